Source: an optimization exercise on an open RTL-to-GDS flow (aim: small area, a short achievable clock period and few clock cycles). Production flows keep margins and buffers that such runs may drop. The RTL was checked by simulation tests, not by an equivalence proof against the original design. Order is by start time. A run may have started before the one above it ended, and the first run may already hold edits. The series may have gaps, and a smaller design here may also do less where the tests do not look.

`flow/run.sh`:
```
#!/bin/bash
# synth_recipe.tcl (not shown) runs the flow's synth.tcl, then flattens the netlist and writes it again
# the make line also repeats each setting of config.mk as NAME=value (left out here)
make -C /OpenROAD-flow-scripts/flow DESIGN_CONFIG=/design/flow/config.mk WORK_HOME=/design/flow/orfs CLKGATE_MAP_FILE= SYNTH_SCRIPT=/design/flow/synth_recipe.tcl finish
```
`flow/config.mk`:
```
export PLATFORM = sky130hd
export DESIGN_NAME = one_shot_periodic_timer_bank_top
export DESIGN_NICKNAME = one_shot_periodic_timer_bank_top
export VERILOG_FILES = /design/flow/design.v
export SDC_FILE = /design/flow/constraint.sdc
export NUM_CORES = 4
export LEC_CHECK = 0
export CAP_MARGIN = 20
export CORE_MARGIN = 2
export CORE_UTILIZATION = 40
export SLEW_MARGIN = 20
```
`flow/constraint.sdc`:
```
create_clock -name core_clock -period 10.0 [get_ports {clk}]
set_input_delay 2.0000 -clock core_clock [delete_from_list [all_inputs] [get_ports {clk}]]
set_output_delay 2.0000 -clock core_clock [all_outputs]
set_load 0.01 [all_outputs]
```
`flow/design.v`:
```
`default_nettype none
package tmrbank_pkg;
  localparam int OP_W   = 3;
  localparam int SLOT_W = 4;
  localparam int INT_W  = 31;
  localparam int EV_W   = 2;
  localparam int STS_W  = 2;
  localparam logic [OP_W-1:0] OP_TICK       = 3'd0;
  localparam logic [OP_W-1:0] OP_START_ONE  = 3'd1;
  localparam logic [OP_W-1:0] OP_START_PER  = 3'd2;
  localparam logic [OP_W-1:0] OP_RESTART    = 3'd3;
  localparam logic [OP_W-1:0] OP_CANCEL     = 3'd4;
  localparam logic [OP_W-1:0] OP_CANCEL_ALL = 3'd5;
  localparam logic [EV_W-1:0] EV_EXPIRED = 2'd0;
  localparam logic [EV_W-1:0] EV_CREATED = 2'd1;
  localparam logic [EV_W-1:0] EV_ACK     = 2'd2;
  localparam logic [STS_W-1:0] STS_OK       = 2'd0;
  localparam logic [STS_W-1:0] STS_FULL     = 2'd1;
  localparam logic [STS_W-1:0] STS_INACTIVE = 2'd2;
  localparam int MAX_RES = 16;
  localparam int CNT_W   = 5;
  localparam int QDEPTH = 2;
  localparam int QCNT_W = 2;
  typedef struct packed {
    logic [OP_W-1:0]   op;
    logic [SLOT_W-1:0] slot;
    logic              slot_ok;
    logic [INT_W-1:0]  interval;
  } cmd_t;
endpackage
`default_nettype wire
`default_nettype none
import tmrbank_pkg::*;
module tmrbank_front #(
  parameter int SLOT_COUNT = 16
) (
  input  wire logic                         clk,
  input  wire logic                         rst_n,
  input  wire logic                         in_valid,
  output logic                              in_ready,
  input  wire logic [tmrbank_pkg::OP_W-1:0]   in_operation,
  input  wire logic [tmrbank_pkg::SLOT_W-1:0] in_slot,
  input  wire logic [tmrbank_pkg::INT_W-1:0]  in_interval_ms,
  output logic                              q_valid,
  output tmrbank_pkg::cmd_t                 q_cmd,
  input  wire logic                         q_pop
);
  localparam logic [8:0] SC = SLOT_COUNT;
  tmrbank_pkg::cmd_t q_mem0_r;
  tmrbank_pkg::cmd_t q_mem1_r;
  logic              wptr_r, wptr_nxt;
  logic              rptr_r, rptr_nxt;
  logic [QCNT_W-1:0] cnt_r, cnt_nxt;
  logic              known_op;
  logic              push;
  tmrbank_pkg::cmd_t push_cmd;
  always_comb begin
    known_op = (in_operation == OP_TICK) || (in_operation == OP_START_ONE) ||
               (in_operation == OP_START_PER) || (in_operation == OP_RESTART) ||
               (in_operation == OP_CANCEL) || (in_operation == OP_CANCEL_ALL);
    push_cmd.op       = in_operation;
    push_cmd.slot     = in_slot;
    push_cmd.slot_ok  = ({5'd0, in_slot} < SC);
    push_cmd.interval = in_interval_ms;
  end
  assign in_ready = (cnt_r != QCNT_W'(QDEPTH));
  assign push     = in_valid && in_ready && known_op;
  assign q_valid  = (cnt_r != '0);
  assign q_cmd    = rptr_r ? q_mem1_r : q_mem0_r;
  always_comb begin
    wptr_nxt = push ? ~wptr_r : wptr_r;
    rptr_nxt = q_pop ? ~rptr_r : rptr_r;
    cnt_nxt  = cnt_r;
    if (push && !q_pop) begin
      cnt_nxt = cnt_r + QCNT_W'(1);
    end else if (!push && q_pop) begin
      cnt_nxt = cnt_r - QCNT_W'(1);
    end
  end
  always_ff @(posedge clk) begin
    if (push && !wptr_r) begin
      q_mem0_r <= push_cmd;
    end
    if (push && wptr_r) begin
      q_mem1_r <= push_cmd;
    end
  end
  always_ff @(posedge clk) begin
    if (!rst_n) begin
      wptr_r <= 1'b0;
      rptr_r <= 1'b0;
      cnt_r  <= '0;
    end else begin
      wptr_r <= wptr_nxt;
      rptr_r <= rptr_nxt;
      cnt_r  <= cnt_nxt;
    end
  end
endmodule
`default_nettype wire
`default_nettype none
import tmrbank_pkg::*;
module tmrbank_back #(
  parameter int SLOT_COUNT = 16,
  parameter int TIME_BITS  = 32
) (
  input  wire logic                         clk,
  input  wire logic                         rst_n,
  input  wire logic                         q_valid,
  input  wire tmrbank_pkg::cmd_t            q_cmd,
  output logic                              q_pop,
  input  wire logic                         out_ready,
  output logic                              out_valid,
  output logic [tmrbank_pkg::EV_W-1:0]      out_event_res,
  output logic [tmrbank_pkg::SLOT_W-1:0]    out_slot_id,
  output logic [tmrbank_pkg::STS_W-1:0]     out_status,
  output logic                              out_was_periodic,
  output logic                              out_last
);
  localparam int SW = (SLOT_COUNT > 1) ? $clog2(SLOT_COUNT) : 1;
  localparam int CW = (TIME_BITS > INT_W) ? TIME_BITS : INT_W;
  localparam logic [SW-1:0] LAST_SLOT = SW'(SLOT_COUNT - 1);
  localparam logic [1:0] ST_IDLE  = 2'd0;
  localparam logic [1:0] ST_SCAN  = 2'd1;
  localparam logic [1:0] ST_ALLOC = 2'd2;
  localparam logic [1:0] ST_FLUSH = 2'd3;
  logic [1:0]            state_r, state_nxt;
  logic [SW-1:0]         idx_r, idx_nxt;
  logic [CNT_W-1:0]      cnt_r, cnt_nxt;
  logic [TIME_BITS-1:0]  now_r, now_nxt;
  logic [SLOT_COUNT-1:0] act_r, act_nxt;
  logic [SLOT_COUNT-1:0] per_r, per_nxt;
  logic                  pend_v_r, pend_v_nxt;
  logic [SLOT_W-1:0]     pend_id_r, pend_id_nxt;
  logic                  pend_per_r, pend_per_nxt;
  logic                  alloc_per_r, alloc_per_nxt;
  logic [INT_W-1:0]      alloc_int_r, alloc_int_nxt;
  logic                  out_valid_r, out_valid_nxt;
  logic [EV_W-1:0]       out_ev_r, out_ev_nxt;
  logic [SLOT_W-1:0]     out_id_r, out_id_nxt;
  logic [STS_W-1:0]      out_sts_r, out_sts_nxt;
  logic                  out_per_r, out_per_nxt;
  logic                  out_last_r, out_last_nxt;
  logic [INT_W-1:0]      int_mem [SLOT_COUNT];
  logic [TIME_BITS-1:0]  start_mem [SLOT_COUNT];
  logic [INT_W-1:0]      rd_int_r;
  logic [TIME_BITS-1:0]  rd_start_r;
  logic                  rd_en;
  logic [SW-1:0]         rd_addr;
  logic                  st_we;
  logic                  it_we;
  logic [SW-1:0]         wa;
  logic                  out_free;
  logic [SW-1:0]         cmd_idx;
  logic                  cmd_hit;
  logic [TIME_BITS-1:0]  elapsed;
  logic                  hit;
  logic                  scan_done;
  function automatic logic [SLOT_W-1:0] id_of(input logic [SW-1:0] i);
    logic [SW+SLOT_W-1:0] e;
    e = {{SLOT_W{1'b0}}, i};
    id_of = e[SLOT_W-1:0];
  endfunction
  function automatic logic [SW-1:0] idx_of(input logic [SLOT_W-1:0] s);
    logic [SW+SLOT_W-1:0] e;
    e = {{SW{1'b0}}, s};
    idx_of = e[SW-1:0];
  endfunction
  always_comb begin
    out_free  = !out_valid_r || out_ready;
    cmd_idx   = idx_of(q_cmd.slot);
    cmd_hit   = q_cmd.slot_ok && act_r[cmd_idx];
    elapsed   = now_r - rd_start_r;
    hit       = act_r[idx_r] && (CW'(elapsed) >= CW'(rd_int_r));
    scan_done = (idx_r == LAST_SLOT) || (hit && (cnt_r == CNT_W'(MAX_RES - 1)));
  end
  always_comb begin
    state_nxt     = state_r;
    idx_nxt       = idx_r;
    cnt_nxt       = cnt_r;
    now_nxt       = now_r;
    act_nxt       = act_r;
    per_nxt       = per_r;
    pend_v_nxt    = pend_v_r;
    pend_id_nxt   = pend_id_r;
    pend_per_nxt  = pend_per_r;
    alloc_per_nxt = alloc_per_r;
    alloc_int_nxt = alloc_int_r;
    out_valid_nxt = out_valid_r && !out_ready;
    out_ev_nxt    = out_ev_r;
    out_id_nxt    = out_id_r;
    out_sts_nxt   = out_sts_r;
    out_per_nxt   = out_per_r;
    out_last_nxt  = out_last_r;
    q_pop         = 1'b0;
    rd_en         = 1'b0;
    rd_addr       = idx_r;
    st_we         = 1'b0;
    it_we         = 1'b0;
    wa            = idx_r;
    unique case (state_r)
      ST_IDLE: begin
        if (q_valid) begin
          unique case (q_cmd.op)
            OP_TICK: begin
              q_pop     = 1'b1;
              now_nxt   = now_r + TIME_BITS'(1);
              idx_nxt   = '0;
              cnt_nxt   = '0;
              rd_en     = 1'b1;
              rd_addr   = '0;
              state_nxt = ST_SCAN;
            end
            OP_START_ONE, OP_START_PER: begin
              q_pop         = 1'b1;
              alloc_per_nxt = (q_cmd.op == OP_START_PER);
              alloc_int_nxt = q_cmd.interval;
              idx_nxt       = '0;
              state_nxt     = ST_ALLOC;
            end
            OP_RESTART, OP_CANCEL: begin
              if (out_free) begin
                q_pop         = 1'b1;
                out_valid_nxt = 1'b1;
                out_ev_nxt    = EV_ACK;
                out_id_nxt    = q_cmd.slot;
                out_sts_nxt   = cmd_hit ? STS_OK : STS_INACTIVE;
                out_per_nxt   = 1'b0;
                out_last_nxt  = 1'b1;
                if (cmd_hit) begin
                  if (q_cmd.op == OP_RESTART) begin
                    st_we = 1'b1;
                    wa    = cmd_idx;
                  end else begin
                    act_nxt[cmd_idx] = 1'b0;
                  end
                end
              end
            end
            OP_CANCEL_ALL: begin
              if (out_free) begin
                q_pop         = 1'b1;
                act_nxt       = '0;
                out_valid_nxt = 1'b1;
                out_ev_nxt    = EV_ACK;
                out_id_nxt    = '0;
                out_sts_nxt   = STS_OK;
                out_per_nxt   = 1'b0;
                out_last_nxt  = 1'b1;
              end
            end
            default: begin
              q_pop = 1'b1;
            end
          endcase
        end
      end
      ST_SCAN: begin
        if (!(hit && pend_v_r && !out_free)) begin
          if (hit) begin
            if (pend_v_r) begin
              out_valid_nxt = 1'b1;
              out_ev_nxt    = EV_EXPIRED;
              out_id_nxt    = pend_id_r;
              out_sts_nxt   = STS_OK;
              out_per_nxt   = pend_per_r;
              out_last_nxt  = 1'b0;
            end
            pend_v_nxt   = 1'b1;
            pend_id_nxt  = id_of(idx_r);
            pend_per_nxt = per_r[idx_r];
            cnt_nxt      = cnt_r + CNT_W'(1);
            if (per_r[idx_r]) begin
              st_we = 1'b1;
              wa    = idx_r;
            end else begin
              act_nxt[idx_r] = 1'b0;
            end
          end
          if (scan_done) begin
            state_nxt = ST_FLUSH;
          end else begin
            idx_nxt = idx_r + SW'(1);
            rd_en   = 1'b1;
            rd_addr = idx_r + SW'(1);
          end
        end
      end
      ST_ALLOC: begin
        if (!act_r[idx_r]) begin
          if (out_free) begin
            act_nxt[idx_r] = 1'b1;
            per_nxt[idx_r] = alloc_per_r;
            st_we          = 1'b1;
            it_we          = 1'b1;
            wa             = idx_r;
            out_valid_nxt  = 1'b1;
            out_ev_nxt     = EV_CREATED;
            out_id_nxt     = id_of(idx_r);
            out_sts_nxt    = STS_OK;
            out_per_nxt    = 1'b0;
            out_last_nxt   = 1'b1;
            state_nxt      = ST_IDLE;
          end
        end else if (idx_r == LAST_SLOT) begin
          if (out_free) begin
            out_valid_nxt = 1'b1;
            out_ev_nxt    = EV_CREATED;
            out_id_nxt    = '0;
            out_sts_nxt   = STS_FULL;
            out_per_nxt   = 1'b0;
            out_last_nxt  = 1'b1;
            state_nxt     = ST_IDLE;
          end
        end else begin
          idx_nxt = idx_r + SW'(1);
        end
      end
      ST_FLUSH: begin
        if (!pend_v_r) begin
          state_nxt = ST_IDLE;
        end else if (out_free) begin
          out_valid_nxt = 1'b1;
          out_ev_nxt    = EV_EXPIRED;
          out_id_nxt    = pend_id_r;
          out_sts_nxt   = STS_OK;
          out_per_nxt   = pend_per_r;
          out_last_nxt  = 1'b1;
          pend_v_nxt    = 1'b0;
          state_nxt     = ST_IDLE;
        end
      end
      default: begin
        state_nxt = ST_IDLE;
      end
    endcase
  end
  always_ff @(posedge clk) begin
    if (it_we) begin
      int_mem[wa] <= alloc_int_r;
    end
    if (st_we) begin
      start_mem[wa] <= now_r;
    end
    if (rd_en) begin
      rd_int_r   <= int_mem[rd_addr];
      rd_start_r <= start_mem[rd_addr];
    end
  end
  always_ff @(posedge clk) begin
    pend_id_r   <= pend_id_nxt;
    pend_per_r  <= pend_per_nxt;
    alloc_per_r <= alloc_per_nxt;
    alloc_int_r <= alloc_int_nxt;
    out_ev_r    <= out_ev_nxt;
    out_id_r    <= out_id_nxt;
    out_sts_r   <= out_sts_nxt;
    out_per_r   <= out_per_nxt;
    out_last_r  <= out_last_nxt;
    idx_r       <= idx_nxt;
    cnt_r       <= cnt_nxt;
  end
  always_ff @(posedge clk) begin
    if (!rst_n) begin
      state_r     <= ST_IDLE;
      now_r       <= '0;
      act_r       <= '0;
      per_r       <= '0;
      pend_v_r    <= 1'b0;
      out_valid_r <= 1'b0;
    end else begin
      state_r     <= state_nxt;
      now_r       <= now_nxt;
      act_r       <= act_nxt;
      per_r       <= per_nxt;
      pend_v_r    <= pend_v_nxt;
      out_valid_r <= out_valid_nxt;
    end
  end
  assign out_valid        = out_valid_r;
  assign out_event_res    = out_ev_r;
  assign out_slot_id      = out_id_r;
  assign out_status       = out_sts_r;
  assign out_was_periodic = out_per_r;
  assign out_last         = out_last_r;
endmodule
`default_nettype wire
`default_nettype none
import tmrbank_pkg::*;
module one_shot_periodic_timer_bank_top #(
  parameter int SLOT_COUNT = 16,
  parameter int TIME_BITS  = 16
) (
  input  wire logic                           clk,
  input  wire logic                           rst_n,
  input  wire logic                           in_valid,
  output logic                                in_ready,
  input  wire logic [tmrbank_pkg::OP_W-1:0]   in_operation,
  input  wire logic [tmrbank_pkg::SLOT_W-1:0] in_slot,
  input  wire logic [tmrbank_pkg::INT_W-1:0]  in_interval_ms,
  output logic                                out_valid,
  input  wire logic                           out_ready,
  output logic [tmrbank_pkg::EV_W-1:0]        out_event_res,
  output logic [tmrbank_pkg::SLOT_W-1:0]      out_slot_id,
  output logic [tmrbank_pkg::STS_W-1:0]       out_status,
  output logic                                out_was_periodic,
  output logic                                out_last
);
  logic q_valid;
  logic q_pop;
  tmrbank_pkg::cmd_t q_cmd;
  tmrbank_front #(
    .SLOT_COUNT(SLOT_COUNT)
  ) u_front (
    .clk           (clk),
    .rst_n         (rst_n),
    .in_valid      (in_valid),
    .in_ready      (in_ready),
    .in_operation  (in_operation),
    .in_slot       (in_slot),
    .in_interval_ms(in_interval_ms),
    .q_valid       (q_valid),
    .q_cmd         (q_cmd),
    .q_pop         (q_pop)
  );
  tmrbank_back #(
    .SLOT_COUNT(SLOT_COUNT),
    .TIME_BITS (TIME_BITS)
  ) u_back (
    .clk             (clk),
    .rst_n           (rst_n),
    .q_valid         (q_valid),
    .q_cmd           (q_cmd),
    .q_pop           (q_pop),
    .out_ready       (out_ready),
    .out_valid       (out_valid),
    .out_event_res   (out_event_res),
    .out_slot_id     (out_slot_id),
    .out_status      (out_status),
    .out_was_periodic(out_was_periodic),
    .out_last        (out_last)
  );
endmodule
`default_nettype wire
```
==> run_results.csv, run 1 <==
group,metric,value,unit
die,top_level_ports,54,
logic_synthesis,netlist_area,0.0402,sq mm
die,fp.dieArea,0.103,sq mm
clock_network,cts_tree,"built",
layout,post_route_cells_drive_above_1_share,11.5,%
place,portBuffers,53,
logic_synthesis,netlist.area_leader.share,69.5,%
global_route,grt.total_usage,18.4,%
sta,slew_violations,0,
global_route,grt_first_pass_wirelength,141000,microns
logic_synthesis,yosysWarningCount,2,
setup_path,worstSetupStartpointType,"register",
setup_path,timing.critical_path.depth,24,
setup_path,logic_depth_of_the_worst_register_to_register_path,24,
logic_synthesis,count_of_state_elements_after_synthesis,987,
setup_path,cp_slowest_cell,"sky130_fd_sc_hd__buf_4",
setup_path,cpMostUsedCell,"sky130_fd_sc_hd__o21ai_0",
setup_path,critical_path_class,"register to register",
job,cap_viol_max_count,0,
route,drt_first_pass_iters,6,
sta,min_period_over_period,76.3,%
logic_synthesis,synthArstFlopShare,0,%
setup_path,crit_fanout,42,
clock_network,cts.root.buffer_cell,"sky130_fd_sc_hd__clkbuf_16",
logic_synthesis,synth-seq-area-share,72.3,%
layout,finish.net_count,2687,
logic_synthesis,yosys-top-cells-area,"sky130_fd_sc_hd__edfxtp_1, sky130_fd_sc_hd__mux2i_1, sky130_fd_sc_hd__o22ai_1",
logic_synthesis,avg_cell_area_syn,16.1,sq um
sta,slew_headroom,31.2,%
clock_network,postCtsHoldBufs,0,
sta,timing.final.hold_violations,0,
setup_path,worst_path_dominant_cell_family,"compound AO/OA/AOI/OAI gates",
die,die_y,321,microns
layout,area.growth.synth_to_final,13.6,%
logic_synthesis,synth_simple_gate_area_share,5.44,%
route,drcViolationCount,0,
clock_network,clock_insertion_delay_worst_skew,690,ps
route,antenna_left,0,
clock_network,h_tree_levels,3,
setup_path,timing.critical_path.cells,"inv_1, ha_1, fa_1, nor2b_1, o21ai_0, a21boi_0, o21ai_0, a21boi_0, o21ai_0, a21oi_1, nor2_1, xnor2_1, ha_1, nand2_1, nor2_1, a31oi_1, a2111oi_4, o221ai_2, a211o_1, a31oi_4, buf_4, mux2i_1, o22ai_1, or4_1",
setup_path,required,10410,ps
clock_network,post_cts_setup_buffer_count,0,
clock_network,cts_inserted_buffers,99,
logic_synthesis,synth_area_leader_cell,"sky130_fd_sc_hd__edfxtp_1",
clock_network,post_cts_resize_count,0,
route,drt_iter0_markers,1911,
die,die_w,321,microns
route,avgViaCountPerCell,5.57,
sta,max_freq,0.131,GHz
global_route,maximum_number_of_pins_on_one_net_before_global_route_repair,90,
sta,setup_repair_after_global_routing_missed_its_margin,"no",
hold_path,worstHoldPathCells,2,
sta,final-setup-viol-count,0,
logic_synthesis,synth_enable_flop_cells,931,
setup_path,setup.worst_path.end_class,"register",
die,rows,116,
setup_path,cp.buffers_inverters,2,
logic_synthesis,synthCells,2507,
logic_synthesis,synth.mux.area_fraction,11.4,%
logic_synthesis,synth-xor-area-share,0.718,%
logic_synthesis,synth-main-ff-cell,"sky130_fd_sc_hd__edfxtp_1",
global_route,antenna_found_initial,0,
logic_synthesis,synthDistinctLibCells,69,
route,routed-via-count,22200,
sta,final_period_minus_worst_setup_slack,7630,ps
setup_path,critical-path-max-stage-delay,710,ps
hold_path,min-delay-path-class,"register to register",
clock_network,clk_transition_reported_paths,60,ps
sta,tightest_slew,1030,ps
status,result_of_the_run,"no timing/DRC/antenna violations",
die,fp.coreArea,0.0999,sq mm
logic_synthesis,syn_nets,2599,
place,gpl.final_weighted_congestion,0.836,
sta,setup-tns-final,0,ps
clock_network,numClockSinks,987,
route,routedWlPerCell,24.2,microns
layout,antennaDiodeCount,0,
place,place_hpwl,52000,microns
die,starting_density_of_the_core,40.3,%
logic_synthesis,yosys.area_share.adder,1.57,%
logic_synthesis,synth_comb_area_leader,"multiplexers",
sta,timing.clock.skew,38.7,ps
setup_path,critical_path_arrival,8030,ps
route,drt_wl_total,96300,microns
global_route,grt_pass1_vias,22200,
clock_network,clk_path_buf_depth,3,
logic_synthesis,synth_compound_area_share,6.30,%
global_route,overflow,0,
## worst reg2reg max path: cells and delay by family, from the launching register on
family	cells	cell delay, ps
compound gates	12	3270
xor+xnor	1	160
fa+ha+maj	3	1050
simple gates	5	960
mux	1	360
flops	1	670
buf+inv	2	890
## layout make-up
cell class	count	area, sq um
Fill cell	8538	54100
Sequential cell	987	29100
Multi-Input combinational cell	1337	10400
Clock buffer	121	2620
Tap cell	1298	1620
Timing Repair Buffer	111	1010
Clock inverter	65	733
Inverter	59	221
## final timing paths
kind                                                       end  slack, ps                          from
worst min-delay path              u_back.per_r[8]$_SDFFE_PN0P_        510  u_back.per_r[8]$_SDFFE_PN0P_
worst min register to register    u_back.per_r[8]$_SDFFE_PN0P_        510  u_back.per_r[8]$_SDFFE_PN0P_
worst max register to register  u_back.rd_start_r[6]$_DFFE_PP_       2370  u_back.now_r[0]$_SDFFE_PN0P_
worst max-delay path            u_back.rd_start_r[6]$_DFFE_PP_       2370  u_back.now_r[0]$_SDFFE_PN0P_
## flip-flops by register name, summed over array words and instances (netlist names), 2 cells and up, named ones only
name / count
u_back.alloc_int_r: 31
u_back.cnt_r: 5
u_back.idx_r: 4
u_back.int_mem: 496
u_back.now_r: 16
u_back.out_ev_r: 2
u_back.out_id_r: 4
u_back.out_sts_r: 2
u_back.pend_id_r: 4
u_back.per_r: 16
u_back.rd_int_r: 31
u_back.rd_start_r: 16
u_back.start_mem: 256
u_back.state_r: 2
u_front.cnt_r: 2
u_front.q_mem0_r: 38
u_front.q_mem1_r: 38
## cell usage after synthesis, drive strengths merged, types with 3 or more instances
cell type / n
or4: 48
nand2: 98
o31ai: 5
buf: 92
o21ai: 56
nor2: 104
nor4: 4
ha: 49
a21oi: 48
or2: 5
nor2b: 29
a22oi: 14
and3: 16
mux2: 32
or3: 9
mux4: 14
xor2: 3
a21boi: 19
a311oi: 9
o22ai: 201
o211a: 3
a31oi: 6
mux2i: 389
and2: 30
edfxtp: 931
nor3: 10
nand3: 46
clkbuf: 32
inv: 58
a222oi: 4
a31o: 3
xnor2: 30
dfxtp: 56
nand4: 4
nand2b: 19
## kinds of logic (layout without fill, tap and decap cells)
kind of cell,Yosys count,after routing
fa+ha+maj,50,50
buf+inv,183,356
simple gates,428,428
compound gates,391,391
mux,435,435
xor+xnor,33,33
flops,987,987
## through the flow
stage | setup slack [ps] | hold WS, ps | utilization (%) | cells | instance area, sq um
after floorplan | 4230 | 421 | - | 2507 | 40200
after global placement | 2590 | 485 | 42.4 | 3792 | 42300
after detailed placement | 2400 | 483 | 42.4 | 3792 | 42400
after CTS | 2410 | 501 | 45.8 | 3978 | 45700
after global routing | 1810 | 553 | 45.8 | 3978 | 45700
final | 2370 | 508 | 45.8 | 3978 | 45700
## cell usage in the layout, fill, tap and decap left out, drive strengths merged, types with 16 or more instances in the layout
cell / n
buf: 59
inv: 63
nand2b: 19
and2: 30
nand3: 46
dfxtp: 56
o22ai: 201
a21boi: 19
and3: 16
mux2: 32
o21ai: 56
a21oi: 48
edfxtp: 931
clkbuf: 121
clkdlybuf4s50: 52
or4: 48
ha: 49
nand2: 98
clkinv: 43
nor2b: 29
mux2i: 389
nor2: 104
xnor2: 30
## per-layer routing
layer	routed length, microns	up-vias	global-route usage (%)
met2	47700	695	31.2
li1	-	10000	-
met3	5020	161	2.17
met5	0	-	0
met1	41400	11300	24.9
met4	2250	0	5.74
Testbench counts, summed over its fixed seeds: cycles 344,733.
Power of run 1 is not shown: the default activity estimate is doubtful for this run.
==> run 2, diff against run 1 <==
==> flow/design.v (replaced) <==
`default_nettype none
package tmrbank_pkg;
  localparam int OP_W   = 3;
  localparam int SLOT_W = 4;
  localparam int INT_W  = 31;
  localparam int EV_W   = 2;
  localparam int STS_W  = 2;
  localparam logic [OP_W-1:0] OP_TICK       = 3'd0;
  localparam logic [OP_W-1:0] OP_START_ONE  = 3'd1;
  localparam logic [OP_W-1:0] OP_START_PER  = 3'd2;
  localparam logic [OP_W-1:0] OP_RESTART    = 3'd3;
  localparam logic [OP_W-1:0] OP_CANCEL     = 3'd4;
  localparam logic [OP_W-1:0] OP_CANCEL_ALL = 3'd5;
  localparam logic [EV_W-1:0] EV_EXPIRED = 2'd0;
  localparam logic [EV_W-1:0] EV_CREATED = 2'd1;
  localparam logic [EV_W-1:0] EV_ACK     = 2'd2;
  localparam logic [STS_W-1:0] STS_OK       = 2'd0;
  localparam logic [STS_W-1:0] STS_FULL     = 2'd1;
  localparam logic [STS_W-1:0] STS_INACTIVE = 2'd2;
  localparam int MAX_RES = 16;
  localparam int CNT_W   = 5;
  localparam int QDEPTH = 2;
  localparam int QCNT_W = 2;
  typedef struct packed {
    logic [OP_W-1:0]   op;
    logic [SLOT_W-1:0] slot;
    logic              slot_ok;
    logic [INT_W-1:0]  interval;
  } cmd_t;
endpackage
`default_nettype wire
`default_nettype none
`default_nettype wire
`default_nettype none
`default_nettype wire
`default_nettype none
import tmrbank_pkg::*;
module one_shot_periodic_timer_bank_top #(
  parameter int SLOT_COUNT = 16,
  parameter int TIME_BITS  = 16
) (
  input  wire logic                           clk,
  input  wire logic                           rst_n,
  input  wire logic                           in_valid,
  output logic                                in_ready,
  input  wire logic [tmrbank_pkg::OP_W-1:0]   in_operation,
  input  wire logic [tmrbank_pkg::SLOT_W-1:0] in_slot,
  input  wire logic [tmrbank_pkg::INT_W-1:0]  in_interval_ms,
  output logic                                out_valid,
  input  wire logic                           out_ready,
  output logic [tmrbank_pkg::EV_W-1:0]        out_event_res,
  output logic [tmrbank_pkg::SLOT_W-1:0]      out_slot_id,
  output logic [tmrbank_pkg::STS_W-1:0]       out_status,
  output logic                                out_was_periodic,
  output logic                                out_last
);
  localparam int N = 16;
  localparam int TW = 16;
  logic [N-1:0]  a_r, b_r;
  logic [TW-1:0] dl_r [N];    
  logic [TW-1:0] em_r [N];    
  logic [TW-1:0] c_r;         
  logic [N-1:0]  pm_r;        
  logic          rdy_r;
  logic          rl_v_r;      
  logic [3:0]    rl_id_r;
  logic          ov_r, sv_r;
  logic [9:0]    ob_r, sb_r;   
  logic exec, o_free;
  assign exec   = in_valid && rdy_r;
  assign o_free = !ov_r || out_ready;
  logic is_tick, is_start, is_restart, is_cancel, is_cancel_all;
  assign is_tick       = exec && (in_operation == OP_TICK);
  assign is_start      = exec && ((in_operation == OP_START_ONE) || (in_operation == OP_START_PER));
  assign is_restart    = exec && (in_operation == OP_RESTART);
  assign is_cancel     = exec && (in_operation == OP_CANCEL);
  assign is_cancel_all = exec && (in_operation == OP_CANCEL_ALL);
  logic [TW-1:0] em_sel;
  assign em_sel = em_r[rl_id_r];
  logic [N-1:0] hit;
  always_comb begin
    for (int i = 0; i < N; i++) begin
      if (rl_v_r && (rl_id_r == 4'(i)))
        hit[i] = a_r[i] && (em_sel == '0);
      else
        hit[i] = a_r[i] && (dl_r[i] == c_r);
    end
  end
  function automatic logic [N-1:0] low_bit(input logic [N-1:0] m);
    low_bit = m & (~m + N'(1));
  endfunction
  function automatic logic [3:0] enc(input logic [N-1:0] oh);
    logic [3:0] r;
    r = '0;
    for (int i = 0; i < N; i++) if (oh[i]) r = r | 4'(i);
    enc = r;
  endfunction
  logic [N-1:0] h_low, p_low;
  logic [3:0]   h_idx, p_idx;
  logic [N-1:0] h_rest, p_rest;
  assign h_low  = low_bit(hit);
  assign h_idx  = enc(h_low);
  assign h_rest = hit & ~h_low;
  assign p_low  = low_bit(pm_r);
  assign p_idx  = enc(p_low);
  assign p_rest = pm_r & ~p_low;
  logic [N-1:0] act, free_low;
  logic [3:0]   free_idx;
  logic         full;
  assign act      = a_r | b_r;
  assign free_low = low_bit(~act);
  assign free_idx = enc(free_low);
  assign full     = &act;
  logic         big;
  logic [TW-1:0] iv_m1;
  assign big   = |in_interval_ms[INT_W-1:TW];
  assign iv_m1 = (in_interval_ms[TW-1:0] == '0) ? '0 : in_interval_ms[TW-1:0] - TW'(1);
  logic sl_act;
  assign sl_act = act[in_slot];
  logic       x_beat;      
  logic [9:0] x_b;
  logic       x_rl;        
  logic [3:0] x_rl_id;
  always_comb begin
    x_beat  = 1'b0;
    x_b     = '0;
    x_rl    = 1'b0;
    x_rl_id = h_idx;
    if (is_tick) begin
      x_beat  = |hit;
      x_b     = {EV_EXPIRED, h_idx, STS_OK, b_r[h_idx], (h_rest == '0)};
      x_rl    = (|hit) && b_r[h_idx];
      x_rl_id = h_idx;
    end else if (is_start) begin
      x_beat  = 1'b1;
      x_b     = {EV_CREATED, full ? 4'd0 : free_idx, full ? STS_FULL : STS_OK, 1'b0, 1'b1};
      x_rl    = !full;
      x_rl_id = free_idx;
    end else if (is_restart || is_cancel) begin
      x_beat  = 1'b1;
      x_b     = {EV_ACK, in_slot, sl_act ? STS_OK : STS_INACTIVE, 1'b0, 1'b1};
      x_rl    = is_restart && sl_act;
      x_rl_id = in_slot;
    end else if (is_cancel_all) begin
      x_beat  = 1'b1;
      x_b     = {EV_ACK, 4'd0, STS_OK, 1'b0, 1'b1};
    end
  end
  logic       p_go;        
  assign p_go = (pm_r != '0) && o_free && !sv_r;
  logic       ov_n, sv_n;
  logic [9:0] ob_n, sb_n;
  logic [N-1:0] pm_n;
  always_comb begin
    ov_n = ov_r && !out_ready;
    ob_n = ob_r;
    sv_n = sv_r;
    sb_n = sb_r;
    pm_n = pm_r;
    if (o_free && sv_r) begin
      ov_n = 1'b1;
      ob_n = sb_r;
      sv_n = 1'b0;
    end else if (p_go) begin
      ov_n = 1'b1;
      ob_n = {EV_EXPIRED, p_idx, STS_OK, b_r[p_idx], (p_rest == '0)};
      pm_n = p_rest;
    end
    if (x_beat) begin
      if (o_free) begin
        ov_n = 1'b1;
        ob_n = x_b;
      end else begin
        sv_n = 1'b1;
        sb_n = x_b;
      end
    end
    if (is_tick) pm_n = h_rest;
  end
  always_ff @(posedge clk) begin
    if (!rst_n) begin
      a_r     <= '0;
      b_r     <= '0;
      c_r     <= TW'(1);
      pm_r    <= '0;
      rdy_r   <= 1'b1;
      rl_v_r  <= 1'b0;
      ov_r    <= 1'b0;
      sv_r    <= 1'b0;
    end else begin
      ov_r   <= ov_n;
      sv_r   <= sv_n;
      pm_r   <= pm_n;
      rdy_r  <= (pm_n == '0) && !sv_n;
      rl_v_r <= x_rl || (p_go && b_r[p_idx]);
      if (is_tick) begin
        c_r <= c_r + TW'(1);
        a_r <= a_r & ~(hit & ~b_r);
      end
      if (is_start && !full) begin
        a_r <= a_r | (free_low & {N{!big}});
        b_r <= (b_r & ~free_low) | (free_low & {N{big || (in_operation == OP_START_PER)}});
      end
      if (is_cancel && sl_act) begin
        a_r[in_slot] <= 1'b0;
        b_r[in_slot] <= 1'b0;
      end
      if (is_cancel_all) begin
        a_r <= '0;
        b_r <= '0;
      end
    end
  end
  always_ff @(posedge clk) begin
    ob_r    <= ob_n;
    sb_r    <= sb_n;
    rl_id_r <= (p_go && !exec) ? p_idx : x_rl_id;
    if (rl_v_r) dl_r[rl_id_r] <= c_r + em_sel;
    if (is_start && !full) em_r[free_idx] <= iv_m1;
  end
  assign in_ready         = rdy_r;
  assign out_valid        = ov_r;
  assign {out_event_res, out_slot_id, out_status, out_was_periodic, out_last} = ob_r;
endmodule
`default_nettype wire
==> run 2 against run 1 <==
Synthesized area is 32% lower. Cell area is 32% lower. Sequential share of layout area is 8.2 points lower. Worst hold slack worse by 11 ps. Cell count is 24% lower. Synthesized cell count is 21% lower. Global-route usage is 2.4 points higher. Clock-buffer cell count is 41 lower. Via count is 22% lower. Wire length is 24% lower.
==> run_results.csv, run 2 <==
group,metric,value,unit
logic_synthesis,avg_cell_area_syn,13.8,sq um
layout,finalNonFillerCells,3012,
global_route,grt_pass1_vias,17200,
sta,tightest_slew,1330,ps
setup_path,required,10300,ps
route,routed-via-count,17300,
sta,slew_headroom,10.4,%
clock_network,clk_path_buf_depth,3,
die,die_y,266,microns
global_route,overflow,0,
sta,timing.clock.skew,39.1,ps
route,avgViaCountPerCell,5.73,
die,fp.dieArea,0.0705,sq mm
setup_path,cp.buffers_inverters,1,
sta,final_period_minus_worst_setup_slack,6180,ps
sta,setup-tns-final,0,ps
clock_network,numClockSinks,604,
hold_path,worstHoldPathCells,2,
route,drt_first_pass_iters,5,
logic_synthesis,netlist_area,0.0274,sq mm
job,cap_viol_max_count,0,
setup_path,cp_slowest_cell,"sky130_fd_sc_hd__buf_4",
sta,min_period_over_period,61.8,%
layout,largest_registers,"dl_r (256), em_r (256)",
setup_path,worst_path_dominant_cell_family,"compound AO/OA/AOI/OAI gates",
setup_path,logic_depth_of_the_worst_register_to_register_path,19,
hold_path,hp-start,"ob_r[9]$_DFF_P_",
clock_network,postCtsHoldBufs,0,
global_route,grt_first_pass_wirelength,109000,microns
setup_path,critical_path_arrival,6480,ps
layout,post_route_cells_drive_above_1_share,13.8,%
logic_synthesis,netlist.area_leader.share,57.3,%
hold_path,min-delay-path-class,"register to register",
clock_network,cts.root.buffer_cell,"sky130_fd_sc_hd__clkbuf_16",
logic_synthesis,synth-seq-area-share,63.3,%
clock_network,clock_insertion_delay_worst_skew,610,ps
logic_synthesis,synth-main-ff-cell,"sky130_fd_sc_hd__edfxtp_1",
sta,setup_repair_after_global_routing_missed_its_margin,"no",
setup_path,setup.worst_path.end_class,"register",
sta,max_freq,0.162,GHz
route,drt_iter0_markers,1734,
logic_synthesis,synthArstFlopShare,0,%
die,top_level_ports,54,
route,drt_wl_total,73500,microns
clock_network,post_cts_resize_count,0,
setup_path,worstSetupStartpointType,"register",
layout,area.growth.synth_to_final,14.3,%
clock_network,h_tree_levels,3,
global_route,grt.total_usage,20.8,%
logic_synthesis,yosys.cell_count.top_type,"sky130_fd_sc_hd__edfxtp_1",
setup_path,timing.critical_path.depth,19,
setup_path,timing.rr.start,"rl_id_r[0]$_DFF_P_",
clock_network,cts_inserted_buffers,66,
layout,finish.net_count,2154,
global_route,maximum_number_of_pins_on_one_net_before_global_route_repair,51,
setup_path,crit_fanout,50,
layout,most-common-layout-cells,"sky130_fd_sc_hd__edfxtp_1, sky130_fd_sc_hd__xnor2_1, sky130_fd_sc_hd__nor2_1",
setup_path,cpMostUsedCell,"sky130_fd_sc_hd__a21oi_1",
logic_synthesis,yosys-top-cells-area,"sky130_fd_sc_hd__edfxtp_1, sky130_fd_sc_hd__xnor2_1, sky130_fd_sc_hd__dfxtp_1",
place,placed_cells_incl_taps,2894,
clock_network,clk_transition_reported_paths,60,ps
die,die_w,266,microns
logic_synthesis,synth_area_leader_cell,"sky130_fd_sc_hd__edfxtp_1",
place,portBuffers,53,
die,rows,95,
place,place_hpwl,45600,microns
setup_path,timing.critical_path.cells,"buf_4, mux4_2, a22oi_1, nand2_1, ha_1, a21o_1, a21oi_1, o21ai_0, a21oi_1, o21ai_0, a21oi_1, o21ai_0, a21oi_1, o21ai_0, a21oi_1, o21ai_0, a21o_1, a21oi_1, xnor2_2",
route,antenna_left,0,
status,result_of_the_run,"no timing/DRC/antenna violations",
layout,antennaDiodeCount,0,
setup_path,critical_path.startpoint,"rl_id_r[0]$_DFF_P_",
route,drcViolationCount,0,
place,gpl.final_weighted_congestion,0.867,
global_route,antenna_found_initial,0,
logic_synthesis,synth_enable_flop_cells,522,
setup_path,critical-path-max-stage-delay,800,ps
logic_synthesis,synthCells,1988,
logic_synthesis,synthDistinctLibCells,74,
die,starting_density_of_the_core,40.5,%
sta,slew_violations,0,
logic_synthesis,count_of_state_elements_after_synthesis,604,
layout,mostFrequentLayoutCell,"sky130_fd_sc_hd__edfxtp_1",
die,fp.coreArea,0.0675,sq mm
clock_network,cts_tree,"built",
setup_path,critical_path_class,"register to register",
logic_synthesis,synth.top_cells.by_count,"sky130_fd_sc_hd__edfxtp_1, sky130_fd_sc_hd__xnor2_1, sky130_fd_sc_hd__nor2_1, sky130_fd_sc_hd__nand2_1, sky130_fd_sc_hd__dfxtp_1",
logic_synthesis,yosysWarningCount,1,
route,routedWlPerCell,24.4,microns
sta,timing.final.hold_violations,0,
clock_network,post_cts_setup_buffer_count,0,
logic_synthesis,syn_nets,2052,
sta,final-setup-viol-count,0,
## run 2: kinds of logic (layout without fill, tap and decap cells)
logic type      Yosys count  after routing  share of synthesized area (%)
compound gates          299            299                           7.23
simple gates            542            542                           10.2
xor+xnor                290            290                           9.28
flops                   604            604                           63.3
fa+ha+maj                27             27                           1.22
buf+inv                 124            275                           2.04
mux                     102            102                           6.83
## run 2: per-stage QoR
step	hold slack [ps]	util, %	cell area, sq um	setup WS (ps)
final	498	46.3	31300	3820
after global routing	530	46.3	31300	3260
after CTS	497	46.3	31200	3690
after detailed placement	489	43.3	29300	3760
after global placement	478	43.3	29300	3860
after floorplan	473	-	27400	5080
## run 2: path summary, 6_finish.rpt
path         slack (ps)                     end
min reg2reg         500         ob_r[9]$_DFF_P_
max reg2reg        3820  dl_r[15][15]$_DFFE_PP_
min                 500         ob_r[9]$_DFF_P_
max                3820  dl_r[15][15]$_DFFE_PP_
## run 2: final cells by class
type	count	area [sq um]
Clock buffer	80	1700
Clock inverter	37	292
Fill cell	5866	36200
Inverter	33	124
Multi-Input combinational cell	1260	9670
Sequential cell	604	17300
Tap cell	873	1090
Timing Repair Buffer	125	1080
## run 2: worst min-delay path, delay by kind of cell, from the launching register on
family          cells  cell delay (ps)
flops               1              310
simple gates        1               60
compound gates      1               80
## run 2: layer usage
metal / track usage, % / vias to the layer above / wire length, microns
met2: 33.5 / 560 / 34600
li1: - / 7750 / -
met1: 28.7 / 8837 / 32100
met5: 0 / - / 0
met3: 3.41 / 124 / 4410
met4: 7.53 / 0 / 2380
Testbench counts for the RTL of run 2, summed over its fixed seeds: cycles 39,453.
Power of run 2 is not shown: the default activity estimate is doubtful for this run.
==> run 3, diff against run 2 <==
==> flow/design.v (replaced) <==
`default_nettype none
package tmrbank_pkg;
  localparam int OP_W   = 3;
  localparam int SLOT_W = 4;
  localparam int INT_W  = 31;
  localparam int EV_W   = 2;
  localparam int STS_W  = 2;
  localparam logic [OP_W-1:0] OP_TICK       = 3'd0;
  localparam logic [OP_W-1:0] OP_START_ONE  = 3'd1;
  localparam logic [OP_W-1:0] OP_START_PER  = 3'd2;
  localparam logic [OP_W-1:0] OP_RESTART    = 3'd3;
  localparam logic [OP_W-1:0] OP_CANCEL     = 3'd4;
  localparam logic [OP_W-1:0] OP_CANCEL_ALL = 3'd5;
  localparam logic [EV_W-1:0] EV_EXPIRED = 2'd0;
  localparam logic [EV_W-1:0] EV_CREATED = 2'd1;
  localparam logic [EV_W-1:0] EV_ACK     = 2'd2;
  localparam logic [STS_W-1:0] STS_OK       = 2'd0;
  localparam logic [STS_W-1:0] STS_FULL     = 2'd1;
  localparam logic [STS_W-1:0] STS_INACTIVE = 2'd2;
  localparam int MAX_RES = 16;
  localparam int CNT_W   = 5;
  localparam int QDEPTH = 2;
  localparam int QCNT_W = 2;
  typedef struct packed {
    logic [OP_W-1:0]   op;
    logic [SLOT_W-1:0] slot;
    logic              slot_ok;
    logic [INT_W-1:0]  interval;
  } cmd_t;
endpackage
`default_nettype wire
`default_nettype none
`default_nettype wire
`default_nettype none
`default_nettype wire
`default_nettype none
import tmrbank_pkg::*;
module one_shot_periodic_timer_bank_top #(
  parameter int SLOT_COUNT = 16,
  parameter int TIME_BITS  = 16
) (
  input  wire logic                           clk,
  input  wire logic                           rst_n,
  input  wire logic                           in_valid,
  output logic                                in_ready,
  input  wire logic [tmrbank_pkg::OP_W-1:0]   in_operation,
  input  wire logic [tmrbank_pkg::SLOT_W-1:0] in_slot,
  input  wire logic [tmrbank_pkg::INT_W-1:0]  in_interval_ms,
  output logic                                out_valid,
  input  wire logic                           out_ready,
  output logic [tmrbank_pkg::EV_W-1:0]        out_event_res,
  output logic [tmrbank_pkg::SLOT_W-1:0]      out_slot_id,
  output logic [tmrbank_pkg::STS_W-1:0]       out_status,
  output logic                                out_was_periodic,
  output logic                                out_last
);
  localparam int N  = 16;
  localparam int TW = 16;
  logic [N-1:0]  a_r, b_r;
  logic [TW-1:0] dl_r [N];    
  logic [TW-1:0] em_r [N];    
  logic [TW-1:0] c_r;         
  logic [N-1:0]  pm_r;        
  logic [N-1:0]  rl_r;        
  logic          rdy_r;
  logic          xv_r;
  logic [2:0]    xop_r;
  logic [3:0]    xslot_r;
  logic          xbig_r;       
  logic [TW-1:0] xlo_r;        
  logic          ov_r, sv_r;
  logic [9:0]    ob_r, sb_r;   
  function automatic logic [N-1:0] low_bit(input logic [N-1:0] m);
    low_bit = m & (~m + N'(1));
  endfunction
  function automatic logic [3:0] enc(input logic [N-1:0] oh);
    logic [3:0] r;
    r = '0;
    for (int i = 0; i < N; i++) if (oh[i]) r = r | 4'(i);
    enc = r;
  endfunction
  logic exec, o_free;
  assign exec   = xv_r && rdy_r;
  assign o_free = !ov_r || out_ready;
  logic is_tick, is_start, is_restart, is_cancel, is_cancel_all;
  assign is_tick       = exec && (xop_r == OP_TICK);
  assign is_start      = exec && ((xop_r == OP_START_ONE) || (xop_r == OP_START_PER));
  assign is_restart    = exec && (xop_r == OP_RESTART);
  assign is_cancel     = exec && (xop_r == OP_CANCEL);
  assign is_cancel_all = exec && (xop_r == OP_CANCEL_ALL);
  logic [TW-1:0] em_sel;
  always_comb begin
    em_sel = '0;
    for (int i = 0; i < N; i++) em_sel = em_sel | (em_r[i] & {TW{rl_r[i]}});
  end
  logic [N-1:0] hit;
  always_comb begin
    for (int i = 0; i < N; i++) begin
      if (rl_r[i]) hit[i] = a_r[i] && (em_r[i] == '0);
      else         hit[i] = a_r[i] && (dl_r[i] == c_r);
    end
  end
  logic [N-1:0] h_low, p_low;
  logic [N-1:0] h_rest, p_rest;
  assign h_low  = low_bit(hit);
  assign h_rest = hit & ~h_low;
  assign p_low  = low_bit(pm_r);
  assign p_rest = pm_r & ~p_low;
  logic [N-1:0]  act, free_low;
  logic          full;
  logic [TW-1:0] iv_m1;
  assign act      = a_r | b_r;
  assign free_low = low_bit(~act);
  assign full     = &act;
  assign iv_m1    = (xlo_r == '0) ? '0 : xlo_r - TW'(1);
  logic [N-1:0] sl_oh;
  logic         sl_act;
  assign sl_oh  = N'(1) << xslot_r;
  assign sl_act = |(act & sl_oh);
  logic       x_beat;
  logic [9:0] x_b;
  always_comb begin
    x_beat = 1'b0;
    x_b    = {EV_EXPIRED, enc(h_low), STS_OK, |(h_low & b_r), (h_rest == '0)};
    unique case (xop_r)
      OP_TICK: begin
        x_beat = |hit;
      end
      OP_START_ONE, OP_START_PER: begin
        x_beat = 1'b1;
        x_b    = {EV_CREATED, full ? 4'd0 : enc(free_low), full ? STS_FULL : STS_OK, 1'b0, 1'b1};
      end
      OP_RESTART, OP_CANCEL: begin
        x_beat = 1'b1;
        x_b    = {EV_ACK, xslot_r, sl_act ? STS_OK : STS_INACTIVE, 1'b0, 1'b1};
      end
      OP_CANCEL_ALL: begin
        x_beat = 1'b1;
        x_b    = {EV_ACK, 4'd0, STS_OK, 1'b0, 1'b1};
      end
      default: ;
    endcase
    x_beat = x_beat && exec;
  end
  logic p_any, p_go;
  assign p_any = (pm_r != '0);
  assign p_go  = p_any && o_free && !sv_r;
  logic [9:0] nb;
  logic       nbv;
  always_comb begin
    if (sv_r) begin
      nb  = sb_r;
      nbv = 1'b1;
    end else if (p_any) begin
      nb  = {EV_EXPIRED, enc(p_low), STS_OK, |(p_low & b_r), (p_rest == '0)};
      nbv = 1'b1;
    end else begin
      nb  = x_b;
      nbv = x_beat;
    end
  end
  logic [N-1:0] pm_n;
  logic         pm_z_n, sv_n, xv_n;
  always_comb begin
    pm_n   = pm_r;
    pm_z_n = !p_any;
    if (is_tick) begin
      pm_n   = h_rest;
      pm_z_n = (h_rest == '0);
    end else if (p_go) begin
      pm_n   = p_rest;
      pm_z_n = (p_rest == '0);
    end
    sv_n = !o_free && (sv_r || x_beat);
    xv_n = rdy_r ? in_valid : xv_r;
  end
  always_ff @(posedge clk) begin
    if (!rst_n) begin
      a_r    <= '0;
      b_r    <= '0;
      c_r    <= TW'(1);
      pm_r   <= '0;
      rl_r   <= '0;
      rdy_r  <= 1'b1;
      xv_r   <= 1'b0;
      ov_r   <= 1'b0;
      sv_r   <= 1'b0;
    end else begin
      if (o_free) ov_r <= nbv;
      sv_r   <= sv_n;
      pm_r   <= pm_n;
      xv_r   <= xv_n;
      rdy_r  <= !xv_n || (pm_z_n && !sv_n);
      rl_r   <= p_go ? (p_low & b_r) :
                is_tick ? (h_low & b_r) :
                (is_start && !full) ? free_low :
                (is_restart && sl_act) ? sl_oh : '0;
      if (is_tick) begin
        c_r <= c_r + TW'(1);
        a_r <= a_r & ~(hit & ~b_r);
      end
      if (is_start && !full) begin
        a_r <= a_r | (free_low & {N{!xbig_r}});
        b_r <= (b_r & ~free_low) | (free_low & {N{xbig_r || (xop_r == OP_START_PER)}});
      end
      if (is_cancel) begin
        a_r <= a_r & ~sl_oh;
        b_r <= b_r & ~sl_oh;
      end
      if (is_cancel_all) begin
        a_r <= '0;
        b_r <= '0;
      end
    end
  end
  always_ff @(posedge clk) begin
    if (o_free) ob_r <= nb;
    if (!o_free && x_beat) sb_r <= x_b;
    if (rdy_r) begin
      xop_r   <= in_operation;
      xslot_r <= in_slot;
      xbig_r  <= |in_interval_ms[INT_W-1:TW];
      xlo_r   <= in_interval_ms[TW-1:0];
    end
    for (int i = 0; i < N; i++) begin
      if (rl_r[i]) dl_r[i] <= c_r + em_sel;
      if (is_start && !full && free_low[i]) em_r[i] <= iv_m1;
    end
  end
  assign in_ready         = rdy_r;
  assign out_valid        = ov_r;
  assign {out_event_res, out_slot_id, out_status, out_was_periodic, out_last} = ob_r;
endmodule
`default_nettype wire
==> run 3 against run 2 <==
Utilization is 0.34 points lower. Synthesized cell count is 23% higher. Clock-buffer cell count is 2 lower. Setup slack better by 1200 ps. Cell area is 9.8% higher. Wire length is 48% higher. Critical path depth is 4 lower. Non-clock buffer count is 1 lower. Clock skew is 0.86 ps higher. Via count is 32% higher. Worst hold slack better by 50 ps. Die area is 11% higher. Critical endpoint is now dl_r[10][14]$_DFFE_PP_. Highest routed layer unchanged.
==> run_results.csv, run 3 <==
group,metric,value,unit
die,starting_density_of_the_core,40.6,%
setup_path,reg2reg_setup_slack,5000,ps
place,portBuffers,53,
logic_synthesis,syn_nets,2510,
logic_synthesis,synthDistinctLibCells,95,
die,die_w,279,microns
logic_synthesis,synth-xor-area-share,8.58,%
logic_synthesis,yosys.cell_count.top_type,"sky130_fd_sc_hd__edfxtp_1",
sta,max_freq,0.200,GHz
logic_synthesis,count_of_state_elements_after_synthesis,639,
global_route,antenna_found_initial,2,
sta,final-setup-viol-count,0,
setup_path,crit_fanout,19,
clock_network,clock_insertion_delay_worst_skew,640,ps
logic_synthesis,synth-seq-area-share,60.6,%
clock_network,cts_inserted_buffers,69,
route,antenna_left,0,
setup_path,timing.rr.start,"rl_r[7]$_SDFF_PN0_",
setup_path,cpMostUsedCell,"sky130_fd_sc_hd__a21oi_1",
route,avgViaCountPerCell,6.41,
route,drt_iter0_markers,3441,
global_route,overflow,0,
global_route,grt_first_pass_wirelength,156000,microns
sta,slew_violations,0,
clock_network,clk_path_buf_depth,3,
setup_path,required,10280,ps
setup_path,critical_path_arrival,5280,ps
route,routed-via-count,22700,
setup_path,cp_slowest_cell,"sky130_fd_sc_hd__dfxtp_1",
sta,tightest_slew,1150,ps
setup_path,logic_depth_of_the_worst_register_to_register_path,15,
hold_path,worstHoldPathCells,2,
logic_synthesis,synthCells,2449,
logic_synthesis,yosys-top-cells-area,"sky130_fd_sc_hd__edfxtp_1, sky130_fd_sc_hd__xnor2_1, sky130_fd_sc_hd__dfxtp_1",
die,fp.coreArea,0.0747,sq mm
sta,slew_headroom,23.7,%
sta,timing.final.hold_violations,0,
route,drt_first_pass_iters,6,
logic_synthesis,yosysWarningCount,3,
hold_path,hp-start,"sb_r[6]$_DFFE_PP_",
layout,largest_registers,"dl_r (256), em_r (256)",
clock_network,postCtsHoldBufs,0,
die,top_level_ports,54,
sta,final_period_minus_worst_setup_slack,5000,ps
sta,final_setup_margin,5000,ps
setup_path,setup.worst_path.end_class,"register",
logic_synthesis,synth.mux.area_fraction,0.0702,%
place,place_worst_setup_slack,5040,ps
logic_synthesis,netlist.area_leader.share,55.1,%
sta,timing.clock.skew,39.9,ps
logic_synthesis,synth_enable_flop_cells,556,
clock_network,numClockSinks,639,
clock_network,cts_tree,"built",
setup_path,critical-path-max-stage-delay,620,ps
logic_synthesis,yosys.area_share.adder,1.01,%
clock_network,h_tree_levels,3,
hold_path,hold-path-endpoint,"ob_r[6]$_DFFE_PN_",
job,cap_viol_max_count,0,
setup_path,critical_path_class,"register to register",
logic_synthesis,synth_area_leader_cell,"sky130_fd_sc_hd__edfxtp_1",
route,drt_wl_total,109000,microns
clock_network,post_cts_resize_count,0,
status,result_of_the_run,"no timing/DRC/antenna violations",
setup_path,r2r_endpoint,"dl_r[10][14]$_DFFE_PP_",
place,gpl.final_weighted_congestion,0.997,
layout,post_route_cells_drive_above_1_share,10.5,%
layout,area.growth.synth_to_final,13.3,%
setup_path,critical_path.startpoint,"rl_r[7]$_SDFF_PN0_",
logic_synthesis,synth-main-ff-cell,"sky130_fd_sc_hd__edfxtp_1",
layout,antennaDiodeCount,0,
hold_path,min-delay-path-class,"register to register",
route,drcViolationCount,0,
sta,setup-tns-final,0,ps
clock_network,post_cts_setup_buffer_count,0,
place,place_hpwl,74800,microns
die,fp.dieArea,0.0780,sq mm
layout,finish.net_count,2583,
global_route,grt_pass1_vias,21900,
setup_path,worstSetupStartpointType,"register",
global_route,maximum_number_of_pins_on_one_net_before_global_route_repair,47,
logic_synthesis,synth_comb_area_leader,"simple AND/OR/NAND/NOR gates",
sta,setup_repair_after_global_routing_missed_its_margin,"no",
clock_network,cts.root.buffer_cell,"sky130_fd_sc_hd__clkbuf_16",
setup_path,timing.critical_path.cells,"buf_4, a221oi_1, nand4_1, ha_1, fa_1, a21o_1, a21oi_1, o21bai_1, a21o_1, a21oi_1, o21ai_0, a2111o_1, a31o_2, a21oi_1, xnor2_2",
layout,most-common-layout-cells,"sky130_fd_sc_hd__edfxtp_1, sky130_fd_sc_hd__xnor2_1, sky130_fd_sc_hd__nor2_1",
clock_network,clk_transition_reported_paths,70,ps
logic_synthesis,synth_simple_gate_area_share,16.2,%
logic_synthesis,avg_cell_area_syn,12.4,sq um
logic_synthesis,synth_compound_area_share,10.7,%
logic_synthesis,synthArstFlopShare,0,%
layout,mostFrequentLayoutCell,"sky130_fd_sc_hd__edfxtp_1",
logic_synthesis,netlist_area,0.0303,sq mm
logic_synthesis,synth.top_cells.by_count,"sky130_fd_sc_hd__edfxtp_1, sky130_fd_sc_hd__xnor2_1, sky130_fd_sc_hd__nor2_1, sky130_fd_sc_hd__nand2_1, sky130_fd_sc_hd__nor3_1",
die,rows,100,
global_route,grt.total_usage,27.9,%
sta,min_period_over_period,50.0,%
route,routedWlPerCell,30.8,microns
die,die_y,279,microns
## run 3: layer usage
| metal | track usage [%] | part of all wire (%) |
|---|---|---|
| met5 | 0 | 0 |
| met4 | 11.9 | 4.4 |
| met3 | 6.43 | 11 |
| met2 | 42.3 | 44 |
| met1 | 38.4 | 40 |
## run 3: worst max-delay path by stage
stage | to | depth (start not counted)
final | dl_r[10][14]$_DFFE_PP_ | 15
after global routing | dl_r[8][14]$_DFFE_PP_ | 15
after CTS | dl_r[8][14]$_DFFE_PP_ | 15
after detailed placement | pm_r[1]$_SDFFE_PN0P_ | 7
after global placement | pm_r[1]$_SDFFE_PN0P_ | 7
after floorplan | dl_r[0][14]$_DFFE_PP_ | 17
## run 3: logic make-up after synthesis
kind of cell	count (synthesis)
xor gates and xnor gates	296
buffers and inverters	156
muxes	2
AOI/OAI and AO/OA	440
adders and majority gates	25
DFF	639
and+or+nand+nor	891
## run 3: critical path: cells and delay by family, from the launching register on
kind                     cells  cell delay [ps]
adder cells (fa/ha/maj)      2              690
AO/OA/AOI/OAI               10             2420
AND/OR/NAND/NOR              1              140
buffers and inverters        1              380
XOR/XNOR                     1              370
flip-flops                   1              620
## run 3: cell type report
type / count / area (sq um)
Fill cell: 6670 / 40300
Sequential cell: 639 / 18400
Multi-Input combinational cell: 1654 / 11300
Clock buffer: 78 / 1780
Tap cell: 969 / 1210
Timing Repair Buffer: 124 / 1060
Clock inverter: 47 / 503
Inverter: 34 / 128
## run 3: per-stage QoR
step / util, % / cell area (sq um) / hold slack [ps] / cells
finish: 46.0 / 34300 / 548 / 3545
global placement: 42.9 / 32000 / 514 / 3420
global route: 46.0 / 34300 / 573 / 3545
detailed placement: 42.9 / 32000 / 534 / 3420
CTS: 46.0 / 34300 / 547 / 3545
floorplan: - / 30300 / 478 / 2449
Testbench counts for the RTL of run 3, summed over its fixed seeds: cycles 39,461.
Power of run 3 is not shown: the default activity estimate is doubtful for this run.
==> run 4, diff against run 3 <==
--- a/flow/design.v
+++ b/flow/design.v
@@ -73,3 +73,17 @@
   function automatic logic [N-1:0] low_bit(input logic [N-1:0] m);
-    low_bit = m & (~m + N'(1));
+    logic [N-1:0] p;
+    p = m;
+    for (int s = 1; s < N; s = s * 2) p = p | (p << s);
+    low_bit = m & ~(p << 1);
+  endfunction
+  function automatic logic [TW-1:0] ks_add(input logic [TW-1:0] a, input logic [TW-1:0] b);
+    logic [TW-1:0] g, p, t;
+    t = a ^ b;
+    g = a & b;
+    p = t;
+    for (int s = 1; s < TW; s = s * 2) begin
+      g = g | (p & (g << s));
+      p = p & (p << s);
+    end
+    ks_add = t ^ (g << 1);
   endfunction
@@ -225,3 +239,3 @@
     for (int i = 0; i < N; i++) begin
-      if (rl_r[i]) dl_r[i] <= c_r + em_sel;
+      if (rl_r[i]) dl_r[i] <= ks_add(c_r, em_sel);
       if (is_start && !full && free_low[i]) em_r[i] <= iv_m1;
--- a/flow/config.mk
+++ b/flow/config.mk
@@ -10,2 +10,3 @@
 export CORE_UTILIZATION = 40
+export SETUP_SLACK_MARGIN = 5
 export SLEW_MARGIN = 20
==> run 4 against run 3 <==
Still clean on timing, DRC and antenna. First-iteration DRC count shrank 13%. Sequential share of layout area grew 0.58 points. Cell count shrank 1.7%. Wire length shrank 6.2%. Synthesized area shrank 1.8%. Worst hold slack lost 37 ps. Critical path type unchanged. Largest cell class unchanged.
==> run_results.csv, run 4 <==
group,metric,value,unit
setup_path,cp.buffers_inverters,1,
setup_path,r2r_endpoint,"dl_r[1][14]$_DFFE_PP_",
hold_path,hold-path-endpoint,"pm_r[13]$_SDFFE_PN0P_",
clock_network,h_tree_levels,3,
sta,final_period_minus_worst_setup_slack,4740,ps
clock_network,post_cts_resize_count,0,
layout,largest_registers,"dl_r (256), em_r (256)",
die,fp.coreArea,0.0741,sq mm
logic_synthesis,synth_compound_area_share,11.0,%
logic_synthesis,synthDistinctLibCells,84,
layout,post_route_cells_drive_above_1_share,9.99,%
logic_synthesis,count_of_state_elements_after_synthesis,639,
logic_synthesis,synthArstFlopShare,0,%
die,rows,100,
layout,mostFrequentLayoutCell,"sky130_fd_sc_hd__edfxtp_1",
logic_synthesis,synth_comb_area_leader,"simple AND/OR/NAND/NOR gates",
logic_synthesis,netlist.area_leader.share,56.1,%
sta,setup-tns-final,0,ps
route,avgViaCountPerCell,6.30,
setup_path,timing.rr.start,"rl_r[1]$_SDFF_PN0_",
setup_path,cp_slowest_cell,"sky130_fd_sc_hd__dfxtp_1",
logic_synthesis,synth.top_cells.by_count,"sky130_fd_sc_hd__edfxtp_1, sky130_fd_sc_hd__nor2_1, sky130_fd_sc_hd__xnor2_1, sky130_fd_sc_hd__nand2_1, sky130_fd_sc_hd__xor2_1",
global_route,antenna_found_initial,4,
die,die_y,277,microns
setup_path,required,10360,ps
die,top_level_ports,54,
clock_network,post_cts_setup_buffer_count,0,
layout,area.growth.synth_to_final,14.2,%
sta,timing.final.hold_violations,0,
die,fp.dieArea,0.0766,sq mm
clock_network,postCtsHoldBufs,0,
clock_network,cts_tree,"built",
status,result_of_the_run,"no timing/DRC/antenna violations",
sta,slew_violations,0,
route,drt_iter0_markers,2978,
route,drt_wl_total,102000,microns
sta,min_period_over_period,47.4,%
layout,most-common-layout-cells,"sky130_fd_sc_hd__edfxtp_1, sky130_fd_sc_hd__nor2_1, sky130_fd_sc_hd__xnor2_1",
job,cap_viol_max_count,0,
logic_synthesis,synth-seq-area-share,61.7,%
setup_path,cpMostUsedCell,"sky130_fd_sc_hd__a21oi_1",
route,routed-via-count,22000,
logic_synthesis,synth-main-ff-cell,"sky130_fd_sc_hd__edfxtp_1",
clock_network,numClockSinks,639,
route,drt_first_pass_iters,6,
route,routedWlPerCell,29.4,microns
clock_network,cts_inserted_buffers,70,
clock_network,clock_insertion_delay_worst_skew,630,ps
clock_network,cts.root.buffer_cell,"sky130_fd_sc_hd__clkbuf_16",
sta,setup_repair_after_global_routing_missed_its_margin,"no",
setup_path,worst_path_dominant_cell_family,"compound AO/OA/AOI/OAI gates",
global_route,grt.total_usage,26.2,%
setup_path,critical_path_class,"register to register",
logic_synthesis,synth_enable_flop_cells,556,
setup_path,critical_path_arrival,5100,ps
logic_synthesis,netlist_area,0.0298,sq mm
sta,timing.clock.skew,29.0,ps
logic_synthesis,yosys.cell_count.top_type,"sky130_fd_sc_hd__edfxtp_1",
global_route,overflow,0,
setup_path,logic_depth_of_the_worst_register_to_register_path,15,
logic_synthesis,synthCells,2378,
global_route,maximum_number_of_pins_on_one_net_before_global_route_repair,47,
logic_synthesis,synth.mux.area_fraction,0.248,%
place,place_hpwl,70100,microns
sta,tightest_slew,1200,ps
sta,slew_headroom,19.9,%
place,portBuffers,53,
place,gpl.final_weighted_congestion,0.974,
die,die_w,277,microns
global_route,grt_first_pass_wirelength,146000,microns
route,drcViolationCount,0,
logic_synthesis,synth_area_leader_cell,"sky130_fd_sc_hd__edfxtp_1",
route,antenna_left,0,
die,starting_density_of_the_core,40.2,%
setup_path,setup.worst_path.end_class,"register",
setup_path,crit_fanout,19,
sta,max_freq,0.211,GHz
hold_path,hp-start,"pm_r[13]$_SDFFE_PN0P_",
setup_path,critical-path-max-stage-delay,570,ps
hold_path,min-delay-path-class,"register to register",
clock_network,clk_path_buf_depth,3,
setup_path,worstSetupStartpointType,"register",
logic_synthesis,yosys.area_share.adder,0.992,%
sta,final-setup-viol-count,0,
logic_synthesis,avg_cell_area_syn,12.5,sq um
logic_synthesis,syn_nets,2439,
global_route,grt_pass1_vias,21400,
logic_synthesis,synth-xor-area-share,8.77,%
logic_synthesis,synth_simple_gate_area_share,14.7,%
clock_network,clk_transition_reported_paths,60,ps
logic_synthesis,yosysWarningCount,3,
setup_path,timing.critical_path.cells,"buf_4, a221oi_1, nand4_1, ha_1, fa_1, a21o_1, a21o_1, a21oi_1, o21bai_1, a21oi_1, o21ai_0, a21boi_0, o31ai_1, a21oi_1, xnor2_4",
layout,finish.net_count,2517,
logic_synthesis,yosys-top-cells-area,"sky130_fd_sc_hd__edfxtp_1, sky130_fd_sc_hd__xnor2_1, sky130_fd_sc_hd__dfxtp_1",
hold_path,worstHoldPathCells,2,
setup_path,reg2reg_setup_slack,5260,ps
[run 4: cell types whose count changed after synthesis, moves of 11 or more]
cell                       change
sky130_fd_sc_hd__buf_2        -12
sky130_fd_sc_hd__buf_4        +19
sky130_fd_sc_hd__buf_6        -15
sky130_fd_sc_hd__nand2_1      -20
sky130_fd_sc_hd__nand3b_1     -12
sky130_fd_sc_hd__nor2_1       +11
sky130_fd_sc_hd__nor3_1       -50
sky130_fd_sc_hd__nor4_1       -18
sky130_fd_sc_hd__o21ai_0      +17
sky130_fd_sc_hd__xnor2_1      -11
sky130_fd_sc_hd__xor2_1       +14
[run 4: worst max-delay path by stage]
stage                  startpoint  slack [ps]                      to  cells after the start
2_1_floorplan  rl_r[2]$_SDFF_PN0_        5910   dl_r[0][12]$_DFFE_PP_                     16
3_3_place_gp   rl_r[2]$_SDFF_PN0_        5310  dl_r[14][12]$_DFFE_PP_                     15
3_5_place_dp   rl_r[2]$_SDFF_PN0_        5090  dl_r[14][12]$_DFFE_PP_                     15
4_1_cts        rl_r[2]$_SDFF_PN0_        5040  dl_r[14][12]$_DFFE_PP_                     15
5_1_grt        rl_r[1]$_SDFF_PN0_        4980   dl_r[7][15]$_DFFE_PP_                     15
6_report       rl_r[1]$_SDFF_PN0_        5260   dl_r[1][14]$_DFFE_PP_                     15
[run 4: per-stage QoR]
step	util, %	hold slack (ps)	std cells	setup WS, ps	cell area (sq um)
final	45.9	510	3484	5260	34000
after global placement	42.6	496	3353	5310	31500
after CTS	45.8	514	3482	5040	33900
after global routing	45.9	543	3482	4980	34000
after floorplan	-	475	2378	5910	29800
after detailed placement	42.6	505	3353	5090	31600
[run 4: area by class of cell]
type	instances	area [sq um]
antenna	2	5.00
clock buffer	88	1890
clock inverter	41	454
fill	6633	40100
inverter	38	143
multi-input combinational	1587	10900
sequential	639	18400
tap	969	1210
timing repair buffer	120	1030
[run 4: worst reg2reg max path, stage by stage (launching register included)]
cell	delay, ps
sky130_fd_sc_hd__dfxtp_1	570
sky130_fd_sc_hd__buf_4	370
sky130_fd_sc_hd__a221oi_1	410
sky130_fd_sc_hd__nand4_1	210
sky130_fd_sc_hd__ha_1	260
sky130_fd_sc_hd__fa_1	440
sky130_fd_sc_hd__a21o_1	200
sky130_fd_sc_hd__a21o_1	230
sky130_fd_sc_hd__a21oi_1	180
sky130_fd_sc_hd__o21bai_1	140
sky130_fd_sc_hd__a21oi_1	230
sky130_fd_sc_hd__o21ai_0	140
sky130_fd_sc_hd__a21boi_0	330
sky130_fd_sc_hd__o31ai_1	120
sky130_fd_sc_hd__a21oi_1	370
sky130_fd_sc_hd__xnor2_4	280
[run 4: layer usage]
metal / global-route usage (%) / vias up / routed length, microns
met5: 0 / - / 40
met1: 35.7 / 10900 / 41700
met4: 10.4 / 6 / 3990
met3: 6.44 / 250 / 11400
li1: - / 9357 / -
met2: 40.2 / 1428 / 45300
[run 4: cells by family after synthesis]
kind of cell | after synthesis
multiplexers | 7
flip-flops | 639
AO/OA/AOI/OAI | 457
buffers and inverters | 152
AND/OR/NAND/NOR | 801
XOR/XNOR | 298
adder cells (fa/ha/maj) | 24
Testbench counts for the RTL of run 4, summed over its fixed seeds: cycles 39,461.
Power of run 4 is not shown: the default activity estimate is doubtful for this run.
==> run 5, diff against run 4 <==
--- a/flow/design.v
+++ b/flow/design.v
@@ -64,2 +64,4 @@
   logic [N-1:0]  rl_r;        
+  logic [N-1:0]  rb_r;        
+  logic [TW-1:0] rb_e_r;      
   logic          rdy_r;
@@ -109,7 +111,10 @@
   end
+  logic         rb_z;
   logic [N-1:0] hit;
+  assign rb_z = (rb_e_r == '0);
   always_comb begin
     for (int i = 0; i < N; i++) begin
-      if (rl_r[i]) hit[i] = a_r[i] && (em_r[i] == '0);
-      else         hit[i] = a_r[i] && (dl_r[i] == c_r);
+      if (rl_r[i])      hit[i] = a_r[i] && (em_r[i] == '0);
+      else if (rb_r[i]) hit[i] = a_r[i] && rb_z;
+      else              hit[i] = a_r[i] && (dl_r[i] == c_r);
     end
@@ -197,2 +202,3 @@
       rl_r   <= '0;
+      rb_r   <= '0;
       rdy_r  <= 1'b1;
@@ -207,2 +213,3 @@
       rdy_r  <= !xv_n || (pm_z_n && !sv_n);
+      rb_r   <= rl_r;
       rl_r   <= p_go ? (p_low & b_r) :
@@ -230,2 +237,3 @@
   always_ff @(posedge clk) begin
+    rb_e_r <= is_tick ? em_sel - TW'(1) : em_sel;
     if (o_free) ob_r <= nb;
@@ -239,3 +247,3 @@
     for (int i = 0; i < N; i++) begin
-      if (rl_r[i]) dl_r[i] <= ks_add(c_r, em_sel);
+      if (rb_r[i]) dl_r[i] <= ks_add(c_r, rb_e_r);
       if (is_start && !full && free_low[i]) em_r[i] <= iv_m1;
--- a/flow/config.mk
+++ b/flow/config.mk
@@ -9,4 +9,3 @@
 export CORE_MARGIN = 2
-export CORE_UTILIZATION = 40
-export SETUP_SLACK_MARGIN = 5
+export CORE_UTILIZATION = 60
 export SLEW_MARGIN = 20
==> run 5 against run 4 <==
Register-to-register slack gained 60 ps. Setup slack gained 60 ps. Cell count shrank 5.6%. Wire length grew 4.0%. Via count grew 6.0%. Utilization grew 22 points. Synthesized area grew 3.9%. Flip-flop and latch count grew 32. Sequential share of layout area grew 0.92 points. Worst hold slack gained 13 ps. Synthesized cell count grew 4.0%. Highest routed layer unchanged.
==> run_results.csv, run 5 <==
group,metric,value,unit
status,result_of_the_run,"no timing/DRC/antenna violations",
route,routed-via-count,23300,
sta,slew_violations,0,
setup_path,critical_path_class,"register to register",
clock_network,cts.root.buffer_cell,"sky130_fd_sc_hd__clkbuf_16",
logic_synthesis,yosys.cell_count.top_type,"sky130_fd_sc_hd__edfxtp_1",
sta,slew_headroom,25.8,%
route,drt_wl_total,107000,microns
hold_path,worstHoldPathCells,2,
logic_synthesis,yosys.area_share.adder,0.923,%
setup_path,crit_path_end,"a_r[10]$_SDFFE_PP0P_",
route,antenna_left,0,
logic_synthesis,netlist_area,0.0309,sq mm
logic_synthesis,synthCells,2474,
global_route,maximum_number_of_pins_on_one_net_before_global_route_repair,45,
die,top_level_ports,54,
sta,tightest_slew,1110,ps
route,drt_iter0_markers,3747,
place,place_worst_setup_slack,5600,ps
clock_network,clock_insertion_delay_worst_skew,630,ps
layout,area.growth.synth_to_final,11.8,%
global_route,grt.total_usage,39.8,%
global_route,overflow,0,
setup_path,critical_path_arrival,5150,ps
logic_synthesis,synthArstFlopShare,0,%
place,place_area,0.0323,sq mm
setup_path,logic_depth_of_the_worst_register_to_register_path,10,
place,place_hpwl,72500,microns
hold_path,min-delay-path-class,"register to register",
layout,antennaDiodeCount,0,
setup_path,reg2reg_setup_slack,5320,ps
clock_network,cts_inserted_buffers,71,
logic_synthesis,count_of_state_elements_after_synthesis,671,
logic_synthesis,synth_area_leader_cell,"sky130_fd_sc_hd__edfxtp_1",
route,drt_first_pass_iters,7,
clock_network,h_tree_levels,3,
setup_path,setup.worst_path.end_class,"register",
sta,final_period_minus_worst_setup_slack,4680,ps
job,cap_viol_max_count,0,
global_route,antenna_found_initial,3,
die,die_w,231,microns
layout,post_route_cells_drive_above_1_share,9.31,%
route,drcViolationCount,0,
place,gpl.final_weighted_congestion,0.985,
die,fp.coreArea,0.0511,sq mm
layout,stdcell_area,0.0346,sq mm
logic_synthesis,synth-seq-area-share,61.4,%
place,portBuffers,53,
logic_synthesis,synth_enable_flop_cells,556,
layout,mostFrequentLayoutCell,"sky130_fd_sc_hd__edfxtp_1",
logic_synthesis,syn_nets,2535,
setup_path,r2r_endpoint,"a_r[10]$_SDFFE_PP0P_",
logic_synthesis,avg_cell_area_syn,12.5,sq um
layout,largest_registers,"dl_r (256), em_r (256)",
die,die_y,231,microns
global_route,grt_pass1_vias,22000,
logic_synthesis,synth_comb_area_leader,"simple AND/OR/NAND/NOR gates",
clock_network,cts_tree,"built",
setup_path,worstSetupStartpointType,"register",
logic_synthesis,synth_simple_gate_area_share,16.1,%
logic_synthesis,synth-main-ff-cell,"sky130_fd_sc_hd__edfxtp_1",
logic_synthesis,synth_compound_area_share,9.82,%
layout,finish.net_count,2617,
clock_network,post_cts_resize_count,0,
layout,most-common-layout-cells,"sky130_fd_sc_hd__edfxtp_1, sky130_fd_sc_hd__xnor2_1, sky130_fd_sc_hd__nor2_1",
logic_synthesis,synth.mux.area_fraction,0.206,%
sta,timing.final.hold_violations,0,
route,avgViaCountPerCell,7.07,
sta,final_setup_margin,5320,ps
sta,min_period_over_period,46.8,%
setup_path,timing.rr.start,"a_r[0]$_SDFFE_PP0P_",
clock_network,numClockSinks,671,
logic_synthesis,yosysWarningCount,3,
setup_path,critical_path.startpoint,"a_r[0]$_SDFFE_PP0P_",
route,routedWlPerCell,32.4,microns
die,fp.dieArea,0.0534,sq mm
die,rows,83,
logic_synthesis,synth.top_cells.by_count,"sky130_fd_sc_hd__edfxtp_1, sky130_fd_sc_hd__xnor2_1, sky130_fd_sc_hd__nor2_1, sky130_fd_sc_hd__dfxtp_1, sky130_fd_sc_hd__nand4_1",
sta,setup_repair_after_global_routing_missed_its_margin,"no",
setup_path,crit_fanout,10,
clock_network,post_cts_setup_buffer_count,0,
sta,final-setup-viol-count,0,
logic_synthesis,netlist.area_leader.share,54.0,%
logic_synthesis,yosys-top-cells-area,"sky130_fd_sc_hd__edfxtp_1, sky130_fd_sc_hd__dfxtp_1, sky130_fd_sc_hd__xnor2_1",
die,starting_density_of_the_core,60.5,%
setup_path,required,10470,ps
layout,fillerInstances,3773,
logic_synthesis,synth-xor-area-share,8.72,%
clock_network,clk_transition_reported_paths,60,ps
clock_network,postCtsHoldBufs,0,
global_route,grt_first_pass_wirelength,152000,microns
logic_synthesis,synthDistinctLibCells,102,
sta,max_freq,0.214,GHz
clock_network,clk_path_buf_depth,3,
sta,setup-tns-final,0,ps
sta,timing.clock.skew,25.3,ps
==> run 5: worst min-delay path by stage <==
stage / start / endpoint / slack [ps]
floorplan: register / rl_r[6]$_SDFF_PN0_ / 480
global placement: sb_r[2]$_DFFE_PP_ / ob_r[2]$_DFFE_PN_ / 500
detailed placement: sb_r[2]$_DFFE_PP_ / ob_r[2]$_DFFE_PN_ / 510
CTS: sb_r[2]$_DFFE_PP_ / ob_r[2]$_DFFE_PN_ / 520
global route: sb_r[2]$_DFFE_PP_ / ob_r[2]$_DFFE_PN_ / 550
finish: sb_r[2]$_DFFE_PP_ / ob_r[2]$_DFFE_PN_ / 520
==> run 5: layout make-up <==
cell class                 count  area (sq um)  area share (%)
timing repair buffer         126          1080            3.13
sequential                   671         19000            54.9
tap                          680           851            2.46
clock buffer                  99          1970            5.69
inverter                      38           143           0.413
multi-input combinational   1648         11300            32.6
clock inverter                28           251           0.727
==> run 5: worst max-delay path, stage by stage (launching register included) <==
cell and delay, ps:
sky130_fd_sc_hd__dfxtp_1 690, sky130_fd_sc_hd__o22ai_1 350, sky130_fd_sc_hd__or3_1 530, sky130_fd_sc_hd__nor4_4 600, sky130_fd_sc_hd__a21oi_2 240, sky130_fd_sc_hd__nand2_1 510, sky130_fd_sc_hd__nand2_1 400, sky130_fd_sc_hd__nor3_1 740
sky130_fd_sc_hd__o21ai_0 210, sky130_fd_sc_hd__a22oi_1 210, sky130_fd_sc_hd__nor2_1 60
==> run 5: cells by family (layout without fill, tap and decap cells) <==
logic type      after synthesis  count (layout)
xor+xnor                    308             308
buf+inv                     155             291
mux                           6               6
flops                       671             671
simple gates                875             875
compound gates              436             436
fa+ha+maj                    23              23
==> run 5: per-layer routing <==
| metal | GRT usage (%) | up-vias | part of all wire, % |
|---|---|---|---|
| li1 | - | 9717 | - |
| met1 | 54.5 | 11300 | 37 |
| met2 | 59.8 | 1894 | 44 |
| met3 | 8.40 | 399 | 13 |
| met4 | 21.6 | 4 | 6.3 |
| met5 | 0 | - | 0.018 |
==> run 5: through the flow <==
stage / hold slack [ps] / utilization [%] / instances
2_1_floorplan: 479 / - / 2474
3_3_place_gp: 496 / 63.2 / 3162
3_5_place_dp: 510 / 63.2 / 3163
4_1_cts: 524 / 67.6 / 3290
5_1_grt: 549 / 67.7 / 3290
6_report: 524 / 67.7 / 3290
Testbench counts for the RTL of run 5, summed over its fixed seeds: cycles 39,461.
Power of run 5 is not shown: the default activity estimate is doubtful for this run.
==> run 6, diff against run 5 <==
--- a/flow/design.v
+++ b/flow/design.v
@@ -67,3 +67,2 @@
   logic          rdy_r;
-  logic          xv_r;
   logic [2:0]    xop_r;
@@ -72,2 +71,6 @@
   logic [TW-1:0] xlo_r;        
+  assign xop_r   = in_operation;
+  assign xslot_r = in_slot;
+  assign xbig_r  = |in_interval_ms[INT_W-1:TW];
+  assign xlo_r   = in_interval_ms[TW-1:0];
   logic          ov_r, sv_r;
@@ -98,3 +101,3 @@
   logic exec, o_free;
-  assign exec   = xv_r && rdy_r;
+  assign exec   = in_valid && rdy_r;
   assign o_free = !ov_r || out_ready;
@@ -181,3 +184,3 @@
   logic [N-1:0] pm_n;
-  logic         pm_z_n, sv_n, xv_n;
+  logic         pm_z_n, sv_n;
   always_comb begin
@@ -193,3 +196,2 @@
     sv_n = !o_free && (sv_r || x_beat);
-    xv_n = rdy_r ? in_valid : xv_r;
   end
@@ -204,3 +206,2 @@
       rdy_r  <= 1'b1;
-      xv_r   <= 1'b0;
       ov_r   <= 1'b0;
@@ -211,4 +212,3 @@
       pm_r   <= pm_n;
-      xv_r   <= xv_n;
-      rdy_r  <= !xv_n || (pm_z_n && !sv_n);
+      rdy_r  <= pm_z_n && !sv_n;
       rb_r   <= rl_r;
@@ -240,8 +240,2 @@
     if (!o_free && x_beat) sb_r <= x_b;
-    if (rdy_r) begin
-      xop_r   <= in_operation;
-      xslot_r <= in_slot;
-      xbig_r  <= |in_interval_ms[INT_W-1:TW];
-      xlo_r   <= in_interval_ms[TW-1:0];
-    end
     for (int i = 0; i < N; i++) begin
==> run 6 against run 5 <==
Global-route usage down 0.23 points. Die area fell by 2.1%. Non-clock buffer count grew 6. Utilization up 0.19 points. Synthesized area down 2.2%. Worst hold slack worse by 8.0 ps. Clock skew rose by 7.6 ps. Register-to-register slack worse by 490 ps. Sequential share of layout area decreased by 1.1 points. Synthesized cell count up 0.77%. Critical path type unchanged. Highest routed layer is now met4.
==> run_results.csv, run 6 <==
group,metric,value,unit
route,antenna_left,0,
logic_synthesis,synthCells,2493,
setup_path,critical_path_arrival,5530,ps
place,portBuffers,53,
setup_path,critical_path_class,"register to register",
layout,post_route_cells_drive_above_1_share,8.89,%
die,starting_density_of_the_core,60.5,%
sta,setup-tns-final,0,ps
logic_synthesis,yosys.cell_count.top_type,"sky130_fd_sc_hd__edfxtp_1",
sta,final_period_minus_worst_setup_slack,5170,ps
global_route,maximum_number_of_pins_on_one_net_before_global_route_repair,43,
logic_synthesis,yosys-top-cells-area,"sky130_fd_sc_hd__edfxtp_1, sky130_fd_sc_hd__dfxtp_1, sky130_fd_sc_hd__xnor2_1",
clock_network,cts.root.buffer_cell,"sky130_fd_sc_hd__clkbuf_16",
status,result_of_the_run,"no timing/DRC/antenna violations",
die,fp.coreArea,0.0500,sq mm
sta,setup_repair_after_global_routing_missed_its_margin,"no",
clock_network,h_tree_levels,3,
setup_path,worstSetupStartpointType,"register",
route,drcViolationCount,0,
clock_network,post_cts_setup_buffer_count,0,
sta,final.hold.worst_slack,516,ps
clock_network,clock_insertion_delay_worst_skew,630,ps
route,drt_wl_total,104000,microns
clock_network,cts_tree,"built",
sta,final-setup-viol-count,0,
route,routed-via-count,23300,
layout,stdcell_area,0.0339,sq mm
hold_path,min-delay-path-class,"register to register",
sta,timing.clock.skew,32.9,ps
sta,max_freq,0.194,GHz
die,fp.dieArea,0.0522,sq mm
setup_path,critical-path-max-stage-delay,800,ps
die,rows,82,
logic_synthesis,synth_enable_flop_cells,532,
logic_synthesis,synthArstFlopShare,0,%
logic_synthesis,netlist.area_leader.share,52.8,%
sta,timing.final.hold_violations,0,
clock_network,post_cts_resize_count,0,
place,place_hpwl,71400,microns
job,cap_viol_max_count,0,
die,top_level_ports,54,
place,place_area,0.0318,sq mm
place,place_worst_setup_slack,4420,ps
logic_synthesis,synth_area_leader_cell,"sky130_fd_sc_hd__edfxtp_1",
route,drt_iter0_markers,3711,
clock_network,postCtsHoldBufs,0,
global_route,grt.total_usage,39.5,%
place,gpl.final_weighted_congestion,1.02,
layout,mostFrequentLayoutCell,"sky130_fd_sc_hd__edfxtp_1",
logic_synthesis,synthDistinctLibCells,83,
clock_network,clk_transition_reported_paths,60,ps
layout,area.growth.synth_to_final,12.1,%
logic_synthesis,avg_cell_area_syn,12.1,sq um
sta,final_setup_margin,4830,ps
die,die_y,229,microns
setup_path,cp_slowest_cell,"sky130_fd_sc_hd__nor4b_1",
sta,min_period_over_period,51.7,%
route,drt_first_pass_iters,6,
setup_path,worst_path_dominant_cell_family,"simple AND/OR/NAND/NOR gates",
logic_synthesis,synth.top_cells.by_count,"sky130_fd_sc_hd__edfxtp_1, sky130_fd_sc_hd__xnor2_1, sky130_fd_sc_hd__nor2_1, sky130_fd_sc_hd__nand2_1, sky130_fd_sc_hd__dfxtp_1",
sta,slew_violations,0,
logic_synthesis,count_of_state_elements_after_synthesis,646,
layout,fillerInstances,3731,
global_route,grt_pass1_vias,22300,
clock_network,numClockSinks,646,
logic_synthesis,syn_nets,2554,
setup_path,crit_fanout,10,
setup_path,timing.critical_path.cells,"nor4b_1, nand4_1, o22ai_1, a41oi_2, or4b_1, nor4_1, or4_1, o31a_1, o311a_1",
sta,slew_headroom,23.7,%
global_route,antenna_found_initial,1,
clock_network,cts_inserted_buffers,68,
route,avgViaCountPerCell,7.07,
logic_synthesis,yosysWarningCount,3,
logic_synthesis,netlist_area,0.0302,sq mm
layout,most-common-layout-cells,"sky130_fd_sc_hd__edfxtp_1, sky130_fd_sc_hd__xnor2_1, sky130_fd_sc_hd__nor2_1",
setup_path,cp.buffers_inverters,0,
sta,tightest_slew,1130,ps
die,die_w,229,microns
setup_path,required,10360,ps
route,routedWlPerCell,31.5,microns
global_route,overflow,0,
layout,largest_registers,"dl_r (256), em_r (256)",
logic_synthesis,synth-main-ff-cell,"sky130_fd_sc_hd__edfxtp_1",
setup_path,setup.worst_path.end_class,"register",
global_route,grt_first_pass_wirelength,150000,microns
logic_synthesis,synth-seq-area-share,60.4,%
layout,finish.net_count,2630,
clock_network,clk_path_buf_depth,3,
## run 6: worst min-delay path: stages, from the launching register on
cell and delay [ps]:
sky130_fd_sc_hd__edfxtp_1 320, sky130_fd_sc_hd__nand2_1 50, sky130_fd_sc_hd__nand2_1 50
## run 6: final timing paths
| path | from | end | slack (ps) | cells after the start |
|---|---|---|---|---|
| hold reg to reg | sb_r[3]$_DFFE_PP_ | ob_r[3]$_DFFE_PN_ | 520 | 2 |
| setup reg to reg | a_r[5]$_SDFFE_PP0P_ | ob_r[4]$_DFFE_PN_ | 4830 | 9 |
| hold / removal | sb_r[3]$_DFFE_PP_ | ob_r[3]$_DFFE_PN_ | 520 | 2 |
| setup / recovery | a_r[5]$_SDFFE_PP0P_ | ob_r[4]$_DFFE_PN_ | 4830 | 9 |
## run 6: cells by family after synthesis
kind of cell               after synthesis  synth area share (%)
and+or+nand+nor                        877                  16.2
DFF                                    646                  60.4
AOI/OAI and AO/OA                      470                  11.0
xor gates and xnor gates               303                  8.77
buffers and inverters                  169                  2.47
adders and majority gates               24                 0.976
muxes                                    4                 0.141
## run 6: layout make-up
type	instances	area, sq um	share of cell area, %
Multi-Input combinational cell	1678	11400	33.7
Sequential cell	646	18300	53.8
Clock inverter	32	253	0.745
Clock buffer	91	1830	5.39
Timing Repair Buffer	132	1130	3.35
Tap cell	672	841	2.48
Inverter	43	161	0.476
Antenna cell	1	2.50	0.00738
## run 6: per-stage QoR
stage	util [%]	std cells
3_3_place_gp	63.6	3169
6_report	67.9	3295
4_1_cts	67.8	3293
3_5_place_dp	63.6	3170
5_1_grt	67.9	3294
2_1_floorplan	-	2493
## run 6: routing by layer
metal | routed length [microns] | track usage, %
met2 | 46000 | 60.2
met1 | 38600 | 53.8
met5 | 0 | 0
met3 | 13200 | 8.46
met4 | 6030 | 20.6
Testbench counts for the RTL of run 6, summed over its fixed seeds: cycles 39,453.
Power of run 6 is not shown: the default activity estimate is doubtful for this run.
==> run 7, diff against run 6 <==
==> flow/flow/run.sh (new file) <==
#!/bin/bash
# The standard layout (standard.sh: ORFS synthesis through finish, unchanged),
# with the timing repair after CTS and after global routing told to aim for
# SETUP_SLACK_MARGIN ns of setup slack, so it works toward a shorter period
# than the 10 ns clock. make's whole output goes to flow_make.log here; ORFS
# also keeps each step's log under orfs/logs.
set -euo pipefail
bash standard.sh SETUP_SLACK_MARGIN=6.5 finish > flow_make.log 2>&1
==> flow/standard.sh (new file) <==
#!/bin/bash
# synth_recipe.tcl (not shown) runs the flow's synth.tcl, then flattens the netlist and writes it again
# the make line also repeats each setting of config.mk as NAME=value (left out here)
make -C /OpenROAD-flow-scripts/flow DESIGN_CONFIG=/design/flow/config.mk WORK_HOME=/design/flow/orfs CLKGATE_MAP_FILE= SYNTH_SCRIPT=/design/flow/synth_recipe.tcl "${@:-finish}"
removed: flow/run.sh
==> run 7 against run 6 <==
Utilization grew 6.8 points. Die area is the same. Register-to-register slack gained 1500 ps. Cell area grew 10%. Critical endpoint unchanged. Largest cell class unchanged.
==> run_results.csv, run 7 <==
group,metric,value,unit
sta,timing.final.hold_violations,0,
clock_network,clk_transition_reported_paths,60,ps
global_route,maximum_number_of_pins_on_one_net_before_global_route_repair,34,
layout,fillerInstances,3244,
setup_path,worst_path_dominant_cell_family,"simple AND/OR/NAND/NOR gates",
logic_synthesis,synth_area_leader_cell,"sky130_fd_sc_hd__edfxtp_1",
sta,timing.clock.skew,32.5,ps
layout,most-common-layout-cells,"sky130_fd_sc_hd__edfxtp_1, sky130_fd_sc_hd__xnor2_1, sky130_fd_sc_hd__buf_4",
sta,min_period_over_period,36.8,%
logic_synthesis,synth.top_cells.by_count,"sky130_fd_sc_hd__edfxtp_1, sky130_fd_sc_hd__xnor2_1, sky130_fd_sc_hd__nor2_1, sky130_fd_sc_hd__nand2_1, sky130_fd_sc_hd__dfxtp_1",
sta,max_freq,0.272,GHz
die,fp.dieArea,0.0522,sq mm
layout,largest_registers,"dl_r (256), em_r (256)",
sta,setup-tns-final,0,ps
logic_synthesis,yosys-top-cells-area,"sky130_fd_sc_hd__edfxtp_1, sky130_fd_sc_hd__dfxtp_1, sky130_fd_sc_hd__xnor2_1",
status,result_of_the_run,"no timing/DRC/antenna violations",
route,detailroute.wirelength.met2,50500,microns
die,fp.coreArea,0.0500,sq mm
clock_network,cts.root.buffer_cell,"sky130_fd_sc_hd__clkbuf_16",
route,route.top_layer_used,"met5",
hold_path,hp-start,"sb_r[3]$_DFFE_PP_",
clock_network,cts_inserted_buffers,66,
sta,slew_headroom,16.6,%
route,drt_iter0_markers,3996,
logic_synthesis,synth-main-ff-cell,"sky130_fd_sc_hd__edfxtp_1",
die,top_level_ports,54,
die,starting_density_of_the_core,60.5,%
setup_path,timing.critical_path.cells,"nor4_4, nand4_1, o32ai_1, a21o_2, or4_4, nor4_4, or4_4, o31a_1, o311a_1",
sta,final_period_minus_worst_setup_slack,3680,ps
setup_path,cp_slowest_cell,"sky130_fd_sc_hd__or4_4",
route,routedWlPerCell,33.5,microns
layout,area.growth.synth_to_final,23.3,%
layout,multi_input_combinational_cell_area,0.0131,sq mm
setup_path,cp.buffers_inverters,0,
global_route,overflow,0,
logic_synthesis,yosys.cell_count.top_type,"sky130_fd_sc_hd__edfxtp_1",
setup_path,critical_path_class,"register to register",
route,route.layer.met1.wl,40100,microns
sta,final-setup-viol-count,0,
logic_synthesis,synth_enable_flop_cells,532,
setup_path,critical_path.startpoint,"em_r[2][2]$_DFFE_PP_",
layout,antennaDiodeCount,0,
place,placed_cells_incl_taps,3160,
die,rows,82,
layout,mostFrequentLayoutCell,"sky130_fd_sc_hd__edfxtp_1",
setup_path,critical-path-max-stage-delay,560,ps
layout,ff_latch_area,0.0183,sq mm
global_route,grt_first_pass_wirelength,162000,microns
global_route,grt_pass1_vias,23500,
global_route,antenna_found_initial,2,
clock_network,numClockSinks,646,
global_route,grt.total_usage,43.1,%
route,avgViaCountPerCell,7.18,
layout,post_route_cells_drive_above_1_share,22.0,%
logic_synthesis,count_of_state_elements_after_synthesis,646,
setup_path,worstSetupStartpointType,"register",
die,die_w,229,microns
logic_synthesis,synthArstFlopShare,0,%
logic_synthesis,synth-seq-area-share,60.4,%
place,portBuffers,53,
sta,setup_repair_after_global_routing_missed_its_margin,"yes",
place,gpl.final_weighted_congestion,1.04,
route,drt_first_pass_iters,6,
route,route.met3.wl,14800,microns
layout,finalNonFillerCells,3427,
route,drcViolationCount,0,
setup_path,required,10340,ps
logic_synthesis,syn_nets,2554,
logic_synthesis,yosysWarningCount,3,
clock_network,clk_path_buf_depth,3,
job,cap_viol_max_count,0,
logic_synthesis,netlist.area_leader.share,52.8,%
setup_path,timing.rr.start,"em_r[2][2]$_DFFE_PP_",
logic_synthesis,synthCells,2493,
clock_network,h_tree_levels,3,
die,die_y,229,microns
route,antenna_left,0,
logic_synthesis,avg_cell_area_syn,12.1,sq um
setup_path,setup.worst_path.end_class,"register",
logic_synthesis,netlist_area,0.0302,sq mm
place,place_hpwl,72900,microns
route,drt_wl_total,115000,microns
clock_network,cts_tree,"built",
layout,finish.net_count,2764,
sta,slew_violations,0,
setup_path,crit_fanout,5,
logic_synthesis,synthDistinctLibCells,83,
hold_path,min-delay-path-class,"register to register",
sta,tightest_slew,1240,ps
clock_network,clock_insertion_delay_worst_skew,620,ps
setup_path,critical_path_arrival,4020,ps
route,routed-via-count,24600,
==> run 7: cell counts after synthesis <==
Identical to the previous run, type by type.
==> run 7: final cells by class <==
cell class / count / area share, %
Timing Repair Buffer: 264 / 7.42
Tap cell: 672 / 2.25
Clock buffer: 86 / 4.88
Sequential cell: 646 / 49.1
Multi-Input combinational cell: 1682 / 35.2
Clock inverter: 34 / 0.718
Inverter: 43 / 0.446
==> run 7: cell families after synthesis <==
logic type                 synth area share (%)
buffers and inverters                      2.47
adders and majority gates                 0.976
muxes                                     0.141
DFF                                        60.4
xor gates and xnor gates                   8.77
AOI/OAI and AO/OA                          11.0
and+or+nand+nor                            16.2
==> run 7: final timing paths <==
check | endpoint | slack (ps) | cells after the start
max reg2reg | ob_r[4]$_DFFE_PN_ | 6320 | 9
max | ob_r[4]$_DFFE_PN_ | 6320 | 9
min reg2reg | ob_r[3]$_DFFE_PN_ | 530 | 2
min | ob_r[3]$_DFFE_PN_ | 530 | 2
==> run 7: per-layer routing <==
layer,track usage [%],up-vias
li1,-,10100
met4,27.2,2
met1,55.5,12000
met5,0,-
met2,65.6,2013
met3,10.9,541
==> run 7: repair_timing <==
item	CTS	global route
hold buffers	0	0
endpoints found under the setup margin	703	302
pin swaps	51	66
gates cloned	9	2
resized for setup	300	132
setup buffers	96	40
==> run 7: through the flow <==
| stage | hold WS [ps] | worst slack (ps) | cell area [sq um] | utilization, % |
|---|---|---|---|---|
| 3_3_place_gp | 511 | 4730 | 32100 | 64.2 |
| 3_5_place_dp | 522 | 4570 | 32100 | 64.2 |
| 2_1_floorplan | 495 | 5750 | 30800 | - |
| 4_1_cts | 539 | 6350 | 36400 | 72.8 |
| 5_1_grt | 571 | 6320 | 37300 | 74.6 |
| 6_report | 530 | 6320 | 37300 | 74.6 |
==> run 7: worst reg2reg max path, delay by kind of cell (launching register included) <==
kind	cells	cell delay, ps
simple gates	5	1760
flops	1	440
compound gates	4	1220
Power of run 7 is not shown: the default activity estimate is doubtful for this run.
==> run 8, diff against run 7 <==
--- a/flow/design.v
+++ b/flow/design.v
@@ -67,2 +67,3 @@
   logic          rdy_r;
+  logic          xv_r;
   logic [2:0]    xop_r;
@@ -71,6 +72,2 @@
   logic [TW-1:0] xlo_r;        
-  assign xop_r   = in_operation;
-  assign xslot_r = in_slot;
-  assign xbig_r  = |in_interval_ms[INT_W-1:TW];
-  assign xlo_r   = in_interval_ms[TW-1:0];
   logic          ov_r, sv_r;
@@ -101,3 +98,3 @@
   logic exec, o_free;
-  assign exec   = in_valid && rdy_r;
+  assign exec   = xv_r && rdy_r;
   assign o_free = !ov_r || out_ready;
@@ -184,3 +181,3 @@
   logic [N-1:0] pm_n;
-  logic         pm_z_n, sv_n;
+  logic         pm_z_n, sv_n, xv_n;
   always_comb begin
@@ -196,2 +193,3 @@
     sv_n = !o_free && (sv_r || x_beat);
+    xv_n = rdy_r ? in_valid : xv_r;
   end
@@ -206,2 +204,3 @@
       rdy_r  <= 1'b1;
+      xv_r   <= 1'b0;
       ov_r   <= 1'b0;
@@ -212,3 +211,4 @@
       pm_r   <= pm_n;
-      rdy_r  <= pm_z_n && !sv_n;
+      xv_r   <= xv_n;
+      rdy_r  <= !xv_n || (pm_z_n && !sv_n);
       rb_r   <= rl_r;
@@ -240,2 +240,8 @@
     if (!o_free && x_beat) sb_r <= x_b;
+    if (rdy_r) begin
+      xop_r   <= in_operation;
+      xslot_r <= in_slot;
+      xbig_r  <= |in_interval_ms[INT_W-1:TW];
+      xlo_r   <= in_interval_ms[TW-1:0];
+    end
     for (int i = 0; i < N; i++) begin
--- a/flow/config.mk
+++ b/flow/config.mk
@@ -10,2 +10,3 @@
 export CORE_UTILIZATION = 60
+export CTS_CLUSTER_SIZE = 22
 export SLEW_MARGIN = 20
==> run 8 against run 7 <==
Largest cell class unchanged. Clock skew is 8.4 ps lower. Maximum frequency is 1.8% higher. Cell area is 3.0% lower. Still clean on timing, DRC and antenna. Worst hold slack worse by 8.7 ps. Register-to-register slack better by 70 ps.
==> run_results.csv, run 8 <==
group,metric,value,unit
global_route,maximum_number_of_pins_on_one_net_before_global_route_repair,46,
hold_path,min-delay-path-class,"register to register",
layout,multi_input_combinational_cell_area,0.0122,sq mm
layout,mostFrequentLayoutCell,"sky130_fd_sc_hd__edfxtp_1",
layout,largest_registers,"dl_r (256), em_r (256)",
route,drt_wl_total,108000,microns
layout,area.growth.synth_to_final,17.0,%
setup_path,reg2reg_setup_slack,6390,ps
layout,fillerInstances,3595,
logic_synthesis,synthArstFlopShare,0,%
clock_network,clock_insertion_delay_worst_skew,630,ps
sta,slew_violations,0,
job,cap_viol_max_count,0,
sta,setup-tns-final,0,ps
logic_synthesis,synth_area_leader_cell,"sky130_fd_sc_hd__edfxtp_1",
die,starting_density_of_the_core,60.5,%
logic_synthesis,netlist_area,0.0309,sq mm
die,rows,83,
layout,ff_latch_area,0.0190,sq mm
sta,final_setup_margin,6390,ps
hold_path,hp-start,"sb_r[9]$_DFFE_PP_",
sta,timing.final.hold_violations,0,
place,placed_cells_incl_taps,3162,
status,result_of_the_run,"no timing/DRC/antenna violations",
global_route,grt_pass1_vias,22500,
route,drcViolationCount,0,
route,drt_iter0_markers,3964,
logic_synthesis,synth.top_cells.by_count,"sky130_fd_sc_hd__edfxtp_1, sky130_fd_sc_hd__xnor2_1, sky130_fd_sc_hd__nor2_1, sky130_fd_sc_hd__dfxtp_1, sky130_fd_sc_hd__nand4_1",
setup_path,logic_depth_of_the_worst_register_to_register_path,11,
sta,final-setup-viol-count,0,
clock_network,cts_inserted_buffers,72,
logic_synthesis,synthCells,2474,
clock_network,numClockSinks,671,
sta,min_period_over_period,36.1,%
logic_synthesis,synth_compound_area_share,9.82,%
setup_path,setup.worst_path.end_class,"register",
clock_network,clk_transition_reported_paths,60,ps
setup_path,r2r_endpoint,"ob_r[1]$_DFFE_PN_",
logic_synthesis,synth.mux.area_fraction,0.206,%
logic_synthesis,yosys.cell_count.top_type,"sky130_fd_sc_hd__edfxtp_1",
layout,post_route_cells_drive_above_1_share,15.9,%
clock_network,clk_path_buf_depth,3,
setup_path,worstSetupStartpointType,"register",
clock_network,cts_tree,"built",
die,die_y,231,microns
clock_network,h_tree_levels,3,
layout,finalNonFillerCells,3337,
logic_synthesis,synth-main-ff-cell,"sky130_fd_sc_hd__edfxtp_1",
route,avgViaCountPerCell,7.04,
global_route,grt_first_pass_wirelength,154000,microns
logic_synthesis,netlist.area_leader.share,54.0,%
logic_synthesis,synthDistinctLibCells,102,
hold_path,hold-path-endpoint,"ob_r[9]$_DFFE_PN_",
layout,most-common-layout-cells,"sky130_fd_sc_hd__edfxtp_1, sky130_fd_sc_hd__xnor2_1, sky130_fd_sc_hd__nor2_1",
setup_path,timing.rr.start,"a_r[0]$_SDFFE_PP0P_",
setup_path,required,10350,ps
logic_synthesis,syn_nets,2535,
logic_synthesis,synth_simple_gate_area_share,16.1,%
sta,max_freq,0.277,GHz
setup_path,crit_fanout,10,
sta,tightest_slew,1130,ps
place,gpl.final_weighted_congestion,0.976,
logic_synthesis,synth_comb_area_leader,"simple AND/OR/NAND/NOR gates",
place,place_worst_setup_slack,5170,ps
logic_synthesis,synth-seq-area-share,61.4,%
hold_path,worstHoldPathCells,2,
logic_synthesis,count_of_state_elements_after_synthesis,671,
global_route,grt.total_usage,40.1,%
place,place_hpwl,72400,microns
global_route,antenna_found_initial,1,
logic_synthesis,yosys-top-cells-area,"sky130_fd_sc_hd__edfxtp_1, sky130_fd_sc_hd__dfxtp_1, sky130_fd_sc_hd__xnor2_1",
sta,setup_repair_after_global_routing_missed_its_margin,"yes",
logic_synthesis,yosys.area_share.adder,0.923,%
route,antenna_left,0,
route,routed-via-count,23500,
route,routedWlPerCell,32.3,microns
route,drt_first_pass_iters,8,
die,fp.dieArea,0.0534,sq mm
clock_network,cts.root.buffer_cell,"sky130_fd_sc_hd__clkbuf_16",
setup_path,critical_path_arrival,3960,ps
die,fp.coreArea,0.0511,sq mm
sta,timing.clock.skew,24.1,ps
layout,finish.net_count,2658,
die,die_w,231,microns
die,top_level_ports,54,
place,portBuffers,53,
global_route,overflow,0,
logic_synthesis,synth_enable_flop_cells,556,
sta,final_period_minus_worst_setup_slack,3610,ps
logic_synthesis,yosysWarningCount,3,
logic_synthesis,avg_cell_area_syn,12.5,sq um
sta,slew_headroom,24.3,%
setup_path,critical_path_class,"register to register",
logic_synthesis,synth-xor-area-share,8.72,%
==> run 8: changes by cell type after synthesis, sizes merged, moves of 14 or more <==
cell / before / now
nand2b: 29 / 14
edfxtp: 532 / 556
nand3b: 21 / 35
nand2: 119 / 102
nor2: 175 / 206
and3: 16 / 30
==> run 8: kinds of logic after synthesis <==
family	after synthesis
buffers and inverters	155
and+or+nand+nor	875
DFF	671
xor gates and xnor gates	308
AOI/OAI and AO/OA	436
muxes	6
adders and majority gates	23
==> run 8: how the worst max path moves through the flow <==
stage	startpoint	endpoint	slack (ps)	cells past startpoint
floorplan	register	rl_r[12]$_SDFF_PN0_	6540	8
global placement	c_r[2]$_SDFFE_PN0P_	dl_r[2][15]$_DFFE_PP_	5430	11
detailed placement	c_r[2]$_SDFFE_PN0P_	dl_r[2][15]$_DFFE_PP_	5170	11
CTS	rl_r[9]$_SDFF_PN0_	ob_r[7]$_DFFE_PN_	6460	11
global route	a_r[0]$_SDFFE_PP0P_	ob_r[1]$_DFFE_PN_	6450	11
finish	a_r[0]$_SDFFE_PP0P_	ob_r[1]$_DFFE_PN_	6390	11
==> run 8: metrics by stage <==
step | hold WS (ps) | utilization, % | area (sq um)
global route | 546 | 70.8 | 36200
CTS | 523 | 69.7 | 35600
finish | 522 | 70.8 | 36200
global placement | 495 | 63.2 | 32300
detailed placement | 509 | 63.2 | 32300
floorplan | 479 | - | 30900
==> run 8: critical path, cell delays in order (launching register included) <==
cell                        delay, ps
sky130_fd_sc_hd__dfxtp_2          560
sky130_fd_sc_hd__nor4b_4          370
sky130_fd_sc_hd__nand4_1          290
sky130_fd_sc_hd__o22ai_2          380
sky130_fd_sc_hd__a41oi_4          140
sky130_fd_sc_hd__buf_12           240
sky130_fd_sc_hd__nor2_1           220
sky130_fd_sc_hd__a31oi_1           80
sky130_fd_sc_hd__a2111oi_1        500
sky130_fd_sc_hd__nand4_1          260
sky130_fd_sc_hd__a21oi_1          190
sky130_fd_sc_hd__o21ai_0           90
==> run 8: cell type report <==
cell class	count	share of cell area (%)
tap	680	2.35
clock buffer	94	5.47
timing repair buffer	166	4.48
inverter	38	0.401
antenna	1	0.00692
multi-input combinational	1648	33.7
sequential	671	52.7
clock inverter	39	0.968
==> run 8: per-layer routing <==
layer  global-route usage, %  vias to the layer above  part of all wire (%)
met5                       0                        -                     0
met4                    20.7                        0                   6.1
met3                    9.93                      421                    13
met2                    59.5                     1833                    44
met1                    55.2                    11400                    37
li1                        -                     9810                     -
==> run 8: timing repair <==
action / in CTS / in global routing
pin swaps: 16 / 15
hold buffers: 0 / 0
resized for setup: 135 / 95
setup buffers: 25 / 13
endpoints found under the setup margin: 468 / 313
gates cloned: 1 / 2
Testbench counts for the RTL of run 8, summed over its fixed seeds: cycles 39,461.
Power of run 8 is not shown: the default activity estimate is doubtful for this run.
==> run 9, diff against run 8 <==
--- a/flow/design.v
+++ b/flow/design.v
@@ -67,3 +67,2 @@
   logic          rdy_r;
-  logic          xv_r;
   logic [2:0]    xop_r;
@@ -72,2 +71,6 @@
   logic [TW-1:0] xlo_r;        
+  assign xop_r   = in_operation;
+  assign xslot_r = in_slot;
+  assign xbig_r  = |in_interval_ms[INT_W-1:TW];
+  assign xlo_r   = in_interval_ms[TW-1:0];
   logic          ov_r, sv_r;
@@ -98,3 +101,3 @@
   logic exec, o_free;
-  assign exec   = xv_r && rdy_r;
+  assign exec   = in_valid && rdy_r;
   assign o_free = !ov_r || out_ready;
@@ -181,3 +184,3 @@
   logic [N-1:0] pm_n;
-  logic         pm_z_n, sv_n, xv_n;
+  logic         pm_z_n, sv_n;
   always_comb begin
@@ -193,3 +196,2 @@
     sv_n = !o_free && (sv_r || x_beat);
-    xv_n = rdy_r ? in_valid : xv_r;
   end
@@ -204,3 +206,2 @@
       rdy_r  <= 1'b1;
-      xv_r   <= 1'b0;
       ov_r   <= 1'b0;
@@ -211,4 +212,3 @@
       pm_r   <= pm_n;
-      xv_r   <= xv_n;
-      rdy_r  <= !xv_n || (pm_z_n && !sv_n);
+      rdy_r  <= pm_z_n && !sv_n;
       rb_r   <= rl_r;
@@ -240,8 +240,2 @@
     if (!o_free && x_beat) sb_r <= x_b;
-    if (rdy_r) begin
-      xop_r   <= in_operation;
-      xslot_r <= in_slot;
-      xbig_r  <= |in_interval_ms[INT_W-1:TW];
-      xlo_r   <= in_interval_ms[TW-1:0];
-    end
     for (int i = 0; i < N; i++) begin
==> run 9 against run 8 <==
Still clean. Cell area rose by 3.1%. Clock skew rose by 9.4 ps. Register-to-register slack got worse by 110 ps. Setup slack got worse by 110 ps. Maximum frequency fell by 2.9%. Cell count rose by 2.7%. Non-clock buffer count rose by 98. Critical path depth fell by 2. Flip-flop and latch count fell by 25. Clock-buffer cell count fell by 8. Utilization rose by 3.8 points. Via count rose by 4.8%. Critical path type unchanged.
==> run_results.csv, run 9 <==
group,metric,value,unit
clock_network,cts_tree,"built",
route,drcViolationCount,0,
sta,timing.clock.skew,33.5,ps
layout,antennaDiodeCount,0,
layout,finalNonFillerCells,3427,
global_route,grt_use_met3,10.9,%
die,starting_density_of_the_core,60.5,%
global_route,antenna_found_initial,2,
setup_path,worstSetupStartpointType,"register",
die,die_y,229,microns
logic_synthesis,count_of_state_elements_after_synthesis,646,
layout,mostFrequentLayoutCell,"sky130_fd_sc_hd__edfxtp_1",
sta,final_period_minus_worst_setup_slack,3720,ps
sta,final-setup-viol-count,0,
route,drt_iter0_markers,3904,
setup_path,r2r_endpoint,"ob_r[4]$_DFFE_PN_",
route,drt_wl_total,115000,microns
clock_network,clk_path_buf_depth,3,
setup_path,timing.rr.start,"em_r[14][9]$_DFFE_PP_",
global_route,grt_pass1_vias,23500,
setup_path,required,10340,ps
setup_path,critical_path.startpoint,"em_r[14][9]$_DFFE_PP_",
clock_network,clk_transition_reported_paths,60,ps
global_route,grt.busiest_layer,"met2",
global_route,overflow,0,
logic_synthesis,synthDistinctLibCells,83,
status,result_of_the_run,"no timing/DRC/antenna violations",
logic_synthesis,synth-seq-area-share,60.4,%
die,top_level_ports,54,
sta,setup_repair_after_global_routing_missed_its_margin,"yes",
layout,ff_latch_area,0.0183,sq mm
layout,most-common-layout-cells,"sky130_fd_sc_hd__edfxtp_1, sky130_fd_sc_hd__xnor2_1, sky130_fd_sc_hd__buf_4",
clock_network,postCtsHoldBufs,0,
die,die_w,229,microns
clock_network,numClockSinks,646,
place,place_hpwl,72900,microns
route,avgViaCountPerCell,7.19,
clock_network,h_tree_levels,3,
place,placed_cells_incl_taps,3160,
setup_path,logic_depth_of_the_worst_register_to_register_path,9,
sta,max_freq,0.269,GHz
setup_path,critical_path_arrival,4060,ps
logic_synthesis,synth_enable_flop_cells,532,
global_route,grt_first_pass_wirelength,162000,microns
die,rows,82,
logic_synthesis,synthCells,2493,
clock_network,clock_insertion_delay_worst_skew,620,ps
die,fp.coreArea,0.0500,sq mm
layout,largest_registers,"dl_r (256), em_r (256)",
global_route,grtUsageMet1,55.5,%
route,routed-via-count,24600,
hold_path,min-delay-path-class,"register to register",
setup_path,setup.worst_path.end_class,"register",
clock_network,cts_inserted_buffers,66,
global_route,met2_usage,65.6,%
route,routedWlPerCell,33.6,microns
logic_synthesis,netlist.area_leader.share,52.8,%
setup_path,crit_path_end,"ob_r[4]$_DFFE_PN_",
setup_path,reg2reg_setup_slack,6280,ps
setup_path,crit_fanout,4,
layout,fillerInstances,3244,
clock_network,cts.root.buffer_cell,"sky130_fd_sc_hd__clkbuf_16",
logic_synthesis,synthArstFlopShare,0,%
logic_synthesis,synth-main-ff-cell,"sky130_fd_sc_hd__edfxtp_1",
sta,timing.final.hold_violations,0,
setup_path,critical_path_class,"register to register",
sta,min_period_over_period,37.2,%
layout,post_route_cells_drive_above_1_share,22.0,%
logic_synthesis,syn_nets,2554,
global_route,grt.total_usage,43.1,%
route,antenna_left,0,
place,gpl.final_weighted_congestion,1.04,
layout,multi_input_combinational_cell_area,0.0131,sq mm
job,cap_viol_max_count,0,
layout,area.growth.synth_to_final,23.3,%
sta,tightest_slew,1250,ps
logic_synthesis,yosys.cell_count.top_type,"sky130_fd_sc_hd__edfxtp_1",
place,portBuffers,53,
sta,slew_violations,0,
layout,finish.net_count,2764,
route,drt_first_pass_iters,6,
global_route,maximum_number_of_pins_on_one_net_before_global_route_repair,34,
logic_synthesis,yosysWarningCount,3,
die,fp.dieArea,0.0522,sq mm
logic_synthesis,avg_cell_area_syn,12.1,sq um
logic_synthesis,yosys-top-cells-area,"sky130_fd_sc_hd__edfxtp_1, sky130_fd_sc_hd__dfxtp_1, sky130_fd_sc_hd__xnor2_1",
logic_synthesis,synth.top_cells.by_count,"sky130_fd_sc_hd__edfxtp_1, sky130_fd_sc_hd__xnor2_1, sky130_fd_sc_hd__nor2_1, sky130_fd_sc_hd__nand2_1, sky130_fd_sc_hd__dfxtp_1",
logic_synthesis,netlist_area,0.0302,sq mm
logic_synthesis,synth_area_leader_cell,"sky130_fd_sc_hd__edfxtp_1",
sta,slew_headroom,15.7,%
sta,setup-tns-final,0,ps
[run 9: worst max-delay path, cell delays in order, from the launching register on]
cell	delay, ps
sky130_fd_sc_hd__edfxtp_1	410
sky130_fd_sc_hd__nor4_1	680
sky130_fd_sc_hd__nand4_1	430
sky130_fd_sc_hd__o32ai_4	320
sky130_fd_sc_hd__a41oi_1	130
sky130_fd_sc_hd__nand4b_1	220
sky130_fd_sc_hd__nor4_4	90
sky130_fd_sc_hd__or4_4	560
sky130_fd_sc_hd__o31a_1	320
sky130_fd_sc_hd__o311a_1	290
[run 9: what timing repair did]
item	CTS	global route
gates cloned	9	2
pin swaps	51	66
resized for setup	300	132
setup buffers	96	40
setup endpoints to repair	703	302
[run 9: cells by family after synthesis]
kind of cell	Yosys count	synth area share [%]
AND/OR/NAND/NOR	877	16.2
flip-flops	646	60.4
AO/OA/AOI/OAI	470	11.0
XOR/XNOR	303	8.77
buffers and inverters	169	2.47
adder cells (fa/ha/maj)	24	0.976
multiplexers	4	0.141
[run 9: final cells by class]
class                   instances  share of cell area, %
repair buffers                264                   7.42
inverters                      43                  0.446
well taps                     672                   2.25
flip-flops and latches        646                   49.1
multi-input cells            1682                   35.2
clock buffers                  86                   4.88
clock inverters                34                  0.718
[run 9: worst min path at each step]
stage	start	cells past startpoint	slack (ps)	end
after global routing	sb_r[3]$_DFFE_PP_	2	570	ob_r[3]$_DFFE_PN_
after CTS	sb_r[3]$_DFFE_PP_	2	540	ob_r[3]$_DFFE_PN_
final	sb_r[3]$_DFFE_PP_	2	530	ob_r[3]$_DFFE_PN_
after detailed placement	sb_r[3]$_DFFE_PP_	2	520	ob_r[3]$_DFFE_PN_
after floorplan	sb_r[8]$_DFFE_PP_	2	490	ob_r[8]$_DFFE_PN_
after global placement	sb_r[2]$_DFFE_PP_	2	510	ob_r[2]$_DFFE_PN_
[run 9: layer usage]
layer	vias to the layer above	share of wire [%]
met5	-	0.010
met4	2	8.2
met3	523	13
met2	2045	44
met1	12000	35
li1	10100	-
[run 9: per-stage QoR]
stage / util, % / worst slack, ps / cell area (sq um) / hold WS (ps)
2_1_floorplan: - / 5750 / 30800 / 495
5_1_grt: 74.6 / 6320 / 37300 / 571
3_3_place_gp: 64.2 / 4730 / 32100 / 511
4_1_cts: 72.8 / 6350 / 36400 / 539
3_5_place_dp: 64.2 / 4570 / 32100 / 522
6_report: 74.6 / 6280 / 37300 / 530
Testbench counts for the RTL of run 9, summed over its fixed seeds: cycles 39,453.
Power of run 9 is not shown: the default activity estimate is doubtful for this run.
==> run 10, diff against run 9 <==
--- a/flow/design.v
+++ b/flow/design.v
@@ -67,2 +67,3 @@
   logic          rdy_r;
+  logic          xv_r;
   logic [2:0]    xop_r;
@@ -71,6 +72,2 @@
   logic [TW-1:0] xlo_r;        
-  assign xop_r   = in_operation;
-  assign xslot_r = in_slot;
-  assign xbig_r  = |in_interval_ms[INT_W-1:TW];
-  assign xlo_r   = in_interval_ms[TW-1:0];
   logic          ov_r, sv_r;
@@ -101,3 +98,3 @@
   logic exec, o_free;
-  assign exec   = in_valid && rdy_r;
+  assign exec   = xv_r && rdy_r;
   assign o_free = !ov_r || out_ready;
@@ -184,3 +181,3 @@
   logic [N-1:0] pm_n;
-  logic         pm_z_n, sv_n;
+  logic         pm_z_n, sv_n, xv_n;
   always_comb begin
@@ -196,2 +193,3 @@
     sv_n = !o_free && (sv_r || x_beat);
+    xv_n = rdy_r ? in_valid : xv_r;
   end
@@ -206,2 +204,3 @@
       rdy_r  <= 1'b1;
+      xv_r   <= 1'b0;
       ov_r   <= 1'b0;
@@ -212,3 +211,4 @@
       pm_r   <= pm_n;
-      rdy_r  <= pm_z_n && !sv_n;
+      xv_r   <= xv_n;
+      rdy_r  <= !xv_n || (pm_z_n && !sv_n);
       rb_r   <= rl_r;
@@ -240,2 +240,8 @@
     if (!o_free && x_beat) sb_r <= x_b;
+    if (rdy_r) begin
+      xop_r   <= in_operation;
+      xslot_r <= in_slot;
+      xbig_r  <= |in_interval_ms[INT_W-1:TW];
+      xlo_r   <= in_interval_ms[TW-1:0];
+    end
     for (int i = 0; i < N; i++) begin
--- a/flow/config.mk
+++ b/flow/config.mk
@@ -10,3 +10,4 @@
 export CORE_UTILIZATION = 60
-export CTS_CLUSTER_SIZE = 22
+export CTS_CLUSTER_DIAMETER = 100
+export CTS_CLUSTER_SIZE = 30
 export SLEW_MARGIN = 20
==> run 10 against run 9 <==
Worst hold slack improved by 2.9 ps. Clock-buffer cell count decreased by 41. Flip-flop and latch count rose by 25. Synthesized cell count shrank 0.76%. Utilization down 6.5 points. Register-to-register slack improved by 110 ps. Wire length decreased by 7.6%. Highest routed layer unchanged.
==> run_results.csv, run 10 <==
group,metric,value,unit
sta,slew_violations,0,
setup_path,setup.worst_path.end_class,"register",
place,placed_cells_incl_taps,3162,
logic_synthesis,yosys-top-cells-area,"sky130_fd_sc_hd__edfxtp_1, sky130_fd_sc_hd__dfxtp_1, sky130_fd_sc_hd__xnor2_1",
global_route,grt_pass1_vias,21800,
die,fp.dieArea,0.0534,sq mm
route,antenna_left,0,
clock_network,numClockSinks,671,
sta,timing.clock.skew,45.1,ps
layout,mostFrequentLayoutCell,"sky130_fd_sc_hd__edfxtp_1",
logic_synthesis,netlist.area_leader.share,54.0,%
clock_network,cts.root.buffer_cell,"sky130_fd_sc_hd__clkbuf_16",
sta,max_freq,0.277,GHz
clock_network,cts_tree,"built",
sta,final-setup-viol-count,0,
setup_path,crit_fanout,18,
layout,fillerInstances,3800,
logic_synthesis,synthDistinctLibCells,102,
sta,setup_repair_after_global_routing_missed_its_margin,"yes",
clock_network,postCtsHoldBufs,0,
logic_synthesis,avg_cell_area_syn,12.5,sq um
logic_synthesis,yosys.cell_count.top_type,"sky130_fd_sc_hd__edfxtp_1",
layout,most-common-layout-cells,"sky130_fd_sc_hd__edfxtp_1, sky130_fd_sc_hd__xnor2_1, sky130_fd_sc_hd__nor2_1",
global_route,antenna_found_initial,1,
die,fp.coreArea,0.0511,sq mm
sta,min_period_over_period,36.1,%
route,drcViolationCount,0,
setup_path,critical_path_class,"register to register",
logic_synthesis,synth_simple_gate_area_share,16.1,%
clock_network,clock_insertion_delay_worst_skew,650,ps
place,gpl.final_weighted_congestion,0.976,
layout,area.growth.synth_to_final,12.6,%
logic_synthesis,synth-seq-area-share,61.4,%
clock_network,cts_inserted_buffers,28,
logic_synthesis,synthCells,2474,
sta,slew_headroom,25.7,%
place,portBuffers,53,
status,result_of_the_run,"no timing/DRC/antenna violations",
logic_synthesis,synth_comb_area_leader,"simple AND/OR/NAND/NOR gates",
logic_synthesis,yosysWarningCount,3,
layout,stdcell_area,0.0348,sq mm
logic_synthesis,synthArstFlopShare,0,%
setup_path,worstSetupStartpointType,"register",
logic_synthesis,synth-xor-area-share,8.72,%
clock_network,clk_path_buf_depth,3,
route,drt_wl_total,106000,microns
die,die_w,231,microns
die,starting_density_of_the_core,60.5,%
route,drt_first_pass_iters,8,
logic_synthesis,synth-main-ff-cell,"sky130_fd_sc_hd__edfxtp_1",
hold_path,min-delay-path-class,"register to register",
logic_synthesis,synth.top_cells.by_count,"sky130_fd_sc_hd__edfxtp_1, sky130_fd_sc_hd__xnor2_1, sky130_fd_sc_hd__nor2_1, sky130_fd_sc_hd__dfxtp_1, sky130_fd_sc_hd__nand4_1",
logic_synthesis,syn_nets,2535,
logic_synthesis,synth_enable_flop_cells,556,
logic_synthesis,yosys.area_share.adder,0.923,%
logic_synthesis,netlist_area,0.0309,sq mm
place,place_area,0.0323,sq mm
logic_synthesis,synth.mux.area_fraction,0.206,%
sta,tightest_slew,1110,ps
route,routedWlPerCell,32.6,microns
route,routed-via-count,23200,
setup_path,critical_path_arrival,4010,ps
logic_synthesis,synth_area_leader_cell,"sky130_fd_sc_hd__edfxtp_1",
die,rows,83,
sta,timing.final.hold_violations,0,
global_route,grt_first_pass_wirelength,151000,microns
logic_synthesis,count_of_state_elements_after_synthesis,671,
layout,finish.net_count,2620,
layout,post_route_cells_drive_above_1_share,14.1,%
route,drt_iter0_markers,4046,
place,place_hpwl,72400,microns
global_route,overflow,0,
logic_synthesis,synth_compound_area_share,9.82,%
setup_path,required,10400,ps
layout,finalNonFillerCells,3263,
global_route,maximum_number_of_pins_on_one_net_before_global_route_repair,46,
global_route,grt.total_usage,39.3,%
job,cap_viol_max_count,0,
die,top_level_ports,54,
sta,setup-tns-final,0,ps
sta,final_period_minus_worst_setup_slack,3610,ps
clock_network,clk_transition_reported_paths,120,ps
clock_network,h_tree_levels,1,
die,die_y,231,microns
route,avgViaCountPerCell,7.10,
layout,largest_registers,"dl_r (256), em_r (256)",
-- run 10: timing repair --
item | 4_1_cts | 5_1_grt
setup buffers | 20 | 22
gates cloned | 2 | 2
resized for setup | 139 | 109
pin swaps | 14 | 20
setup endpoints to repair | 495 | 336
-- run 10: per-stage QoR --
stage	setup slack, ps	util, %	hold WS, ps
2_1_floorplan	6540	-	479
3_3_place_gp	5430	63.2	495
3_5_place_dp	5170	63.2	509
4_1_cts	6480	66.7	538
5_1_grt	6440	68.1	559
6_report	6390	68.1	533
-- run 10: final timing paths --
check | start | to | slack, ps | cells after the start
max | c_r[15]$_SDFFE_PN0P_ | ob_r[1]$_DFFE_PN_ | 6390 | 13
min | sb_r[9]$_DFFE_PP_ | ob_r[9]$_DFFE_PN_ | 530 | 2
max reg2reg | c_r[15]$_SDFFE_PN0P_ | ob_r[1]$_DFFE_PN_ | 6390 | 13
min reg2reg | sb_r[9]$_DFFE_PP_ | ob_r[9]$_DFFE_PN_ | 530 | 2
-- run 10: routing by layer --
layer / global-route usage (%) / vias to the layer above / wire [microns] / share of wire, %
met2: 58.9 / 1790 / 47000 / 44
met1: 56.1 / 11400 / 40200 / 38
li1: - / 9676 / - / -
met5: 0 / - / 14 / 0.013
met3: 7.62 / 329 / 13300 / 13
met4: 17.5 / 2 / 5810 / 5.5
-- run 10: layout make-up --
type                       instances  area, sq um  share of cell area (%)
tap                              680          851                    2.44
multi-input combinational       1649        12200                    35.1
antenna                            2         5.00                  0.0144
clock buffer                      45          766                    2.20
sequential                       671        19100                    54.7
clock inverter                     7          105                   0.302
timing repair buffer             171         1670                    4.80
inverter                          38          145                   0.417
-- run 10: cells by family after synthesis --
group	count (synthesis)
buf+inv	155
xor+xnor	308
flops	671
simple gates	875
fa+ha+maj	23
compound gates	436
mux	6
-- run 10: critical path, cell delays in order (launching register included) --
cell                        delay (ps)
sky130_fd_sc_hd__dfxtp_1           370
sky130_fd_sc_hd__buf_8             260
sky130_fd_sc_hd__xor2_2            140
sky130_fd_sc_hd__nand3b_1          200
sky130_fd_sc_hd__nor3_2            310
sky130_fd_sc_hd__a41oi_4           300
sky130_fd_sc_hd__buf_4             250
sky130_fd_sc_hd__buf_4             130
sky130_fd_sc_hd__nor2_1            230
sky130_fd_sc_hd__a31oi_1            80
sky130_fd_sc_hd__a2111oi_1         500
sky130_fd_sc_hd__nand4_1           280
sky130_fd_sc_hd__a21oi_1           200
sky130_fd_sc_hd__o21ai_0            90
Testbench counts for the RTL of run 10, summed over its fixed seeds: cycles 39,461.
Power of run 10 is not shown: the default activity estimate is doubtful for this run.
==> run 11, diff against run 10 <==
--- a/flow/flow/run.sh
+++ b/flow/flow/run.sh
@@ -7,2 +7,2 @@
 set -euo pipefail
-bash standard.sh SETUP_SLACK_MARGIN=6.5 finish > flow_make.log 2>&1
+bash standard.sh SETUP_SLACK_MARGIN=7 finish > flow_make.log 2>&1
--- a/flow/config.mk
+++ b/flow/config.mk
@@ -10,4 +10,2 @@
 export CORE_UTILIZATION = 60
-export CTS_CLUSTER_DIAMETER = 100
-export CTS_CLUSTER_SIZE = 30
 export SLEW_MARGIN = 20
==> run 11 against run 10 <==
Die area unchanged. Worst hold slack hardly changed. Non-clock buffer count rose by 182. Wire length grew 11%. Synthesized area unchanged. Flip-flop and latch count unchanged. Critical path depth shrank 2. Setup slack improved by 110 ps. Global-route usage grew 3.9 points. Maximum frequency increased by 3.2%. Still clean.
==> run_results.csv, run 11 <==
group,metric,value,unit
status,result_of_the_run,"no timing/DRC/antenna violations",
logic_synthesis,synth.top_cells.by_count,"sky130_fd_sc_hd__edfxtp_1, sky130_fd_sc_hd__xnor2_1, sky130_fd_sc_hd__nor2_1, sky130_fd_sc_hd__dfxtp_1, sky130_fd_sc_hd__nand4_1",
route,avgViaCountPerCell,7.18,
logic_synthesis,count_of_state_elements_after_synthesis,671,
sta,setup_repair_after_global_routing_missed_its_margin,"yes",
route,drt_iter0_markers,4458,
setup_path,critical_path_class,"register to register",
global_route,antenna_found_initial,5,
die,starting_density_of_the_core,60.5,%
setup_path,reg2reg_setup_slack,6500,ps
place,place_hpwl,71800,microns
route,routedWlPerCell,33.5,microns
die,top_level_ports,54,
logic_synthesis,avg_cell_area_syn,12.5,sq um
logic_synthesis,netlist_area,0.0309,sq mm
clock_network,clock_insertion_delay_worst_skew,640,ps
sta,final-setup-viol-count,0,
die,die_w,231,microns
route,drt_first_pass_iters,7,
setup_path,timing.critical_path.cells,"nor4_4, nand4_1, o32ai_2, buf_4, a41o_1, nand3_1, a2111oi_1, a2111oi_2, nand4_1, buf_4, and2_4",
layout,post_route_cells_drive_above_1_share,27.1,%
die,rows,83,
die,die_y,231,microns
logic_synthesis,synthDistinctLibCells,102,
logic_synthesis,syn_nets,2535,
global_route,grt_pass1_vias,23600,
sta,timing.final.hold_violations,0,
setup_path,critical-path-max-stage-delay,600,ps
layout,mostFrequentLayoutCell,"sky130_fd_sc_hd__edfxtp_1",
layout,finalCoreUtilization,77.1,%
logic_synthesis,synth_enable_flop_cells,556,
die,fp.dieArea,0.0534,sq mm
clock_network,cts.root.buffer_cell,"sky130_fd_sc_hd__clkbuf_16",
route,drcViolationCount,0,
logic_synthesis,yosys.cell_count.top_type,"sky130_fd_sc_hd__edfxtp_1",
logic_synthesis,synth-main-ff-cell,"sky130_fd_sc_hd__edfxtp_1",
setup_path,setup.worst_path.end_class,"register",
clock_network,numClockSinks,671,
place,gpl.final_weighted_congestion,1.03,
layout,area.growth.synth_to_final,27.5,%
setup_path,required,10500,ps
sta,timing.clock.skew,29.4,ps
setup_path,critical_path_arrival,4000,ps
logic_synthesis,yosys-top-cells-area,"sky130_fd_sc_hd__edfxtp_1, sky130_fd_sc_hd__dfxtp_1, sky130_fd_sc_hd__xnor2_1",
route,drt_wl_total,118000,microns
setup_path,cp_slowest_cell,"sky130_fd_sc_hd__a2111oi_1",
clock_network,cts_tree,"built",
place,portBuffers,53,
sta,slew_headroom,22.6,%
clock_network,clk_path_buf_depth,3,
setup_path,worstSetupStartpointType,"register",
sta,final_period_minus_worst_setup_slack,3500,ps
logic_synthesis,synth_area_leader_cell,"sky130_fd_sc_hd__edfxtp_1",
layout,largest_registers,"dl_r (256), em_r (256)",
global_route,grt_first_pass_wirelength,164000,microns
logic_synthesis,synth-seq-area-share,61.4,%
layout,finish.net_count,2848,
hold_path,min-delay-path-class,"register to register",
die,fp.coreArea,0.0511,sq mm
job,cap_viol_max_count,0,
logic_synthesis,synthCells,2474,
global_route,grt.total_usage,43.2,%
logic_synthesis,synthArstFlopShare,0,%
setup_path,crit_fanout,6,
clock_network,cts_inserted_buffers,71,
layout,most-common-layout-cells,"sky130_fd_sc_hd__edfxtp_1, sky130_fd_sc_hd__xnor2_1, sky130_fd_sc_hd__buf_4",
clock_network,h_tree_levels,3,
clock_network,clk_transition_reported_paths,60,ps
sta,tightest_slew,1160,ps
clock_network,postCtsHoldBufs,0,
global_route,maximum_number_of_pins_on_one_net_before_global_route_repair,45,
sta,slew_violations,0,
sta,setup-tns-final,0,ps
sta,min_period_over_period,35.0,%
sta,max_freq,0.286,GHz
logic_synthesis,yosysWarningCount,3,
route,routed-via-count,25300,
global_route,overflow,0,
logic_synthesis,netlist.area_leader.share,54.0,%
route,antenna_left,0,
==> run 11: cell count changes in the layout (fill, tap and decap cells not counted), moves of 15 or more <==
| cell | previous run | this run |
|---|---|---|
| sky130_fd_sc_hd__buf_4 | 87 | 211 |
| sky130_fd_sc_hd__dfxtp_1 | 85 | 49 |
| sky130_fd_sc_hd__clkbuf_16 | 29 | 75 |
| sky130_fd_sc_hd__buf_6 | 12 | 34 |
| sky130_fd_sc_hd__dfxtp_4 | 7 | 36 |
| sky130_fd_sc_hd__buf_12 | 11 | 40 |
| sky130_fd_sc_hd__clkinv_2 | 0 | 15 |
==> run 11: per-stage QoR <==
stage	hold WS, ps	cell area [sq um]	setup WS [ps]	instances
after detailed placement	518	32400	5610	3168
final	534	39400	6500	3526
after floorplan	479	31000	6720	2474
after global routing	564	39400	6450	3524
after global placement	499	32400	5660	3167
after CTS	538	38300	6780	3452
==> run 11: path summary, 6_finish.rpt <==
check / from / to / depth (start not counted)
setup / recovery: em_r[8][9]$_DFFE_PP_ / sb_r[1]$_DFFE_PP_ / 11
hold / removal: sb_r[9]$_DFFE_PP_ / ob_r[9]$_DFFE_PN_ / 2
setup reg to reg: em_r[8][9]$_DFFE_PP_ / sb_r[1]$_DFFE_PP_ / 11
hold reg to reg: sb_r[9]$_DFFE_PP_ / ob_r[9]$_DFFE_PN_ / 2
==> run 11: timing repair <==
item / 4_1_cts / 5_1_grt
gates resized for setup: 493 / 111
setup endpoints to repair: 780 / 230
cloned: 16 / 3
pin swaps: 103 / 57
setup buffers: 138 / 69
==> run 11: kinds of logic after synthesis <==
family          share of synthesized area [%]
mux                                     0.206
fa+ha+maj                               0.923
flops                                    61.4
compound gates                           9.82
buf+inv                                  2.80
simple gates                             16.1
xor+xnor                                 8.72
==> run 11: worst max-delay path, delay by kind of cell (launching register included) <==
| family | cells | cell delay, ps |
|---|---|---|
| AO/OA/AOI/OAI | 4 | 1320 |
| AND/OR/NAND/NOR | 5 | 1290 |
| flip-flops | 1 | 450 |
| buffers and inverters | 2 | 310 |
==> run 11: routing by layer <==
layer / share of wire, % / track usage [%]
met5: 0.036 / 0
met4: 6.8 / 25.0
met3: 15 / 12.0
met2: 43 / 63.4
met1: 35 / 58.1
==> run 11: area by class of cell <==
type	instances	area, sq um
antenna	2	5.00
fill	3082	11700
inverter	38	143
timing repair buffer	353	3660
clock inverter	45	454
sequential	671	19200
multi-input combinational	1652	13300
clock buffer	85	1860
tap	680	851
Power of run 11 is not shown: the default activity estimate is doubtful for this run.
==> run 12, diff against run 11 <==
--- a/flow/flow/run.sh
+++ b/flow/flow/run.sh
@@ -7,2 +7,2 @@
 set -euo pipefail
-bash standard.sh SETUP_SLACK_MARGIN=7 finish > flow_make.log 2>&1
+bash standard.sh SETUP_SLACK_MARGIN=6.5 finish > flow_make.log 2>&1
--- a/flow/config.mk
+++ b/flow/config.mk
@@ -10,2 +10,4 @@
 export CORE_UTILIZATION = 60
+export CTS_CLUSTER_DIAMETER = 100
+export CTS_CLUSTER_SIZE = 25
 export SLEW_MARGIN = 20
==> run 12 against run 11 <==
Setup slack got worse by 57 ps. Largest cell class unchanged. Via count fell by 8.2%. First-iteration DRC count fell by 11%. Non-clock buffer count fell by 175. Still clean. Clock skew rose by 1.1 ps.
==> run_results.csv, run 12 <==
group,metric,value,unit
clock_network,clk_path_buf_depth,3,
job,cap_viol_max_count,0,
hold_path,min-delay-path-class,"register to register",
die,rows,83,
status,result_of_the_run,"no timing/DRC/antenna violations",
clock_network,clk_transition_reported_paths,110,ps
logic_synthesis,yosysWarningCount,3,
setup_path,critical-path-max-stage-delay,460,ps
logic_synthesis,synthDistinctLibCells,102,
sta,final-setup-viol-count,0,
logic_synthesis,netlist.area_leader.share,54.0,%
clock_network,cts_inserted_buffers,31,
sta,final_period_minus_worst_setup_slack,3560,ps
global_route,maximum_number_of_pins_on_one_net_before_global_route_repair,46,
route,routedWlPerCell,32.5,microns
setup_path,worst_path_dominant_cell_family,"compound AO/OA/AOI/OAI gates",
layout,antennaDiodeCount,0,
setup_path,cp.buffers_inverters,3,
clock_network,h_tree_levels,1,
place,place_hpwl,72400,microns
logic_synthesis,yosys-top-cells-area,"sky130_fd_sc_hd__edfxtp_1, sky130_fd_sc_hd__dfxtp_1, sky130_fd_sc_hd__xnor2_1",
logic_synthesis,synth_area_leader_cell,"sky130_fd_sc_hd__edfxtp_1",
setup_path,critical_path_arrival,4050,ps
global_route,grt_first_pass_wirelength,152000,microns
route,antenna_left,0,
sta,slew_headroom,24.1,%
global_route,antenna_found_initial,1,
clock_network,numClockSinks,671,
logic_synthesis,synthArstFlopShare,0,%
sta,timing.clock.skew,30.4,ps
route,routed-via-count,23200,
setup_path,crit_fanout,20,
setup_path,worstSetupStartpointType,"register",
clock_network,postCtsHoldBufs,0,
sta,timing.final.hold_violations,0,
layout,finish.net_count,2630,
layout,post_route_cells_drive_above_1_share,13.9,%
sta,slew_violations,0,
logic_synthesis,synth.top_cells.by_count,"sky130_fd_sc_hd__edfxtp_1, sky130_fd_sc_hd__xnor2_1, sky130_fd_sc_hd__nor2_1, sky130_fd_sc_hd__dfxtp_1, sky130_fd_sc_hd__nand4_1",
logic_synthesis,synth_enable_flop_cells,556,
die,fp.coreArea,0.0511,sq mm
layout,area.growth.synth_to_final,12.9,%
route,drcViolationCount,0,
layout,largest_registers,"dl_r (256), em_r (256)",
logic_synthesis,synth-seq-area-share,61.4,%
route,drt_iter0_markers,3947,
sta,tightest_slew,1130,ps
setup_path,timing.critical_path.cells,"buf_12, xor2_2, nand4bb_1, nor3_2, a41oi_4, buf_4, nand4_4, buf_4, o31ai_1, o2111ai_2, o21ai_1, mux2i_1, o21ai_1",
place,gpl.final_weighted_congestion,0.976,
setup_path,critical_path_class,"register to register",
setup_path,required,10490,ps
layout,stdcell_area,0.0349,sq mm
logic_synthesis,synth-main-ff-cell,"sky130_fd_sc_hd__edfxtp_1",
logic_synthesis,yosys.cell_count.top_type,"sky130_fd_sc_hd__edfxtp_1",
die,die_w,231,microns
sta,max_freq,0.281,GHz
sta,setup-tns-final,0,ps
logic_synthesis,count_of_state_elements_after_synthesis,671,
die,fp.dieArea,0.0534,sq mm
layout,mostFrequentLayoutCell,"sky130_fd_sc_hd__edfxtp_1",
logic_synthesis,netlist_area,0.0309,sq mm
global_route,grt.total_usage,39.4,%
setup_path,cp_slowest_cell,"sky130_fd_sc_hd__a41oi_4",
route,drt_first_pass_iters,8,
layout,most-common-layout-cells,"sky130_fd_sc_hd__edfxtp_1, sky130_fd_sc_hd__xnor2_1, sky130_fd_sc_hd__nor2_1",
clock_network,cts_tree,"built",
route,drt_wl_total,106000,microns
route,avgViaCountPerCell,7.10,
clock_network,clock_insertion_delay_worst_skew,660,ps
clock_network,cts.root.buffer_cell,"sky130_fd_sc_hd__clkbuf_16",
die,top_level_ports,54,
logic_synthesis,syn_nets,2535,
sta,setup_repair_after_global_routing_missed_its_margin,"yes",
logic_synthesis,synthCells,2474,
global_route,overflow,0,
die,die_y,231,microns
place,place_area,0.0323,sq mm
setup_path,setup.worst_path.end_class,"register",
layout,finalCoreUtilization,68.3,%
sta,min_period_over_period,35.6,%
place,portBuffers,53,
global_route,grt_pass1_vias,22000,
die,starting_density_of_the_core,60.5,%
logic_synthesis,avg_cell_area_syn,12.5,sq um
## run 12: cell counts after synthesis
No cell type changed its count.
## run 12: timing repair
| action | 4_1_cts | 5_1_grt |
|---|---|---|
| endpoints found under the setup margin | 493 | 343 |
| setup buffers | 25 | 27 |
| resized for setup | 136 | 97 |
| cloned | 2 | 0 |
| pin swaps | 16 | 20 |
## run 12: layout make-up
cell class                      count  area (sq um)
Sequential cell                   671         19000
Fill cell                        3758         16200
Multi-Input combinational cell   1649         12200
Timing Repair Buffer              178          1720
Clock buffer                       55           891
Tap cell                          680           851
Inverter                           38           145
Clock inverter                      3          46.3
## run 12: final timing paths
kind | from | endpoint | slack, ps | cells after the start
worst max-delay path | c_r[8]$_SDFFE_PN0P_ | ob_r[0]$_DFFE_PN_ | 6440 | 13
worst min-delay path | sb_r[9]$_DFFE_PP_ | ob_r[9]$_DFFE_PN_ | 530 | 2
worst max register to register | c_r[8]$_SDFFE_PN0P_ | ob_r[0]$_DFFE_PN_ | 6440 | 13
worst min register to register | sb_r[9]$_DFFE_PP_ | ob_r[9]$_DFFE_PN_ | 530 | 2
## run 12: worst reg2reg max path: stages, from the launching register on
cell	delay, ps
sky130_fd_sc_hd__dfxtp_1	380
sky130_fd_sc_hd__buf_12	240
sky130_fd_sc_hd__xor2_2	260
sky130_fd_sc_hd__nand4bb_1	180
sky130_fd_sc_hd__nor3_2	80
sky130_fd_sc_hd__a41oi_4	460
sky130_fd_sc_hd__buf_4	220
sky130_fd_sc_hd__nand4_4	180
sky130_fd_sc_hd__buf_4	220
sky130_fd_sc_hd__o31ai_1	310
sky130_fd_sc_hd__o2111ai_2	280
sky130_fd_sc_hd__o21ai_1	270
sky130_fd_sc_hd__mux2i_1	120
sky130_fd_sc_hd__o21ai_1	190
## run 12: kinds of logic (layout without fill, tap and decap cells)
group	after synthesis	count (layout)	share of synthesized area [%]
AO/OA/AOI/OAI	436	436	9.82
XOR/XNOR	308	308	8.72
adder cells (fa/ha/maj)	23	23	0.923
buffers and inverters	155	274	2.80
flip-flops	671	671	61.4
multiplexers	6	6	0.206
AND/OR/NAND/NOR	875	876	16.1
## run 12: layer usage
layer	vias to the layer above	track usage, %	share of wire, %
met3	371	8.13	13
li1	9701	-	-
met2	1828	59.2	44
met1	11300	55.6	37
met5	-	0	0.015
met4	2	18.3	5.9
## run 12: metrics by stage
step	std cells	hold WS, ps	worst slack [ps]
floorplan	2474	479	6540
global placement	3162	495	5430
detailed placement	3162	509	5170
CTS	3247	534	6470
global route	3274	559	6370
finish	3274	535	6440
Power of run 12 is not shown: the default activity estimate is doubtful for this run.
==> run 13, diff against run 12 <==
--- a/flow/flow/run.sh
+++ b/flow/flow/run.sh
@@ -7,2 +7,2 @@
 set -euo pipefail
-bash standard.sh SETUP_SLACK_MARGIN=6.5 finish > flow_make.log 2>&1
+bash standard.sh SETUP_SLACK_MARGIN=6 finish > flow_make.log 2>&1
--- a/flow/config.mk
+++ b/flow/config.mk
@@ -11,3 +11,3 @@
 export CTS_CLUSTER_DIAMETER = 100
-export CTS_CLUSTER_SIZE = 25
+export CTS_CLUSTER_SIZE = 30
 export SLEW_MARGIN = 20
==> run 13 against run 12 <==
Critical path depth fell by 3. Cell count fell by 1.6%. Synthesized area did not move. Highest routed layer is now met4. Critical path type unchanged.
==> run_results.csv, run 13 <==
group,metric,value,unit
status,result_of_the_run,"no timing/DRC/antenna violations",
global_route,overflow,0,
layout,largest_registers,"dl_r (256), em_r (256)",
sta,setup_repair_after_global_routing_missed_its_margin,"yes",
clock_network,cts_tree,"built",
setup_path,worstSetupStartpointType,"register",
clock_network,cts.root.buffer_cell,"sky130_fd_sc_hd__clkbuf_16",
die,rows,83,
global_route,grt_pass1_vias,21900,
logic_synthesis,synthArstFlopShare,0,%
global_route,grtUsageMet1,54.2,%
layout,finish.net_count,2581,
layout,ff_latch_area,0.0190,sq mm
logic_synthesis,synthCells,2474,
setup_path,crit_fanout,9,
global_route,antenna_found_initial,3,
hold_path,min-delay-path-class,"register to register",
job,cap_viol_max_count,0,
logic_synthesis,yosys.cell_count.top_type,"sky130_fd_sc_hd__edfxtp_1",
layout,stdcell_area,0.0336,sq mm
global_route,grt.total_usage,38.5,%
clock_network,h_tree_levels,1,
sta,timing.final.hold_violations,0,
clock_network,clk_transition_reported_paths,120,ps
layout,multi_input_combinational_cell_area,0.0115,sq mm
setup_path,critical_path_class,"register to register",
die,die_w,231,microns
setup_path,critical_path_arrival,4400,ps
layout,mostFrequentLayoutCell,"sky130_fd_sc_hd__edfxtp_1",
place,place_hpwl,72100,microns
setup_path,required,10390,ps
clock_network,numClockSinks,671,
logic_synthesis,avg_cell_area_syn,12.5,sq um
route,drt_wl_total,103000,microns
logic_synthesis,synth-main-ff-cell,"sky130_fd_sc_hd__edfxtp_1",
sta,final-setup-viol-count,0,
sta,min_period_over_period,40.1,%
setup_path,reg2reg_setup_slack,5990,ps
route,drt_iter0_markers,3871,
route,avgViaCountPerCell,7.10,
global_route,grt.busiest_layer,"met2",
die,fp.dieArea,0.0534,sq mm
logic_synthesis,netlist_area,0.0309,sq mm
clock_network,clock_insertion_delay_worst_skew,650,ps
layout,post_route_cells_drive_above_1_share,8.65,%
die,fp.coreArea,0.0511,sq mm
route,drt_first_pass_iters,6,
layout,fillerInstances,3861,
die,starting_density_of_the_core,60.5,%
global_route,grt_use_met3,6.83,%
logic_synthesis,synth_enable_flop_cells,556,
route,drcViolationCount,0,
logic_synthesis,count_of_state_elements_after_synthesis,671,
route,antenna_left,0,
sta,final_period_minus_worst_setup_slack,4010,ps
logic_synthesis,netlist.area_leader.share,54.0,%
logic_synthesis,synth_area_leader_cell,"sky130_fd_sc_hd__edfxtp_1",
logic_synthesis,synth.top_cells.by_count,"sky130_fd_sc_hd__edfxtp_1, sky130_fd_sc_hd__xnor2_1, sky130_fd_sc_hd__nor2_1, sky130_fd_sc_hd__dfxtp_1, sky130_fd_sc_hd__nand4_1",
clock_network,postCtsHoldBufs,0,
sta,setup-tns-final,0,ps
sta,max_freq,0.249,GHz
place,gpl.final_weighted_congestion,1.00,
logic_synthesis,yosysWarningCount,3,
place,place_area,0.0324,sq mm
route,routed-via-count,22900,
layout,antennaDiodeCount,0,
global_route,grt_first_pass_wirelength,149000,microns
clock_network,clk_path_buf_depth,3,
layout,finalNonFillerCells,3222,
place,portBuffers,53,
clock_network,cts_inserted_buffers,28,
layout,area.growth.synth_to_final,8.53,%
logic_synthesis,syn_nets,2535,
layout,most-common-layout-cells,"sky130_fd_sc_hd__edfxtp_1, sky130_fd_sc_hd__xnor2_1, sky130_fd_sc_hd__nor2_1",
sta,final.hold.worst_slack,539,ps
die,die_y,231,microns
die,top_level_ports,54,
route,routedWlPerCell,32.1,microns
global_route,maximum_number_of_pins_on_one_net_before_global_route_repair,46,
sta,slew_violations,0,
logic_synthesis,yosys-top-cells-area,"sky130_fd_sc_hd__edfxtp_1, sky130_fd_sc_hd__dfxtp_1, sky130_fd_sc_hd__xnor2_1",
sta,slew_headroom,23.7,%
place,placed_cells_incl_taps,3165,
global_route,met2_usage,59.0,%
logic_synthesis,synth-seq-area-share,61.4,%
logic_synthesis,synthDistinctLibCells,102,
setup_path,setup.worst_path.end_class,"register",
sta,timing.clock.skew,46.8,ps
sta,tightest_slew,1140,ps
==> run 13: per-layer routing <==
| metal | vias up | share of wire, % |
|---|---|---|
| met1 | 11200 | 38 |
| li1 | 9589 | - |
| met3 | 354 | 12 |
| met2 | 1688 | 44 |
| met4 | 0 | 5.8 |
| met5 | - | 0 |
==> run 13: kinds of logic (layout without fill, tap and decap cells) <==
group | Yosys count | count (layout) | share of synthesized area (%)
compound gates | 436 | 436 | 9.82
fa+ha+maj | 23 | 23 | 0.923
buf+inv | 155 | 223 | 2.80
flops | 671 | 671 | 61.4
mux | 6 | 6 | 0.206
simple gates | 875 | 875 | 16.1
xor+xnor | 308 | 308 | 8.72
==> run 13: area by class of cell <==
class,count,share of cell area (%)
multi-input cells,1648,34.2
inverters,38,0.425
flip-flops and latches,671,56.6
well taps,680,2.54
clock inverters,5,0.336
repair buffers,133,3.49
clock buffers,47,2.36
==> run 13: path summary, 6_finish.rpt <==
check        cells past startpoint           endpoint           startpoint
max reg2reg                     10  ob_r[7]$_DFFE_PN_  a_r[9]$_SDFFE_PP0P_
max                             10  ob_r[7]$_DFFE_PN_  a_r[9]$_SDFFE_PP0P_
min                              2  ob_r[2]$_DFFE_PN_    sb_r[2]$_DFFE_PP_
min reg2reg                      2  ob_r[2]$_DFFE_PN_    sb_r[2]$_DFFE_PP_
==> run 13: metrics by stage <==
stage | worst slack, ps | utilization [%]
5_1_grt | 5950 | 65.7
4_1_cts | 6010 | 65.3
2_1_floorplan | 6120 | -
3_3_place_gp | 5690 | 63.2
3_5_place_dp | 5600 | 63.3
6_report | 5990 | 65.7
==> run 13: what timing repair did <==
item	CTS	global route
endpoints found under the hold margin	0	0
setup endpoints to repair	100	158
resized for setup	22	22
setup buffers	0	5
pin swaps	0	3
==> run 13: worst max-delay path, stage by stage (launching register included) <==
cell,delay (ps)
sky130_fd_sc_hd__dfxtp_1,650
sky130_fd_sc_hd__nor4b_1,460
sky130_fd_sc_hd__nand4_1,390
sky130_fd_sc_hd__o22ai_2,540
sky130_fd_sc_hd__a41oi_2,210
sky130_fd_sc_hd__nand2_1,350
sky130_fd_sc_hd__nor3_4,110
sky130_fd_sc_hd__a311oi_1,350
sky130_fd_sc_hd__o21ai_1,190
sky130_fd_sc_hd__a2bb2oi_2,200
sky130_fd_sc_hd__o31a_1,290
Power of run 13 is not shown: the default activity estimate is doubtful for this run.
==> run 14, diff against run 13 <==
--- a/flow/design.v
+++ b/flow/design.v
@@ -62,2 +62,5 @@
   logic [TW-1:0] c_r;         
+  logic [N-1:0]  mt_r;        
+  logic [N-1:0]  fr_r;        
+  logic          fu_r;        
   logic [N-1:0]  pm_r;        
@@ -71,3 +74,3 @@
   logic          xbig_r;       
-  logic [TW-1:0] xlo_r;        
+  logic [TW-1:0] xeff_r;       
   logic          ov_r, sv_r;
@@ -116,5 +119,5 @@
     for (int i = 0; i < N; i++) begin
-      if (rl_r[i])      hit[i] = a_r[i] && (em_r[i] == '0);
+      if (rl_r[i])      hit[i] = a_r[i] && (em_r[i] == TW'(1));
       else if (rb_r[i]) hit[i] = a_r[i] && rb_z;
-      else              hit[i] = a_r[i] && (dl_r[i] == c_r);
+      else              hit[i] = a_r[i] && mt_r[i];
     end
@@ -129,7 +132,5 @@
   logic          full;
-  logic [TW-1:0] iv_m1;
   assign act      = a_r | b_r;
-  assign free_low = low_bit(~act);
-  assign full     = &act;
-  assign iv_m1    = (xlo_r == '0) ? '0 : xlo_r - TW'(1);
+  assign free_low = fr_r;
+  assign full     = fu_r;
   logic [N-1:0] sl_oh;
@@ -138,2 +139,15 @@
   assign sl_act = |(act & sl_oh);
+  logic [N-1:0] a_clr, b_clr;
+  assign a_clr = ((hit & ~b_r) & {N{is_tick}}) | (sl_oh & {N{is_cancel}}) | {N{is_cancel_all}};
+  assign b_clr = (sl_oh & {N{is_cancel}}) | {N{is_cancel_all}} | (free_low & {N{is_start}});
+  logic [N-1:0] a_n, b_n;
+  assign a_n = (a_r & ~a_clr) | (free_low & {N{is_start && !full && !xbig_r}});
+  assign b_n = (b_r & ~b_clr) | (free_low & {N{is_start && !full && (xbig_r || (xop_r == OP_START_PER))}});
+  logic [TW-1:0] c_n;
+  logic [N-1:0]  mt_n;
+  assign c_n = is_tick ? c_r + TW'(1) : c_r;
+  always_comb begin
+    for (int i = 0; i < N; i++)
+      mt_n[i] = rb_r[i] ? (rb_e_r == TW'(is_tick)) : (dl_r[i] == c_n);
+  end
   logic       x_beat;
@@ -199,2 +213,4 @@
       b_r    <= '0;
+      fr_r   <= N'(1);
+      fu_r   <= 1'b0;
       c_r    <= TW'(1);
@@ -214,22 +230,11 @@
       rb_r   <= rl_r;
-      rl_r   <= p_go ? (p_low & b_r) :
-                is_tick ? (h_low & b_r) :
-                (is_start && !full) ? free_low :
-                (is_restart && sl_act) ? sl_oh : '0;
-      if (is_tick) begin
-        c_r <= c_r + TW'(1);
-        a_r <= a_r & ~(hit & ~b_r);
-      end
-      if (is_start && !full) begin
-        a_r <= a_r | (free_low & {N{!xbig_r}});
-        b_r <= (b_r & ~free_low) | (free_low & {N{xbig_r || (xop_r == OP_START_PER)}});
-      end
-      if (is_cancel) begin
-        a_r <= a_r & ~sl_oh;
-        b_r <= b_r & ~sl_oh;
-      end
-      if (is_cancel_all) begin
-        a_r <= '0;
-        b_r <= '0;
-      end
+      rl_r   <= ((p_low & b_r) & {N{p_go}}) |
+                ((h_low & b_r) & {N{is_tick}}) |
+                (free_low & {N{is_start && !full}}) |
+                (sl_oh & {N{is_restart && sl_act}});
+      c_r    <= c_n;
+      a_r    <= a_n;
+      b_r    <= b_n;
+      fr_r   <= low_bit(~(a_n | b_n));
+      fu_r   <= &(a_n | b_n);
     end
@@ -237,3 +242,4 @@
   always_ff @(posedge clk) begin
-    rb_e_r <= is_tick ? em_sel - TW'(1) : em_sel;
+    rb_e_r <= em_sel - (is_tick ? TW'(2) : TW'(1));
+    mt_r   <= mt_n;
     if (o_free) ob_r <= nb;
@@ -244,3 +250,3 @@
       xbig_r  <= |in_interval_ms[INT_W-1:TW];
-      xlo_r   <= in_interval_ms[TW-1:0];
+      xeff_r  <= {in_interval_ms[TW-1:1], in_interval_ms[0] || (in_interval_ms[TW-1:0] == '0)};
     end
@@ -248,3 +254,3 @@
       if (rb_r[i]) dl_r[i] <= ks_add(c_r, rb_e_r);
-      if (is_start && !full && free_low[i]) em_r[i] <= iv_m1;
+      if (is_start && !full && free_low[i]) em_r[i] <= xeff_r;
     end
--- a/flow/flow/run.sh
+++ b/flow/flow/run.sh
@@ -7,2 +7,2 @@
 set -euo pipefail
-bash standard.sh SETUP_SLACK_MARGIN=6 finish > flow_make.log 2>&1
+bash standard.sh SETUP_SLACK_MARGIN=6.5 finish > flow_make.log 2>&1
--- a/flow/config.mk
+++ b/flow/config.mk
@@ -11,3 +11,3 @@
 export CTS_CLUSTER_DIAMETER = 100
-export CTS_CLUSTER_SIZE = 30
+export CTS_CLUSTER_SIZE = 25
 export SLEW_MARGIN = 20
==> run 14 against run 13 <==
Still clean. Global-route usage fell by 3.6 points. Flip-flop and latch count up 33. Clock-buffer cell count increased by 9. Die area shrank 1.1%. Critical path type unchanged. Highest routed layer unchanged.
==> run_results.csv, run 14 <==
group,metric,value,unit
clock_network,cts.root.buffer_cell,"sky130_fd_sc_hd__clkbuf_16",
sta,timing.final.hold_violations,0,
layout,post_route_cells_drive_above_1_share,12.1,%
logic_synthesis,netlist_area,0.0306,sq mm
logic_synthesis,netlist.area_leader.share,54.6,%
die,fp.dieArea,0.0528,sq mm
place,place_worst_setup_slack,5480,ps
place,portBuffers,53,
die,die_y,230,microns
logic_synthesis,synthArstFlopShare,0,%
sta,tightest_slew,1200,ps
logic_synthesis,synthDistinctLibCells,87,
setup_path,worstSetupStartpointType,"register",
layout,area.growth.synth_to_final,11.9,%
setup_path,critical_path.startpoint,"em_r[3][1]$_DFFE_PP_",
sta,slew_headroom,20.3,%
logic_synthesis,synth-seq-area-share,64.3,%
layout,multi_input_combinational_cell_area,0.0111,sq mm
setup_path,cp.buffers_inverters,0,
route,drt_wl_total,93500,microns
logic_synthesis,syn_nets,2445,
clock_network,clk_path_buf_depth,3,
logic_synthesis,synth.top_cells.by_count,"sky130_fd_sc_hd__edfxtp_1, sky130_fd_sc_hd__xor2_1, sky130_fd_sc_hd__dfxtp_1, sky130_fd_sc_hd__nand2_1, sky130_fd_sc_hd__nor2_1",
die,die_w,230,microns
clock_network,h_tree_levels,2,
route,antenna_left,0,
logic_synthesis,synth_enable_flop_cells,556,
layout,most-common-layout-cells,"sky130_fd_sc_hd__edfxtp_1, sky130_fd_sc_hd__xor2_1, sky130_fd_sc_hd__dfxtp_1",
sta,timing.clock.skew,42.9,ps
logic_synthesis,synth-main-ff-cell,"sky130_fd_sc_hd__edfxtp_1",
setup_path,critical-path-max-stage-delay,820,ps
layout,finish.net_count,2540,
setup_path,critical_path_class,"register to register",
sta,final_period_minus_worst_setup_slack,3580,ps
sta,setup_repair_after_global_routing_missed_its_margin,"yes",
route,drt_iter0_markers,3155,
place,place_hpwl,64300,microns
setup_path,timing.critical_path.cells,"nor4b_1, nand4_1, a21bo_2, o22a_2, and4_4, and4_4, or4_4, o311ai_4, a31oi_1",
logic_synthesis,yosys.cell_count.top_type,"sky130_fd_sc_hd__edfxtp_1",
setup_path,logic_depth_of_the_worst_register_to_register_path,9,
global_route,grt_pass1_vias,20600,
sta,max_freq,0.280,GHz
global_route,antenna_found_initial,1,
logic_synthesis,synth_area_leader_cell,"sky130_fd_sc_hd__edfxtp_1",
setup_path,timing.rr.start,"em_r[3][1]$_DFFE_PP_",
setup_path,crit_fanout,5,
setup_path,required,10350,ps
sta,final-setup-viol-count,0,
route,routedWlPerCell,29.4,microns
layout,largest_registers,"dl_r (256), em_r (256)",
die,rows,82,
clock_network,cts_tree,"built",
setup_path,setup.worst_path.end_class,"register",
die,top_level_ports,54,
logic_synthesis,yosys-top-cells-area,"sky130_fd_sc_hd__edfxtp_1, sky130_fd_sc_hd__dfxtp_1, sky130_fd_sc_hd__xor2_1",
setup_path,worst_path_dominant_cell_family,"simple AND/OR/NAND/NOR gates",
hold_path,min-delay-path-class,"register to register",
place,gpl.final_weighted_congestion,1.06,
route,routed-via-count,21600,
clock_network,cts_inserted_buffers,34,
layout,ff_latch_area,0.0197,sq mm
sta,min_period_over_period,35.8,%
logic_synthesis,avg_cell_area_syn,12.8,sq um
layout,finalNonFillerCells,3175,
logic_synthesis,count_of_state_elements_after_synthesis,704,
setup_path,critical_path_arrival,3920,ps
setup_path,cpMostUsedCell,"sky130_fd_sc_hd__and4_4",
route,avgViaCountPerCell,6.81,
logic_synthesis,yosysWarningCount,3,
global_route,overflow,0,
route,drcViolationCount,0,
die,fp.coreArea,0.0503,sq mm
sta,setup-tns-final,0,ps
job,cap_viol_max_count,0,
setup_path,cp_slowest_cell,"sky130_fd_sc_hd__nor4b_1",
clock_network,clk_transition_reported_paths,100,ps
setup_path,r2r_endpoint,"ob_r[1]$_DFFE_PN_",
place,placed_cells_incl_taps,3073,
setup_path,crit_path_end,"ob_r[1]$_DFFE_PN_",
clock_network,clock_insertion_delay_worst_skew,610,ps
logic_synthesis,synthCells,2383,
global_route,maximum_number_of_pins_on_one_net_before_global_route_repair,53,
clock_network,numClockSinks,704,
layout,mostFrequentLayoutCell,"sky130_fd_sc_hd__edfxtp_1",
setup_path,timing.critical_path.depth,9,
route,drt_first_pass_iters,6,
die,starting_density_of_the_core,60.8,%
layout,fillerInstances,3642,
global_route,grt_first_pass_wirelength,135000,microns
setup_path,reg2reg_setup_slack,6420,ps
global_route,grt.total_usage,34.9,%
sta,slew_violations,0,
status,result_of_the_run,"no timing/DRC/antenna violations",
sta,final_setup_margin,6420,ps
-- run 14: routing by layer --
| layer | track usage [%] | vias to the layer above | part of all wire, % |
|---|---|---|---|
| met5 | 0 | - | 0 |
| met4 | 12.6 | 0 | 4.3 |
| met3 | 7.02 | 249 | 11 |
| met2 | 56.0 | 1383 | 47 |
| met1 | 47.7 | 10600 | 38 |
| li1 | - | 9339 | - |
-- run 14: what timing repair did --
item                       in CTS  in global routing
setup endpoints to repair     114                 90
hold buffers                    0                  0
gates resized for setup        59                 65
cloned                          1                  0
setup buffers                  27                 12
pin swaps                      11                 12
-- run 14: worst min path at each step --
stage / startpoint / end / slack, ps / depth (start not counted)
2_1_floorplan: fr_r[0]$_SDFF_PN1_ / rl_r[0]$_SDFF_PN0_ / 480 / 2
3_3_place_gp: sb_r[2]$_DFFE_PP_ / ob_r[2]$_DFFE_PN_ / 520 / 2
3_5_place_dp: sb_r[9]$_DFFE_PP_ / ob_r[9]$_DFFE_PN_ / 520 / 2
4_1_cts: sb_r[9]$_DFFE_PP_ / ob_r[9]$_DFFE_PN_ / 550 / 2
5_1_grt: sb_r[9]$_DFFE_PP_ / ob_r[9]$_DFFE_PN_ / 570 / 2
6_report: sb_r[2]$_DFFE_PP_ / ob_r[2]$_DFFE_PN_ / 560 / 2
-- run 14: layout make-up --
type / count / area share, %
Sequential cell: 704 / 57.5
Tap cell: 672 / 2.46
Clock inverter: 4 / 0.252
Timing Repair Buffer: 164 / 4.30
Multi-Input combinational cell: 1538 / 32.4
Inverter: 36 / 0.395
Clock buffer: 56 / 2.73
Antenna cell: 1 / 0.00732
-- run 14: cell families after synthesis --
logic type	synth area share [%]
AND/OR/NAND/NOR	13.3
buffers and inverters	1.84
flip-flops	64.3
multiplexers	0.0778
XOR/XNOR	8.56
AO/OA/AOI/OAI	11.0
adder cells (fa/ha/maj)	0.933
-- run 14: worst min-delay path, stage by stage (launching register included) --
cell	delay, ps
sky130_fd_sc_hd__edfxtp_1	340
sky130_fd_sc_hd__nand2_1	50
sky130_fd_sc_hd__o21ai_0	60
-- run 14: through the flow --
stage	instance area (sq um)	hold slack [ps]	util, %
finish	34200	557	68.0
global route	34200	574	68.0
CTS	33800	548	67.1
detailed placement	32200	522	64.1
global placement	32200	517	64.0
floorplan	30600	480	-
Testbench counts for the RTL of run 14, summed over its fixed seeds: cycles 39,461.
Power of run 14 is not shown: the default activity estimate is doubtful for this run.
==> run 15, diff against run 14 <==
--- a/flow/design.v
+++ b/flow/design.v
@@ -67,4 +67,2 @@
   logic [N-1:0]  rl_r;        
-  logic [N-1:0]  rb_r;        
-  logic [TW-1:0] rb_e_r;      
   logic          rdy_r;
@@ -74,3 +72,3 @@
   logic          xbig_r;       
-  logic [TW-1:0] xeff_r;       
+  logic [TW-1:0] xem_r;        
   logic          ov_r, sv_r;
@@ -114,10 +112,7 @@
   end
-  logic         rb_z;
   logic [N-1:0] hit;
-  assign rb_z = (rb_e_r == '0);
   always_comb begin
     for (int i = 0; i < N; i++) begin
-      if (rl_r[i])      hit[i] = a_r[i] && (em_r[i] == TW'(1));
-      else if (rb_r[i]) hit[i] = a_r[i] && rb_z;
-      else              hit[i] = a_r[i] && mt_r[i];
+      if (rl_r[i]) hit[i] = a_r[i] && (em_r[i] == '0);
+      else         hit[i] = a_r[i] && mt_r[i];
     end
@@ -150,3 +145,3 @@
     for (int i = 0; i < N; i++)
-      mt_n[i] = rb_r[i] ? (rb_e_r == TW'(is_tick)) : (dl_r[i] == c_n);
+      mt_n[i] = rl_r[i] ? (em_sel == TW'(is_tick)) : (dl_r[i] == c_n);
   end
@@ -218,3 +213,2 @@
       rl_r   <= '0;
-      rb_r   <= '0;
       rdy_r  <= 1'b1;
@@ -229,3 +223,2 @@
       rdy_r  <= !xv_n || (pm_z_n && !sv_n);
-      rb_r   <= rl_r;
       rl_r   <= ((p_low & b_r) & {N{p_go}}) |
@@ -242,3 +235,2 @@
   always_ff @(posedge clk) begin
-    rb_e_r <= em_sel - (is_tick ? TW'(2) : TW'(1));
     mt_r   <= mt_n;
@@ -250,7 +242,7 @@
       xbig_r  <= |in_interval_ms[INT_W-1:TW];
-      xeff_r  <= {in_interval_ms[TW-1:1], in_interval_ms[0] || (in_interval_ms[TW-1:0] == '0)};
+      xem_r   <= (in_interval_ms[TW-1:0] == '0) ? '0 : in_interval_ms[TW-1:0] - TW'(1);
     end
     for (int i = 0; i < N; i++) begin
-      if (rb_r[i]) dl_r[i] <= ks_add(c_r, rb_e_r);
-      if (is_start && !full && free_low[i]) em_r[i] <= xeff_r;
+      if (rl_r[i]) dl_r[i] <= ks_add(c_r, em_sel);
+      if (is_start && !full && free_low[i]) em_r[i] <= xem_r;
     end
==> run 15 against run 14 <==
Clock skew shrank 4.3 ps. Critical path type unchanged. Synthesized cell count shrank 5.1%. Wire length grew 0.98%. Register-to-register slack lost 380 ps. Die area shrank 2.6%. Synthesized area shrank 2.7%. Cell count shrank 2.8%. Largest cell class unchanged. Maximum frequency shrank 9.7%. Global-route usage grew 1.9 points. Critical endpoint is now dl_r[5][14]$_DFFE_PP_.
==> run_results.csv, run 15 <==
group,metric,value,unit
setup_path,critical-path-max-stage-delay,410,ps
layout,area.growth.synth_to_final,15.4,%
logic_synthesis,synth.top_cells.by_count,"sky130_fd_sc_hd__edfxtp_1, sky130_fd_sc_hd__xnor2_1, sky130_fd_sc_hd__nor2_1, sky130_fd_sc_hd__xor2_1, sky130_fd_sc_hd__dfxtp_1",
logic_synthesis,netlist.area_leader.share,56.1,%
route,routed-via-count,21200,
die,die_w,227,microns
logic_synthesis,yosysWarningCount,3,
sta,slew_violations,0,
sta,timing.final.hold_violations,0,
setup_path,critical_path_class,"register to register",
layout,mostFrequentLayoutCell,"sky130_fd_sc_hd__edfxtp_1",
route,routedWlPerCell,30.6,microns
global_route,grt_first_pass_wirelength,135000,microns
layout,most-common-layout-cells,"sky130_fd_sc_hd__edfxtp_1, sky130_fd_sc_hd__xnor2_1, sky130_fd_sc_hd__nor2_1",
die,starting_density_of_the_core,60.8,%
hold_path,min-delay-path-class,"register to register",
sta,timing.clock.skew,38.6,ps
job,cap_viol_max_count,0,
setup_path,required,10350,ps
setup_path,timing.rr.start,"rl_r[14]$_SDFF_PN0_",
setup_path,worstSetupStartpointType,"register",
global_route,maximum_number_of_pins_on_one_net_before_global_route_repair,64,
die,fp.coreArea,0.0490,sq mm
route,drt_first_pass_iters,8,
sta,slew_headroom,29.3,%
global_route,overflow,0,
clock_network,clock_insertion_delay_worst_skew,620,ps
layout,finish.net_count,2455,
clock_network,numClockSinks,672,
route,drcViolationCount,0,
global_route,antenna_found_initial,1,
clock_network,cts_tree,"built",
logic_synthesis,netlist_area,0.0297,sq mm
setup_path,timing.critical_path.cells,"a22o_1, a221oi_2, and3_1, nand4_1, ha_2, fa_2, a21o_1, a21oi_2, o21ai_1, a21o_1, a21oi_4, o21ai_4, o41ai_4, buf_6, buf_6, o311ai_4, buf_12",
logic_synthesis,yosys-top-cells-area,"sky130_fd_sc_hd__edfxtp_1, sky130_fd_sc_hd__dfxtp_1, sky130_fd_sc_hd__xnor2_1",
logic_synthesis,synth-main-ff-cell,"sky130_fd_sc_hd__edfxtp_1",
setup_path,cp.buffers_inverters,3,
clock_network,cts.root.buffer_cell,"sky130_fd_sc_hd__clkbuf_16",
logic_synthesis,count_of_state_elements_after_synthesis,672,
global_route,grt.total_usage,36.8,%
clock_network,clk_path_buf_depth,3,
layout,largest_registers,"dl_r (256), em_r (256)",
sta,setup-tns-final,0,ps
logic_synthesis,synth-seq-area-share,63.9,%
place,gpl.final_weighted_congestion,0.990,
route,drt_iter0_markers,3302,
logic_synthesis,synthArstFlopShare,0,%
logic_synthesis,synth_enable_flop_cells,556,
logic_synthesis,syn_nets,2322,
clock_network,h_tree_levels,2,
logic_synthesis,synth_area_leader_cell,"sky130_fd_sc_hd__edfxtp_1",
hold_path,hp-start,"fr_r[1]$_SDFF_PN0_",
layout,fillerInstances,3333,
layout,finalCoreUtilization,70.1,%
sta,tightest_slew,1060,ps
place,portBuffers,53,
die,die_y,227,microns
setup_path,crit_fanout,8,
sta,min_period_over_period,39.6,%
die,top_level_ports,54,
die,fp.dieArea,0.0514,sq mm
route,drt_wl_total,94400,microns
logic_synthesis,synthCells,2262,
global_route,grt_pass1_vias,20000,
die,rows,81,
clock_network,cts_inserted_buffers,34,
clock_network,clk_transition_reported_paths,110,ps
setup_path,worst_path_dominant_cell_family,"compound AO/OA/AOI/OAI gates",
setup_path,critical_path_arrival,4310,ps
status,result_of_the_run,"no timing/DRC/antenna violations",
place,place_hpwl,62900,microns
logic_synthesis,yosys.cell_count.top_type,"sky130_fd_sc_hd__edfxtp_1",
setup_path,critical_path.startpoint,"rl_r[14]$_SDFF_PN0_",
route,avgViaCountPerCell,6.87,
setup_path,cp_slowest_cell,"sky130_fd_sc_hd__dfxtp_4",
sta,max_freq,0.252,GHz
sta,final-setup-viol-count,0,
setup_path,setup.worst_path.end_class,"register",
sta,final_period_minus_worst_setup_slack,3960,ps
logic_synthesis,synthDistinctLibCells,90,
logic_synthesis,avg_cell_area_syn,13.1,sq um
sta,setup_repair_after_global_routing_missed_its_margin,"yes",
layout,post_route_cells_drive_above_1_share,15.2,%
route,antenna_left,0,
run 15: final timing paths:
| path | endpoint | slack [ps] | depth (start not counted) |
|---|---|---|---|
| setup / recovery | dl_r[5][14]$_DFFE_PP_ | 6040 | 17 |
| setup reg to reg | dl_r[5][14]$_DFFE_PP_ | 6040 | 17 |
| hold / removal | b_r[1]$_SDFF_PN0_ | 540 | 2 |
| hold reg to reg | b_r[1]$_SDFF_PN0_ | 540 | 2 |
run 15: layer usage:
layer | part of all wire (%) | track usage, %
met3 | 10 | 5.87
met1 | 39 | 51.3
met5 | 0.022 | 0
met4 | 5.0 | 16.2
met2 | 46 | 57.6
run 15: cell type report:
class	count	area, sq um	area share, %
antenna	1	2.50	0.00729
multi-input combinational	1476	11300	32.9
clock buffer	55	930	2.71
tap	664	831	2.42
timing repair buffer	191	1980	5.78
inverter	20	75.1	0.219
clock inverter	7	134	0.390
sequential	672	19100	55.6
run 15: cell families (layout without fill, tap and decap cells):
group	Yosys count	count (layout)	synth area share, %
other cells	0	1	0
buf+inv	118	273	1.85
simple gates	698	698	13.2
flops	672	672	63.9
compound gates	455	456	11.0
fa+ha+maj	22	22	0.917
mux	3	3	0.147
xor+xnor	294	297	8.93
run 15: stage by stage:
| stage | setup WS (ps) | cells | hold WS, ps | area, sq um |
|---|---|---|---|---|
| final | 6040 | 3086 | 537 | 34300 |
| after global routing | 5930 | 3085 | 560 | 34300 |
| after CTS | 6140 | 3054 | 532 | 33800 |
| after detailed placement | 4990 | 2926 | 517 | 31200 |
| after global placement | 4960 | 2925 | 504 | 31200 |
| after floorplan | 6480 | 2262 | 470 | 30000 |
run 15: worst min-delay path, cell delays in order (launching register included):
cell                      delay [ps]
sky130_fd_sc_hd__dfxtp_1         360
sky130_fd_sc_hd__nand2_1          80
sky130_fd_sc_hd__a21oi_1          60
run 15: what timing repair did:
action,4_1_cts,5_1_grt
pin swaps,25,22
resized for setup,144,65
setup buffers,59,30
endpoints found under the setup margin,281,200
cloned,7,1
hold buffers,0,0
Testbench counts for the RTL of run 15, summed over its fixed seeds: cycles 39,461.
Power of run 15 is not shown: the default activity estimate is doubtful for this run.
==> run 16, diff against run 15 <==
--- a/flow/design.v
+++ b/flow/design.v
@@ -61,2 +61,3 @@
   logic [TW-1:0] em_r [N];    
+  logic [N-1:0]  ez_r;        
   logic [TW-1:0] c_r;         
@@ -67,2 +68,4 @@
   logic [N-1:0]  rl_r;        
+  logic [N-1:0]  rb_r;        
+  logic [TW-1:0] rb_e_r;      
   logic          rdy_r;
@@ -72,3 +75,3 @@
   logic          xbig_r;       
-  logic [TW-1:0] xem_r;        
+  logic [TW-1:0] xeff_r;       
   logic          ov_r, sv_r;
@@ -112,7 +115,10 @@
   end
+  logic         rb_z;
   logic [N-1:0] hit;
+  assign rb_z = (rb_e_r == '0);
   always_comb begin
     for (int i = 0; i < N; i++) begin
-      if (rl_r[i]) hit[i] = a_r[i] && (em_r[i] == '0);
-      else         hit[i] = a_r[i] && mt_r[i];
+      if (rl_r[i])      hit[i] = a_r[i] && ez_r[i];
+      else if (rb_r[i]) hit[i] = a_r[i] && rb_z;
+      else              hit[i] = a_r[i] && mt_r[i];
     end
@@ -145,3 +151,3 @@
     for (int i = 0; i < N; i++)
-      mt_n[i] = rl_r[i] ? (em_sel == TW'(is_tick)) : (dl_r[i] == c_n);
+      mt_n[i] = rb_r[i] ? (rb_e_r == TW'(is_tick)) : (dl_r[i] == c_n);
   end
@@ -213,2 +219,3 @@
       rl_r   <= '0;
+      rb_r   <= '0;
       rdy_r  <= 1'b1;
@@ -223,2 +230,3 @@
       rdy_r  <= !xv_n || (pm_z_n && !sv_n);
+      rb_r   <= rl_r;
       rl_r   <= ((p_low & b_r) & {N{p_go}}) |
@@ -235,2 +243,3 @@
   always_ff @(posedge clk) begin
+    rb_e_r <= em_sel - (is_tick ? TW'(2) : TW'(1));
     mt_r   <= mt_n;
@@ -242,7 +251,10 @@
       xbig_r  <= |in_interval_ms[INT_W-1:TW];
-      xem_r   <= (in_interval_ms[TW-1:0] == '0) ? '0 : in_interval_ms[TW-1:0] - TW'(1);
+      xeff_r  <= {in_interval_ms[TW-1:1], in_interval_ms[0] || (in_interval_ms[TW-1:0] == '0)};
     end
     for (int i = 0; i < N; i++) begin
-      if (rl_r[i]) dl_r[i] <= ks_add(c_r, em_sel);
-      if (is_start && !full && free_low[i]) em_r[i] <= xem_r;
+      if (rb_r[i]) dl_r[i] <= ks_add(c_r, rb_e_r);
+      if (is_start && !full && free_low[i]) begin
+        em_r[i] <= xeff_r;
+        ez_r[i] <= (xeff_r == TW'(1));
+      end
     end
==> run 16 against run 15 <==
Via count fell by 3.6%. Die area rose by 3.4%. Utilization fell by 2.8 points. Cell count rose by 0.94%. Register-to-register slack improved by 460 ps. First-iteration DRC count fell by 33%. Synthesized area rose by 3.5%. Cell area barely moved. Critical path depth fell by 7. Sequential share of layout area rose by 3.1 points. Critical path type unchanged. Critical endpoint is now ob_r[0]$_DFFE_PN_. Highest routed layer is now met4.
==> run_results.csv, run 16 <==
group,metric,value,unit
hold_path,hp-start,"sb_r[8]$_DFFE_PP_",
logic_synthesis,syn_nets,2357,
clock_network,cts_inserted_buffers,36,
setup_path,worstSetupStartpointType,"register",
place,portBuffers,53,
layout,post_route_cells_drive_above_1_share,11.3,%
setup_path,crit_fanout,21,
sta,timing.final.hold_violations,0,
route,drt_iter0_markers,2228,
sta,slew_headroom,30.9,%
place,placed_cells_incl_taps,3003,
sta,final_period_minus_worst_setup_slack,3500,ps
logic_synthesis,count_of_state_elements_after_synthesis,720,
die,fp.coreArea,0.0510,sq mm
layout,finish.net_count,2468,
route,avgViaCountPerCell,6.56,
global_route,grt.total_usage,33.9,%
die,top_level_ports,54,
setup_path,critical-path-max-stage-delay,630,ps
logic_synthesis,yosys.cell_count.top_type,"sky130_fd_sc_hd__edfxtp_1",
sta,final-setup-viol-count,0,
sta,max_freq,0.286,GHz
setup_path,logic_depth_of_the_worst_register_to_register_path,10,
setup_path,critical_path_arrival,3890,ps
logic_synthesis,synth-seq-area-share,65.4,%
status,result_of_the_run,"no timing/DRC/antenna violations",
die,die_w,230,microns
setup_path,r2r_endpoint,"ob_r[0]$_DFFE_PN_",
global_route,maximum_number_of_pins_on_one_net_before_global_route_repair,67,
die,die_y,230,microns
global_route,antenna_found_initial,1,
clock_network,cts_tree,"built",
clock_network,numClockSinks,720,
route,routed-via-count,20400,
setup_path,critical_path_class,"register to register",
global_route,overflow,0,
clock_network,clk_transition_reported_paths,100,ps
logic_synthesis,synth_area_leader_cell,"sky130_fd_sc_hd__edfxtp_1",
setup_path,cp.buffers_inverters,1,
setup_path,worst_path_dominant_cell_family,"compound AO/OA/AOI/OAI gates",
layout,area.growth.synth_to_final,11.6,%
global_route,grt_first_pass_wirelength,131000,microns
sta,timing.clock.skew,31.5,ps
route,route.layer.met1.wl,35500,microns
route,antenna_left,0,
die,rows,83,
layout,stdcell_area,0.0344,sq mm
clock_network,h_tree_levels,2,
setup_path,setup.worst_path.end_class,"register",
logic_synthesis,yosysWarningCount,3,
layout,mostFrequentLayoutCell,"sky130_fd_sc_hd__edfxtp_1",
setup_path,timing.rr.start,"rl_r[6]$_SDFF_PN0_",
clock_network,postCtsHoldBufs,0,
logic_synthesis,synth.top_cells.by_count,"sky130_fd_sc_hd__edfxtp_1, sky130_fd_sc_hd__xnor2_1, sky130_fd_sc_hd__dfxtp_1, sky130_fd_sc_hd__nand2_1, sky130_fd_sc_hd__nor2_1",
logic_synthesis,avg_cell_area_syn,13.4,sq um
layout,fillerInstances,3679,
place,place_worst_setup_slack,5120,ps
route,drt_first_pass_iters,5,
logic_synthesis,synthArstFlopShare,0,%
sta,tightest_slew,1030,ps
logic_synthesis,synthCells,2295,
clock_network,cts.root.buffer_cell,"sky130_fd_sc_hd__clkbuf_16",
job,cap_viol_max_count,0,
layout,most-common-layout-cells,"sky130_fd_sc_hd__edfxtp_1, sky130_fd_sc_hd__xnor2_1, sky130_fd_sc_hd__dfxtp_1",
setup_path,timing.critical_path.cells,"buf_6, nor4bb_1, a31oi_1, o31a_2, nand4_1, or4_4, o21a_1, a211oi_2, a21oi_1, o31ai_1",
route,route.top_layer_used,"met4",
layout,largest_registers,"dl_r (256), em_r (256)",
logic_synthesis,synthDistinctLibCells,101,
die,fp.dieArea,0.0531,sq mm
route,route.met3.wl,7570,microns
place,gpl.final_weighted_congestion,0.971,
sta,final_setup_margin,6500,ps
logic_synthesis,yosys-top-cells-area,"sky130_fd_sc_hd__edfxtp_1, sky130_fd_sc_hd__dfxtp_1, sky130_fd_sc_hd__xnor2_1",
setup_path,required,10390,ps
route,routedWlPerCell,28.8,microns
route,detailroute.wirelength.met2,43600,microns
place,place_hpwl,56900,microns
place,place_area,0.0323,sq mm
die,starting_density_of_the_core,60.4,%
setup_path,cp_slowest_cell,"sky130_fd_sc_hd__or4_4",
sta,slew_violations,0,
logic_synthesis,synth-main-ff-cell,"sky130_fd_sc_hd__edfxtp_1",
clock_network,clock_insertion_delay_worst_skew,610,ps
hold_path,worstHoldPathCells,2,
sta,setup-tns-final,0,ps
logic_synthesis,synth_enable_flop_cells,572,
hold_path,hold-path-endpoint,"ob_r[8]$_DFFE_PN_",
clock_network,clk_path_buf_depth,3,
route,drcViolationCount,0,
setup_path,reg2reg_setup_slack,6500,ps
sta,min_period_over_period,35.0,%
layout,finalNonFillerCells,3115,
logic_synthesis,netlist.area_leader.share,55.8,%
hold_path,min-delay-path-class,"register to register",
route,drt_wl_total,89800,microns
logic_synthesis,netlist_area,0.0308,sq mm
global_route,grt_pass1_vias,19700,
sta,setup_repair_after_global_routing_missed_its_margin,"yes",
-- run 16: cell count changes in the layout (fill, tap and decap cells not counted), sizes merged, moves of 14 or more --
cell,previous run,this run
o41ai,3,17
and2,34,60
nand2,111,145
xor2,130,84
nor4,108,61
a22o,62,23
buf,136,115
nand3,45,77
dfxtp,116,148
xnor2,167,213
and3,34,14
nand4,71,51
edfxtp,556,572
-- run 16: timing repair --
item	4_1_cts	5_1_grt
setup endpoints to repair	109	97
resized for setup	60	32
setup buffers	22	19
gates cloned	3	1
pin swaps	11	4
-- run 16: worst max path at each step --
stage / from / end / slack [ps] / cells past startpoint
after floorplan: rdy_r$_SDFF_PN1_ / mt_r[2]$_DFF_P_ / 6550 / 10
after global placement: xop_r[0]$_DFFE_PP_ / mt_r[12]$_DFF_P_ / 5230 / 11
after detailed placement: xop_r[0]$_DFFE_PP_ / mt_r[12]$_DFF_P_ / 5120 / 11
after CTS: xop_r[1]$_DFFE_PP_ / mt_r[12]$_DFF_P_ / 6450 / 12
after global routing: rl_r[6]$_SDFF_PN0_ / ob_r[0]$_DFFE_PN_ / 6380 / 10
final: rl_r[6]$_SDFF_PN0_ / ob_r[0]$_DFFE_PN_ / 6500 / 10
-- run 16: layout make-up --
type                       instances  area (sq um)  area share [%]
timing repair buffer             169          1620            4.71
timing repair inverter             1          11.3          0.0328
antenna                            1          2.50         0.00728
inverter                          31           143           0.415
clock buffer                      59           987            2.87
multi-input combinational       1447         10500            30.5
sequential                       720         20100            58.6
tap                              680           851            2.48
clock inverter                     7           118           0.342
-- run 16: tightest hold or removal path, cell delays in order, from the launching register on --
cell,delay [ps]
sky130_fd_sc_hd__edfxtp_1,330
sky130_fd_sc_hd__nand2_1,40
sky130_fd_sc_hd__o21ai_0,60
-- run 16: cells by family (layout without fill, tap and decap cells) --
logic type | Yosys count | count (layout) | share of synthesized area (%)
DFF | 720 | 720 | 65.4
AOI/OAI and AO/OA | 448 | 448 | 10.8
xor gates and xnor gates | 297 | 297 | 8.70
muxes | 1 | 1 | 0.0325
other | 0 | 1 | 0
buffers and inverters | 130 | 267 | 2.20
adders and majority gates | 25 | 25 | 1.02
and+or+nand+nor | 674 | 676 | 11.8
-- run 16: routing by layer --
| layer | vias up | global-route usage (%) |
|---|---|---|
| li1 | 8998 | - |
| met1 | 10300 | 46.5 |
| met2 | 1000 | 56.1 |
| met3 | 166 | 5.13 |
| met4 | 0 | 11.3 |
| met5 | - | 0 |
-- run 16: through the flow --
stage | hold WS [ps] | util (%)
global route | 563 | 67.4
global placement | 518 | 63.4
floorplan | 484 | -
CTS | 544 | 66.7
detailed placement | 520 | 63.4
finish | 547 | 67.4
Testbench counts for the RTL of run 16, summed over its fixed seeds: cycles 39,461.
Power of run 16 is not shown: the default activity estimate is doubtful for this run.
==> run 17, diff against run 16 <==
--- a/flow/flow/run.sh
+++ b/flow/flow/run.sh
@@ -7,2 +7,2 @@
 set -euo pipefail
-bash standard.sh SETUP_SLACK_MARGIN=6.5 finish > flow_make.log 2>&1
+bash standard.sh SETUP_SLACK_MARGIN=6.75 finish > flow_make.log 2>&1
==> run 17 against run 16 <==
Die area unchanged. Utilization increased by 2.6 points. Flip-flop and latch count unchanged. Register-to-register slack improved by 170 ps. Worst hold slack got worse by 16 ps. Critical path depth increased by 3. First-iteration DRC count increased by 11%. Synthesized cell count unchanged. Setup slack improved by 170 ps. Wire length increased by 4.1%. Cell area increased by 3.8%. Critical endpoint is now mt_r[2]$_DFF_P_. Largest cell class unchanged.
==> run_results.csv, run 17 <==
group,metric,value,unit
status,result_of_the_run,"no timing/DRC/antenna violations",
place,placed_cells_incl_taps,3004,
place,gpl.final_weighted_congestion,0.951,
logic_synthesis,netlist.area_leader.share,55.8,%
route,routed-via-count,21100,
route,avgViaCountPerCell,6.59,
place,portBuffers,53,
setup_path,r2r_endpoint,"mt_r[2]$_DFF_P_",
global_route,grt_pass1_vias,20200,
setup_path,logic_depth_of_the_worst_register_to_register_path,13,
layout,finalNonFillerCells,3204,
setup_path,crit_path_end,"mt_r[2]$_DFF_P_",
logic_synthesis,synth.top_cells.by_count,"sky130_fd_sc_hd__edfxtp_1, sky130_fd_sc_hd__xnor2_1, sky130_fd_sc_hd__dfxtp_1, sky130_fd_sc_hd__nand2_1, sky130_fd_sc_hd__nor2_1",
logic_synthesis,synth-main-ff-cell,"sky130_fd_sc_hd__edfxtp_1",
setup_path,setup.worst_path.end_class,"register",
setup_path,cp_slowest_cell,"sky130_fd_sc_hd__edfxtp_1",
logic_synthesis,synth-xor-area-share,8.70,%
sta,final_period_minus_worst_setup_slack,3330,ps
sta,timing.clock.skew,42.7,ps
logic_synthesis,synth_comb_area_leader,"simple AND/OR/NAND/NOR gates",
clock_network,clk_path_buf_depth,3,
logic_synthesis,synthArstFlopShare,0,%
logic_synthesis,yosys.cell_count.top_type,"sky130_fd_sc_hd__edfxtp_1",
global_route,grt.total_usage,34.4,%
clock_network,clk_transition_reported_paths,110,ps
clock_network,cts_inserted_buffers,35,
die,die_w,230,microns
layout,mostFrequentLayoutCell,"sky130_fd_sc_hd__edfxtp_1",
logic_synthesis,synth_area_leader_cell,"sky130_fd_sc_hd__edfxtp_1",
logic_synthesis,synthCells,2295,
logic_synthesis,synth-seq-area-share,65.4,%
die,top_level_ports,54,
layout,finish.net_count,2558,
job,cap_viol_max_count,0,
clock_network,clock_insertion_delay_worst_skew,620,ps
setup_path,critical_path.startpoint,"xop_r[1]$_DFFE_PP_",
sta,setup-tns-final,0,ps
clock_network,cts_tree,"built",
setup_path,timing.rr.start,"xop_r[1]$_DFFE_PP_",
logic_synthesis,synth_compound_area_share,10.8,%
die,fp.coreArea,0.0510,sq mm
sta,slew_violations,0,
sta,timing.final.hold_violations,0,
sta,tightest_slew,1400,ps
layout,finalCoreUtilization,70.0,%
global_route,antenna_found_initial,1,
clock_network,h_tree_levels,2,
route,drt_iter0_markers,2476,
sta,setup_repair_after_global_routing_missed_its_margin,"yes",
layout,post_route_cells_drive_above_1_share,17.8,%
logic_synthesis,yosys.area_share.adder,1.02,%
global_route,overflow,0,
logic_synthesis,synth_simple_gate_area_share,11.8,%
logic_synthesis,syn_nets,2357,
logic_synthesis,synthDistinctLibCells,101,
setup_path,critical_path_arrival,3850,ps
route,antenna_left,0,
setup_path,worstSetupStartpointType,"register",
setup_path,required,10520,ps
die,starting_density_of_the_core,60.4,%
logic_synthesis,yosysWarningCount,3,
setup_path,crit_fanout,17,
route,drt_first_pass_iters,6,
logic_synthesis,synth_enable_flop_cells,572,
layout,fillerInstances,3500,
global_route,maximum_number_of_pins_on_one_net_before_global_route_repair,67,
sta,min_period_over_period,33.3,%
setup_path,timing.critical_path.cells,"nor3_4, buf_6, buf_12, nand4_1, nor3_4, buf_4, nand3_1, xor2_2, buf_12, xnor2_1, nor4_2, nand4_1, o41ai_2",
setup_path,reg2reg_setup_slack,6670,ps
logic_synthesis,count_of_state_elements_after_synthesis,720,
sta,slew_headroom,6.47,%
route,drt_wl_total,93500,microns
layout,largest_registers,"dl_r (256), em_r (256)",
die,rows,83,
setup_path,critical-path-max-stage-delay,480,ps
logic_synthesis,avg_cell_area_syn,13.4,sq um
hold_path,min-delay-path-class,"register to register",
place,place_hpwl,57600,microns
layout,most-common-layout-cells,"sky130_fd_sc_hd__edfxtp_1, sky130_fd_sc_hd__xnor2_1, sky130_fd_sc_hd__buf_4",
logic_synthesis,synth.mux.area_fraction,0.0325,%
clock_network,cts.root.buffer_cell,"sky130_fd_sc_hd__clkbuf_16",
global_route,grt_first_pass_wirelength,133000,microns
route,drcViolationCount,0,
sta,max_freq,0.300,GHz
die,die_y,230,microns
route,routedWlPerCell,29.2,microns
logic_synthesis,netlist_area,0.0308,sq mm
sta,final-setup-viol-count,0,
logic_synthesis,yosys-top-cells-area,"sky130_fd_sc_hd__edfxtp_1, sky130_fd_sc_hd__dfxtp_1, sky130_fd_sc_hd__xnor2_1",
layout,area.growth.synth_to_final,15.9,%
setup_path,critical_path_class,"register to register",
clock_network,numClockSinks,720,
clock_network,postCtsHoldBufs,0,
die,fp.dieArea,0.0531,sq mm
[run 17: cell count changes in the layout (fill, tap and decap cells not counted), sizes merged]
cell and change:
dlymetal6s2s -7, buf +89, clkdlybuf4s50 -3, inv +2, clkbuf +11, clkinvlp -1, nand3 +1, clkdlybuf4s15 -1
clkinv -2
[run 17: metrics by stage]
| step | setup slack [ps] | instance area (sq um) | hold WS (ps) |
|---|---|---|---|
| after floorplan | 6830 | 30800 | 484 |
| after global placement | 5250 | 32300 | 499 |
| after detailed placement | 5160 | 32300 | 505 |
| after CTS | 6660 | 34400 | 520 |
| after global routing | 6570 | 35700 | 543 |
| final | 6670 | 35700 | 531 |
[run 17: per-layer routing]
| layer | part of all wire (%) | GRT usage [%] | routed length [microns] |
|---|---|---|---|
| met2 | 48 | 57.3 | 45300 |
| met3 | 8.5 | 4.64 | 7980 |
| met4 | 4.0 | 12.2 | 3720 |
| met5 | 0 | 0 | 0 |
| met1 | 39 | 46.9 | 36500 |
[run 17: worst min-delay path by stage]
| stage | from | endpoint | slack [ps] | cells after the start |
|---|---|---|---|---|
| final | rl_r[4]$_SDFF_PN0_ | rb_r[4]$_SDFF_PN0_ | 530 | 1 |
| after global routing | rl_r[4]$_SDFF_PN0_ | rb_r[4]$_SDFF_PN0_ | 540 | 1 |
| after CTS | rl_r[4]$_SDFF_PN0_ | rb_r[4]$_SDFF_PN0_ | 520 | 1 |
| after detailed placement | rl_r[4]$_SDFF_PN0_ | rb_r[4]$_SDFF_PN0_ | 500 | 1 |
| after global placement | rl_r[4]$_SDFF_PN0_ | rb_r[4]$_SDFF_PN0_ | 500 | 1 |
| after floorplan | b_r[5]$_SDFF_PN0_ | rl_r[5]$_SDFF_PN0_ | 480 | 2 |
[run 17: critical path: cells and delay by family, from the launching register on]
family	cells	cell delay, ps
and+or+nand+nor	6	1590
DFF	1	480
xor gates and xnor gates	2	350
AOI/OAI and AO/OA	1	230
buffers and inverters	4	580
[run 17: area by class of cell]
class,instances,area (sq um),area share [%]
clock inverters,6,88.8,0.249
inverters,31,133,0.372
multi-input cells,1448,10900,30.6
clock buffers,58,962,2.70
flip-flops and latches,720,20200,56.6
well taps,680,851,2.39
repair buffers,259,2500,7.00
repair inverters,1,8.76,0.0246
diodes,1,2.50,0.00702
[run 17: cells by family after synthesis]
| family | after synthesis |
|---|---|
| AO/OA/AOI/OAI | 448 |
| XOR/XNOR | 297 |
| AND/OR/NAND/NOR | 674 |
| buffers and inverters | 130 |
| adder cells (fa/ha/maj) | 25 |
| multiplexers | 1 |
| flip-flops | 720 |
[run 17: repair_timing]
action                     CTS  global route
gates resized for setup    141           141
gates cloned                 4             5
setup buffers               56            70
setup endpoints to repair  145           163
pin swaps                   28            54
Power of run 17 is not shown: the default activity estimate is doubtful for this run.
==> run 18, diff against run 17 <==
--- a/flow/config.mk
+++ b/flow/config.mk
@@ -13 +13,2 @@
 export SLEW_MARGIN = 20
+export TNS_END_PERCENT = 10
==> run 18 against run 17 <==
Clock-buffer cell count shrank 1. Worst hold slack lost 3.2 ps. First-iteration DRC count grew 2.4%. Synthesized cell count is the same. Synthesized area is the same. Die area is the same. Setup slack lost 160 ps. Utilization shrank 1.5 points. Non-clock buffer count shrank 50. Wire length shrank 2.4%.
==> run_results.csv, run 18 <==
group,metric,value,unit
place,gpl.final_weighted_congestion,0.991,
sta,tightest_slew,999,ps
sta,max_freq,0.287,GHz
logic_synthesis,syn_nets,2357,
global_route,grt_first_pass_wirelength,134000,microns
logic_synthesis,yosys.cell_count.top_type,"sky130_fd_sc_hd__edfxtp_1",
layout,area.growth.synth_to_final,13.5,%
sta,setup-tns-final,0,ps
sta,final_period_minus_worst_setup_slack,3490,ps
setup_path,required,10530,ps
layout,mostFrequentLayoutCell,"sky130_fd_sc_hd__edfxtp_1",
logic_synthesis,count_of_state_elements_after_synthesis,720,
die,die_w,230,microns
global_route,antenna_found_initial,2,
global_route,overflow,0,
logic_synthesis,avg_cell_area_syn,13.4,sq um
route,routedWlPerCell,28.9,microns
place,place_hpwl,57200,microns
layout,most-common-layout-cells,"sky130_fd_sc_hd__edfxtp_1, sky130_fd_sc_hd__xnor2_1, sky130_fd_sc_hd__dfxtp_1",
layout,finish.net_count,2509,
logic_synthesis,synth-main-ff-cell,"sky130_fd_sc_hd__edfxtp_1",
route,avgViaCountPerCell,6.62,
sta,setup_repair_after_global_routing_missed_its_margin,"yes",
clock_network,h_tree_levels,2,
logic_synthesis,synth_enable_flop_cells,572,
job,cap_viol_max_count,0,
logic_synthesis,yosys-top-cells-area,"sky130_fd_sc_hd__edfxtp_1, sky130_fd_sc_hd__dfxtp_1, sky130_fd_sc_hd__xnor2_1",
place,portBuffers,53,
clock_network,clk_transition_reported_paths,90,ps
route,drcViolationCount,0,
logic_synthesis,synth-seq-area-share,65.4,%
route,antenna_left,0,
setup_path,setup.worst_path.end_class,"register",
logic_synthesis,synth.top_cells.by_count,"sky130_fd_sc_hd__edfxtp_1, sky130_fd_sc_hd__xnor2_1, sky130_fd_sc_hd__dfxtp_1, sky130_fd_sc_hd__nand2_1, sky130_fd_sc_hd__nor2_1",
global_route,grt_pass1_vias,20400,
die,top_level_ports,54,
sta,min_period_over_period,34.9,%
route,routed-via-count,20900,
global_route,maximum_number_of_pins_on_one_net_before_global_route_repair,67,
sta,slew_headroom,33.0,%
die,starting_density_of_the_core,60.4,%
logic_synthesis,netlist.area_leader.share,55.8,%
clock_network,cts.root.buffer_cell,"sky130_fd_sc_hd__clkbuf_16",
route,drt_wl_total,91200,microns
clock_network,cts_inserted_buffers,35,
setup_path,critical_path_class,"input port to register",
layout,finalCoreUtilization,68.5,%
hold_path,min-delay-path-class,"register to register",
clock_network,numClockSinks,720,
route,drt_first_pass_iters,7,
sta,timing.clock.skew,34.4,ps
die,die_y,230,microns
die,rows,83,
die,fp.dieArea,0.0531,sq mm
global_route,grt.total_usage,34.5,%
logic_synthesis,synthCells,2295,
logic_synthesis,netlist_area,0.0308,sq mm
logic_synthesis,synth_area_leader_cell,"sky130_fd_sc_hd__edfxtp_1",
logic_synthesis,synthArstFlopShare,0,%
sta,timing.final.hold_violations,0,
status,result_of_the_run,"no timing/DRC/antenna violations",
layout,largest_registers,"dl_r (256), em_r (256)",
setup_path,crit_fanout,9,
logic_synthesis,synthDistinctLibCells,101,
clock_network,clk_path_buf_depth,3,
layout,post_route_cells_drive_above_1_share,13.8,%
sta,slew_violations,0,
clock_network,cts_tree,"built",
clock_network,clock_insertion_delay_worst_skew,620,ps
setup_path,worstSetupStartpointType,"input port",
setup_path,critical_path_arrival,4020,ps
logic_synthesis,yosysWarningCount,3,
route,drt_iter0_markers,2535,
die,fp.coreArea,0.0510,sq mm
sta,final-setup-viol-count,0,
run 18: worst paths after layout:
kind	depth (start not counted)	from	end	slack, ps
worst min register to register	2	sb_r[8]$_DFFE_PP_	ob_r[8]$_DFFE_PN_	530
worst max register to register	14	xop_r[0]$_DFFE_PP_	mt_r[4]$_DFF_P_	6590
worst min-delay path	2	sb_r[8]$_DFFE_PP_	ob_r[8]$_DFFE_PN_	530
worst max-delay path	7	out_ready	rl_r[2]$_SDFF_PN0_	6510
run 18: kinds of logic after synthesis:
logic type | Yosys count | synth area share, %
and+or+nand+nor | 674 | 11.8
adders and majority gates | 25 | 1.02
DFF | 720 | 65.4
xor gates and xnor gates | 297 | 8.70
buffers and inverters | 130 | 2.20
muxes | 1 | 0.0325
AOI/OAI and AO/OA | 448 | 10.8
run 18: final cells by class:
type / count / area [sq um]
Sequential cell: 720 / 20200
Fill cell: 3665 / 16100
Multi-Input combinational cell: 1449 / 10700
Timing Repair Buffer: 209 / 2040
Clock buffer: 57 / 958
Tap cell: 680 / 851
Inverter: 31 / 133
Clock inverter: 7 / 92.6
Timing Repair inverter: 1 / 8.76
Antenna cell: 1 / 2.50
run 18: critical path, cell delays in order:
cell,delay [ps]
sky130_fd_sc_hd__clkdlybuf4s50_1,500
sky130_fd_sc_hd__nor2b_4,60
sky130_fd_sc_hd__nor2_1,120
sky130_fd_sc_hd__nand2_1,290
sky130_fd_sc_hd__o32ai_1,730
sky130_fd_sc_hd__a221oi_1,170
sky130_fd_sc_hd__nor2_1,140
run 18: through the flow:
step	setup slack, ps	hold WS, ps	cell area [sq um]	cells
finish	6510	528	34900	3155
global route	6500	567	34900	3154
CTS	6510	534	34500	3122
detailed placement	5370	511	32300	3000
global placement	5470	514	32300	3000
floorplan	6710	484	30800	2295
run 18: layer usage:
metal  up-vias  part of all wire [%]  track usage (%)
li1       9067                     -                -
met1     10400                    38             46.2
met2      1173                    48             57.0
met3       213                   9.2             6.00
met4         2                   4.4             13.0
met5         -                 0.014                0
run 18: timing repair:
action                                 4_1_cts  5_1_grt
gates cloned                                 6        1
pin swaps                                   29       15
endpoints found under the hold margin        0        0
resized for setup                          113       32
setup endpoints to repair                  157      166
setup buffers                               52       31
hold buffers                                 0        0
Power of run 18 is not shown: the default activity estimate is doubtful for this run.
==> run 19, diff against run 18 <==
--- a/flow/flow/run.sh
+++ b/flow/flow/run.sh
@@ -7,2 +7,2 @@
 set -euo pipefail
-bash standard.sh SETUP_SLACK_MARGIN=6.75 finish > flow_make.log 2>&1
+bash standard.sh SETUP_SLACK_MARGIN=7 finish > flow_make.log 2>&1
--- a/flow/config.mk
+++ b/flow/config.mk
@@ -13,2 +13 @@
 export SLEW_MARGIN = 20
-export TNS_END_PERCENT = 10
==> run 19 against run 18 <==
Critical path depth increased by 7. Largest cell class unchanged. First-iteration DRC count shrank 2.0%. Non-clock buffer count up 125. Global-route usage is 0.39 points higher.
==> run_results.csv, run 19 <==
group,metric,value,unit
sta,final_setup_margin,6840,ps
route,drcViolationCount,0,
setup_path,timing.rr.start,"xop_r[0]$_DFFE_PP_",
setup_path,critical_path_class,"register to register",
sta,final_period_minus_worst_setup_slack,3160,ps
logic_synthesis,synth_simple_gate_area_share,11.8,%
global_route,grt.total_usage,34.9,%
setup_path,r2r_endpoint,"mt_r[2]$_DFF_P_",
place,gpl.final_weighted_congestion,0.947,
layout,ff_latch_area,0.0202,sq mm
sta,final-setup-viol-count,0,
layout,fillerInstances,3403,
sta,setup-tns-final,0,ps
setup_path,cp_slowest_cell,"sky130_fd_sc_hd__or3_4",
setup_path,timing.critical_path.cells,"nor3_4, buf_6, buf_12, nand2_8, clkinv_16, nand4_1, or3_4, xor2_4, buf_8, buf_12, xnor2_1, nor4_2, nand4_1, o41ai_2",
setup_path,crit_fanout,7,
die,top_level_ports,54,
die,rows,83,
route,drt_wl_total,96400,microns
logic_synthesis,synth.mux.area_fraction,0.0325,%
clock_network,cts_tree,"built",
logic_synthesis,yosys.cell_count.top_type,"sky130_fd_sc_hd__edfxtp_1",
sta,min_period_over_period,31.6,%
global_route,overflow,0,
sta,setup_repair_after_global_routing_missed_its_margin,"yes",
layout,post_route_cells_drive_above_1_share,22.4,%
global_route,antenna_found_initial,1,
setup_path,required,10510,ps
sta,max_freq,0.316,GHz
logic_synthesis,count_of_state_elements_after_synthesis,720,
route,drt_first_pass_iters,6,
sta,slew_headroom,27.8,%
logic_synthesis,synth-seq-area-share,65.4,%
logic_synthesis,yosys.area_share.adder,1.02,%
setup_path,worstSetupStartpointType,"register",
route,antenna_left,0,
setup_path,logic_depth_of_the_worst_register_to_register_path,14,
logic_synthesis,avg_cell_area_syn,13.4,sq um
global_route,maximum_number_of_pins_on_one_net_before_global_route_repair,67,
logic_synthesis,synthDistinctLibCells,101,
clock_network,cts_inserted_buffers,35,
logic_synthesis,synth_comb_area_leader,"simple AND/OR/NAND/NOR gates",
job,cap_viol_max_count,0,
hold_path,hold-path-endpoint,"a_r[10]$_SDFF_PN0_",
logic_synthesis,synth_compound_area_share,10.8,%
clock_network,clock_insertion_delay_worst_skew,620,ps
place,portBuffers,53,
sta,timing.clock.skew,36.4,ps
layout,area.growth.synth_to_final,20.2,%
logic_synthesis,synth_enable_flop_cells,572,
route,drt_iter0_markers,2485,
clock_network,cts.root.buffer_cell,"sky130_fd_sc_hd__clkbuf_16",
global_route,grt_pass1_vias,20400,
route,routed-via-count,21600,
clock_network,clk_path_buf_depth,3,
logic_synthesis,syn_nets,2357,
hold_path,hp-start,"fr_r[10]$_SDFF_PN0_",
setup_path,setup.worst_path.end_class,"register",
die,starting_density_of_the_core,60.4,%
logic_synthesis,synthCells,2295,
layout,largest_registers,"dl_r (256), em_r (256)",
clock_network,clk_transition_reported_paths,100,ps
die,fp.coreArea,0.0510,sq mm
route,avgViaCountPerCell,6.58,
route,routedWlPerCell,29.4,microns
layout,multi_input_combinational_cell_area,0.0114,sq mm
sta,timing.final.hold_violations,0,
sta,tightest_slew,1080,ps
setup_path,reg2reg_setup_slack,6840,ps
layout,mostFrequentLayoutCell,"sky130_fd_sc_hd__edfxtp_1",
setup_path,critical-path-max-stage-delay,520,ps
logic_synthesis,synth-xor-area-share,8.70,%
die,die_y,230,microns
logic_synthesis,yosys-top-cells-area,"sky130_fd_sc_hd__edfxtp_1, sky130_fd_sc_hd__dfxtp_1, sky130_fd_sc_hd__xnor2_1",
logic_synthesis,synth_area_leader_cell,"sky130_fd_sc_hd__edfxtp_1",
sta,slew_violations,0,
die,die_w,230,microns
layout,most-common-layout-cells,"sky130_fd_sc_hd__edfxtp_1, sky130_fd_sc_hd__xnor2_1, sky130_fd_sc_hd__buf_4",
place,place_hpwl,57000,microns
logic_synthesis,yosysWarningCount,3,
place,place_worst_setup_slack,5130,ps
logic_synthesis,netlist.area_leader.share,55.8,%
layout,finish.net_count,2633,
hold_path,worstHoldPathCells,2,
global_route,grt_first_pass_wirelength,135000,microns
logic_synthesis,synthArstFlopShare,0,%
die,fp.dieArea,0.0531,sq mm
status,result_of_the_run,"no timing/DRC/antenna violations",
logic_synthesis,synth.top_cells.by_count,"sky130_fd_sc_hd__edfxtp_1, sky130_fd_sc_hd__xnor2_1, sky130_fd_sc_hd__dfxtp_1, sky130_fd_sc_hd__nand2_1, sky130_fd_sc_hd__nor2_1",
setup_path,critical_path_arrival,3670,ps
clock_network,numClockSinks,720,
logic_synthesis,netlist_area,0.0308,sq mm
hold_path,min-delay-path-class,"register to register",
logic_synthesis,synth-main-ff-cell,"sky130_fd_sc_hd__edfxtp_1",
clock_network,h_tree_levels,2,
run 19: worst max path at each step:
stage,start,end,slack (ps),cells after the start
final,xop_r[0]$_DFFE_PP_,mt_r[2]$_DFF_P_,6840,14
after global routing,xop_r[0]$_DFFE_PP_,mt_r[15]$_DFF_P_,6740,14
after CTS,xop_r[1]$_DFFE_PP_,mt_r[8]$_DFF_P_,6770,11
after detailed placement,xop_r[0]$_DFFE_PP_,mt_r[11]$_DFF_P_,5130,11
after global placement,xop_r[0]$_DFFE_PP_,mt_r[11]$_DFF_P_,5280,11
after floorplan,out_ready,rl_r[13]$_SDFF_PN0_,7010,5
run 19: per-stage QoR:
step,utilization (%),instances,instance area (sq um),hold WS [ps]
final,72.5,3279,37000,543
after global routing,72.5,3278,37000,579
after detailed placement,63.3,2991,32300,522
after CTS,69.5,3173,35500,537
after global placement,63.3,2991,32300,521
after floorplan,-,2295,30800,484
run 19: layer usage:
metal / track usage (%) / vias up / wire length (microns) / share of wire (%)
met3: 4.94 / 202 / 8720 / 9.0
met4: 11.1 / 0 / 3560 / 3.7
met2: 58.1 / 1235 / 47000 / 49
li1: - / 9329 / - / -
met5: 0 / - / 0 / 0
met1: 47.9 / 10800 / 37200 / 39
run 19: logic make-up (layout without fill, tap and decap cells):
family                     count (synthesis)  in the layout
DFF                                      720            720
and+or+nand+nor                          674            677
AOI/OAI and AO/OA                        448            448
xor gates and xnor gates                 297            297
buffers and inverters                    130            430
adders and majority gates                 25             25
muxes                                      1              1
other                                      0              1
run 19: timing repair:
| action | in CTS | in global routing |
|---|---|---|
| gates resized for setup | 260 | 141 |
| setup buffers | 113 | 97 |
| cloned | 5 | 8 |
| pin swaps | 52 | 87 |
| hold buffers | 0 | 0 |
| setup endpoints to repair | 271 | 166 |
run 19: final cells by class:
class                   instances  area share (%)
clock inverters                 5           0.230
diodes                          1         0.00677
well taps                     680            2.30
inverters                      31           0.386
repair buffers                334            9.02
clock buffers                  59            2.67
multi-input cells            1448            30.7
repair inverters                1          0.0305
flip-flops and latches        720            54.6
run 19: worst max-delay path: cells and delay by family (launching register included):
family | cells | cell delay [ps]
AND/OR/NAND/NOR | 6 | 1420
buffers and inverters | 5 | 590
flip-flops | 1 | 470
XOR/XNOR | 2 | 330
AO/OA/AOI/OAI | 1 | 230
Power of run 19 is not shown: the default activity estimate is doubtful for this run.
==> run 20, diff against run 19 <==
--- a/flow/design.v
+++ b/flow/design.v
@@ -71,2 +71,3 @@
   logic          rdy_r;
+  logic          tk_r;        
   logic          xv_r;
@@ -105,3 +106,3 @@
   logic is_tick, is_start, is_restart, is_cancel, is_cancel_all;
-  assign is_tick       = exec && (xop_r == OP_TICK);
+  assign is_tick       = tk_r;
   assign is_start      = exec && ((xop_r == OP_START_ONE) || (xop_r == OP_START_PER));
@@ -196,3 +197,4 @@
   logic [N-1:0] pm_n;
-  logic         pm_z_n, sv_n, xv_n;
+  logic         pm_z_n, sv_n, xv_n, rdy_n;
+  logic [2:0]   xop_n;
   always_comb begin
@@ -208,3 +210,5 @@
     sv_n = !o_free && (sv_r || x_beat);
-    xv_n = rdy_r ? in_valid : xv_r;
+    xv_n  = rdy_r ? in_valid : xv_r;
+    xop_n = rdy_r ? in_operation : xop_r;
+    rdy_n = !xv_n || (pm_z_n && !sv_n);
   end
@@ -221,2 +225,3 @@
       rdy_r  <= 1'b1;
+      tk_r   <= 1'b0;
       xv_r   <= 1'b0;
@@ -229,3 +234,4 @@
       xv_r   <= xv_n;
-      rdy_r  <= !xv_n || (pm_z_n && !sv_n);
+      rdy_r  <= rdy_n;
+      tk_r   <= xv_n && rdy_n && (xop_n == OP_TICK);
       rb_r   <= rl_r;
--- a/flow/flow/run.sh
+++ b/flow/flow/run.sh
@@ -7,2 +7,2 @@
 set -euo pipefail
-bash standard.sh SETUP_SLACK_MARGIN=7 finish > flow_make.log 2>&1
+bash standard.sh SETUP_SLACK_MARGIN=6.75 finish > flow_make.log 2>&1
==> run 20 against run 19 <==
Still clean. Die area is 1.0% lower. Worst hold slack worse by 21 ps. Wire length is 7.1% lower. First-iteration DRC count is 5.9% higher. Highest routed layer unchanged.
==> run_results.csv, run 20 <==
group,metric,value,unit
status,result_of_the_run,"no timing/DRC/antenna violations",
hold_path,min-delay-path-class,"register to register",
sta,setup-tns-final,0,ps
logic_synthesis,synth.top_cells.by_count,"sky130_fd_sc_hd__edfxtp_1, sky130_fd_sc_hd__xnor2_1, sky130_fd_sc_hd__dfxtp_1, sky130_fd_sc_hd__nand2_1, sky130_fd_sc_hd__nor2_1",
sta,setup_repair_after_global_routing_missed_its_margin,"yes",
sta,timing.clock.skew,34.7,ps
logic_synthesis,synth_enable_flop_cells,569,
setup_path,setup.worst_path.end_class,"register",
die,starting_density_of_the_core,60.7,%
die,fp.dieArea,0.0526,sq mm
setup_path,worstSetupStartpointType,"register",
die,fp.coreArea,0.0502,sq mm
clock_network,cts_tree,"built",
layout,antennaDiodeCount,0,
layout,mostFrequentLayoutCell,"sky130_fd_sc_hd__edfxtp_1",
clock_network,clock_insertion_delay_worst_skew,620,ps
layout,largest_registers,"dl_r (256), em_r (256)",
logic_synthesis,count_of_state_elements_after_synthesis,721,
layout,multi_input_combinational_cell_area,0.0108,sq mm
logic_synthesis,synthArstFlopShare,0,%
layout,ff_latch_area,0.0202,sq mm
setup_path,crit_fanout,5,
logic_synthesis,synthCells,2288,
global_route,grt_pass1_vias,19600,
layout,finish.net_count,2500,
place,portBuffers,53,
sta,slew_violations,0,
layout,area.growth.synth_to_final,14.2,%
clock_network,numClockSinks,721,
sta,final_period_minus_worst_setup_slack,3400,ps
place,place_worst_setup_slack,5830,ps
clock_network,cts_inserted_buffers,35,
route,drt_iter0_markers,2631,
place,place_hpwl,56400,microns
setup_path,critical_path_arrival,3750,ps
logic_synthesis,yosys-top-cells-area,"sky130_fd_sc_hd__edfxtp_1, sky130_fd_sc_hd__dfxtp_1, sky130_fd_sc_hd__xnor2_1",
layout,fillerInstances,3553,
die,rows,82,
logic_synthesis,synthDistinctLibCells,81,
layout,post_route_cells_drive_above_1_share,15.9,%
clock_network,h_tree_levels,2,
global_route,maximum_number_of_pins_on_one_net_before_global_route_repair,42,
route,routedWlPerCell,28.6,microns
route,drt_wl_total,89600,microns
die,die_w,229,microns
sta,tightest_slew,1130,ps
clock_network,postCtsHoldBufs,0,
logic_synthesis,netlist_area,0.0305,sq mm
clock_network,clk_path_buf_depth,3,
place,gpl.final_weighted_congestion,0.988,
logic_synthesis,synth-seq-area-share,66.1,%
setup_path,critical_path_class,"register to register",
logic_synthesis,synth-main-ff-cell,"sky130_fd_sc_hd__edfxtp_1",
die,die_y,229,microns
route,routed-via-count,20500,
clock_network,cts.root.buffer_cell,"sky130_fd_sc_hd__clkbuf_16",
global_route,overflow,0,
logic_synthesis,netlist.area_leader.share,56.1,%
global_route,grt.total_usage,33.8,%
route,avgViaCountPerCell,6.54,
sta,min_period_over_period,34.0,%
route,antenna_left,0,
sta,final_setup_margin,6600,ps
sta,max_freq,0.294,GHz
job,cap_viol_max_count,0,
global_route,antenna_found_initial,1,
clock_network,clk_transition_reported_paths,110,ps
route,drt_first_pass_iters,6,
logic_synthesis,syn_nets,2350,
sta,timing.final.hold_violations,0,
logic_synthesis,yosysWarningCount,3,
logic_synthesis,synth_area_leader_cell,"sky130_fd_sc_hd__edfxtp_1",
global_route,grt_first_pass_wirelength,130000,microns
logic_synthesis,yosys.cell_count.top_type,"sky130_fd_sc_hd__edfxtp_1",
route,drcViolationCount,0,
die,top_level_ports,54,
layout,most-common-layout-cells,"sky130_fd_sc_hd__edfxtp_1, sky130_fd_sc_hd__xnor2_1, sky130_fd_sc_hd__nand2_1",
sta,slew_headroom,24.3,%
logic_synthesis,avg_cell_area_syn,13.3,sq um
setup_path,required,10350,ps
sta,final-setup-viol-count,0,
[run 20: area by class of cell]
cell class,count,share of cell area (%)
clock buffer,59,2.84
clock inverter,5,0.252
inverter,29,0.313
multi-input combinational,1438,31.0
sequential,721,57.9
tap,672,2.42
timing repair buffer,213,5.19
[run 20: path summary, 6_finish.rpt]
path,slack [ps],startpoint,to,cells past startpoint
max,6600,rb_e_r[12]$_DFF_P_,ob_r[0]$_DFFE_PN_,12
min,520,sb_r[7]$_DFFE_PP_,ob_r[7]$_DFFE_PN_,2
max reg2reg,6600,rb_e_r[12]$_DFF_P_,ob_r[0]$_DFFE_PN_,12
min reg2reg,520,sb_r[7]$_DFFE_PP_,ob_r[7]$_DFFE_PN_,2
[run 20: per-stage QoR]
stage / util [%] / hold slack, ps / instance area (sq um) / cells
finish: 69.3 / 522 / 34800 / 3137
detailed placement: 64.1 / 519 / 32200 / 2983
floorplan: - / 489 / 30500 / 2288
global route: 69.3 / 540 / 34800 / 3137
CTS: 67.8 / 517 / 34000 / 3092
global placement: 64.1 / 511 / 32200 / 2983
[run 20: timing repair]
item | 4_1_cts | 5_1_grt
cloned | 4 | 1
resized for setup | 112 | 90
pin swaps | 31 | 36
setup buffers | 41 | 44
setup endpoints to repair | 153 | 155
[run 20: logic make-up after synthesis]
kind of cell	share of synthesized area, %
AND/OR/NAND/NOR	11.2
AO/OA/AOI/OAI	11.0
buffers and inverters	1.84
flip-flops	66.1
XOR/XNOR	8.60
adder cells (fa/ha/maj)	0.970
multiplexers	0.279
[run 20: worst max-delay path, stage by stage (launching register included)]
cell and delay, ps:
sky130_fd_sc_hd__dfxtp_2 330, sky130_fd_sc_hd__or4_4 540, sky130_fd_sc_hd__nor4_4 280, sky130_fd_sc_hd__buf_6 230, sky130_fd_sc_hd__buf_12 130, sky130_fd_sc_hd__nand2_8 70, sky130_fd_sc_hd__o31ai_4 290, sky130_fd_sc_hd__buf_6 170
sky130_fd_sc_hd__a2111oi_4 50, sky130_fd_sc_hd__o311ai_2 370, sky130_fd_sc_hd__a221oi_2 150, sky130_fd_sc_hd__or2_1 250, sky130_fd_sc_hd__a221o_1 290
[run 20: routing by layer]
metal	GRT usage, %	vias up	wire length (microns)
met5	0	-	0
met4	11.4	0	3190
met3	4.86	165	8050
met2	54.1	1113	42100
met1	48.0	10200	36300
li1	-	9019	-
Testbench counts for the RTL of run 20, summed over its fixed seeds: cycles 39,461.
Power of run 20 is not shown: the default activity estimate is doubtful for this run.
==> run 21, diff against run 20 <==
--- a/flow/flow/run.sh
+++ b/flow/flow/run.sh
@@ -7,2 +7,2 @@
 set -euo pipefail
-bash standard.sh SETUP_SLACK_MARGIN=6.75 finish > flow_make.log 2>&1
+bash standard.sh SETUP_SLACK_MARGIN=7 finish > flow_make.log 2>&1
==> run 21 against run 20 <==
Still clean on timing, DRC and antenna. Setup slack better by 49 ps. Maximum frequency is 1.5% higher. Clock-buffer cell count decreased by 3. Critical path depth grew 1. Die area is the same. Critical path type unchanged. Largest cell class unchanged.
==> run_results.csv, run 21 <==
group,metric,value,unit
logic_synthesis,netlist_area,0.0305,sq mm
global_route,antenna_found_initial,2,
logic_synthesis,synthDistinctLibCells,81,
status,result_of_the_run,"no timing/DRC/antenna violations",
sta,setup_repair_after_global_routing_missed_its_margin,"yes",
setup_path,critical_path_class,"register to register",
setup_path,r2r_endpoint,"ob_r[0]$_DFFE_PN_",
global_route,grtUsageMet1,46.5,%
sta,slew_violations,0,
global_route,met2_usage,55.3,%
logic_synthesis,synth_enable_flop_cells,569,
sta,final_period_minus_worst_setup_slack,3360,ps
sta,tightest_slew,1060,ps
setup_path,cp.buffers_inverters,3,
layout,post_route_cells_drive_above_1_share,20.6,%
clock_network,clk_path_buf_depth,3,
logic_synthesis,synthArstFlopShare,0,%
route,antenna_left,0,
sta,setup-tns-final,0,ps
layout,finish.net_count,2557,
clock_network,cts_tree,"built",
die,fp.coreArea,0.0502,sq mm
job,cap_viol_max_count,0,
logic_synthesis,syn_nets,2350,
global_route,grt.busiest_layer,"met2",
setup_path,setup.worst_path.end_class,"register",
route,drt_wl_total,92200,microns
logic_synthesis,yosysWarningCount,3,
route,routed-via-count,21000,
hold_path,min-delay-path-class,"register to register",
die,die_y,229,microns
logic_synthesis,synth_area_leader_cell,"sky130_fd_sc_hd__edfxtp_1",
die,die_w,229,microns
clock_network,cts.root.buffer_cell,"sky130_fd_sc_hd__clkbuf_16",
sta,final-setup-viol-count,0,
logic_synthesis,count_of_state_elements_after_synthesis,721,
setup_path,timing.critical_path.cells,"or4_4, nor4_4, buf_6, buf_4, buf_6, nand2_8, o31ai_4, nor3_2, and3_4, o311ai_2, a221oi_2, or2_1, a221o_1",
setup_path,crit_fanout,5,
global_route,maximum_number_of_pins_on_one_net_before_global_route_repair,65,
sta,timing.final.hold_violations,0,
die,starting_density_of_the_core,60.7,%
setup_path,cpMostUsedCell,"sky130_fd_sc_hd__buf_6",
sta,min_period_over_period,33.6,%
setup_path,reg2reg_setup_slack,6640,ps
clock_network,cts_inserted_buffers,35,
setup_path,worstSetupStartpointType,"register",
logic_synthesis,yosys.cell_count.top_type,"sky130_fd_sc_hd__edfxtp_1",
setup_path,logic_depth_of_the_worst_register_to_register_path,13,
clock_network,clock_insertion_delay_worst_skew,610,ps
sta,timing.clock.skew,21.5,ps
logic_synthesis,synth-seq-area-share,66.1,%
hold_path,hold-path-endpoint,"ob_r[7]$_DFFE_PN_",
sta,max_freq,0.298,GHz
layout,most-common-layout-cells,"sky130_fd_sc_hd__edfxtp_1, sky130_fd_sc_hd__xnor2_1, sky130_fd_sc_hd__buf_4",
place,gpl.final_weighted_congestion,1.04,
global_route,grt_use_met3,7.86,%
global_route,grt_first_pass_wirelength,132000,microns
route,avgViaCountPerCell,6.58,
layout,ff_latch_area,0.0202,sq mm
logic_synthesis,netlist.area_leader.share,56.1,%
setup_path,worst_path_dominant_cell_family,"simple AND/OR/NAND/NOR gates",
logic_synthesis,synth.top_cells.by_count,"sky130_fd_sc_hd__edfxtp_1, sky130_fd_sc_hd__xnor2_1, sky130_fd_sc_hd__dfxtp_1, sky130_fd_sc_hd__nand2_1, sky130_fd_sc_hd__nor2_1",
hold_path,worstHoldPathCells,2,
hold_path,hp-start,"sb_r[7]$_DFFE_PP_",
place,placed_cells_incl_taps,2981,
place,portBuffers,53,
global_route,grt.total_usage,34.5,%
setup_path,timing.rr.start,"rb_e_r[5]$_DFF_P_",
die,rows,82,
logic_synthesis,yosys-top-cells-area,"sky130_fd_sc_hd__edfxtp_1, sky130_fd_sc_hd__dfxtp_1, sky130_fd_sc_hd__xnor2_1",
layout,fillerInstances,3370,
global_route,grt_pass1_vias,20300,
sta,slew_headroom,28.9,%
clock_network,numClockSinks,721,
die,top_level_ports,54,
place,place_hpwl,56700,microns
logic_synthesis,synth-main-ff-cell,"sky130_fd_sc_hd__edfxtp_1",
logic_synthesis,avg_cell_area_syn,13.3,sq um
layout,area.growth.synth_to_final,18.2,%
logic_synthesis,synthCells,2288,
setup_path,critical_path_arrival,3700,ps
layout,multi_input_combinational_cell_area,0.0114,sq mm
layout,finalNonFillerCells,3194,
global_route,overflow,0,
layout,mostFrequentLayoutCell,"sky130_fd_sc_hd__edfxtp_1",
route,drcViolationCount,0,
clock_network,h_tree_levels,2,
route,routedWlPerCell,28.9,microns
die,fp.dieArea,0.0526,sq mm
route,drt_first_pass_iters,6,
route,drt_iter0_markers,2632,
layout,largest_registers,"dl_r (256), em_r (256)",
clock_network,clk_transition_reported_paths,90,ps
setup_path,critical_path.startpoint,"rb_e_r[5]$_DFF_P_",
setup_path,cp_slowest_cell,"sky130_fd_sc_hd__or4_4",
setup_path,critical-path-max-stage-delay,540,ps
setup_path,required,10350,ps
[run 21: metrics by stage]
| stage | area (sq um) | hold slack [ps] | worst slack, ps | util, % |
|---|---|---|---|---|
| floorplan | 30600 | 489 | 6830 | - |
| global placement | 32300 | 508 | 5890 | 64.3 |
| detailed placement | 32300 | 516 | 5810 | 64.3 |
| CTS | 35000 | 538 | 6680 | 69.8 |
| global route | 36000 | 572 | 6570 | 71.7 |
| finish | 36000 | 536 | 6640 | 71.7 |
[run 21: what timing repair did]
item,CTS,global route
gates resized for setup,235,109
cloned,7,2
setup endpoints to repair,398,161
setup buffers,88,52
hold buffers,0,0
pin swaps,63,62
[run 21: worst register-to-register path: stages, from the launching register on]
cell	delay (ps)
sky130_fd_sc_hd__dfxtp_2	330
sky130_fd_sc_hd__or4_4	540
sky130_fd_sc_hd__nor4_4	270
sky130_fd_sc_hd__buf_6	220
sky130_fd_sc_hd__buf_4	150
sky130_fd_sc_hd__buf_6	100
sky130_fd_sc_hd__nand2_8	80
sky130_fd_sc_hd__o31ai_4	300
sky130_fd_sc_hd__nor3_2	90
sky130_fd_sc_hd__and3_4	220
sky130_fd_sc_hd__o311ai_2	90
sky130_fd_sc_hd__a221oi_2	150
sky130_fd_sc_hd__or2_1	260
sky130_fd_sc_hd__a221o_1	290
[run 21: how the worst max path moves through the flow]
stage	endpoint	slack, ps	depth (start not counted)
after floorplan	rl_r[2]$_SDFF_PN0_	6830	8
after global placement	fu_r$_SDFF_PN0_	5890	9
after detailed placement	fu_r$_SDFF_PN0_	5810	9
after CTS	ob_r[0]$_DFFE_PN_	6680	11
after global routing	ob_r[0]$_DFFE_PN_	6570	12
final	ob_r[0]$_DFFE_PN_	6640	13
[run 21: kinds of logic after synthesis]
group                    after synthesis  share of synthesized area (%)
flip-flops                           721                           66.1
AND/OR/NAND/NOR                      656                           11.2
AO/OA/AOI/OAI                        447                           11.0
XOR/XNOR                             299                           8.60
buffers and inverters                134                           1.84
adder cells (fa/ha/maj)               23                          0.970
multiplexers                           8                          0.279
[run 21: final cells by class]
class                           instances  area share (%)
Antenna cell                            1         0.00695
Clock buffer                           56            2.65
Clock inverter                          7           0.327
Inverter                               29           0.302
Multi-Input combinational cell       1439            31.6
Sequential cell                       721            56.0
Tap cell                              672            2.34
Timing Repair Buffer                  269            6.81
[run 21: routing by layer]
metal	vias up	share of wire [%]	wire (microns)
li1	9136	-	-
met1	10500	39	35900
met2	1219	47	43500
met3	180	10	9420
met4	2	3.7	3440
met5	-	0.0087	8
Power of run 21 is not shown: the default activity estimate is doubtful for this run.
==> run 22, diff against run 21 <==
--- a/flow/design.v
+++ b/flow/design.v
@@ -70,2 +70,3 @@
   logic [TW-1:0] rb_e_r;      
+  logic          rb_z_r;      
   logic          rdy_r;
@@ -118,3 +119,3 @@
   logic [N-1:0] hit;
-  assign rb_z = (rb_e_r == '0);
+  assign rb_z = rb_z_r;
   always_comb begin
@@ -250,2 +251,3 @@
     rb_e_r <= em_sel - (is_tick ? TW'(2) : TW'(1));
+    rb_z_r <= (em_sel == (is_tick ? TW'(2) : TW'(1)));
     mt_r   <= mt_n;
==> run 22 against run 21 <==
Still clean. Global-route usage is 1.2 points lower. Die area is 1.1% higher. Cell area is 3.6% lower. Critical endpoint is now in_ready.
==> run_results.csv, run 22 <==
group,metric,value,unit
die,starting_density_of_the_core,60.4,%
logic_synthesis,synthDistinctLibCells,93,
sta,slew_headroom,29.1,%
setup_path,reg2reg_setup_slack,7070,ps
setup_path,cp.buffers_inverters,1,
clock_network,numClockSinks,722,
clock_network,cts_tree,"built",
place,gpl.final_weighted_congestion,0.996,
setup_path,timing.critical_path.cells,"buf_6",
logic_synthesis,yosys-top-cells-area,"sky130_fd_sc_hd__edfxtp_1, sky130_fd_sc_hd__dfxtp_1, sky130_fd_sc_hd__xnor2_1",
logic_synthesis,synthCells,2311,
logic_synthesis,syn_nets,2373,
logic_synthesis,synth_enable_flop_cells,569,
logic_synthesis,synthArstFlopShare,0,%
clock_network,cts.root.buffer_cell,"sky130_fd_sc_hd__clkbuf_16",
sta,timing.clock.skew,23.1,ps
clock_network,h_tree_levels,2,
setup_path,critical_path_arrival,1150,ps
route,routed-via-count,20400,
logic_synthesis,netlist_area,0.0308,sq mm
route,drcViolationCount,0,
global_route,antenna_found_initial,0,
die,top_level_ports,54,
hold_path,min-delay-path-class,"register to register",
place,portBuffers,53,
route,antenna_left,0,
route,drt_first_pass_iters,6,
clock_network,postCtsHoldBufs,0,
logic_synthesis,synth-seq-area-share,65.5,%
logic_synthesis,synth-main-ff-cell,"sky130_fd_sc_hd__edfxtp_1",
die,die_y,231,microns
global_route,grt_first_pass_wirelength,129000,microns
global_route,maximum_number_of_pins_on_one_net_before_global_route_repair,70,
logic_synthesis,avg_cell_area_syn,13.3,sq um
setup_path,worstSetupStartpointType,"register",
setup_path,timing.critical_path.depth,1,
setup_path,critical_path_class,"register to output pin",
logic_synthesis,synth_area_leader_cell,"sky130_fd_sc_hd__edfxtp_1",
setup_path,cp_slowest_cell,"sky130_fd_sc_hd__dfxtp_4",
layout,area.growth.synth_to_final,12.7,%
layout,post_route_cells_drive_above_1_share,13.8,%
sta,final-setup-viol-count,0,
global_route,grt_pass1_vias,19400,
clock_network,clk_transition_reported_paths,110,ps
layout,largest_registers,"dl_r (256), em_r (256)",
global_route,grt.total_usage,33.3,%
status,result_of_the_run,"no timing/DRC/antenna violations",
sta,min_period_over_period,31.5,%
clock_network,clk_path_buf_depth,3,
hold_path,worstHoldPathCells,2,
setup_path,critical-path-max-stage-delay,430,ps
job,cap_viol_max_count,0,
sta,setup_repair_after_global_routing_missed_its_margin,"yes",
sta,slew_violations,0,
logic_synthesis,yosys.cell_count.top_type,"sky130_fd_sc_hd__edfxtp_1",
route,avgViaCountPerCell,6.55,
die,rows,83,
die,fp.dieArea,0.0531,sq mm
layout,finish.net_count,2478,
logic_synthesis,yosysWarningCount,3,
logic_synthesis,netlist.area_leader.share,55.5,%
route,drt_wl_total,89100,microns
setup_path,crit_fanout,2,
sta,final_period_minus_worst_setup_slack,3150,ps
logic_synthesis,synth.top_cells.by_count,"sky130_fd_sc_hd__edfxtp_1, sky130_fd_sc_hd__xnor2_1, sky130_fd_sc_hd__dfxtp_1, sky130_fd_sc_hd__nor2_1, sky130_fd_sc_hd__xor2_1",
layout,mostFrequentLayoutCell,"sky130_fd_sc_hd__edfxtp_1",
sta,timing.final.hold_violations,0,
sta,setup-tns-final,0,ps
place,place_hpwl,55800,microns
route,routedWlPerCell,28.5,microns
layout,most-common-layout-cells,"sky130_fd_sc_hd__edfxtp_1, sky130_fd_sc_hd__xnor2_1, sky130_fd_sc_hd__dfxtp_1",
clock_network,cts_inserted_buffers,34,
sta,max_freq,0.318,GHz
setup_path,logic_depth_of_the_worst_register_to_register_path,9,
die,fp.coreArea,0.0510,sq mm
clock_network,clock_insertion_delay_worst_skew,590,ps
logic_synthesis,count_of_state_elements_after_synthesis,722,
route,drt_iter0_markers,2305,
global_route,overflow,0,
setup_path,required,8000,ps
setup_path,setup.worst_path.end_class,"output pin",
die,die_w,231,microns
setup_path,worst_path_dominant_cell_family,"flip-flops",
sta,tightest_slew,1060,ps
run 22: path summary, 6_finish.rpt:
path / end / start
worst max-delay path: in_ready / rdy_r$_SDFF_PN1_
worst min-delay path: a_r[0]$_SDFF_PN0_ / fr_r[0]$_SDFF_PN1_
worst max register to register: ob_r[1]$_DFFE_PN_ / rb_r[8]$_SDFF_PN0_
worst min register to register: a_r[0]$_SDFF_PN0_ / fr_r[0]$_SDFF_PN1_
run 22: timing repair:
action / in CTS / in global routing
endpoints found under the setup margin: 262 / 138
pin swaps: 21 / 20
setup buffers: 27 / 22
resized for setup: 136 / 69
gates cloned: 2 / 0
endpoints found under the hold margin: 0 / 0
run 22: cells by family after synthesis:
group                    synth area share (%)
AO/OA/AOI/OAI                            11.2
XOR/XNOR                                 8.67
adder cells (fa/ha/maj)                  1.03
buffers and inverters                    1.90
flip-flops                               65.5
multiplexers                            0.711
AND/OR/NAND/NOR                          11.0
run 22: metrics by stage:
stage / hold slack, ps / util, % / cell area (sq um) / std cells / worst slack, ps
after floorplan: 463 / - / 30900 / 2311 / 6870
after global placement: 482 / 63.7 / 32500 / 3007 / 5910
after detailed placement: 496 / 63.8 / 32500 / 3009 / 5900
after CTS: 507 / 67.1 / 34200 / 3099 / 6780
after global routing: 506 / 68.0 / 34700 / 3121 / 6810
final: 501 / 68.1 / 34700 / 3122 / 6850
run 22: tightest hold or removal path, stage by stage, from the launching register on:
cell,delay (ps)
sky130_fd_sc_hd__dfxtp_1,340
sky130_fd_sc_hd__nand2_1,70
sky130_fd_sc_hd__a21oi_1,70
run 22: final cells by class:
class / count / area [sq um]
sequential: 722 / 20200
fill: 3607 / 16300
multi-input combinational: 1450 / 10900
timing repair buffer: 172 / 1680
clock buffer: 57 / 937
tap: 680 / 851
inverter: 36 / 138
clock inverter: 4 / 37.5
antenna: 1 / 2.50
run 22: per-layer routing:
layer	routed length [microns]	GRT usage [%]	vias up
met2	43200	55.0	937
met3	6930	4.16	159
li1	-	-	9034
met5	0	0	-
met1	36100	46.5	10300
met4	2850	10.2	0
Testbench counts for the RTL of run 22, summed over its fixed seeds: cycles 39,461.
Power of run 22 is not shown: the default activity estimate is doubtful for this run.
==> run 23, diff against run 22 <==
--- a/flow/flow/run.sh
+++ b/flow/flow/run.sh
@@ -7,2 +7,2 @@
 set -euo pipefail
-bash standard.sh SETUP_SLACK_MARGIN=7 finish > flow_make.log 2>&1
+bash standard.sh SETUP_SLACK_MARGIN=6.75 finish > flow_make.log 2>&1
==> run 23 against run 22 <==
Sequential share of layout area rose by 1.2 points. Clock skew rose by 4.6 ps. First-iteration DRC count rose by 0.30%. Critical path type unchanged. Still clean. Critical endpoint unchanged. Global-route usage fell by 0.58 points. Wire length fell by 2.0%.
==> run_results.csv, run 23 <==
group,metric,value,unit
status,result_of_the_run,"no timing/DRC/antenna violations",
setup_path,timing.critical_path.cells,"buf_12, clkbuf_2",
route,routedWlPerCell,28.2,microns
setup_path,critical_path_arrival,1300,ps
logic_synthesis,yosys.cell_count.top_type,"sky130_fd_sc_hd__edfxtp_1",
die,top_level_ports,54,
global_route,antenna_found_initial,1,
hold_path,min-delay-path-class,"register to register",
clock_network,clk_transition_reported_paths,110,ps
layout,stdcell_area,0.0340,sq mm
layout,fillerInstances,3687,
die,die_y,231,microns
route,drt_first_pass_iters,6,
clock_network,cts_inserted_buffers,35,
sta,setup_repair_after_global_routing_missed_its_margin,"yes",
setup_path,crit_path_end,"in_ready",
sta,timing.clock.skew,27.7,ps
route,drt_iter0_markers,2312,
global_route,grt_pass1_vias,19600,
clock_network,h_tree_levels,2,
global_route,maximum_number_of_pins_on_one_net_before_global_route_repair,70,
setup_path,critical_path_class,"register to output pin",
logic_synthesis,netlist_area,0.0308,sq mm
clock_network,numClockSinks,722,
logic_synthesis,synth_area_leader_cell,"sky130_fd_sc_hd__edfxtp_1",
layout,most-common-layout-cells,"sky130_fd_sc_hd__edfxtp_1, sky130_fd_sc_hd__xnor2_1, sky130_fd_sc_hd__dfxtp_1",
logic_synthesis,avg_cell_area_syn,13.3,sq um
logic_synthesis,synth_enable_flop_cells,569,
setup_path,setup.worst_path.end_class,"output pin",
die,starting_density_of_the_core,60.4,%
setup_path,cp_slowest_cell,"sky130_fd_sc_hd__dfxtp_4",
logic_synthesis,synthCells,2311,
sta,setup-tns-final,0,ps
sta,slew_headroom,27.0,%
route,drcViolationCount,0,
die,fp.coreArea,0.0510,sq mm
sta,timing.final.hold_violations,0,
place,gpl.final_weighted_congestion,0.951,
sta,slew_violations,0,
clock_network,clk_path_buf_depth,3,
clock_network,postCtsHoldBufs,0,
place,place_hpwl,55600,microns
setup_path,r2r_endpoint,"ob_r[1]$_DFFE_PN_",
setup_path,reg2reg_setup_slack,6790,ps
sta,min_period_over_period,33.0,%
sta,final_period_minus_worst_setup_slack,3300,ps
logic_synthesis,synthArstFlopShare,0,%
clock_network,clock_insertion_delay_worst_skew,610,ps
sta,max_freq,0.303,GHz
logic_synthesis,count_of_state_elements_after_synthesis,722,
logic_synthesis,netlist.area_leader.share,55.5,%
die,die_w,231,microns
route,drt_wl_total,87200,microns
setup_path,critical-path-max-stage-delay,370,ps
clock_network,cts_tree,"built",
setup_path,logic_depth_of_the_worst_register_to_register_path,9,
route,avgViaCountPerCell,6.57,
job,cap_viol_max_count,0,
place,place_area,0.0325,sq mm
sta,final-setup-viol-count,0,
place,portBuffers,53,
die,rows,83,
layout,post_route_cells_drive_above_1_share,10.9,%
layout,finish.net_count,2450,
logic_synthesis,synth.top_cells.by_count,"sky130_fd_sc_hd__edfxtp_1, sky130_fd_sc_hd__xnor2_1, sky130_fd_sc_hd__dfxtp_1, sky130_fd_sc_hd__nor2_1, sky130_fd_sc_hd__xor2_1",
logic_synthesis,yosys-top-cells-area,"sky130_fd_sc_hd__edfxtp_1, sky130_fd_sc_hd__dfxtp_1, sky130_fd_sc_hd__xnor2_1",
layout,mostFrequentLayoutCell,"sky130_fd_sc_hd__edfxtp_1",
setup_path,worstSetupStartpointType,"register",
route,antenna_left,0,
global_route,grt.total_usage,32.7,%
logic_synthesis,synth-main-ff-cell,"sky130_fd_sc_hd__edfxtp_1",
sta,tightest_slew,1090,ps
setup_path,crit_fanout,16,
global_route,overflow,0,
logic_synthesis,yosysWarningCount,3,
die,fp.dieArea,0.0531,sq mm
place,place_worst_setup_slack,5820,ps
logic_synthesis,syn_nets,2373,
setup_path,timing.rr.start,"rb_r[5]$_SDFF_PN0_",
setup_path,required,8000,ps
layout,area.growth.synth_to_final,10.3,%
setup_path,critical_path.startpoint,"rdy_r$_SDFF_PN1_",
layout,largest_registers,"dl_r (256), em_r (256)",
logic_synthesis,synthDistinctLibCells,93,
clock_network,cts.root.buffer_cell,"sky130_fd_sc_hd__clkbuf_16",
global_route,grt_first_pass_wirelength,126000,microns
logic_synthesis,synth-seq-area-share,65.5,%
route,routed-via-count,20300,
sta,final_setup_margin,6700,ps
run 23: cell counts after synthesis:
No cell type changed its count.
run 23: metrics by stage:
stage	util, %	std cells	hold WS, ps
final	66.6	3095	503
after CTS	66.3	3086	502
after floorplan	-	2311	463
after global routing	66.6	3093	535
after detailed placement	63.6	3014	487
after global placement	63.6	3014	474
run 23: cells by family after synthesis:
kind of cell	synth area share, %
fa+ha+maj	1.03
compound gates	11.2
mux	0.711
buf+inv	1.90
flops	65.5
xor+xnor	8.67
simple gates	11.0
run 23: cell type report:
class | count | area, sq um | area share, %
clock buffer | 56 | 965 | 2.84
timing repair buffer | 144 | 1260 | 3.72
tap | 680 | 851 | 2.50
sequential | 722 | 20200 | 59.4
multi-input combinational | 1449 | 10500 | 30.9
inverter | 36 | 139 | 0.409
clock inverter | 6 | 87.6 | 0.258
antenna | 2 | 5.00 | 0.0147
run 23: routing by layer:
metal  global-route usage, %  vias to the layer above  wire [microns]
met4                    11.7                        0            3330
met2                    53.5                     1010           41700
met5                       0                        -               0
met3                    5.21                      169            7010
met1                    44.7                    10200           35200
li1                        -                     8987               -
run 23: worst max-delay path: cells and delay by family (launching register included):
family,cells,cell delay [ps]
buffers and inverters,2,310
flip-flops,1,370
run 23: worst min-delay path by stage:
stage | from | to | slack, ps | depth (start not counted)
after floorplan | fr_r[0]$_SDFF_PN1_ | a_r[0]$_SDFF_PN0_ | 460 | 2
after global placement | fr_r[0]$_SDFF_PN1_ | b_r[0]$_SDFF_PN0_ | 470 | 2
after detailed placement | fr_r[0]$_SDFF_PN1_ | b_r[0]$_SDFF_PN0_ | 490 | 2
after CTS | fr_r[0]$_SDFF_PN1_ | b_r[0]$_SDFF_PN0_ | 500 | 2
after global routing | fr_r[0]$_SDFF_PN1_ | a_r[0]$_SDFF_PN0_ | 530 | 2
final | fr_r[0]$_SDFF_PN1_ | a_r[0]$_SDFF_PN0_ | 500 | 2
run 23: timing repair:
item	CTS	global route
setup buffers	9	6
gates resized for setup	74	32
pin swaps	6	5
endpoints found under the setup margin	166	113
cloned	1	1
Power of run 23 is not shown: the default activity estimate is doubtful for this run.
==> run 24, diff against run 23 <==
--- a/flow/flow/run.sh
+++ b/flow/flow/run.sh
@@ -7,2 +7,2 @@
 set -euo pipefail
-bash standard.sh SETUP_SLACK_MARGIN=6.75 finish > flow_make.log 2>&1
+bash standard.sh SETUP_SLACK_MARGIN=7 finish > flow_make.log 2>&1
--- a/flow/config.mk
+++ b/flow/config.mk
@@ -9,3 +9,3 @@
 export CORE_MARGIN = 2
-export CORE_UTILIZATION = 60
+export CORE_UTILIZATION = 70
 export CTS_CLUSTER_DIAMETER = 100
==> run 24 against run 23 <==
Cell count decreased by 1.7%. Clock-buffer cell count up 2. Still clean on timing, DRC and antenna. Register-to-register slack lost 60 ps. Sequential share of layout area down 1.3 points. Utilization grew 14 points. Wire length rose by 9.3%. Flip-flop and latch count stayed put. Largest cell class unchanged. Clock skew up 5.8 ps.
==> run_results.csv, run 24 <==
group,metric,value,unit
global_route,maximum_number_of_pins_on_one_net_before_global_route_repair,70,
global_route,grt.total_usage,40.7,%
layout,most-common-layout-cells,"sky130_fd_sc_hd__edfxtp_1, sky130_fd_sc_hd__xnor2_1, sky130_fd_sc_hd__dfxtp_1",
clock_network,clock_insertion_delay_worst_skew,600,ps
logic_synthesis,synth_enable_flop_cells,569,
sta,final-setup-viol-count,0,
sta,timing.clock.skew,33.5,ps
logic_synthesis,avg_cell_area_syn,13.3,sq um
logic_synthesis,synthDistinctLibCells,93,
layout,largest_registers,"dl_r (256), em_r (256)",
hold_path,hold-path-endpoint,"a_r[10]$_SDFF_PN0_",
route,drcViolationCount,0,
clock_network,clk_transition_reported_paths,110,ps
clock_network,cts.root.buffer_cell,"sky130_fd_sc_hd__clkbuf_16",
die,fp.coreArea,0.0433,sq mm
die,top_level_ports,54,
sta,setup_repair_after_global_routing_missed_its_margin,"yes",
global_route,grt_first_pass_wirelength,133000,microns
route,drt_iter0_markers,3623,
setup_path,critical_path_class,"register to register",
route,drt_first_pass_iters,7,
route,antenna_left,0,
clock_network,postCtsHoldBufs,0,
job,cap_viol_max_count,0,
setup_path,logic_depth_of_the_worst_register_to_register_path,10,
route,drt_wl_total,95300,microns
logic_synthesis,synthCells,2311,
setup_path,cp_slowest_cell,"sky130_fd_sc_hd__nor4_4",
logic_synthesis,synthArstFlopShare,0,%
setup_path,timing.rr.start,"tk_r$_SDFF_PN0_",
global_route,antenna_found_initial,0,
layout,post_route_cells_drive_above_1_share,14.4,%
layout,area.growth.synth_to_final,13.0,%
sta,tightest_slew,1120,ps
clock_network,h_tree_levels,2,
route,routedWlPerCell,31.3,microns
sta,final_period_minus_worst_setup_slack,3270,ps
place,place_worst_setup_slack,5880,ps
setup_path,critical-path-max-stage-delay,610,ps
hold_path,min-delay-path-class,"register to register",
sta,slew_headroom,25.5,%
logic_synthesis,syn_nets,2373,
clock_network,cts_inserted_buffers,34,
route,routed-via-count,21900,
global_route,grt_pass1_vias,20900,
clock_network,numClockSinks,722,
global_route,overflow,0,
sta,setup-tns-final,0,ps
logic_synthesis,yosys.cell_count.top_type,"sky130_fd_sc_hd__edfxtp_1",
logic_synthesis,synth-seq-area-share,65.5,%
logic_synthesis,count_of_state_elements_after_synthesis,722,
sta,timing.final.hold_violations,0,
clock_network,cts_tree,"built",
hold_path,hp-start,"fr_r[10]$_SDFF_PN0_",
hold_path,worstHoldPathCells,2,
logic_synthesis,synth_area_leader_cell,"sky130_fd_sc_hd__edfxtp_1",
logic_synthesis,yosysWarningCount,3,
route,avgViaCountPerCell,7.20,
sta,min_period_over_period,32.7,%
die,fp.dieArea,0.0457,sq mm
place,place_hpwl,55800,microns
setup_path,critical_path_arrival,3790,ps
setup_path,crit_fanout,20,
logic_synthesis,netlist.area_leader.share,55.5,%
setup_path,timing.critical_path.cells,"buf_12, nand4_1, nor3_2, nand3_1, xor2_2, buf_12, xor2_1, nand4_1, nor4_4, a32o_1",
die,die_w,214,microns
place,portBuffers,53,
logic_synthesis,netlist_area,0.0308,sq mm
logic_synthesis,synth-main-ff-cell,"sky130_fd_sc_hd__edfxtp_1",
logic_synthesis,yosys-top-cells-area,"sky130_fd_sc_hd__edfxtp_1, sky130_fd_sc_hd__dfxtp_1, sky130_fd_sc_hd__xnor2_1",
die,die_y,214,microns
sta,final_setup_margin,6730,ps
layout,finish.net_count,2491,
clock_network,clk_path_buf_depth,3,
setup_path,setup.worst_path.end_class,"register",
setup_path,required,10520,ps
layout,mostFrequentLayoutCell,"sky130_fd_sc_hd__edfxtp_1",
die,rows,76,
logic_synthesis,synth.top_cells.by_count,"sky130_fd_sc_hd__edfxtp_1, sky130_fd_sc_hd__xnor2_1, sky130_fd_sc_hd__dfxtp_1, sky130_fd_sc_hd__nor2_1, sky130_fd_sc_hd__xor2_1",
status,result_of_the_run,"no timing/DRC/antenna violations",
die,starting_density_of_the_core,71.2,%
sta,slew_violations,0,
setup_path,reg2reg_setup_slack,6730,ps
sta,final.hold.worst_slack,518,ps
setup_path,worstSetupStartpointType,"register",
place,gpl.final_weighted_congestion,0.987,
sta,max_freq,0.305,GHz
setup_path,r2r_endpoint,"mt_r[8]$_DFF_P_",
-- run 24: what timing repair did --
action                                  4_1_cts  5_1_grt
pin swaps                                    16       20
endpoints found under the setup margin      384      203
gates cloned                                  1        2
gates resized for setup                     133       97
setup buffers                                24       33
-- run 24: final cells by class --
type | instances | area (sq um)
well taps | 585 | 732
clock buffers | 58 | 941
flip-flops and latches | 722 | 20200
diodes | 1 | 2.50
clock inverters | 4 | 38.8
inverters | 36 | 141
repair buffers | 185 | 1850
multi-input cells | 1450 | 10900
fillers | 2294 | 8480
-- run 24: cells by family after synthesis --
logic type                 Yosys count  synth area share (%)
xor gates and xnor gates           297                  8.67
and+or+nand+nor                    640                  11.0
AOI/OAI and AO/OA                  468                  11.2
DFF                                722                  65.5
muxes                               19                 0.711
adders and majority gates           25                  1.03
buffers and inverters              140                  1.90
-- run 24: metal layers --
layer,GRT usage [%],routed length (microns),vias up
met3,8.47,12100,372
met1,53.2,32700,10700
met4,20.8,6070,0
li1,-,-,9065
met2,65.1,44400,1807
met5,0,0,-
-- run 24: how the worst max path moves through the flow --
stage                                 start  slack, ps                    to
after global routing      c_r[1]$_SDFF_PN0_       6700       mt_r[8]$_DFF_P_
after CTS                  rdy_r$_SDFF_PN1_       6820              in_ready
after detailed placement          out_ready       5880   rl_r[15]$_SDFF_PN0_
final                       tk_r$_SDFF_PN0_       6730       mt_r[8]$_DFF_P_
after global placement            out_ready       5860   rl_r[15]$_SDFF_PN0_
after floorplan                   out_ready       6870  pm_r[5]$_SDFFE_PN0P_
-- run 24: critical path, delay by kind of cell, from the launching register on --
family / cells / cell delay (ps)
and+or+nand+nor: 5 / 1520
xor gates and xnor gates: 2 / 590
DFF: 1 / 410
buffers and inverters: 2 / 370
AOI/OAI and AO/OA: 1 / 280
-- run 24: through the flow --
stage                     instances  area, sq um  util [%]
after floorplan                2311        30900         -
after global routing           3040        34800      80.4
after global placement         2916        32400      74.8
after CTS                      3003        34000      78.6
final                          3041        34800      80.4
after detailed placement       2916        32400      74.8
Power of run 24 is not shown: the default activity estimate is doubtful for this run.

==> re-timing with driven ports <==
No port has a modelled driver above. Below, the same layouts with a new extraction and two added sets of constraints. Step 1 sets driving cells, clkbuf_16 on the clock port and buf_2 on the other inputs (assumed; they add their load-dependent delay and slew). Step 2 adds t to the input delays and takes it off the output delays; t is the mean of the earliest and latest rising clock arrival at the registers after step 1. Input paths then give back, and output paths get back, about the clock's delay inside the block. a / b / c = no drivers / after step 1 / after step 2; a / b = the first two.
run	t (ns)	slack for setup (ns)	worst setup path at the end
run 1	0.738	2.372 / 2.372 / 2.372	register to register
run 2	0.655	3.822 / 3.822 / 3.822	register to register
run 3	0.682	4.997 / 4.997 / 4.997	register to register
run 4	0.684	5.264 / 5.264 / 5.264	register to register
run 5	0.675	5.323 / 5.323 / 5.323	register to register
run 6	0.672	4.832 / 4.832 / 4.312	input to register
run 7	0.664	6.323 / 6.323 / 5.685	input to register
run 8	0.679	6.389 / 6.389 / 5.924	input to register
run 9	0.666	6.283 / 6.283 / 5.681	input to register
run 10	0.689	6.388 / 6.388 / 5.950	input to register
run 11	0.691	6.499 / 6.499 / 6.409	input to register
run 12	0.712	6.442 / 6.442 / 5.941	input to register
run 13	0.691	5.990 / 5.990 / 5.608	input to register
run 14	0.646	6.423 / 6.423 / 5.994	input to register
run 15	0.667	6.038 / 6.038 / 5.877	input to register
run 16	0.661	6.498 / 6.472 / 5.990	input to register
run 17	0.659	6.668 / 6.668 / 6.144	input to register
run 18	0.659	6.513 / 6.491 / 5.870	input to register
run 19	0.665	6.837 / 6.775 / 6.438	input to register
run 20	0.665	6.596 / 6.596 / 6.142	input to register
run 21	0.655	6.644 / 6.644 / 6.281	input to register
run 22	0.637	6.851 / 6.788 / 6.453	input to register
run 23	0.655	6.701 / 6.639 / 6.145	input to register
run 24	0.643	6.727 / 6.727 / 6.339	input to register
After both steps every run listed still meets setup and hold. The setup slack of run 18, which loses most, moves by -0.022 ns with the drivers and by -0.643 ns with both steps.
